Context: an optimization exercise on an open-source flow, tuned for small area. The choices shown serve that exercise and are no tape-out recipe. Where RTL was checked, it was by simulation tests only, not by an equivalence proof against the original. Runs are listed by start time; runs that overlapped did not see each other's results, and the first one shown may already differ from the original design. Some runs may be left out. An edit can pass the tests and still lose a function that they never use. For runs 1 and 24 to 26, only the layout was checked, not whether the RTL still works. Power and IR drop assume default switching activity.

--- design/flow/run.sh ---
#!/bin/bash
# synth_recipe.tcl (not shown) runs the flow's synth.tcl, then flattens the netlist and writes it again
# the make line also repeats each setting of config.mk as NAME=value (left out here)
make -C /OpenROAD-flow-scripts/flow DESIGN_CONFIG=/design/flow/config.mk WORK_HOME=/design/flow/orfs CLKGATE_MAP_FILE= SYNTH_SCRIPT=/design/flow/synth_recipe.tcl finish
--- design/flow/config.mk ---
export PLATFORM = sky130hd
export DESIGN_NAME = execute_mc
export DESIGN_NICKNAME = execute_mc
export VERILOG_FILES = /design/flow/design.v
export SDC_FILE = /design/flow/constraint.sdc
export NUM_CORES = 4
export LEC_CHECK = 0
export CAP_MARGIN = 20
export CORE_MARGIN = 2
export CORE_UTILIZATION = 40
export SLEW_MARGIN = 20
--- design/flow/constraint.sdc ---
create_clock -name core_clock -period 7.0 [get_ports {clk}]
set_input_delay 1.4000 -clock core_clock [delete_from_list [all_inputs] [get_ports {clk}]]
set_output_delay 1.4000 -clock core_clock [all_outputs]
set_load 0.01 [all_outputs]
--- design/flow/design.v ---
module execute_mc #(
  parameter int N      = 64,
  parameter int MUL_EN = 1
) (
  input  logic         clk,
  input  logic         reset,
  input  logic         valid_E,
  input  logic         flush_E,
  input  logic         AluSrc,
  input  logic [3:0]   AluControl,
  input  logic         MulOp,
  input  logic [N-1:0] PC_E,
  input  logic [N-1:0] signImm_E,
  input  logic [N-1:0] readData1_E,
  input  logic [N-1:0] readData2_E,
  output logic         stall_E,
  output logic [N-1:0] PCBranch_M,
  output logic [N-1:0] aluResult_M,
  output logic [N-1:0] writeData_M,
  output logic         zero_M,
  output logic         valid_M
);
  localparam int W = 16;            
  localparam int C = N / W;         
  logic [7:0]   cnt_q;              
  logic         carry_q;            
  logic         pcarry_q;           
  logic         pmsb_q;             
  logic [1:0]   imsb_q;             
  logic [1:0]   ph;
  logic [5:0]   rnd;
  logic [5:0]   mbit;
  logic         mul;
  logic         pres, last, done;
  logic [1:0]   bsel;
  logic [W-1:0] a_c, b_c, imm_c, pc_c;
  logic [W-1:0] alu_b, x, y, res;
  logic         sub, cin, b_i;
  logic [W:0]   sum;
  logic [W:0]   psum;
  assign ph   = cnt_q[1:0];
  assign rnd  = cnt_q[7:2];
  assign mbit = ~rnd;               
  assign mul  = (MUL_EN != 0) & MulOp;
  assign pres = valid_E & ~flush_E;
  assign last = (ph == 2'd3);
  assign done = last & (~mul | (rnd == 6'd63));
  assign stall_E = ~done;
  assign bsel  = mul ? mbit[5:4] : ph;
  assign a_c   = readData1_E[ph*W +: W];
  assign b_c   = readData2_E[bsel*W +: W];
  assign imm_c = signImm_E[ph*W +: W];
  assign pc_c  = PC_E[ph*W +: W];
  assign b_i   = b_c[mbit[3:0]];
  function automatic logic [W:0] radd(input logic [W-1:0] p, input logic [W-1:0] q,
                                      input logic ci);
    logic [W:0] c;
    c[0] = ci;
    for (int k = 0; k < W; k++) begin
      radd[k]  = p[k] ^ q[k] ^ c[k];
      c[k+1]   = (p[k] & q[k]) | (c[k] & (p[k] ^ q[k]));
    end
    radd[W] = c[W];
  endfunction
  always_comb begin
    sub   = (AluControl == 4'b0110);
    alu_b = AluSrc ? imm_c : b_c;
    if (mul) begin
      x   = a_c & {W{b_i}};
      y   = (rnd == 6'd0) ? '0 : {aluResult_M[W-2:0], (ph == 2'd0) ? 1'b0 : pmsb_q};
      cin = (ph == 2'd0) ? 1'b0 : carry_q;
    end else begin
      x   = a_c;
      y   = alu_b ^ {W{sub}};
      cin = (ph == 2'd0) ? sub : carry_q;
    end
    sum = radd(x, y, cin);
    if (mul) res = sum[W-1:0];
    else begin
      case (AluControl)
        4'b0000: res = a_c & alu_b;
        4'b0001: res = a_c | alu_b;
        4'b0010: res = sum[W-1:0];
        4'b0110: res = sum[W-1:0];
        4'b0111: res = alu_b;
        4'b1100: res = ~(a_c | alu_b);
        default: res = '0;
      endcase
    end
    psum = radd(pc_c, {imm_c[W-3:0], (ph == 2'd0) ? 2'b00 : imsb_q},
                (ph == 2'd0) ? 1'b0 : pcarry_q);
  end
  always_ff @(posedge clk) begin
    if (reset) begin
      cnt_q   <= '0;
      valid_M <= 1'b0;
    end else begin
      cnt_q   <= (pres & ~done) ? cnt_q + 8'd1 : 8'd0;
      valid_M <= pres & done;
    end
  end
  always_ff @(posedge clk) begin
    carry_q     <= sum[W];
    pcarry_q    <= psum[W];
    pmsb_q      <= aluResult_M[W-1];
    imsb_q      <= imm_c[W-1:W-2];
    aluResult_M <= {res, aluResult_M[N-1:W]};
    PCBranch_M  <= {psum[W-1:0], PCBranch_M[N-1:W]};
    writeData_M <= readData2_E;
  end
  assign zero_M = (aluResult_M == '0);
endmodule
==> flow_summary.toml, run 1 <==
[status]
status = "complete, but fails checks"
check.faults = "negative setup slack"

[floorplanning]
row_count = 54
die_y_um = 153.9
die-width_um = 153.9
die_area_sq_um = 23690
core-area_sq_um = 21960
io_pins = 461
initial_core_util_pct = 40.94

[place]
routabilityCongestion = 0.9118
numPortBuffers = 460
dp_slack_ns = -2.418
placed_area_sq_um = 14790
dp_hpwl_mm = 32.24

[routing]
via_per_inst = 5.315
routed_wl_mm = 38.75
vias = 8712
drt-initial-drc-count = 513
avgRoutedWirePerCell_um = 23.64
drc = 0
final_antenna_net_count = 0
dr.pass1.iters = 5

[timing]
period_share_pct = 120.8
setup_viol = 7
max_slew.worst_pin.slew_ns = 1.118
finalHoldViolations = 0
clock_skew_ns = 0.01918
rsz0062_at_grt = "true"
fmax_mhz = 118.3
whs_ns = 0.3356
drv_slew = 0
min_period_ns = 8.456
setup_ws_ns = -1.456
setup_tns_ns = -5.279
slew_headroom_pct = 25.15

[global_routing]
first_global_vias = 9253
grt_overflow = 0
grt_pass1_wl_mm = 57.20
grt_util_all_layers_pct = 32.31
grt_max_degree = 37
antenna_found_initial = 3

[clock_network]
clkLatencyLatePin_ns = 0.50
cts_htree_levels = 1
path_clk_slew_ns = 0.07
cts_made_buffers = 22
cts_tree = "done"
root_buffer = "clkbuf_16"
cts_hold_buf = 0
clock-sinks = 206
clk_path_buf_depth = 3

[setup_path]
critPathMaxFanout = 4
arrival_ns = 8.85
worstPathRequired_ns = 7.40
crit_type = "input port to register"
worstSetupEndpointType = "register"
critPathLaunchType = "input port"

[finish]
multi_input_area_sq_um = 4743
nNetsFinal = 1642
areaGrowthSynthToFinish_pct = 74.36
fin_util_pct = 71.38
regArea_sq_um = 4129
final_area_sq_um = 15680
layout-drive-gt1-share_pct = 23.82
fillers = 1658

[flow_run]
maxCapViolCount = 0

[yosys]
netlist_instances = 775
synthesis.area_sq_um = 8990
ys_ff_latch = 206
syn_avg_cell_area_sq_um = 11.60
ys_types = 65
synthArstFlopShare_pct = 0
synth_edf_count = 0
ys_seq_area_share_pct = 45.87
ys_warn_count = 1
syn_nets = 1075
synth_flop_cell = "dfxtp_1"

[min_path]
hp-class = "register to register"

[pwr]
ir_drop_uv = 198.7
p_leak_uw = 0.006212
power.density_nw_per_um2 = 249.2
-- metrics by stage --
step                instances  power (uW)
floorplan                 775        1911
global placement         1595        2715
detailed placement       1595        2727
CTS                      1636        3919
global route             1639        4054
finish                   1639        3906
-- placed cells by master, fill, tap and decap left out, drive strengths merged, types with 5 or more instances in the layout --
cell,Yosys,layout
clkdlybuf4s50,0,443
dfxtp,206,206
buf,27,138
nand2,65,65
mux4,50,50
nor2,39,39
o21ai,38,38
fa,32,32
mux2i,29,29
clkbuf,23,29
nor2b,25,25
nor4,24,24
a21oi,22,22
nand3,22,22
inv,17,18
o22ai,16,16
nor3,14,14
xor2,13,13
a32o,13,13
a211o,11,11
dlygate4sd2,0,11
xnor2,9,9
or3,8,8
nand2b,7,7
and3,6,6
o21bai,5,5
nand4,5,5
clkinv,0,5
a211oi,5,5
a22oi,5,5
-- flip-flops by register name, indices dropped and copies added (netlist names) --
register and cells:
carry_q 1, valid_M 1, pmsb_q 1, aluResult_M 64
PCBranch_M 64, writeData_M 64, imsb_q 2, cnt_q 8
pcarry_q 1
-- path summary, 6_finish.rpt --
check	to	from	cells past startpoint	slack, ns
worst min-delay path	PCBranch_M[21]	PCBranch_M[37]	0	0.34
worst max register to register	aluResult_M[63]	cnt_q[6]	25	-0.79
worst min register to register	PCBranch_M[21]	PCBranch_M[37]	0	0.34
worst max-delay path	aluResult_M[63]	MulOp	26	-1.46
-- cells by family after synthesis --
group / share of synthesized area (%)
buffers and inverters: 3.925
multiplexers: 16.01
flip-flops: 45.87
AND/OR/NAND/NOR: 13.24
XOR/XNOR: 2.143
adder cells (fa/ha/maj): 7.738
AO/OA/AOI/OAI: 11.08
-- cell type report --
cell class | count | area share (%)
multi-input cells | 502 | 30.26
diodes | 3 | 0.04789
flip-flops and latches | 206 | 26.34
repair buffers | 593 | 35.97
clock inverters | 9 | 0.6705
inverters | 17 | 0.4071
clock buffers | 29 | 4.071
well taps | 280 | 2.235
-- timing repair --
action                     4_1_cts  5_1_grt
setup endpoints to repair       10        9
resized for setup               59        9
pin swaps                        8        2
setup buffers                    3        0
-- where the power goes --
part	switching, uW	internal (uW)
Sequential	154	1400
Clock	470	715
Combinational	478	688
-- synthesized netlist by cell type (3+ instances only) --
master | count | area (sq um)
a211oi_1 | 4 | 30.03
nor2_1 | 37 | 138.9
clkbuf_1 | 22 | 82.58
o21a_1 | 3 | 22.52
buf_2 | 11 | 55.05
nand2_1 | 64 | 240.2
o21ai_0 | 25 | 125.1
a211o_1 | 11 | 96.34
nor3_1 | 14 | 70.07
nor2b_1 | 25 | 156.4
o21ai_1 | 3 | 15.01
buf_6 | 9 | 101.4
o22ai_1 | 15 | 93.84
buf_4 | 5 | 37.54
dfxtp_1 | 206 | 4124
nand2b_1 | 7 | 43.79
nor4_1 | 24 | 150.1
o21bai_1 | 5 | 37.54
mux4_2 | 50 | 1126
a32o_1 | 12 | 120.1
xnor2_1 | 9 | 78.83
nand3_2 | 10 | 100.1
mux2i_1 | 29 | 290.3
inv_1 | 17 | 63.81
o21ai_2 | 10 | 87.58
a22o_1 | 3 | 26.28
and3_1 | 6 | 37.54
a21oi_1 | 22 | 110.1
a22oi_1 | 5 | 37.54
xor2_1 | 13 | 113.9
nand3_1 | 12 | 60.06
or3_1 | 8 | 50.05
nand4_1 | 5 | 31.28
maj3_1 | 3 | 30.03
fa_1 | 32 | 640.6
-- critical path, stage by stage --
cell,delay [ns]
buf_8,0.10
and2_4,0.15
nor2_4,0.18
mux4_2,0.60
mux2i_4,0.21
xor2_1,0.17
o21ai_1,0.10
fa_2,0.37
fa_2,0.34
fa_2,0.34
fa_2,0.35
fa_2,0.35
fa_2,0.35
fa_2,0.34
fa_2,0.34
fa_2,0.34
fa_2,0.34
fa_2,0.37
fa_2,0.36
fa_2,0.35
inv_2,0.07
fa_2,0.20
inv_2,0.04
fa_2,0.34
fa_2,0.41
a221o_1,0.32
-- metal layers --
layer / share of wire (%) / vias up / global-route usage [%]
met5: 0 / - / 0
met4: 2.2 / 0 / 8.189
met3: 8.2 / 49 / 7.610
met2: 49 / 471 / 56.59
met1: 40 / 4227 / 40.31
li1: - / 3965 / -
==> inputs of run 2 (changes only) <==
--- a/design/flow/design.v
+++ b/design/flow/design.v
@@ -54,13 +54,20 @@
   assign b_i   = b_c[mbit[3:0]];
   function automatic logic [W:0] radd(input logic [W-1:0] p, input logic [W-1:0] q,
                                       input logic ci);
-    logic [W:0] c;
+    logic [W-1:0] g, t;
+    logic [W:0]   c;
+    g = p & q;
+    t = p ^ q;
     c[0] = ci;
-    for (int k = 0; k < W; k++) begin
-      radd[k]  = p[k] ^ q[k] ^ c[k];
-      c[k+1]   = (p[k] & q[k]) | (c[k] & (p[k] ^ q[k]));
+    for (int k = 0; k < W; k += 4) begin
+      c[k+1] = g[k]   | (t[k]   & c[k]);
+      c[k+2] = g[k+1] | (t[k+1] & g[k]) | (t[k+1] & t[k] & c[k]);
+      c[k+3] = g[k+2] | (t[k+2] & g[k+1]) | (t[k+2] & t[k+1] & g[k])
+             | (t[k+2] & t[k+1] & t[k] & c[k]);
+      c[k+4] = g[k+3] | (t[k+3] & g[k+2]) | (t[k+3] & t[k+2] & g[k+1])
+             | (t[k+3] & t[k+2] & t[k+1] & g[k]) | (t[k+3] & t[k+2] & t[k+1] & t[k] & c[k]);
     end
-    radd[W] = c[W];
+    radd = {c[W], t ^ c[W-1:0]};
   endfunction
   always_comb begin
     sub   = (AluControl == 4'b0110);
==> run 2 against run 1 <==
Compared with the run above:
- now clean on timing, DRC and antenna
- via count fell by 9.0%
- register-to-register slack better by 2.5 ns
- count of clock-buffer cells in the layout is the same
- clock skew decreased by 0.011 ns
- area after synthesis shrank 2.5%
- synthesized cell count decreased by 5.9%
- flip-flop and latch count is the same
- largest cell class unchanged
- highest routed layer unchanged
==> flow_summary.toml, run 2 <==
[status]
status = "complete, no violations"

[yosys]
synth_edf_count = 0
synth_commonest_cells = "dfxtp_1, mux4_2, ha_1, nand2_1, nor2_1"
synth-compound-area-share_pct = 7.882
synthesis.area_sq_um = 8762
synth_flop_cell = "dfxtp_1"
syn_nets = 1037
synth_area_leaders = "dfxtp_1, mux4_2, ha_1"
synth_most_common_cell = "dfxtp_1"
ys_ff_latch = 206
syn_avg_cell_area_sq_um = 12.02
netlist_instances = 729
synthArstFlopShare_pct = 0
synthXorXnorAreaFrac_pct = 3.798
ys_seq_area_share_pct = 47.07
synth-simple-area-share_pct = 10.07
synth_top_cell_by_area = "dfxtp_1"
synthAdderAreaFrac_pct = 8.511
synthMuxAreaShare_pct = 19.91
synth_comb_area_leader = "multiplexers"
ys_warn_count = 1
synth_top_cell_area_share_pct = 47.07
ys_types = 57

[finish]
layout-drive-gt1-share_pct = 12.01
areaGrowthSynthToFinish_pct = 65.52
nNetsFinal = 1500
layout_common_cells = "clkdlybuf4s50_1, dfxtp_1, mux4_2"
reg_top3 = "PCBranch_M: 64 flops, aluResult_M: 64 flops, writeData_M: 64 flops"
final_common_cell = "clkdlybuf4s50_1"
fillers = 1715
fin_util_pct = 66.87

[floorplanning]
die_y_um = 152.0
io_pins = 461
row_count = 54
initial_core_util_pct = 40.40
die_area_sq_um = 23110
core-area_sq_um = 21690
die-width_um = 152.0

[clock_network]
clk_path_buf_depth = 3
root_buffer = "clkbuf_16"
cts_made_buffers = 22
clkLatencyLatePin_ns = 0.51
cts_hold_buf = 0
clock-sinks = 206
post_cts_resized = 0
cts_htree_levels = 1
cts_tree = "done"
cts_setup_buffers = 0
path_clk_slew_ns = 0.06

[timing]
min_period_ns = 6.286
slew_headroom_pct = 33.17
setup_viol = 0
clock_skew_ns = 0.008159
drv_slew = 0
period_share_pct = 89.80
max_slew.worst_pin.slew_ns = 0.9950
setup_tns_ns = 0
rsz0062_at_grt = "false"
finalHoldViolations = 0
fmax_mhz = 159.1

[global_routing]
grt_max_degree = 54
grt_util_all_layers_pct = 30.12
grt_overflow = 0
first_global_vias = 8145
antenna_found_initial = 1
grt_pass1_wl_mm = 52.50

[routing]
vias = 7930
avgRoutedWirePerCell_um = 23.70
drc = 0
routed_wl_mm = 35.31
final_antenna_net_count = 0
via_per_inst = 5.322
drt-initial-drc-count = 503
dr.pass1.iters = 5

[setup_path]
arrival_ns = 6.68
worstReg2RegEnd = "aluResult_M[61]"
rrSetupSlack_ns = 1.72
reg2reg_from = "cnt_q[0]"
worstSetupEndpointType = "register"
critPathLaunchType = "input port"
crit_type = "input port to register"
critPathMaxFanout = 16
worstPathRequired_ns = 7.39
reg2regPathDepth = 17

[flow_run]
maxCapViolCount = 0

[min_path]
hold_end = "PCBranch_M[6]"
hold_start = "PCBranch_M[22]"
holdPathStages = 0
hp-class = "register to register"

[pwr]
p_leak_uw = 0.005642
ir_drop_uv = 187.8
power.density_nw_per_um2 = 267.7
p_total_uw = 3882

[place]
dp_hpwl_mm = 29.26
routabilityCongestion = 0.9537
numPortBuffers = 460
run 2: power by group:
part           switching, uW  internal [uW]  total [uW]  leakage (uW)
clock network            482            744        1230      0.000379
registers                149           1390        1540       0.00173
logic                    468            649        1120       0.00353
run 2: worst max path at each step:
stage	from	endpoint	depth (start not counted)
2_1_floorplan	MulOp	aluResult_M[61]	21
5_1_grt	MulOp	aluResult_M[61]	20
3_3_place_gp	MulOp	aluResult_M[61]	21
6_report	MulOp	aluResult_M[61]	20
3_5_place_dp	MulOp	aluResult_M[61]	21
4_1_cts	MulOp	aluResult_M[61]	21
run 2: kinds of logic (layout without fill, tap and decap cells):
logic type,count (synthesis),count (layout)
AOI/OAI and AO/OA,110,110
DFF,206,206
xor gates and xnor gates,38,38
buffers and inverters,60,538
muxes,88,88
adders and majority gates,58,58
other,0,3
and+or+nand+nor,169,169
run 2: layout make-up:
type                       instances  area, sq um  area share, %
timing repair buffer             474         4735          32.65
multi-input combinational        463         4414          30.44
sequential                       206         4129          28.47
clock buffer                      29        626.9          4.322
tap                              280        350.3          2.416
clock inverter                    10        146.4          1.009
inverter                          25        93.84         0.6471
antenna                            3        7.507        0.05176
run 2: stage by stage:
step           instance area, sq um  setup slack, ns  std cells  hold slack (ns)
2_1_floorplan                  8762           0.7331        729           0.3817
3_3_place_gp                  13720           0.3091       1448           0.3341
3_5_place_dp                  13720           0.2169       1448           0.3352
4_1_cts                       14500           0.7476       1487           0.3459
5_1_grt                       14500           0.3764       1488           0.3589
6_report                      14500           0.7142       1490           0.3485
run 2: layer usage:
metal | vias to the layer above | GRT usage [%] | wire [um]
met5 | - | 0 | 0
met4 | 0 | 8.367 | 973
met3 | 59 | 9.669 | 3194
met2 | 388 | 47.98 | 16150
met1 | 3846 | 39.64 | 14990
li1 | 3637 | - | -
run 2: critical path, stage by stage:
cell             delay, ns
clkdlybuf4s50_1       0.70
nor2_4                0.04
a21oi_2               0.16
buf_12                0.20
mux4_2                0.54
mux4_2                0.49
mux4_2                0.50
nor2b_4               0.21
nor2b_1               0.10
ha_1                  0.28
o21a_1                0.20
o21ai_0               0.24
a211oi_1              0.13
o21ai_1               0.20
a21oi_1               0.15
or2_2                 0.32
fa_1                  0.43
xor2_1                0.17
a22oi_1               0.13
o21ai_1               0.08
==> inputs of run 3 (changes only) <==
==> design/flow/flow/run.sh (new file) <==
#!/bin/bash
# The standard layout, with the port buffers made of the smallest buffer cell
# (sky130_fd_sc_hd__buf_1) instead of the one buffer_ports picks by default.
set -euo pipefail
cd "$(dirname "$0")/.."
export BUFFER_PORTS_ARGS="-buffer_cell sky130_fd_sc_hd__buf_1"
bash standard.sh finish > standard_flow.log 2>&1
==> design/flow/standard.sh (new file) <==
#!/bin/bash
# synth_recipe.tcl (not shown) runs the flow's synth.tcl, then flattens the netlist and writes it again
# the make line also repeats each setting of config.mk as NAME=value (left out here)
make -C /OpenROAD-flow-scripts/flow DESIGN_CONFIG=/design/flow/config.mk WORK_HOME=/design/flow/orfs CLKGATE_MAP_FILE= SYNTH_SCRIPT=/design/flow/synth_recipe.tcl "${@:-finish}"
removed: design/flow/run.sh
==> run 3 against run 2 <==
Compared with the run above:
- clock skew shrank 0.0012 ns
- wire length shrank 7.0%
- count of clock-buffer cells in the layout is the same
- flip-flop and latch count is the same
- worst hold slack lost 0.0011 ns
- setup slack gained 0.23 ns
- register-to-register slack lost 0.40 ns
- synthesized cell count is the same
- first-iteration DRC count grew 22%
- area after synthesis is the same
- clock power shrank 3%
- critical path depth is the same
- largest cell class is now multi-input combinational cells
==> flow_summary.toml, run 3 <==
[yosys]
synth_comb_area_leader = "multiplexers"
netlist_instances = 729
ys_warn_count = 1
syn_avg_cell_area_sq_um = 12.02
synthArstFlopShare_pct = 0
synthesis.area_sq_um = 8762
synth_top_cell_area_share_pct = 47.07
synth_flop_cell = "dfxtp_1"
synthXorXnorAreaFrac_pct = 3.798
synth-compound-area-share_pct = 7.882
synth_commonest_cells = "dfxtp_1, mux4_2, ha_1, nand2_1, nor2_1"
ys_types = 57
synth-simple-area-share_pct = 10.07
ys_ff_latch = 206
syn_nets = 1037
synth_most_common_cell = "dfxtp_1"
synth_top_cell_by_area = "dfxtp_1"
ys_seq_area_share_pct = 47.07
synth_edf_count = 0
synth_area_leaders = "dfxtp_1, mux4_2, ha_1"
synthMuxAreaShare_pct = 19.91
synthAdderAreaFrac_pct = 8.511

[floorplanning]
core-area_sq_um = 21690
io_pins = 461
die_y_um = 152.0
initial_core_util_pct = 40.40
die_area_sq_um = 23110
row_count = 54
die-width_um = 152.0

[timing]
period_share_pct = 86.44
rsz0062_at_grt = "false"
clock_skew_ns = 0.006914
slew_headroom_pct = 35.96
max_slew.worst_pin.slew_ns = 0.9534
finalHoldViolations = 0
setup_ws_ns = 0.9489
setup_tns_ns = 0
min_period_ns = 6.051
drv_slew = 0
fmax_mhz = 165.3
setup_viol = 0

[clock_network]
post_cts_resized = 0
cts_htree_levels = 1
cts_setup_buffers = 0
clock-sinks = 206
clkLatencyLatePin_ns = 0.51
clk_path_buf_depth = 3
cts_made_buffers = 23
cts_hold_buf = 0
root_buffer = "clkbuf_16"
path_clk_slew_ns = 0.06
cts_tree = "done"

[place]
dp_slack_ns = 0.4388
numPortBuffers = 460
routabilityCongestion = 0.9049
dp_hpwl_mm = 26.99

[setup_path]
worstPathRequired_ns = 7.40
critPathLaunchType = "input port"
max_stage_delay_ns = 0.58
critPathMaxFanout = 16
crit_type = "input port to register"
path_common_cell = "mux4_2"
slowest_stage = "mux4_2"
worstSetupEndpointType = "register"
crit_path_cell_trace = "clkbuf_2 > nor2_4 > a21oi_2 > buf_4 > mux4_2 > mux4_2 > mux4_2 > nor2b_4 > nor2b_1 > ha_1 > o21a_1 > o21ai_0 > a211oi_1 > o21ai_1 > a21oi_1 > or2_2 > fa_1 > xor2_1 > a22oi_1 > o21ai_1"
arrival_ns = 6.45
reg2regPathDepth = 19

[global_routing]
grt_pass1_wl_mm = 48.57
first_global_vias = 7708
grt_max_degree = 54
grt_overflow = 0
grt_util_all_layers_pct = 27.70
antenna_found_initial = 1

[flow_run]
maxCapViolCount = 0

[finish]
final_common_cell = "buf_1"
layout-drive-gt1-share_pct = 12.01
areaGrowthSynthToFinish_pct = 31.87
layout_common_cells = "buf_1, dfxtp_1, mux4_2"
nNetsFinal = 1498
reg_top3 = "PCBranch_M: 64 flops, aluResult_M: 64 flops, writeData_M: 64 flops"
fillers = 1972

[pwr]
pwr-share-comb_pct = 21.5
switching_share_pct = 31.46
p_leak_uw = 0.004376
ir_drop_uv = 163.8
p_switching_uw = 1092
power.density_nw_per_um2 = 300.5
p_seq_share_pct = 44.3
p_int_uw = 2380
clock_power_share_pct = 34.2

[routing]
final_antenna_net_count = 0
vias = 7810
avgRoutedWirePerCell_um = 22.05
via_per_inst = 5.245
drt-initial-drc-count = 615
drc = 0
dr.pass1.iters = 5
routed_wl_mm = 32.83

[status]
status = "complete, no violations"

[min_path]
holdPathStages = 0
hp-class = "register to register"
[run 3: worst paths after layout]
path / startpoint / to / slack [ns]
hold reg to reg: PCBranch_M[27] / PCBranch_M[11] / 0.35
setup / recovery: MulOp / aluResult_M[61] / 0.95
hold / removal: PCBranch_M[27] / PCBranch_M[11] / 0.35
setup reg to reg: cnt_q[0] / aluResult_M[61] / 1.32
[run 3: layout make-up]
class | count | area, sq um | area share [%]
diodes | 2 | 5.005 | 0.04331
clock buffers | 29 | 639.4 | 5.533
clock inverters | 13 | 112.6 | 0.9746
inverters | 25 | 93.84 | 0.8121
multi-input cells | 463 | 4414 | 38.20
flip-flops and latches | 206 | 4129 | 35.73
well taps | 280 | 350.3 | 3.032
repair buffers | 471 | 1810 | 15.67
[run 3: power groups by stage]
stage,clock network (uW),logic [uW],registers (uW)
final,1190,746,1540
after global routing,1250,809,1560
after CTS,1200,748,1540
after detailed placement,0,745,1560
after global placement,0,744,1560
after floorplan,0,318,1610
[run 3: critical path: cells and delay by family]
kind | cells | cell delay (ns)
compound gates | 8 | 1.21
xor+xnor | 1 | 0.17
fa+ha+maj | 2 | 0.73
buf+inv | 2 | 0.45
mux | 3 | 1.59
simple gates | 4 | 0.90
[run 3: per-layer routing]
| metal | GRT usage (%) | up-vias | share of wire (%) |
|---|---|---|---|
| met1 | 39.82 | 3700 | 46 |
| li1 | - | 3644 | - |
| met4 | 7.655 | 0 | 2.3 |
| met3 | 6.646 | 44 | 8.5 |
| met2 | 41.93 | 422 | 44 |
| met5 | 0 | - | 0 |
[run 3: stage by stage]
step                      instances  cell area (sq um)  total power [uW]  hold WS (ns)  util (%)
after floorplan                 729               8762              1932        0.3817         -
after global placement         1445              10800              2305        0.3333     49.79
after detailed placement       1445              10800              2307        0.3342     49.79
after CTS                      1487              11550              3491        0.3483     53.25
after global routing           1488              11550              3626        0.3531     53.27
final                          1489              11550              3472        0.3474     53.28
[run 3: logic make-up (layout without fill, tap and decap cells)]
group | count (synthesis) | after routing
flip-flops | 206 | 206
AND/OR/NAND/NOR | 169 | 169
AO/OA/AOI/OAI | 110 | 110
multiplexers | 88 | 88
buffers and inverters | 60 | 538
adder cells (fa/ha/maj) | 58 | 58
XOR/XNOR | 38 | 38
other | 0 | 2
==> inputs of run 4 (changes only) <==
--- a/design/flow/config.mk
+++ b/design/flow/config.mk
@@ -7,5 +7,6 @@
 export LEC_CHECK = 0
 export CAP_MARGIN = 20
 export CORE_MARGIN = 2
-export CORE_UTILIZATION = 40
+export CORE_UTILIZATION = 65
+export CTS_BUF_LIST = sky130_fd_sc_hd__clkbuf_4
 export SLEW_MARGIN = 20
==> run 4 against run 3 <==
Compared with the run above:
- the run now fails in I/O pin placement
- synthesized cell count did not move
- area after synthesis stayed put
==> flow_summary.toml, run 4 <==
[yosys]
synthesis.area_sq_um = 8762
netlist_instances = 729
synth_top_cell_area_share_pct = 47.07
ys_types = 57
synth_area_leaders = "dfxtp_1, mux4_2, ha_1"
synth_flop_cell = "dfxtp_1"
synth_most_common_cell = "dfxtp_1"
syn_nets = 1037
synth_commonest_cells = "dfxtp_1, mux4_2, ha_1, nand2_1, nor2_1"
syn_avg_cell_area_sq_um = 12.02
ys_ff_latch = 206
ys_warn_count = 1
synthArstFlopShare_pct = 0
synth_edf_count = 0
ys_seq_area_share_pct = 47.07
synth_top_cell_by_area = "dfxtp_1"

[status]
status = "stopped before the end"
tool.error = "[ERROR PPL-0024] Number of IO pins (461) exceeds maximum number of available positions (426). Increase the die perimeter from 480.42um to 626.96um."
lastStage = "I/O pin placement"

[floorplanning]
row_count = 42
die_y_um = 120.1
initial_core_util_pct = 66.43
die-width_um = 120.1
## run 4: cell counts after synthesis
Identical to the previous run, type by type.
## run 4: cell families after synthesis
family / Yosys count / synth area share [%]
AOI/OAI and AO/OA: 110 / 7.882
adders and majority gates: 58 / 8.511
muxes: 88 / 19.91
buffers and inverters: 60 / 2.770
and+or+nand+nor: 169 / 10.07
xor gates and xnor gates: 38 / 3.798
DFF: 206 / 47.07
==> inputs of run 5 (changes only) <==
--- a/design/flow/config.mk
+++ b/design/flow/config.mk
@@ -8,5 +8,6 @@
 export CAP_MARGIN = 20
 export CORE_MARGIN = 2
 export CORE_UTILIZATION = 65
-export CTS_BUF_LIST = sky130_fd_sc_hd__clkbuf_4
+export CTS_BUF_LIST = sky130_fd_sc_hd__clkbuf_8
+export CTS_CLUSTER_SIZE = 30
 export SLEW_MARGIN = 20
==> run 5 against run 4 <==
Compared with the run above:
- area after synthesis did not move
- synthesized cell count is the same
- the run again fails in I/O pin placement
==> flow_summary.toml, run 5 <==
[status]
status = "stopped before the end"
lastStage = "I/O pin placement"
tool.error = "[ERROR PPL-0024] Number of IO pins (461) exceeds maximum number of available positions (426). Increase the die perimeter from 480.42um to 626.96um."

[yosys]
ys_warn_count = 1
synth_top_cell_area_share_pct = 47.07
ys_types = 57
netlist_instances = 729
ys_seq_area_share_pct = 47.07
synthesis.area_sq_um = 8762
synthXorXnorAreaFrac_pct = 3.798
synth_comb_area_leader = "multiplexers"
synthAdderAreaFrac_pct = 8.511
synthMuxAreaShare_pct = 19.91
synth_edf_count = 0
syn_avg_cell_area_sq_um = 12.02
synth-compound-area-share_pct = 7.882
synth-simple-area-share_pct = 10.07
synth_area_leaders = "dfxtp_1, mux4_2, ha_1"
ys_ff_latch = 206
synth_top_cell_by_area = "dfxtp_1"
syn_nets = 1037
synthArstFlopShare_pct = 0
synth_flop_cell = "dfxtp_1"
synth_most_common_cell = "dfxtp_1"
synth_commonest_cells = "dfxtp_1, mux4_2, ha_1, nand2_1, nor2_1"

[floorplanning]
die-width_um = 120.1
initial_core_util_pct = 66.43
die_y_um = 120.1
row_count = 42
[run 5: cell counts after synthesis]
Identical to the previous run, type by type.
[run 5: cells by family after synthesis]
| group | after synthesis |
|---|---|
| flip-flops | 206 |
| XOR/XNOR | 38 |
| AO/OA/AOI/OAI | 110 |
| AND/OR/NAND/NOR | 169 |
| multiplexers | 88 |
| buffers and inverters | 60 |
| adder cells (fa/ha/maj) | 58 |
==> inputs of run 6 (changes only) <==
==> design/flow/config.mk (replaced) <==
export PLATFORM = sky130hd
export DESIGN_NAME = execute_mc
export DESIGN_NICKNAME = execute_mc
export VERILOG_FILES = /design/flow/design.v
export SDC_FILE = /design/flow/constraint.sdc
export NUM_CORES = 4
export LEC_CHECK = 0
export CAP_MARGIN = 20
export CORE_ASPECT_RATIO = 0.35
export CORE_MARGIN = 2
export CORE_UTILIZATION = 55
export CTS_BUF_LIST = sky130_fd_sc_hd__clkbuf_4
export SLEW_MARGIN = 20
==> run 6 against run 5 <==
Compared with the run above:
- the run now finishes clean
- area after synthesis unchanged
- synthesized cell count unchanged
==> flow_summary.toml, run 6 <==
[status]
status = "complete, no violations"

[setup_path]
critPathLaunchType = "input port"
rrSetupSlack_ns = 1.22
worstSetupEndpointType = "register"
reg2regPathDepth = 19
worstReg2RegEnd = "aluResult_M[61]"
critPathMaxFanout = 16
crit_type = "input port to register"
endpoint = "aluResult_M[61]"
worstPathRequired_ns = 7.54
reg2reg_from = "cnt_q[0]"
arrival_ns = 6.72
cp-startpoint = "MulOp"

[clock_network]
clkLatencyLatePin_ns = 0.66
post_cts_resized = 0
cts_hold_buf = 0
cts_made_buffers = 41
cts_setup_buffers = 0
cts_htree_levels = 2
cts_tree = "done"
clk_path_buf_depth = 3
root_buffer = "clkbuf_4"
clock-sinks = 206
path_clk_slew_ns = 0.10

[yosys]
synth-simple-area-share_pct = 10.07
synthMuxAreaShare_pct = 19.91
synth_most_common_cell = "dfxtp_1"
ys_warn_count = 1
syn_avg_cell_area_sq_um = 12.02
ys_seq_area_share_pct = 47.07
synth_top_cell_area_share_pct = 47.07
synthXorXnorAreaFrac_pct = 3.798
synth-compound-area-share_pct = 7.882
ys_ff_latch = 206
synth_flop_cell = "dfxtp_1"
ys_types = 57
synth_top_cell_by_area = "dfxtp_1"
synth_edf_count = 0
synth_commonest_cells = "dfxtp_1, mux4_2, ha_1, nand2_1, nor2_1"
synth_area_leaders = "dfxtp_1, mux4_2, ha_1"
synth_comb_area_leader = "multiplexers"
synthAdderAreaFrac_pct = 8.511
syn_nets = 1037
synthesis.area_sq_um = 8762
netlist_instances = 729
synthArstFlopShare_pct = 0

[timing]
rsz0062_at_grt = "false"
drv_slew = 0
setup_viol = 0
slew_headroom_pct = 22.95
period_share_pct = 88.24
fmax_mhz = 161.9
max_slew.worst_pin.slew_ns = 1.156
setup_tns_ns = 0
min_period_ns = 6.177
clock_skew_ns = 0.04856
finalHoldViolations = 0

[finish]
final_area_sq_um = 11240
nNetsFinal = 1514
reg_top3 = "PCBranch_M: 64 flops, aluResult_M: 64 flops, writeData_M: 64 flops"
fin_util_pct = 71.88
layout_common_cells = "buf_1, dfxtp_1, mux4_2"
areaGrowthSynthToFinish_pct = 28.32
layout-drive-gt1-share_pct = 13.86
final_common_cell = "buf_1"

[floorplanning]
die_area_sq_um = 17100
core-area_sq_um = 15640
io_pins = 461
die-width_um = 217.4
die_y_um = 78.67
row_count = 27
initial_core_util_pct = 56.02

[min_path]
hp-class = "register to register"
hold_start = "PCBranch_M[41]"

[global_routing]
first_global_vias = 7852
grt_util_all_layers_pct = 38.69
grt_max_degree = 54
antenna_found_initial = 3
grt_pass1_wl_mm = 47.88
grt_overflow = 0

[routing]
vias = 8250
routed_wl_mm = 33.34
via_per_inst = 5.674
dr.pass1.iters = 5
drt-initial-drc-count = 787
drc = 0
avgRoutedWirePerCell_um = 22.93
final_antenna_net_count = 0

[place]
placed_area_sq_um = 10700
routabilityCongestion = 0.9954
numPortBuffers = 460
dp_hpwl_mm = 27.34

[pwr]
ir_drop_uv = 184.3
p_total_uw = 3227
power.density_nw_per_um2 = 287.0
p_leak_uw = 0.004306

[flow_run]
maxCapViolCount = 0
## run 6: cell counts after synthesis
Identical to the previous run, type by type.
## run 6: worst min path at each step
stage / end / slack, ns / cells after the start
final: PCBranch_M[25] / 0.32 / 0
after global routing: PCBranch_M[25] / 0.34 / 0
after CTS: PCBranch_M[25] / 0.32 / 0
after detailed placement: PCBranch_M[31] / 0.33 / 0
after global placement: PCBranch_M[18] / 0.33 / 0
after floorplan: PCBranch_M[0] / 0.38 / 0
## run 6: per-stage QoR
stage	setup slack, ns	hold WS, ns	cells
floorplan	0.7331	0.3817	729
global placement	0.3998	0.3336	1380
detailed placement	0.2528	0.3336	1380
CTS	0.9211	0.3225	1451
global route	0.5460	0.3401	1453
finish	0.8233	0.3156	1454
## run 6: critical path, stage by stage
cell and delay (ns):
clkbuf_2 0.27, nor2_4 0.04, a21oi_2 0.10, buf_4 0.31, mux4_2 0.59, mux4_2 0.50
mux4_2 0.51, nor2b_4 0.41, nor2b_1 0.15, ha_1 0.31, o21a_1 0.20, o21ai_0 0.23
a211oi_1 0.12, o21ai_1 0.22, a21oi_1 0.18, or2_2 0.33, fa_1 0.44, xor2_1 0.17
a22oi_1 0.13, o21ai_1 0.08
## run 6: cell families after synthesis
| group | after synthesis |
|---|---|
| flops | 206 |
| simple gates | 169 |
| compound gates | 110 |
| mux | 88 |
| buf+inv | 60 |
| fa+ha+maj | 58 |
| xor+xnor | 38 |
## run 6: layout make-up
cell class                 instances  area, sq um
antenna                            3        7.507
clock buffer                      60        450.4
clock inverter                    11        81.33
fill                            1228         4398
inverter                          25        93.84
multi-input combinational        463         4414
sequential                       206         4129
tap                              217        271.5
timing repair buffer             469         1795
## run 6: routing by layer
layer	part of all wire [%]	track usage (%)	vias up
met2	42	55.18	502
met3	13	16.71	60
met5	0	0	-
met1	42	53.32	4008
li1	-	-	3680
met4	2.2	10.96	0
## run 6: report_power, final
group / internal [uW] / switching [uW]
Combinational: 299 / 456
Sequential: 1390 / 176
Clock: 434 / 474
==> inputs of run 7 (changes only) <==
==> design/flow/config.mk (replaced) <==
export PLATFORM = sky130hd
export DESIGN_NAME = execute_mc
export DESIGN_NICKNAME = execute_mc
export VERILOG_FILES = /design/flow/design.v
export SDC_FILE = /design/flow/constraint.sdc
export NUM_CORES = 4
export LEC_CHECK = 0
export CAP_MARGIN = 20
export CORE_ASPECT_RATIO = 0.28
export CORE_MARGIN = 2
export CORE_UTILIZATION = 65
export CTS_BUF_LIST = sky130_fd_sc_hd__clkbuf_8
export CTS_CLUSTER_SIZE = 30
export SLEW_MARGIN = 20
==> run 7 against run 6 <==
Compared with the run above:
- utilization increased by 13 points
- worst hold slack better by 0.033 ns
- highest routed layer is now met5
- largest cell class unchanged
- cell count shrank 4.6%
==> flow_summary.toml, run 7 <==
[place]
routabilityCongestion = 1.014
numPortBuffers = 460
place_inst = 1346
dp_slack_ns = 0.4514
dp_hpwl_mm = 27.10

[yosys]
ys_types = 57
ys_warn_count = 1
synth_top_cell_by_area = "dfxtp_1"
ys_ff_latch = 206
synthesis.area_sq_um = 8762
synth_most_common_cell = "dfxtp_1"
syn_avg_cell_area_sq_um = 12.02
ys_seq_area_share_pct = 47.07
synth_area_leaders = "dfxtp_1, mux4_2, ha_1"
netlist_instances = 729
synth_top_cell_area_share_pct = 47.07
synthArstFlopShare_pct = 0
syn_nets = 1037
synth_commonest_cells = "dfxtp_1, mux4_2, ha_1, nand2_1, nor2_1"
synth_flop_cell = "dfxtp_1"
synth_edf_count = 0

[floorplanning]
io_pins = 461
row_count = 22
initial_core_util_pct = 66.87
die-width_um = 223.4
die_area_sq_um = 14620
die_y_um = 65.44
core-area_sq_um = 13100

[timing]
max_slew.worst_pin.slew_ns = 1.129
period_share_pct = 86.86
clock_skew_ns = 0.02962
rsz0062_at_grt = "false"
finalHoldViolations = 0
setup_tns_ns = 0
setup_viol = 0
setup_ws_ns = 0.9195
slew_headroom_pct = 24.19
fmax_mhz = 164.5
min_period_ns = 6.081
drv_slew = 0

[flow_run]
maxCapViolCount = 0

[routing]
drc = 0
drt-initial-drc-count = 1180
routed_wl_mm = 34.03
avgRoutedWirePerCell_um = 24.54
vias = 8710
final_antenna_net_count = 0
dr.pass1.iters = 6
via_per_inst = 6.280

[clock_network]
cts_htree_levels = 1
cts_tree = "done"
root_buffer = "clkbuf_8"
clock-sinks = 206
cts_made_buffers = 24
post_cts_resized = 0
path_clk_slew_ns = 0.09
clk_path_buf_depth = 3
clkLatencyLatePin_ns = 0.55
cts_setup_buffers = 0
cts_hold_buf = 0

[pwr]
p_leak_uw = 0.004265
p_total_uw = 3161
power.density_nw_per_um2 = 284.0
ir_drop_uv = 160.1

[min_path]
hp-class = "register to register"
hold_start = "PCBranch_M[27]"

[global_routing]
grt_max_degree = 54
first_global_vias = 8080
antenna_found_initial = 3
grt_overflow = 0
grt_pass1_wl_mm = 48.32
grt_util_all_layers_pct = 45.71

[finish]
final_common_cell = "buf_1"
nNetsFinal = 1500
fin_cells = 1387
reg_top3 = "PCBranch_M: 64 flops, aluResult_M: 64 flops, writeData_M: 64 flops"
layout-drive-gt1-share_pct = 11.54
areaGrowthSynthToFinish_pct = 27.00
fin_util_pct = 84.93
layout_common_cells = "buf_1, dfxtp_1, mux4_2"

[setup_path]
cp-startpoint = "MulOp"
critPathLaunchType = "input port"
crit_type = "input port to register"
worstPathRequired_ns = 7.41
worstSetupEndpointType = "register"
arrival_ns = 6.49
critPathMaxFanout = 16
reg2reg_from = "cnt_q[0]"

[status]
status = "complete, no violations"
-- run 7: changes by cell type in the layout (fill, tap and decap cells not counted) --
cell | before | now
buf_4 | 9 | 12
clkinv_1 | 4 | 0
nor3_1 | 18 | 17
clkbuf_4 | 60 | 0
diode_2 | 3 | 2
clkinvlp_4 | 1 | 0
nor3_2 | 0 | 1
clkbuf_8 | 0 | 26
clkinv_4 | 1 | 0
inv_1 | 10 | 18
-- run 7: path summary, 6_finish.rpt --
path / endpoint / slack [ns] / depth (start not counted)
worst max-delay path: aluResult_M[60] / 0.92 / 19
worst min-delay path: PCBranch_M[11] / 0.35 / 0
worst max register to register: aluResult_M[60] / 1.23 / 18
worst min register to register: PCBranch_M[11] / 0.35 / 0
-- run 7: where the power goes --
group          switching, uW  internal, uW
Combinational            479           301
Clock                    446           378
Sequential               168          1390
-- run 7: per-layer routing --
layer / track usage, % / up-vias / wire [um]
met2: 67.37 / 745 / 14530
li1: - / 3629 / -
met5: 0 / - / 22
met3: 19.45 / 129 / 5343
met4: 14.92 / 4 / 1082
met1: 61.31 / 4203 / 13060
-- run 7: metrics by stage --
stage / cell area, sq um / hold slack, ns
3_5_place_dp: 10690 / 0.3329
4_1_cts: 11120 / 0.3484
2_1_floorplan: 8762 / 0.3817
5_1_grt: 11120 / 0.3530
6_report: 11130 / 0.3485
3_3_place_gp: 10690 / 0.3329
-- run 7: layout make-up --
cell class	count	area [sq um]
multi-input cells	463	4419
flip-flops and latches	206	4129
fillers	737	1974
repair buffers	472	1818
clock buffers	26	357.8
well taps	180	225.2
inverters	25	93.84
clock inverters	13	80.08
diodes	2	5.005
-- run 7: kinds of logic (layout without fill, tap and decap cells) --
logic type / count (synthesis) / in the layout / share of synthesized area [%]
AOI/OAI and AO/OA: 110 / 110 / 7.882
DFF: 206 / 206 / 47.07
and+or+nand+nor: 169 / 169 / 10.07
muxes: 88 / 88 / 19.91
adders and majority gates: 58 / 58 / 8.511
xor gates and xnor gates: 38 / 38 / 3.798
buffers and inverters: 60 / 536 / 2.770
other: 0 / 2 / 0
-- run 7: critical path, cell delays in order --
cell and delay (ns):
clkbuf_2 0.17, nor2_4 0.04, a21oi_2 0.10, buf_4 0.30, mux4_2 0.57, mux4_2 0.56, mux4_2 0.53, nor2b_4 0.24
buf_4 0.23, nor2b_1 0.07, ha_1 0.35, nand3_1 0.11, a211oi_1 0.54, o21ai_1 0.15, a21oi_1 0.29, or2_2 0.18
fa_1 0.39, a22oi_1 0.17, o21ai_1 0.09
==> inputs of run 8 (changes only) <==
==> design/flow/flow/run.sh (replaced) <==
#!/bin/bash
# The standard layout (standard.sh) with two changes:
#  - synthesis maps the logic with an area-oriented ABC script (flow/abc_area.script, used
#    through ABC_AREA=1 on a copy of ORFS's scripts folder); registers are untouched;
#  - the port buffers are the smallest buffer cell, sky130_fd_sc_hd__buf_1.
set -euo pipefail
cd "$(dirname "$0")/.."
W=$PWD
rm -rf "$W/scripts_area"
cp -r "$FLOW_HOME/scripts" "$W/scripts_area"
cp "$W/flow/abc_area.script" "$W/scripts_area/abc_area.script"
export BUFFER_PORTS_ARGS="-buffer_cell sky130_fd_sc_hd__buf_1"
bash standard.sh SCRIPTS_DIR="$W/scripts_area" ABC_AREA=1 finish > standard_flow.log 2>&1
==> design/flow/flow/abc_area.script (new file) <==
strash
dch
map -a
mfs2
strash
dch
map -a
topo
stime -c
==> run 8 against run 7 <==
Compared with the run above:
- cell area grew 1.7%
- non-clock buffer count grew 5
- area after synthesis fell by 2.2%
- combinational power barely moved
- worst hold slack worse by 0.0081 ns
- sequential power is essentially flat
- critical path type unchanged
- critical endpoint is now aluResult_M[61]
==> flow_summary.toml, run 8 <==
[status]
status = "complete, no violations"

[pwr]
ir_drop_uv = 352.4
pwr-share-comb_pct = 23.7
switching_share_pct = 34.50
p_int_uw = 2156
p_total_uw = 3292
power.density_nw_per_um2 = 290.9
p_seq_share_pct = 47.4
clock_power_share_pct = 28.9
p_switching_uw = 1135
p_leak_uw = 0.004393

[timing]
period_share_pct = 93.18
rsz0062_at_grt = "false"
drv_slew = 0
setup_viol = 0
finalHoldViolations = 0
fmax_mhz = 153.3
setup_tns_ns = 0
clock_skew_ns = 0.03228
slew_headroom_pct = 39.76
max_slew.worst_pin.slew_ns = 0.8942
min_period_ns = 6.523

[finish]
layout_common_cells = "buf_1, dfxtp_1, nor2_1"
reg_top3 = "PCBranch_M: 64 flops, aluResult_M: 64 flops, writeData_M: 64 flops"
fin_util_pct = 87.28
areaGrowthSynthToFinish_pct = 32.01
nNetsFinal = 1842
final_common_cell = "buf_1"
layout-drive-gt1-share_pct = 5.746

[yosys]
syn_avg_cell_area_sq_um = 8.314
synth_top_cell_by_area = "dfxtp_1"
ys_warn_count = 1
synth_flop_cell = "dfxtp_1"
ys_seq_area_share_pct = 48.11
ys_ff_latch = 206
synthArstFlopShare_pct = 0
synth_most_common_cell = "dfxtp_1"
synth_commonest_cells = "dfxtp_1, nor2_1, nand2_1"
netlist_instances = 1031
synth_edf_count = 0
ys_types = 36
synthesis.area_sq_um = 8572
synth_area_leaders = "dfxtp_1, o21ai_0, nor2_1"
synth_top_cell_area_share_pct = 48.11
syn_nets = 1339

[setup_path]
cp-startpoint = "MulOp"
crit_type = "input port to register"
max_stage_delay_ns = 0.43
arrival_ns = 6.95
cp_top_family = "compound AO/OA/AOI/OAI gates"
worstSetupEndpointType = "register"
reg2regPathDepth = 24
critPathLaunchType = "input port"
rrSetupSlack_ns = 1.03
path_depth = 30
reg2reg_from = "cnt_q[1]"
worstPathRequired_ns = 7.43
path_common_cell = "nor2_1"
path_buf_inv = 5
critPathMaxFanout = 33
slowest_stage = "fa_2"

[clock_network]
post_cts_resized = 0
cts_htree_levels = 1
cts_tree = "done"
path_clk_slew_ns = 0.09
clkLatencyLatePin_ns = 0.56
clock-sinks = 206
root_buffer = "clkbuf_8"
cts_made_buffers = 24
clk_path_buf_depth = 3

[global_routing]
grt_max_degree = 67
antenna_found_initial = 2
grt_util_all_layers_pct = 51.65
first_global_vias = 9826
grt_overflow = 0
grt_pass1_wl_mm = 56.12

[floorplanning]
core-area_sq_um = 12960
row_count = 22
io_pins = 461
die_y_um = 64.77
die-width_um = 221.0
die_area_sq_um = 14310
initial_core_util_pct = 66.12

[routing]
final_antenna_net_count = 0
via_per_inst = 6.429
dr.pass1.iters = 13
avgRoutedWirePerCell_um = 22.36
routed_wl_mm = 38.68
vias = 11123
drt-initial-drc-count = 2296
drc = 0

[place]
routabilityCongestion = 1.130
numPortBuffers = 460
dp_hpwl_mm = 28.07

[min_path]
hp-class = "register to register"
hold_start = "PCBranch_M[49]"
holdPathStages = 0

[flow_run]
maxCapViolCount = 0
[run 8: cell count changes after synthesis, sizes merged, moves of 16 or more]
cell	previous run	this run
mux2i	19	0
o22ai	16	41
clkinv	0	83
a21oi	32	51
clkbuf	25	0
nand3	8	25
nand2	34	144
inv	25	0
o21ai	21	142
nor2	34	164
mux4	69	0
xor2	31	14
maj3	16	0
nor2b	24	0
[run 8: cell type report]
cell class | instances | area, sq um
clock buffer | 31 | 426.7
antenna | 1 | 2.502
timing repair buffer | 477 | 1867
fill | 693 | 1649
tap | 180 | 225.2
clock inverter | 10 | 118.9
sequential | 206 | 4126
multi-input combinational | 742 | 4235
inverter | 83 | 314.1
[run 8: kinds of logic (layout without fill, tap and decap cells)]
family	Yosys count	in the layout	synth area share (%)
and+or+nand+nor	367	367	17.25
AOI/OAI and AO/OA	315	315	22.33
DFF	206	206	48.11
buffers and inverters	83	601	3.635
adders and majority gates	42	42	6.831
xor gates and xnor gates	18	18	1.839
other	0	1	0
[run 8: timing repair]
item / 4_1_cts / 5_1_grt
setup buffers: 0 / 1
hold buffers: 0 / 0
setup endpoints to repair: 0 / 1
[run 8: power by group through the flow]
stage	Combinational, uW	Clock, uW	Sequential [uW]
3_3_place_gp	699	0	1540
2_1_floorplan	275	0	1620
4_1_cts	747	937	1540
5_1_grt	816	991	1570
3_5_place_dp	724	0	1560
6_report	779	951	1560
[run 8: per-layer routing]
metal / GRT usage, % / share of wire [%]
met3: 29.84 / 20
met2: 74.49 / 40
met1: 63.44 / 35
met5: 3.943 / 0.44
met4: 19.71 / 5.2
[run 8: worst paths after layout]
| path | end |
|---|---|
| setup / recovery | aluResult_M[61] |
| hold / removal | PCBranch_M[33] |
| setup reg to reg | aluResult_M[61] |
| hold reg to reg | PCBranch_M[33] |
[run 8: per-stage QoR]
stage                     std cells  hold WS [ns]  cell area (sq um)  worst slack, ns
after detailed placement       1687        0.3339              10750         -0.02971
after CTS                      1728        0.3421              11300           0.3448
after global routing           1729        0.3496              11310           0.1738
after global placement         1687        0.3321              10750           0.2432
final                          1730        0.3403              11320           0.4774
after floorplan                1031        0.3817               8658           -1.561
==> inputs of run 9 (changes only) <==
--- a/design/flow/config.mk
+++ b/design/flow/config.mk
@@ -6,9 +6,9 @@
 export NUM_CORES = 4
 export LEC_CHECK = 0
 export CAP_MARGIN = 20
-export CORE_ASPECT_RATIO = 0.28
+export CORE_ASPECT_RATIO = 0.35
 export CORE_MARGIN = 2
-export CORE_UTILIZATION = 65
+export CORE_UTILIZATION = 55
 export CTS_BUF_LIST = sky130_fd_sc_hd__clkbuf_8
 export CTS_CLUSTER_SIZE = 30
 export SLEW_MARGIN = 20
==> run 9 against run 8 <==
Compared with the run above:
- area after synthesis is the same
- register-to-register slack lost 0.24 ns
- highest routed layer unchanged
- power shrank 2.5%
- cell count grew 2.0%
==> flow_summary.toml, run 9 <==
[setup_path]
arrival_ns = 6.92
cp_top_family = "compound AO/OA/AOI/OAI gates"
path_buf_inv = 3
rrSetupSlack_ns = 0.79
worstPathRequired_ns = 7.45
max_stage_delay_ns = 0.53
worstSetupEndpointType = "register"
slowest_stage = "a31oi_4"
crit_type = "input port to register"
path_common_cell = "nor2_1"
critPathLaunchType = "input port"
critPathMaxFanout = 25

[yosys]
synth_most_common_cell = "dfxtp_1"
synth-simple-area-share_pct = 17.25
synth_flop_cell = "dfxtp_1"
synth_top_cell_area_share_pct = 48.11
synth_commonest_cells = "dfxtp_1, nor2_1, nand2_1"
ys_seq_area_share_pct = 48.11
synth_area_leaders = "dfxtp_1, o21ai_0, nor2_1"
synthMuxAreaShare_pct = 0
synth_comb_area_leader = "compound AO/OA/AOI/OAI gates"
synth-compound-area-share_pct = 22.33
synth_edf_count = 0
syn_avg_cell_area_sq_um = 8.314
ys_types = 36
synthArstFlopShare_pct = 0
synth_top_cell_by_area = "dfxtp_1"
ys_ff_latch = 206
netlist_instances = 1031
synthAdderAreaFrac_pct = 6.831
syn_nets = 1339
synthesis.area_sq_um = 8572
ys_warn_count = 1
synthXorXnorAreaFrac_pct = 1.839

[timing]
clock_skew_ns = 0.03859
setup_viol = 0
drv_slew = 0
max_slew.worst_pin.slew_ns = 1.059
finalHoldViolations = 0
slew_headroom_pct = 28.65
period_share_pct = 92.44
whs_ns = 0.3504
fmax_mhz = 154.5
rsz0062_at_grt = "false"
min_period_ns = 6.471

[routing]
drt-initial-drc-count = 1225
routed_wl_mm = 35.87
final_antenna_net_count = 0
dr.pass1.iters = 6
drc = 0
top_layer_used = "met5"
wl_met2_mm = 15.83
wl_met1_mm = 14.62
wl_met3_mm = 4.535
via_per_inst = 5.848
vias = 10321
avgRoutedWirePerCell_um = 20.32

[floorplanning]
die-width_um = 215.0
io_pins = 461
core-area_sq_um = 14900
initial_core_util_pct = 57.53
die_y_um = 77.86
die_area_sq_um = 16740
row_count = 26

[pwr]
ir_drop_uv = 278.9
power.density_nw_per_um2 = 283.4
p_leak_uw = 0.004384

[finish]
final_area_sq_um = 11320
final_common_cell = "buf_1"
layout-drive-gt1-share_pct = 5.860
layout_common_cells = "buf_1, dfxtp_1, nor2_1"
nNetsFinal = 1841
reg_top3 = "PCBranch_M: 64 flops, aluResult_M: 64 flops, writeData_M: 64 flops"
areaGrowthSynthToFinish_pct = 32.10

[clock_network]
clk_path_buf_depth = 3
clkLatencyLatePin_ns = 0.59
cts_made_buffers = 26
root_buffer = "clkbuf_8"
cts_hold_buf = 0
path_clk_slew_ns = 0.08
cts_tree = "done"
post_cts_resized = 0
clock-sinks = 206
cts_htree_levels = 1
cts_setup_buffers = 0

[global_routing]
first_global_vias = 9423
grt_overflow = 0
grt_util_all_layers_pct = 41.48
grt_max_degree = 60
antenna_found_initial = 4
grt_pass1_wl_mm = 52.99

[place]
routabilityCongestion = 1.003
dp_hpwl_mm = 27.79
placed_area_sq_um = 10780
numPortBuffers = 460

[flow_run]
maxCapViolCount = 0

[status]
status = "complete, no violations"

[min_path]
hp-class = "register to register"
## run 9: cell counts after synthesis
Identical to the previous run, type by type.
## run 9: cell type report
class                   count  area (sq um)
clock buffers              30         412.9
well taps                 210         262.8
fillers                  1115          3576
diodes                      2         5.005
repair buffers            474          1844
multi-input cells         742          4235
clock inverters            18         122.6
inverters                  83         314.1
flip-flops and latches    206          4126
## run 9: power by group
group | internal (uW) | leakage (uW) | total, uW | switching, uW
clock | 439 | 0.000305 | 923 | 484
combinational | 255 | 0.00235 | 744 | 489
sequential | 1390 | 0.00173 | 1540 | 150
## run 9: per-layer routing
metal  up-vias  global-route usage, %
met5         -                      0
li1       4661                      -
met4         4                  11.24
met2       749                  64.89
met3        91                  13.57
met1      4816                  55.37
## run 9: logic make-up (layout without fill, tap and decap cells)
logic type / after synthesis / count (layout)
simple gates: 367 / 367
other cells: 0 / 2
xor+xnor: 18 / 18
flops: 206 / 206
compound gates: 315 / 315
fa+ha+maj: 42 / 42
buf+inv: 83 / 605
## run 9: worst paths after layout
check / startpoint / end / cells after the start
min: PCBranch_M[39] / PCBranch_M[23] / 0
max: MulOp / aluResult_M[61] / 29
max reg2reg: cnt_q[0] / aluResult_M[61] / 23
min reg2reg: PCBranch_M[39] / PCBranch_M[23] / 0
## run 9: metrics by stage
| stage | total power, uW | setup slack (ns) | TNS [ns] | instances | util [%] |
|---|---|---|---|---|---|
| after floorplan | 1897 | -1.561 | -11.41 | 1031 | - |
| after global placement | 2247 | 0.1308 | 0 | 1715 | 72.32 |
| after detailed placement | 2277 | -0.06246 | -0.06246 | 1715 | 72.32 |
| after CTS | 3174 | 0.4658 | 0 | 1763 | 75.92 |
| after global routing | 3323 | 0.1325 | 0 | 1763 | 75.97 |
| final | 3209 | 0.5294 | 0 | 1765 | 76.00 |
==> inputs of run 10 (changes only) <==
==> design/flow/flow/abc_area.script (replaced) <==
strash
&get -n
&fraig -x
&put
scorr
dc2
dretime
strash
&get -n
&dch -f
&nf
&put
topo
stime -c
==> design/flow/config.mk (replaced) <==
export PLATFORM = sky130hd
export DESIGN_NAME = execute_mc
export DESIGN_NICKNAME = execute_mc
export VERILOG_FILES = /design/flow/design.v
export SDC_FILE = /design/flow/constraint.sdc
export NUM_CORES = 4
export LEC_CHECK = 0
export CAP_MARGIN = 20
export CORE_MARGIN = 2
export CORE_UTILIZATION = 50
export CTS_BUF_LIST = sky130_fd_sc_hd__clkbuf_16
export CTS_CLUSTER_DIAMETER = 80
export CTS_CLUSTER_SIZE = 50
export SLEW_MARGIN = 20
==> run 10 against run 9 <==
Compared with the run above:
- synthesized cell count down 34%
- largest power group unchanged
- die area is 5.0% higher
- critical endpoint unchanged
- wire length shrank 11%
- highest routed layer is now met4
==> flow_summary.toml, run 10 <==
[finish]
nNetsFinal = 1482
layout_common_cells = "buf_1, dfxtp_1, a21oi_1"
fillers = 1389
layout-drive-gt1-share_pct = 8.998
final_common_cell = "buf_1"
areaGrowthSynthToFinish_pct = 31.10
final_area_sq_um = 10840
reg_top3 = "PCBranch_M: 64 flops, aluResult_M: 64 flops, writeData_M: 64 flops"
fin_cells = 1401
fin_util_pct = 66.30

[setup_path]
cp_top_family = "compound AO/OA/AOI/OAI gates"
critPathMaxFanout = 16
worstReg2RegEnd = "aluResult_M[61]"
crit_type = "input port to register"
max_stage_delay_ns = 0.53
critPathLaunchType = "input port"
path_buf_inv = 3
rrSetupSlack_ns = 1.30
reg2regPathDepth = 26
worstSetupEndpointType = "register"
path_depth = 27
cp-startpoint = "MulOp"
slowest_stage = "mux4_2"
worstPathRequired_ns = 7.37
path_common_cell = "a21oi_1"
reg2reg_from = "cnt_q[1]"
arrival_ns = 6.86
endpoint = "aluResult_M[61]"

[timing]
max_slew.worst_pin.slew_ns = 1.049
fmax_mhz = 154.1
rsz0062_at_grt = "false"
finalHoldViolations = 0
min_period_ns = 6.490
setup_viol = 0
slew_headroom_pct = 29.52
setup_tns_ns = 0
drv_slew = 0
clock_skew_ns = 0.02210
period_share_pct = 92.72

[clock_network]
clkLatencyLatePin_ns = 0.47
cts_htree_levels = 1
cts_made_buffers = 11
cts_tree = "done"
clock-sinks = 206
root_buffer = "clkbuf_16"
post_cts_resized = 0
cts_setup_buffers = 0
clk_path_buf_depth = 3
cts_hold_buf = 0
path_clk_slew_ns = 0.11

[routing]
dr.pass1.iters = 5
via_per_inst = 5.490
drc = 0
final_antenna_net_count = 0
vias = 7691
avgRoutedWirePerCell_um = 22.70
drt-initial-drc-count = 578
routed_wl_mm = 31.81

[place]
place_inst = 1381
dp_hpwl_mm = 26.65
routabilityCongestion = 0.9422
numPortBuffers = 460
placed_area_sq_um = 10480

[pwr]
p_total_uw = 2932
p_leak_uw = 0.003980
ir_drop_uv = 274.8
power.density_nw_per_um2 = 270.5

[yosys]
synth_area_leaders = "dfxtp_1, mux4_2, ha_1"
syn_avg_cell_area_sq_um = 12.16
synth_flop_cell = "dfxtp_1"
ys_types = 40
syn_nets = 988
synth_commonest_cells = "dfxtp_1, a21oi_1, mux4_2"
synthesis.area_sq_um = 8268
synth_most_common_cell = "dfxtp_1"
synth_top_cell_by_area = "dfxtp_1"
netlist_instances = 680
synth_top_cell_area_share_pct = 49.88
synth_edf_count = 0
ys_seq_area_share_pct = 49.88
ys_ff_latch = 206
synthArstFlopShare_pct = 0
ys_warn_count = 1

[floorplanning]
die_area_sq_um = 17580
initial_core_util_pct = 50.57
core-area_sq_um = 16350
die_y_um = 132.6
io_pins = 461
die-width_um = 132.6
row_count = 47

[status]
status = "complete, no violations"

[global_routing]
grt_max_degree = 39
grt_overflow = 0
first_global_vias = 7662
grt_util_all_layers_pct = 35.61
antenna_found_initial = 3
grt_pass1_wl_mm = 46.35

[min_path]
holdPathStages = 0
hp-class = "register to register"

[flow_run]
maxCapViolCount = 0
run 10: cell types whose count changed in the layout (fill, tap and decap cells not counted), sizes merged, moves of 14 or more:
cell	before	now
o21ai	142	26
mux4	0	63
o22ai	41	12
clkbuf	30	11
a21oi	51	69
a32oi	14	0
nand3	25	4
clkinv	89	17
nand2	144	34
nor2	164	49
xnor2	4	22
mux2i	0	16
and2	0	18
run 10: per-layer routing:
layer | GRT usage, % | wire, um | vias to the layer above
met1 | 43.01 | 12010 | 3648
met4 | 24.97 | 2416 | 0
met3 | 5.249 | 2157 | 84
li1 | - | - | 3550
met5 | 0 | 0 | -
met2 | 58.75 | 15220 | 409
run 10: kinds of logic (layout without fill, tap and decap cells):
family	after synthesis	in the layout	synth area share [%]
compound gates	140	140	9.791
xor+xnor	31	31	3.284
fa+ha+maj	42	42	7.082
buf+inv	13	511	0.5902
flops	206	206	49.88
mux	79	79	19.10
other cells	0	3	0
simple gates	169	169	10.28
run 10: final cells by class:
| class | instances | area, sq um | share of cell area (%) |
|---|---|---|---|
| repair buffers | 481 | 1909 | 17.62 |
| flip-flops and latches | 206 | 4129 | 38.09 |
| inverters | 13 | 48.80 | 0.4502 |
| clock inverters | 6 | 76.32 | 0.7041 |
| multi-input cells | 461 | 4118 | 37.99 |
| diodes | 3 | 7.507 | 0.06926 |
| well taps | 220 | 275.3 | 2.540 |
| clock buffers | 11 | 275.3 | 2.540 |
run 10: worst register-to-register path, cell delays in order, from the launching register on:
cell	delay [ns]
dfxtp_2	0.63
nor2_1	0.12
a21oi_2	0.17
buf_12	0.17
mux4_2	0.33
o22ai_1	0.17
nor3_1	0.08
o32ai_1	0.31
nand2_1	0.20
and2_0	0.22
ha_1	0.28
a21oi_1	0.14
o21bai_1	0.09
a21o_1	0.21
a21oi_1	0.20
o21ai_0	0.15
a21oi_1	0.21
o21bai_1	0.12
a31oi_1	0.23
o21bai_1	0.13
a21oi_1	0.21
clkinv_1	0.12
fa_1	0.44
xor2_1	0.19
a221oi_1	0.23
nor3b_1	0.23
nor2_1	0.05
run 10: metrics by stage:
stage | hold slack (ns) | worst slack [ns]
5_1_grt | 0.3632 | 0.05347
2_1_floorplan | 0.3817 | 0.07393
3_3_place_gp | 0.3326 | 0.2396
4_1_cts | 0.3517 | 0.5648
3_5_place_dp | 0.3329 | 0.09823
6_report | 0.3510 | 0.5096
run 10: worst min-delay path by stage:
stage | slack, ns | end | from
6_report | 0.35 | PCBranch_M[44] | PCBranch_M[60]
3_3_place_gp | 0.33 | PCBranch_M[35] | PCBranch_M[51]
3_5_place_dp | 0.33 | PCBranch_M[14] | PCBranch_M[30]
4_1_cts | 0.35 | PCBranch_M[44] | PCBranch_M[60]
2_1_floorplan | 0.38 | PCBranch_M[0] | PCBranch_M[16]
5_1_grt | 0.36 | PCBranch_M[11] | PCBranch_M[27]
run 10: where the power goes:
| part | switching (uW) | leakage (uW) | internal [uW] | total, uW |
|---|---|---|---|---|
| combinational | 417 | 0.00207 | 277 | 694 |
| clock | 407 | 0.000172 | 309 | 716 |
| sequential | 139 | 0.00173 | 1380 | 1520 |
| total | 963 | 0.00398 | 1970 | 2930 |
==> inputs of run 11 (changes only) <==
==> design/flow/design.v (replaced) <==
module execute_mc #(
  parameter int N      = 64,
  parameter int MUL_EN = 1
) (
  input  logic         clk,
  input  logic         reset,
  input  logic         valid_E,
  input  logic         flush_E,
  input  logic         AluSrc,
  input  logic [3:0]   AluControl,
  input  logic         MulOp,
  input  logic [N-1:0] PC_E,
  input  logic [N-1:0] signImm_E,
  input  logic [N-1:0] readData1_E,
  input  logic [N-1:0] readData2_E,
  output logic         stall_E,
  output logic [N-1:0] PCBranch_M,
  output logic [N-1:0] aluResult_M,
  output logic [N-1:0] writeData_M,
  output logic         zero_M,
  output logic         valid_M
);
  localparam int W = 8;             
  localparam int C = N / W;         
  logic [2:0]   pc_q;               
  logic [C-1:0] ph_q;               
  logic [4:0]   rnd_q;              
  logic         cq;                 
  logic         kq;                 
  logic         amsb_q;             
  logic [1:0]   pmsb_q;             
  logic         pcq;                
  logic [1:0]   imsb_q;             
  logic         ph0, last, done, mul, pres, sub, d0, d1;
  logic [4:0]   dig;
  logic [C-1:0] bsel;
  logic [W-1:0] a_c, b_c, imm_c, pc_c, alu_b, a2_c, x1, x2, y, s, k, res;
  logic [W:0]   sum, psum;
  function automatic logic [W-1:0] pick(input logic [N-1:0] v, input logic [C-1:0] sel);
    pick = '0;
    for (int i = 0; i < C; i++) pick = pick | (v[i*W +: W] & {W{sel[i]}});
  endfunction
  function automatic logic [W:0] cla(input logic [W-1:0] p, input logic [W-1:0] q,
                                     input logic ci);
    logic [W-1:0] g, t;
    logic [W:0]   c;
    g = p & q;
    t = p ^ q;
    c[0] = ci;
    for (int i = 0; i < W; i += 4) begin
      c[i+1] = g[i]   | (t[i]   & c[i]);
      c[i+2] = g[i+1] | (t[i+1] & g[i]) | (t[i+1] & t[i] & c[i]);
      c[i+3] = g[i+2] | (t[i+2] & g[i+1]) | (t[i+2] & t[i+1] & g[i])
             | (t[i+2] & t[i+1] & t[i] & c[i]);
      c[i+4] = g[i+3] | (t[i+3] & g[i+2]) | (t[i+3] & t[i+2] & g[i+1])
             | (t[i+3] & t[i+2] & t[i+1] & g[i]) | (t[i+3] & t[i+2] & t[i+1] & t[i] & c[i]);
    end
    cla = {c[W], t ^ c[W-1:0]};
  endfunction
  assign ph_q = 8'd1 << pc_q;
  assign ph0  = ph_q[0];
  assign last = ph_q[C-1];
  assign mul  = (MUL_EN != 0) & MulOp;
  assign pres = valid_E & ~flush_E;
  assign done = last & (~mul | (rnd_q == 5'd31));
  assign stall_E = ~done;
  assign dig   = ~rnd_q;            
  assign bsel  = mul ? (8'd1 << dig[4:2]) : ph_q;
  assign a_c   = pick(readData1_E, ph_q);
  assign b_c   = pick(readData2_E, bsel);
  assign imm_c = pick(signImm_E, ph_q);
  assign pc_c  = pick(PC_E, ph_q);
  assign d0    = b_c[{dig[1:0], 1'b0}];
  assign d1    = b_c[{dig[1:0], 1'b1}];
  always_comb begin
    sub   = ~mul & (AluControl == 4'b0110);
    alu_b = AluSrc ? imm_c : b_c;
    a2_c  = {a_c[W-2:0], ph0 ? 1'b0 : amsb_q};
    x1    = a_c & {W{~mul | d0}};
    x2    = a2_c & {W{mul & d1}};
    if (mul) y = (rnd_q == 5'd0) ? '0 : {aluResult_M[W-3:0], ph0 ? 2'b00 : pmsb_q};
    else     y = alu_b ^ {W{sub}};
    s     = x1 ^ x2 ^ y;
    k     = (x1 & x2) | (x1 & y) | (x2 & y);
    sum   = cla(s, {k[W-2:0], ph0 ? 1'b0 : kq}, ph0 ? sub : cq);
    if (mul) res = sum[W-1:0];
    else begin
      case (AluControl)
        4'b0000: res = a_c & alu_b;
        4'b0001: res = a_c | alu_b;
        4'b0010: res = sum[W-1:0];
        4'b0110: res = sum[W-1:0];
        4'b0111: res = alu_b;
        4'b1100: res = ~(a_c | alu_b);
        default: res = '0;
      endcase
    end
    psum = cla(pc_c, {imm_c[W-3:0], ph0 ? 2'b00 : imsb_q}, ph0 ? 1'b0 : pcq);
  end
  always_ff @(posedge clk) begin
    if (reset) begin
      pc_q    <= '0;
      rnd_q   <= '0;
      valid_M <= 1'b0;
    end else begin
      if (pres & ~done) begin
        pc_q  <= pc_q + 3'd1;
        rnd_q <= rnd_q + {4'd0, last};
      end else begin
        pc_q  <= '0;
        rnd_q <= '0;
      end
      valid_M <= pres & done;
    end
  end
  always_ff @(posedge clk) begin
    cq          <= sum[W];
    kq          <= k[W-1];
    amsb_q      <= a_c[W-1];
    pmsb_q      <= aluResult_M[W-1:W-2];
    pcq         <= psum[W];
    imsb_q      <= imm_c[W-1:W-2];
    aluResult_M <= {res, aluResult_M[N-1:W]};
    PCBranch_M  <= {psum[W-1:0], PCBranch_M[N-1:W]};
    writeData_M <= readData2_E;
  end
  assign zero_M = (aluResult_M == '0);
endmodule
==> run 11 against run 10 <==
Compared with the run above:
- the flow now stops in I/O pin placement
- area after synthesis down 13%
- synthesized cell count decreased by 8.2%
==> flow_summary.toml, run 11 <==
[status]
status = "stopped before the end"
lastStage = "I/O pin placement"
tool.error = "[ERROR PPL-0024] Number of IO pins (461) exceeds maximum number of available positions (440). Increase the die perimeter from 495.72um to 626.96um."

[yosys]
ys_warn_count = 1
ys_seq_area_share_pct = 58.18
synth_most_common_cell = "dfxtp_1"
syn_nets = 926
synth_flop_cell = "dfxtp_1"
synth_area_leaders = "dfxtp_1, a222oi_1, ha_1"
netlist_instances = 624
ys_ff_latch = 209
synth_edf_count = 0
synthesis.area_sq_um = 7192
synth_top_cell_area_share_pct = 58.18
synth_top_cell_by_area = "dfxtp_1"
syn_avg_cell_area_sq_um = 11.53
synthArstFlopShare_pct = 0
synth_commonest_cells = "dfxtp_1, a222oi_1, nor2_1"
ys_types = 42

[floorplanning]
row_count = 43
die_y_um = 123.9
initial_core_util_pct = 51.41
die-width_um = 123.9
==> run 11: cell count changes after synthesis, sizes merged, moves of 18 or more <==
| cell | previous run | this run |
|---|---|---|
| a222oi | 0 | 62 |
| a22oi | 2 | 33 |
| nand3 | 4 | 24 |
| a21oi | 69 | 17 |
| mux4 | 63 | 0 |
| and3 | 4 | 22 |
==> run 11: cell families after synthesis <==
family          Yosys count  share of synthesized area [%]
mux                       1                         0.1566
xor+xnor                 10                          1.218
simple gates            172                          12.60
flops                   209                          58.18
fa+ha+maj                36                          7.516
buf+inv                  23                          1.200
compound gates          173                          19.14
==> inputs of run 12 (changes only) <==
==> design/flow/config.mk (replaced) <==
export PLATFORM = sky130hd
export DESIGN_NAME = execute_mc
export DESIGN_NICKNAME = execute_mc
export VERILOG_FILES = /design/flow/design.v
export SDC_FILE = /design/flow/constraint.sdc
export NUM_CORES = 4
export LEC_CHECK = 0
export CAP_MARGIN = 20
export CORE_AREA = 2 2 168 148
export CTS_BUF_LIST = sky130_fd_sc_hd__clkbuf_16
export CTS_CLUSTER_DIAMETER = 60
export CTS_CLUSTER_SIZE = 40
export DIE_AREA = 0 0 170 150
export SLEW_MARGIN = 20
==> run 12 against run 11 <==
Compared with the run above:
- the run now finishes clean
- area after synthesis did not move
- synthesized cell count unchanged
==> flow_summary.toml, run 12 <==
[status]
status = "complete, no violations"

[finish]
reg_top3 = "PCBranch_M: 64 flops, aluResult_M: 64 flops, writeData_M: 64 flops"
diodes = 0
final_common_cell = "buf_1"
areaGrowthSynthToFinish_pct = 39.48
fillers = 2356
nNetsFinal = 1419
layout_common_cells = "buf_1, dfxtp_1, a222oi_1"
layout-drive-gt1-share_pct = 3.911
fin_cells = 1427

[timing]
min_period_ns = 5.847
slew_headroom_pct = 46.50
rsz0062_at_grt = "false"
whs_ns = 0.3469
setup_viol = 0
clock_skew_ns = 0.04057
drv_slew = 0
fmax_mhz = 171.0
max_slew.worst_pin.slew_ns = 0.8025
finalHoldViolations = 0
period_share_pct = 83.53
setup_tns_ns = 0

[yosys]
synth_top_cell_by_area = "dfxtp_1"
ys_ff_latch = 209
syn_avg_cell_area_sq_um = 11.53
ys_warn_count = 1
ys_seq_area_share_pct = 58.18
netlist_instances = 624
synthArstFlopShare_pct = 0
synth_area_leaders = "dfxtp_1, a222oi_1, ha_1"
synthesis.area_sq_um = 7192
synth_most_common_cell = "dfxtp_1"
synth_top_cell_area_share_pct = 58.18
syn_nets = 926
synth_flop_cell = "dfxtp_1"
synth_commonest_cells = "dfxtp_1, a222oi_1, nor2_1"
synth_edf_count = 0
ys_types = 42

[routing]
vias = 7590
drt-initial-drc-count = 931
dr.pass1.iters = 9
final_antenna_net_count = 0
routed_wl_mm = 32.48
drc = 0
via_per_inst = 5.319
avgRoutedWirePerCell_um = 22.76

[setup_path]
arrival_ns = 6.23
worstSetupEndpointType = "register"
rrSetupSlack_ns = 1.44
path_buf_inv = 2
cp_top_family = "compound AO/OA/AOI/OAI gates"
critPathMaxFanout = 8
reg2reg_from = "pc_q[0]"
worstReg2RegEnd = "aluResult_M[63]"
crit_path_cell_trace = "buf_1 > nand2_1 > o2bb2ai_1 > a222oi_1 > and3_1 > nand3b_1 > nand3_1 > a211oi_1 > buf_4 > and3_1 > fa_1 > ha_1 > a31o_1 > a21oi_1 > o21bai_1 > a21oi_1 > o21ai_0 > and2_0 > o21a_1 > o32ai_1"
max_stage_delay_ns = 0.62
reg2regPathDepth = 23
crit_type = "input port to register"
worstPathRequired_ns = 7.38
slowest_stage = "o2bb2ai_1"
critPathLaunchType = "input port"

[global_routing]
grt_util_all_layers_pct = 24.34
grt_max_degree = 39
grt_overflow = 0
first_global_vias = 7184
antenna_found_initial = 0
grt_pass1_wl_mm = 45.25

[place]
numPortBuffers = 460
routabilityCongestion = 0.9544
place_inst = 1402
dp_hpwl_mm = 26.56

[floorplanning]
die_y_um = 150
row_count = 53
initial_core_util_pct = 30.13
die_area_sq_um = 25500
core-area_sq_um = 23870
io_pins = 461
die-width_um = 170

[min_path]
holdPathStages = 0
hp-class = "register to register"
hold_end = "PCBranch_M[17]"
hold_start = "PCBranch_M[25]"

[pwr]
p_leak_uw = 0.003706
p_total_uw = 3093
ir_drop_uv = 153.1
power.density_nw_per_um2 = 308.4

[clock_network]
cts_hold_buf = 0
clkLatencyLatePin_ns = 0.51
clk_path_buf_depth = 3
cts_htree_levels = 1
cts_tree = "done"
cts_setup_buffers = 0
cts_made_buffers = 15
post_cts_resized = 0
root_buffer = "clkbuf_16"
path_clk_slew_ns = 0.09
clock-sinks = 209

[flow_run]
maxCapViolCount = 0
-- run 12: cell counts after synthesis --
Identical to the previous run, type by type.
-- run 12: cell families (layout without fill, tap and decap cells) --
logic type      Yosys count  after routing  synth area share [%]
compound gates          173            173                 19.14
xor+xnor                 10             10                 1.218
fa+ha+maj                36             36                 7.516
buf+inv                  23            524                 1.200
flops                   209            209                 58.18
mux                       1              1                0.1566
simple gates            172            172                 12.60
-- run 12: report_power, final --
part           switching (uW)  leakage [uW]  total (uW)  internal, uW
sequential                136       0.00176        1540          1410
clock                     514      0.000279        1000           486
combinational             354       0.00167         551           197
total                    1000       0.00371        3090          2090
-- run 12: metal layers --
layer	part of all wire, %	track usage (%)	vias up
met4	2.6	6.624	2
met3	11	7.538	52
met2	45	39.47	492
met1	41	31.33	3605
li1	-	-	3439
met5	0.11	1.186	-
-- run 12: final cells by class --
class | count | area, sq um | area share (%)
clock buffers | 15 | 375.4 | 3.742
inverters | 23 | 86.33 | 0.8607
clock inverters | 10 | 226.5 | 2.258
flip-flops and latches | 209 | 4184 | 41.71
multi-input cells | 392 | 2934 | 29.25
well taps | 302 | 377.9 | 3.767
repair buffers | 476 | 1847 | 18.41
-- run 12: worst register-to-register path: stages (launching register included) --
cell      delay [ns]
dfxtp_1         0.41
ha_1            0.20
ha_1            0.48
buf_4           0.36
clkinv_1        0.11
o32ai_1         0.13
buf_4           0.21
a222oi_1        0.09
and3_1          0.26
nand3b_1        0.09
nand3_1         0.07
a211oi_1        0.22
buf_4           0.19
and3_1          0.19
fa_1            0.45
ha_1            0.28
a31o_1          0.17
a21oi_1         0.25
o21bai_1        0.14
a21oi_1         0.28
o21ai_0         0.16
and2_0          0.22
o21a_1          0.20
o32ai_1         0.25
-- run 12: worst max-delay path by stage --
stage | startpoint | endpoint | slack [ns] | depth (start not counted)
after global routing | MulOp | aluResult_M[63] | 0.78 | 20
after global placement | MulOp | aluResult_M[63] | 0.93 | 20
after detailed placement | MulOp | aluResult_M[63] | 0.75 | 20
after CTS | MulOp | aluResult_M[63] | 1.25 | 20
after floorplan | MulOp | aluResult_M[61] | 1.47 | 18
final | MulOp | aluResult_M[63] | 1.15 | 20
-- run 12: stage by stage --
stage / cell area, sq um / worst slack (ns) / utilization (%)
detailed placement: 9429 / 0.7529 / 39.50
global route: 10030 / 0.7832 / 42.02
CTS: 10030 / 1.249 / 42.02
global placement: 9429 / 0.9349 / 39.50
finish: 10030 / 1.153 / 42.02
floorplan: 7192 / 1.465 / -
==> inputs of run 13 (changes only) <==
==> design/flow/flow/run.sh (replaced) <==
#!/bin/bash
# The standard layout (standard.sh) with two changes:
#  - synthesis maps the logic with an area-oriented ABC script (flow/abc_area.script, used
#    through ABC_AREA=1 on a copy of ORFS's scripts folder); registers are untouched;
#  - the port buffers are the smallest buffer cell, sky130_fd_sc_hd__buf_1;
#  - clock tree synthesis inserts no dummy loads (CTS_ARGS replaces its arguments).
set -euo pipefail
cd "$(dirname "$0")/.."
W=$PWD
rm -rf "$W/scripts_area"
cp -r "$FLOW_HOME/scripts" "$W/scripts_area"
cp "$W/flow/abc_area.script" "$W/scripts_area/abc_area.script"
export CTS_ARGS="-sink_clustering_enable -repair_clock_nets -sink_clustering_size 40 -sink_clustering_max_diameter 60 -buf_list sky130_fd_sc_hd__clkbuf_16 -dont_use_dummy_load"
export BUFFER_PORTS_ARGS="-buffer_cell sky130_fd_sc_hd__buf_1"
bash standard.sh SCRIPTS_DIR="$W/scripts_area" ABC_AREA=1 finish > standard_flow.log 2>&1
--- a/design/flow/config.mk
+++ b/design/flow/config.mk
@@ -7,8 +7,5 @@
 export LEC_CHECK = 0
 export CAP_MARGIN = 20
 export CORE_AREA = 2 2 168 148
-export CTS_BUF_LIST = sky130_fd_sc_hd__clkbuf_16
-export CTS_CLUSTER_DIAMETER = 60
-export CTS_CLUSTER_SIZE = 40
 export DIE_AREA = 0 0 170 150
 export SLEW_MARGIN = 20
==> run 13 against run 12 <==
Compared with the run above:
- clock skew up 0.036 ns
- die area unchanged
- cell count shrank 0.70%
- critical path depth stayed put
- sequential share of layout area rose by 0.96 points
- largest cell class unchanged
- non-clock buffer count is the same
- synthesized cell count unchanged
- setup slack worse by 0.033 ns
- wire length down 0.10%
==> flow_summary.toml, run 13 <==
[setup_path]
crit_path_cell_trace = "buf_1 > nand2_1 > o2bb2ai_1 > a222oi_1 > and3_1 > nand3_1 > nand3_1 > a211oi_1 > buf_4 > and3_1 > fa_1 > ha_1 > a31o_1 > a21oi_1 > o21bai_1 > a21oi_1 > o21ai_0 > and2_0 > o21a_1 > o32ai_1"
crit_type = "input port to register"
critPathMaxFanout = 8
slowest_stage = "o2bb2ai_1"
critPathLaunchType = "input port"
rrSetupSlack_ns = 1.53
reg2reg_from = "pc_q[0]"
arrival_ns = 6.22
cp-startpoint = "MulOp"
max_stage_delay_ns = 0.65
worstPathRequired_ns = 7.34
cp_top_family = "compound AO/OA/AOI/OAI gates"
path_buf_inv = 2
worstSetupEndpointType = "register"
worstReg2RegEnd = "aluResult_M[63]"
reg2regPathDepth = 23

[yosys]
synth_most_common_cell = "dfxtp_1"
synthesis.area_sq_um = 7192
ys_seq_area_share_pct = 58.18
syn_nets = 926
netlist_instances = 624
ys_ff_latch = 209
synth_top_cell_by_area = "dfxtp_1"
synth_edf_count = 0
synth_commonest_cells = "dfxtp_1, a222oi_1, nor2_1"
synthArstFlopShare_pct = 0
synth_flop_cell = "dfxtp_1"
synth_area_leaders = "dfxtp_1, a222oi_1, ha_1"
ys_warn_count = 1
ys_types = 42
syn_avg_cell_area_sq_um = 11.53
synth_top_cell_area_share_pct = 58.18

[finish]
final_area_sq_um = 9804
reg_top3 = "PCBranch_M: 64 flops, aluResult_M: 64 flops, writeData_M: 64 flops"
final_common_cell = "buf_1"
fillers = 2374
diodes = 0
areaGrowthSynthToFinish_pct = 36.33
layout-drive-gt1-share_pct = 3.049
layout_common_cells = "buf_1, dfxtp_1, a222oi_1"
nNetsFinal = 1419

[place]
dp_hpwl_mm = 26.56
routabilityCongestion = 0.9544
dp_slack_ns = 0.7529
numPortBuffers = 460
placed_area_sq_um = 9429

[timing]
rsz0062_at_grt = "false"
finalHoldViolations = 0
min_period_ns = 5.880
setup_tns_ns = 0
drv_slew = 0
max_slew.worst_pin.slew_ns = 0.7736
period_share_pct = 84.00
setup_ws_ns = 1.120
whs_ns = 0.3027
fmax_mhz = 170.1
slew_headroom_pct = 48.42
clock_skew_ns = 0.07678
setup_viol = 0

[clock_network]
path_clk_slew_ns = 0.12
cts_made_buffers = 15
root_buffer = "clkbuf_16"
clk_path_buf_depth = 3
post_cts_resized = 0
cts_hold_buf = 0
clkLatencyLatePin_ns = 0.51
clock-sinks = 209
cts_htree_levels = 1
cts_tree = "done"
cts_setup_buffers = 0

[min_path]
hold_end = "aluResult_M[55]"
hold_start = "aluResult_M[63]"
hp-class = "register to register"
holdPathStages = 0

[pwr]
switching_share_pct = 30.56
p_seq_share_pct = 54.0
power.density_nw_per_um2 = 291.6
pwr-share-comb_pct = 19.3
p_leak_uw = 0.003611
p_int_uw = 1985
p_switching_uw = 873.5
clock_power_share_pct = 26.7
ir_drop_uv = 153.9

[global_routing]
globalRouteMet2Util_pct = 39.65
antenna_found_initial = 1
grt_pass1_wl_mm = 45.14
grt_util_all_layers_pct = 24.28
grtUsageMet1_pct = 31.28
first_global_vias = 7166
grt_busiest_layer = "met2"
grt_use_met3_pct = 7.009
grt_max_degree = 39
grt_overflow = 0

[flow_run]
maxCapViolCount = 0

[routing]
vias = 7583
dr.pass1.iters = 9
final_antenna_net_count = 0
drt-initial-drc-count = 805
drc = 0
avgRoutedWirePerCell_um = 22.90
via_per_inst = 5.351
routed_wl_mm = 32.45

[floorplanning]
row_count = 53
initial_core_util_pct = 30.13
die_y_um = 150
core-area_sq_um = 23870
die-width_um = 170
io_pins = 461
die_area_sq_um = 25500

[status]
status = "complete, no violations"
## run 13: final cells by class
type                            count  area, sq um  area share, %
Clock buffer                       15        375.4          3.828
Sequential cell                   209         4184          42.67
Timing Repair Buffer              476         1847          18.84
Tap cell                          302        377.9          3.854
Inverter                           23        86.33         0.8806
Multi-Input combinational cell    392         2934          29.93
## run 13: per-layer routing
metal	vias up	part of all wire, %
met1	3607	41
met5	-	0.21
met2	483	46
met4	4	2.4
met3	60	11
li1	3429	-
## run 13: per-stage QoR
stage | utilization [%] | power, uW | cells
4_1_cts | 41.07 | 2883 | 1417
3_3_place_gp | 39.50 | 2121 | 1402
6_report | 41.07 | 2859 | 1417
3_5_place_dp | 39.50 | 2124 | 1402
2_1_floorplan | - | 1784 | 624
5_1_grt | 41.07 | 3002 | 1417
## run 13: cells by family after synthesis
group	share of synthesized area, %
muxes	0.1566
and+or+nand+nor	12.60
DFF	58.18
xor gates and xnor gates	1.218
buffers and inverters	1.200
AOI/OAI and AO/OA	19.14
adders and majority gates	7.516
## run 13: power groups by stage
stage,logic (uW),registers (uW),clock network (uW)
after floorplan,148,1640,0
after global placement,550,1570,0
after detailed placement,549,1580,0
after CTS,551,1550,783
after global routing,605,1570,827
final,551,1540,763
## run 13: worst max path at each step
stage / slack (ns) / cells after the start / end
2_1_floorplan: 1.47 / 18 / aluResult_M[61]
3_3_place_gp: 0.93 / 20 / aluResult_M[63]
3_5_place_dp: 0.75 / 20 / aluResult_M[63]
4_1_cts: 1.22 / 20 / aluResult_M[63]
5_1_grt: 0.76 / 20 / aluResult_M[63]
6_report: 1.12 / 20 / aluResult_M[63]
==> inputs of run 14 (changes only) <==
--- a/design/flow/flow/run.sh
+++ b/design/flow/flow/run.sh
@@ -1,5 +1,5 @@
 #!/bin/bash
-# The standard layout (standard.sh) with two changes:
+# The standard layout (standard.sh) with these changes:
 #  - synthesis maps the logic with an area-oriented ABC script (flow/abc_area.script, used
 #    through ABC_AREA=1 on a copy of ORFS's scripts folder); registers are untouched;
 #  - the port buffers are the smallest buffer cell, sky130_fd_sc_hd__buf_1;
==> run 14 against run 13 <==
Compared with the run above:
- still clean on timing, DRC and antenna
- combinational power is essentially flat
- setup slack stayed put
- critical path depth unchanged
- synthesized cell count unchanged
- register-to-register slack is essentially flat
- non-clock buffer count unchanged
- sequential share of layout area stayed put
==> flow_summary.toml, run 14 <==
[status]
status = "complete, no violations"

[global_routing]
antenna_found_initial = 1
grt_overflow = 0
first_global_vias = 7166
grt_max_degree = 39
grt_pass1_wl_mm = 45.14
grt_util_all_layers_pct = 24.28

[clock_network]
cts_htree_levels = 1
cts_setup_buffers = 0
cts_made_buffers = 15
clkLatencyLatePin_ns = 0.51
cts_tree = "done"
clk_path_buf_depth = 3
clock-sinks = 209
path_clk_slew_ns = 0.12
cts_hold_buf = 0
root_buffer = "clkbuf_16"
post_cts_resized = 0

[yosys]
synth_top_cell_area_share_pct = 58.18
synth_edf_count = 0
synth_top_cell_by_area = "dfxtp_1"
ys_ff_latch = 209
syn_nets = 926
ys_seq_area_share_pct = 58.18
synth_area_leaders = "dfxtp_1, a222oi_1, ha_1"
ys_warn_count = 1
syn_avg_cell_area_sq_um = 11.53
netlist_instances = 624
ys_types = 42
synth_commonest_cells = "dfxtp_1, a222oi_1, nor2_1"
synthesis.area_sq_um = 7192
synthArstFlopShare_pct = 0
synth_most_common_cell = "dfxtp_1"
synth_flop_cell = "dfxtp_1"

[finish]
layout-drive-gt1-share_pct = 3.049
final_area_sq_um = 9804
final_common_cell = "buf_1"
layout_common_cells = "buf_1, dfxtp_1, a222oi_1"
fin_util_pct = 41.07
regArea_sq_um = 4184
fillers = 2374
areaGrowthSynthToFinish_pct = 36.33
multi_input_area_sq_um = 2934
nNetsFinal = 1419
fin_cells = 1417
diodes = 0
reg_top3 = "PCBranch_M: 64 flops, aluResult_M: 64 flops, writeData_M: 64 flops"

[place]
placed_area_sq_um = 9429
routabilityCongestion = 0.9544
place_inst = 1402
dp_slack_ns = 0.7529
numPortBuffers = 460
dp_hpwl_mm = 26.56

[min_path]
hold_start = "aluResult_M[63]"
hp-class = "register to register"

[timing]
finalHoldViolations = 0
min_period_ns = 5.880
rsz0062_at_grt = "false"
clock_skew_ns = 0.07678
drv_slew = 0
slew_headroom_pct = 48.42
period_share_pct = 84.00
max_slew.worst_pin.slew_ns = 0.7736
setup_tns_ns = 0
setup_ws_ns = 1.120
fmax_mhz = 170.1
setup_viol = 0

[floorplanning]
row_count = 53
die_area_sq_um = 25500
die-width_um = 170
die_y_um = 150
io_pins = 461
core-area_sq_um = 23870
initial_core_util_pct = 30.13

[flow_run]
maxCapViolCount = 0

[routing]
dr.pass1.iters = 9
via_per_inst = 5.351
vias = 7583
routed_wl_mm = 32.45
final_antenna_net_count = 0
drc = 0
avgRoutedWirePerCell_um = 22.90
drt-initial-drc-count = 805

[pwr]
ir_drop_uv = 153.9
power.density_nw_per_um2 = 291.6
p_leak_uw = 0.003611

[setup_path]
worstSetupEndpointType = "register"
critPathMaxFanout = 8
cp-startpoint = "MulOp"
crit_type = "input port to register"
arrival_ns = 6.22
reg2reg_from = "pc_q[0]"
critPathLaunchType = "input port"
worstPathRequired_ns = 7.34
## run 14: per-layer routing
| metal | global-route usage (%) | up-vias | share of wire, % |
|---|---|---|---|
| met3 | 7.009 | 60 | 11 |
| met4 | 6.667 | 4 | 2.4 |
| met5 | 1.581 | - | 0.21 |
| met2 | 39.65 | 483 | 46 |
| li1 | - | 3429 | - |
| met1 | 31.28 | 3607 | 41 |
## run 14: layout make-up
class,instances,share of cell area (%)
inverters,23,0.8806
well taps,302,3.854
clock buffers,15,3.828
multi-input cells,392,29.93
repair buffers,476,18.84
flip-flops and latches,209,42.67
## run 14: final timing paths
path | endpoint | slack [ns] | cells after the start
hold / removal | aluResult_M[55] | 0.30 | 0
hold reg to reg | aluResult_M[55] | 0.30 | 0
setup / recovery | aluResult_M[63] | 1.12 | 20
setup reg to reg | aluResult_M[63] | 1.53 | 23
## run 14: stage by stage
| stage | hold slack (ns) | total power, uW |
|---|---|---|
| finish | 0.3027 | 2859 |
| CTS | 0.3141 | 2883 |
| global route | 0.3081 | 3002 |
| floorplan | 0.3817 | 1784 |
| detailed placement | 0.3350 | 2124 |
| global placement | 0.3342 | 2121 |
## run 14: report_power, final
part | total, uW | internal [uW] | switching [uW]
combinational | 551 | 197 | 354
clock | 763 | 381 | 383
sequential | 1540 | 1410 | 137
## run 14: worst max-delay path: stages
cell       delay (ns)
buf_1            0.32
nand2_1          0.21
o2bb2ai_1        0.65
a222oi_1         0.25
and3_1           0.25
nand3_1          0.08
nand3_1          0.08
a211oi_1         0.22
buf_4            0.19
and3_1           0.19
fa_1             0.45
ha_1             0.28
a31o_1           0.17
a21oi_1          0.25
o21bai_1         0.14
a21oi_1          0.26
o21ai_0          0.16
and2_0           0.22
o21a_1           0.19
o32ai_1          0.25
## run 14: kinds of logic after synthesis
family          Yosys count  share of synthesized area [%]
compound gates          173                          19.14
xor+xnor                 10                          1.218
fa+ha+maj                36                          7.516
buf+inv                  23                          1.200
flops                   209                          58.18
mux                       1                         0.1566
simple gates            172                          12.60
==> inputs of run 15 (changes only) <==
--- a/design/flow/flow/run.sh
+++ b/design/flow/flow/run.sh
@@ -10,6 +10,6 @@
 rm -rf "$W/scripts_area"
 cp -r "$FLOW_HOME/scripts" "$W/scripts_area"
 cp "$W/flow/abc_area.script" "$W/scripts_area/abc_area.script"
-export CTS_ARGS="-sink_clustering_enable -repair_clock_nets -sink_clustering_size 40 -sink_clustering_max_diameter 60 -buf_list sky130_fd_sc_hd__clkbuf_16 -dont_use_dummy_load"
+export CTS_ARGS="-sink_clustering_enable -repair_clock_nets -sink_clustering_size 20 -sink_clustering_max_diameter 40 -buf_list sky130_fd_sc_hd__clkbuf_8 -dont_use_dummy_load"
 export BUFFER_PORTS_ARGS="-buffer_cell sky130_fd_sc_hd__buf_1"
 bash standard.sh SCRIPTS_DIR="$W/scripts_area" ABC_AREA=1 finish > standard_flow.log 2>&1
==> run 15 against run 14 <==
Compared with the run above:
- critical endpoint unchanged
- synthesized cell count unchanged
- still clean
- worst hold slack improved by 0.0066 ns
- largest power group unchanged
- sequential share of layout area increased by 0.076 points
- sequential power about the same
- count of clock-buffer cells in the layout increased by 11
- setup slack improved by 0.11 ns
- die area unchanged
- flip-flop and latch count unchanged
- register-to-register slack about the same
==> flow_summary.toml, run 15 <==
[yosys]
synthArstFlopShare_pct = 0
synth_top_cell_by_area = "dfxtp_1"
synth_area_leaders = "dfxtp_1, a222oi_1, ha_1"
synth_commonest_cells = "dfxtp_1, a222oi_1, nor2_1"
synth_edf_count = 0
synth_top_cell_area_share_pct = 58.18
synthesis.area_sq_um = 7192
ys_ff_latch = 209
syn_nets = 926
synth_most_common_cell = "dfxtp_1"
ys_seq_area_share_pct = 58.18
netlist_instances = 624
synth_flop_cell = "dfxtp_1"
syn_avg_cell_area_sq_um = 11.53
ys_types = 42
ys_warn_count = 1

[routing]
vias = 7625
avgRoutedWirePerCell_um = 22.83
drt-initial-drc-count = 854
via_per_inst = 5.340
final_antenna_net_count = 0
routed_wl_mm = 32.61
dr.pass1.iters = 11
drc = 0

[finish]
layout_common_cells = "buf_1, dfxtp_1, a222oi_1"
areaGrowthSynthToFinish_pct = 36.08
final_common_cell = "buf_1"
nNetsFinal = 1430
final_area_sq_um = 9787
reg_top3 = "PCBranch_M: 64 flops, aluResult_M: 64 flops, writeData_M: 64 flops"
diodes = 0
layout-drive-gt1-share_pct = 3.996

[clock_network]
cts_setup_buffers = 0
root_buffer = "clkbuf_8"
clock-sinks = 209
clk_path_buf_depth = 3
path_clk_slew_ns = 0.07
clkLatencyLatePin_ns = 0.56
cts_hold_buf = 0
post_cts_resized = 0
cts_tree = "done"
cts_made_buffers = 26
cts_htree_levels = 1

[global_routing]
grt_pass1_wl_mm = 45.23
grt_max_degree = 25
antenna_found_initial = 1
first_global_vias = 7286
grt_util_all_layers_pct = 24.29
grt_overflow = 0

[timing]
clock_skew_ns = 0.06252
slew_headroom_pct = 46.77
rsz0062_at_grt = "false"
period_share_pct = 82.37
max_slew.worst_pin.slew_ns = 0.7984
finalHoldViolations = 0
setup_viol = 0
drv_slew = 0
min_period_ns = 5.766
setup_tns_ns = 0
fmax_mhz = 173.4

[setup_path]
critPathLaunchType = "input port"
worstSetupEndpointType = "register"
crit_type = "input port to register"
worstPathRequired_ns = 7.42
critPathMaxFanout = 8
cp_top_family = "compound AO/OA/AOI/OAI gates"
crit_path_cell_trace = "buf_1 > nand2_1 > o2bb2ai_1 > a222oi_1 > and3_1 > nand3b_1 > nand3_1 > a211oi_1 > buf_4 > and3_1 > fa_1 > ha_1 > a31o_1 > a21oi_1 > o21bai_1 > a21oi_1 > o21ai_0 > and2_0 > o21a_1 > o32ai_1"
max_stage_delay_ns = 0.62
path_buf_inv = 2
slowest_stage = "o2bb2ai_1"
rrSetupSlack_ns = 1.54
arrival_ns = 6.18

[min_path]
hp-class = "register to register"

[pwr]
power.density_nw_per_um2 = 287.3
p_leak_uw = 0.003614
p_total_uw = 2812
ir_drop_uv = 95.10

[place]
routabilityCongestion = 0.9544
placed_area_sq_um = 9429
dp_hpwl_mm = 26.56
numPortBuffers = 460

[floorplanning]
io_pins = 461
die_area_sq_um = 25500
row_count = 53
core-area_sq_um = 23870
die_y_um = 150
initial_core_util_pct = 30.13
die-width_um = 170

[flow_run]
maxCapViolCount = 0

[status]
status = "complete, no violations"
run 15: cell counts after synthesis:
No cell type changed its count.
run 15: cell type report:
type                            count  area, sq um
Fill cell                        2391        14090
Sequential cell                   209         4184
Multi-Input combinational cell    392         2934
Timing Repair Buffer              476         1847
Tap cell                          302        377.9
Clock buffer                       26        357.8
Inverter                           23        86.33
run 15: worst paths after layout:
kind	cells past startpoint	to	from
hold reg to reg	0	PCBranch_M[7]	PCBranch_M[15]
setup reg to reg	23	aluResult_M[63]	pc_q[0]
setup / recovery	20	aluResult_M[63]	MulOp
hold / removal	0	PCBranch_M[7]	PCBranch_M[15]
run 15: kinds of logic after synthesis:
logic type	synth area share [%]
buf+inv	1.200
compound gates	19.14
simple gates	12.60
fa+ha+maj	7.516
xor+xnor	1.218
mux	0.1566
flops	58.18
run 15: stage by stage:
stage	utilization (%)	setup WS [ns]	instances	hold slack, ns
final	41.00	1.234	1428	0.3092
after floorplan	-	1.465	624	0.3817
after global routing	41.00	0.8360	1428	0.3094
after global placement	39.50	0.9349	1402	0.3342
after detailed placement	39.50	0.7529	1402	0.3350
after CTS	41.00	1.314	1428	0.3100
run 15: power by group:
| group | total [uW] | internal, uW | switching [uW] | leakage, uW |
|---|---|---|---|---|
| registers | 1540 | 1410 | 136 | 0.00176 |
| clock network | 717 | 326 | 391 | 0.000187 |
| logic | 550 | 197 | 353 | 0.00167 |
run 15: routing by layer:
metal	wire, um	GRT usage [%]	part of all wire [%]
met2	14680	39.45	45
met1	13030	31.00	40
met5	67	1.581	0.21
met3	3873	7.485	12
met4	956	7.179	2.9
==> inputs of run 16 (changes only) <==
--- a/design/flow/flow/run.sh
+++ b/design/flow/flow/run.sh
@@ -10,6 +10,6 @@
 rm -rf "$W/scripts_area"
 cp -r "$FLOW_HOME/scripts" "$W/scripts_area"
 cp "$W/flow/abc_area.script" "$W/scripts_area/abc_area.script"
-export CTS_ARGS="-sink_clustering_enable -repair_clock_nets -sink_clustering_size 20 -sink_clustering_max_diameter 40 -buf_list sky130_fd_sc_hd__clkbuf_8 -dont_use_dummy_load"
+export CTS_ARGS="-sink_clustering_enable -repair_clock_nets -buf_list sky130_fd_sc_hd__clkbuf_4 -dont_use_dummy_load"
 export BUFFER_PORTS_ARGS="-buffer_cell sky130_fd_sc_hd__buf_1"
 bash standard.sh SCRIPTS_DIR="$W/scripts_area" ABC_AREA=1 finish > standard_flow.log 2>&1
==> run 16 against run 15 <==
Compared with the run above:
- wire length rose by 0.81%
- utilization up 0.15 points
- cell count grew 1.9%
- critical path depth is the same
- setup slack gained 0.036 ns
- sequential share of layout area shrank 0.15 points
- critical path type unchanged
- largest cell class unchanged
==> flow_summary.toml, run 16 <==
[status]
status = "complete, no violations"

[finish]
areaGrowthSynthToFinish_pct = 36.57
final_common_cell = "buf_1"
layout-drive-gt1-share_pct = 6.163
reg_top3 = "PCBranch_M: 64 flops, aluResult_M: 64 flops, writeData_M: 64 flops"
layout_common_cells = "buf_1, dfxtp_1, a222oi_1"
nNetsFinal = 1456
fin_util_pct = 41.14

[floorplanning]
row_count = 53
io_pins = 461
initial_core_util_pct = 30.13
die_area_sq_um = 25500
core-area_sq_um = 23870
die-width_um = 170
die_y_um = 150

[routing]
dr.pass1.iters = 9
drc = 0
vias = 7786
drt-initial-drc-count = 987
routed_wl_mm = 32.87
final_antenna_net_count = 0
avgRoutedWirePerCell_um = 22.59
via_per_inst = 5.351

[yosys]
synth_commonest_cells = "dfxtp_1, a222oi_1, nor2_1"
ys_seq_area_share_pct = 58.18
synthArstFlopShare_pct = 0
syn_nets = 926
synth_top_cell_area_share_pct = 58.18
synth_flop_cell = "dfxtp_1"
synthesis.area_sq_um = 7192
synth_top_cell_by_area = "dfxtp_1"
synth_edf_count = 0
ys_ff_latch = 209
ys_types = 42
netlist_instances = 624
ys_warn_count = 1
synth_area_leaders = "dfxtp_1, a222oi_1, ha_1"
syn_avg_cell_area_sq_um = 11.53
synth_most_common_cell = "dfxtp_1"

[timing]
finalHoldViolations = 0
rsz0062_at_grt = "false"
slew_headroom_pct = 47.80
period_share_pct = 81.85
max_slew.worst_pin.slew_ns = 0.7830
clock_skew_ns = 0.07383
drv_slew = 0
fmax_mhz = 174.5
setup_tns_ns = 0
min_period_ns = 5.730
setup_viol = 0

[clock_network]
cts_tree = "done"
clock-sinks = 209
post_cts_resized = 0
root_buffer = "clkbuf_4"
cts_setup_buffers = 0
path_clk_slew_ns = 0.07
cts_htree_levels = 2
clkLatencyLatePin_ns = 0.64
cts_hold_buf = 0
clk_path_buf_depth = 3
cts_made_buffers = 52

[setup_path]
worstPathRequired_ns = 7.49
slowest_stage = "o2bb2ai_1"
crit_type = "input port to register"
arrival_ns = 6.22
path_buf_inv = 2
critPathMaxFanout = 8
crit_path_cell_trace = "buf_1 > nand2_1 > o2bb2ai_1 > a222oi_1 > and3_1 > nand3_1 > nand3_1 > a211oi_1 > buf_4 > and3_1 > fa_1 > ha_1 > a31o_1 > a21oi_1 > o21bai_1 > a21oi_1 > o21ai_0 > and2_0 > o21a_1 > o32ai_1"
max_stage_delay_ns = 0.63
worstSetupEndpointType = "register"
cp_top_family = "compound AO/OA/AOI/OAI gates"
critPathLaunchType = "input port"

[min_path]
hp-class = "register to register"

[place]
routabilityCongestion = 0.9544
dp_hpwl_mm = 26.56
numPortBuffers = 460

[pwr]
p_leak_uw = 0.003666
ir_drop_uv = 79.87
power.density_nw_per_um2 = 290.3

[global_routing]
grt_use_met3_pct = 8.358
grt_overflow = 0
grt_max_degree = 25
first_global_vias = 7482
antenna_found_initial = 2
grt_pass1_wl_mm = 45.91
grtUsageMet1_pct = 31.34
globalRouteMet2Util_pct = 40.37
grt_busiest_layer = "met2"
grt_util_all_layers_pct = 24.77

[flow_run]
maxCapViolCount = 0
-- run 16: final timing paths --
| path | start | cells after the start | slack (ns) | end |
|---|---|---|---|---|
| setup / recovery | MulOp | 20 | 1.27 | aluResult_M[63] |
| hold / removal | aluResult_M[19] | 0 | 0.32 | aluResult_M[11] |
| setup reg to reg | pc_q[2] | 22 | 1.50 | aluResult_M[63] |
| hold reg to reg | aluResult_M[19] | 0 | 0.32 | aluResult_M[11] |
-- run 16: per-layer routing --
| metal | share of wire [%] | wire length, um |
|---|---|---|
| met5 | 0 | 0 |
| met4 | 2.1 | 690 |
| met2 | 46 | 15000 |
| met3 | 11 | 3753 |
| met1 | 41 | 13420 |
-- run 16: where the power goes --
part           internal [uW]  switching, uW  leakage [uW]
clock                    336            419      0.000239
sequential              1410            136       0.00176
combinational            197            354       0.00167
total                   1940            909       0.00367
-- run 16: final cells by class --
type,count,area [sq um]
fillers,2405,14050
clock buffers,52,390.4
inverters,23,86.33
well taps,302,377.9
flip-flops and latches,209,4184
repair buffers,476,1847
diodes,1,2.502
multi-input cells,392,2934
-- run 16: cell families after synthesis --
group                      synth area share, %
AOI/OAI and AO/OA                        19.14
and+or+nand+nor                          12.60
buffers and inverters                    1.200
DFF                                      58.18
adders and majority gates                7.516
muxes                                   0.1566
xor gates and xnor gates                 1.218
-- run 16: per-stage QoR --
step           power, uW  area, sq um  hold slack [ns]  setup slack, ns  instances
2_1_floorplan       1784         7192           0.3817            1.465        624
3_3_place_gp        2121         9429           0.3342           0.9349       1402
3_5_place_dp        2124         9429           0.3350           0.7529       1402
4_1_cts             2883         9819           0.3051            1.396       1454
5_1_grt             3014         9822           0.2995           0.9334       1455
6_report            2852         9822           0.3183            1.270       1455
==> inputs of run 17 (changes only) <==
--- a/design/flow/flow/run.sh
+++ b/design/flow/flow/run.sh
@@ -10,6 +10,6 @@
 rm -rf "$W/scripts_area"
 cp -r "$FLOW_HOME/scripts" "$W/scripts_area"
 cp "$W/flow/abc_area.script" "$W/scripts_area/abc_area.script"
-export CTS_ARGS="-sink_clustering_enable -repair_clock_nets -buf_list sky130_fd_sc_hd__clkbuf_4 -dont_use_dummy_load"
+export CTS_ARGS="-sink_clustering_enable -repair_clock_nets -sink_clustering_size 10 -sink_clustering_max_diameter 30 -buf_list sky130_fd_sc_hd__clkbuf_4 -dont_use_dummy_load"
 export BUFFER_PORTS_ARGS="-buffer_cell sky130_fd_sc_hd__buf_1"
 bash standard.sh SCRIPTS_DIR="$W/scripts_area" ABC_AREA=1 finish > standard_flow.log 2>&1
==> run 17 against run 16 <==
Compared with the run above:
- clock skew is 0.013 ns higher
- utilization is 0.33 points lower
- largest power group unchanged
- via count is 1.4% lower
- setup slack worse by 0.026 ns
==> flow_summary.toml, run 17 <==
[floorplanning]
core-area_sq_um = 23870
initial_core_util_pct = 30.13
io_pins = 461
die_area_sq_um = 25500
row_count = 53
die-width_um = 170
die_y_um = 150

[place]
numPortBuffers = 460
routabilityCongestion = 0.9544
dp_hpwl_mm = 26.56
place_inst = 1402

[setup_path]
max_stage_delay_ns = 0.63
slowest_stage = "o2bb2ai_1"
crit_type = "input port to register"
cp_top_family = "compound AO/OA/AOI/OAI gates"
worstPathRequired_ns = 7.47
arrival_ns = 6.23
worstSetupEndpointType = "register"
path_buf_inv = 2
critPathLaunchType = "input port"
crit_path_cell_trace = "buf_1 > nand2_1 > o2bb2ai_1 > a222oi_1 > and3_1 > nand3_1 > nand3_1 > a211oi_1 > buf_4 > and3_1 > fa_1 > ha_1 > a31o_1 > a21oi_1 > o21bai_1 > a21oi_1 > o21ai_0 > and2_0 > o21a_1 > o32ai_1"
critPathMaxFanout = 8

[pwr]
power.density_nw_per_um2 = 282.2
clock_power_share_pct = 23.9
p_seq_share_pct = 56.1
switching_share_pct = 31.94
p_int_uw = 1872
pwr-share-comb_pct = 20.0
p_leak_uw = 0.003615
ir_drop_uv = 94.52
p_switching_uw = 878.3

[yosys]
synth_top_cell_area_share_pct = 58.18
ys_ff_latch = 209
ys_seq_area_share_pct = 58.18
synthArstFlopShare_pct = 0
synth_edf_count = 0
synthesis.area_sq_um = 7192
synth_most_common_cell = "dfxtp_1"
ys_types = 42
netlist_instances = 624
synth_flop_cell = "dfxtp_1"
synth_top_cell_by_area = "dfxtp_1"
syn_avg_cell_area_sq_um = 11.53
synth_area_leaders = "dfxtp_1, a222oi_1, ha_1"
synth_commonest_cells = "dfxtp_1, a222oi_1, nor2_1"
ys_warn_count = 1
syn_nets = 926

[timing]
setup_tns_ns = 0
fmax_mhz = 173.7
rsz0062_at_grt = "false"
max_slew.worst_pin.slew_ns = 0.8091
min_period_ns = 5.756
period_share_pct = 82.22
finalHoldViolations = 0
drv_slew = 0
slew_headroom_pct = 46.06
clock_skew_ns = 0.08645
setup_viol = 0

[global_routing]
antenna_found_initial = 2
first_global_vias = 7415
grt_max_degree = 25
grt_pass1_wl_mm = 45.62
grt_util_all_layers_pct = 24.57
grt_overflow = 0

[finish]
reg_top3 = "PCBranch_M: 64 flops, aluResult_M: 64 flops, writeData_M: 64 flops"
areaGrowthSynthToFinish_pct = 35.49
final_common_cell = "buf_1"
fin_cells = 1446
layout_common_cells = "buf_1, dfxtp_1, a222oi_1"
nNetsFinal = 1445
layout-drive-gt1-share_pct = 5.259
fin_util_pct = 40.82

[clock_network]
root_buffer = "clkbuf_4"
path_clk_slew_ns = 0.10
post_cts_resized = 0
clock-sinks = 209
cts_tree = "done"
cts_htree_levels = 2
clk_path_buf_depth = 3
cts_setup_buffers = 0
cts_hold_buf = 0
clkLatencyLatePin_ns = 0.62
cts_made_buffers = 41

[min_path]
hp-class = "register to register"

[status]
status = "complete, no violations"

[routing]
dr.pass1.iters = 6
routed_wl_mm = 32.68
vias = 7680
drc = 0
drt-initial-drc-count = 940
avgRoutedWirePerCell_um = 22.60
final_antenna_net_count = 0
via_per_inst = 5.311

[flow_run]
maxCapViolCount = 0
-- run 17: cell counts after synthesis --
Identical to the previous run, type by type.
-- run 17: cell type report --
type                       instances  area [sq um]
tap                              302         377.9
fill                            2408         14130
antenna                            3         7.507
inverter                          23         86.33
timing repair buffer             476          1847
multi-input combinational        392          2934
sequential                       209          4184
clock buffer                      41         307.8
-- run 17: final timing paths --
kind / slack [ns] / start / cells past startpoint / to
setup reg to reg: 1.47 / pc_q[0] / 23 / aluResult_M[63]
hold reg to reg: 0.29 / PCBranch_M[62] / 0 / PCBranch_M[54]
hold / removal: 0.29 / PCBranch_M[62] / 0 / PCBranch_M[54]
setup / recovery: 1.24 / MulOp / 20 / aluResult_M[63]
-- run 17: metal layers --
| metal | vias up | global-route usage (%) | wire [um] |
|---|---|---|---|
| met5 | - | 0 | 0 |
| met4 | 0 | 7.735 | 755 |
| met3 | 61 | 7.802 | 3592 |
| met2 | 496 | 39.98 | 14860 |
| met1 | 3633 | 31.11 | 13470 |
| li1 | 3490 | - | - |
-- run 17: worst register-to-register path: stages (launching register included) --
cell      delay (ns)
dfxtp_1         0.40
ha_1            0.20
ha_1            0.46
buf_4           0.35
clkinv_1        0.11
o32ai_1         0.12
buf_4           0.22
a222oi_1        0.09
and3_1          0.25
nand3b_1        0.09
nand3_1         0.07
a211oi_1        0.22
buf_4           0.19
and3_1          0.19
fa_1            0.45
ha_1            0.28
a31o_1          0.17
a21oi_1         0.26
o21bai_1        0.14
a21oi_1         0.27
o21ai_0         0.16
and2_0          0.22
o21a_1          0.19
o32ai_1         0.25
-- run 17: through the flow --
stage	setup slack, ns	power (uW)	instance area [sq um]	hold slack (ns)
after detailed placement	0.7529	2124	9429	0.3350
after global routing	0.9017	2900	9742	0.2900
final	1.244	2750	9744	0.2927
after CTS	1.394	2780	9737	0.2944
after global placement	0.9349	2121	9429	0.3342
after floorplan	1.465	1784	7192	0.3817
-- run 17: logic make-up after synthesis --
logic type	share of synthesized area (%)
buffers and inverters	1.200
and+or+nand+nor	12.60
muxes	0.1566
adders and majority gates	7.516
DFF	58.18
xor gates and xnor gates	1.218
AOI/OAI and AO/OA	19.14
-- run 17: power by group through the flow --
stage | clock, uW | combinational [uW] | sequential (uW)
after floorplan | 0 | 148 | 1640
after global placement | 0 | 550 | 1570
after detailed placement | 0 | 549 | 1580
after CTS | 680 | 551 | 1550
after global routing | 726 | 606 | 1570
final | 656 | 551 | 1540
==> inputs of run 18 (changes only) <==
--- a/design/flow/flow/run.sh
+++ b/design/flow/flow/run.sh
@@ -10,6 +10,6 @@
 rm -rf "$W/scripts_area"
 cp -r "$FLOW_HOME/scripts" "$W/scripts_area"
 cp "$W/flow/abc_area.script" "$W/scripts_area/abc_area.script"
-export CTS_ARGS="-sink_clustering_enable -repair_clock_nets -sink_clustering_size 10 -sink_clustering_max_diameter 30 -buf_list sky130_fd_sc_hd__clkbuf_4 -dont_use_dummy_load"
+export CTS_ARGS="-sink_clustering_enable -repair_clock_nets -sink_clustering_size 14 -sink_clustering_max_diameter 25 -buf_list sky130_fd_sc_hd__clkbuf_4 -dont_use_dummy_load"
 export BUFFER_PORTS_ARGS="-buffer_cell sky130_fd_sc_hd__buf_1"
 bash standard.sh SCRIPTS_DIR="$W/scripts_area" ABC_AREA=1 finish > standard_flow.log 2>&1
==> run 18 against run 17 <==
Compared with the run above:
- wire length is 0.22% higher
- sequential power hardly changed
- cell area is 0.44% higher
- first-iteration DRC count is 8.9% lower
- register-to-register slack better by 0.04 ns
- cell count is 0.35% higher
- flip-flop and latch count stayed put
- maximum frequency is 0.66% higher
- critical endpoint unchanged
- largest power group unchanged
==> flow_summary.toml, run 18 <==
[yosys]
netlist_instances = 624
synth_top_cell_area_share_pct = 58.18
synthesis.area_sq_um = 7192
ys_seq_area_share_pct = 58.18
synth_top_cell_by_area = "dfxtp_1"
synth_most_common_cell = "dfxtp_1"
syn_nets = 926
ys_warn_count = 1
synthArstFlopShare_pct = 0
synth_flop_cell = "dfxtp_1"
synth_commonest_cells = "dfxtp_1, a222oi_1, nor2_1"
ys_types = 42
synth_area_leaders = "dfxtp_1, a222oi_1, ha_1"
syn_avg_cell_area_sq_um = 11.53
ys_ff_latch = 209
synth_edf_count = 0

[clock_network]
path_clk_slew_ns = 0.10
cts_tree = "done"
cts_hold_buf = 0
cts_setup_buffers = 0
clkLatencyLatePin_ns = 0.64
root_buffer = "clkbuf_4"
clock-sinks = 209
clk_path_buf_depth = 3
cts_made_buffers = 47
post_cts_resized = 0
cts_htree_levels = 2

[timing]
setup_tns_ns = 0
drv_slew = 0
setup_ws_ns = 1.282
finalHoldViolations = 0
rsz0062_at_grt = "false"
whs_ns = 0.2947
max_slew.worst_pin.slew_ns = 0.8104
clock_skew_ns = 0.05830
fmax_mhz = 174.9
setup_viol = 0
slew_headroom_pct = 45.97
period_share_pct = 81.68
min_period_ns = 5.718

[setup_path]
worstReg2RegEnd = "aluResult_M[63]"
rrSetupSlack_ns = 1.51
critPathMaxFanout = 8
critPathLaunchType = "input port"
reg2regPathDepth = 23
reg2reg_from = "pc_q[0]"
crit_type = "input port to register"
worstPathRequired_ns = 7.50
worstSetupEndpointType = "register"
arrival_ns = 6.22

[place]
routabilityCongestion = 0.9544
numPortBuffers = 460
dp_slack_ns = 0.7529
placed_area_sq_um = 9429
dp_hpwl_mm = 26.56

[global_routing]
grt_util_all_layers_pct = 24.56
grt_pass1_wl_mm = 45.46
grt_overflow = 0
first_global_vias = 7460
antenna_found_initial = 1
grt_max_degree = 25

[routing]
routed_wl_mm = 32.75
via_per_inst = 5.345
avgRoutedWirePerCell_um = 22.57
dr.pass1.iters = 8
vias = 7755
drt-initial-drc-count = 856
drc = 0
final_antenna_net_count = 0

[floorplanning]
io_pins = 461
die-width_um = 170
initial_core_util_pct = 30.13
core-area_sq_um = 23870
row_count = 53
die_area_sq_um = 25500
die_y_um = 150

[min_path]
hold_end = "PCBranch_M[54]"
hp-class = "register to register"
holdPathStages = 0
hold_start = "PCBranch_M[62]"

[pwr]
switching_share_pct = 31.79
p_int_uw = 1909
clock_power_share_pct = 25.2
ir_drop_uv = 86.66
p_switching_uw = 889.9
p_seq_share_pct = 55.2
power.density_nw_per_um2 = 286.0
p_leak_uw = 0.003643
pwr-share-comb_pct = 19.7

[finish]
areaGrowthSynthToFinish_pct = 36.08
fillers = 2410
final_area_sq_um = 9787
multi_input_area_sq_um = 2934
nNetsFinal = 1451
layout_common_cells = "buf_1, dfxtp_1, a222oi_1"
layout-drive-gt1-share_pct = 5.754
final_common_cell = "buf_1"
regArea_sq_um = 4184
reg_top3 = "PCBranch_M: 64 flops, aluResult_M: 64 flops, writeData_M: 64 flops"

[flow_run]
maxCapViolCount = 0

[status]
status = "complete, no violations"
==> run 18: cell counts after synthesis <==
Identical to the previous run, type by type.
==> run 18: stage by stage <==
| step | total power [uW] | instances | util (%) |
|---|---|---|---|
| 6_report | 2799 | 1451 | 41.00 |
| 5_1_grt | 2955 | 1450 | 40.99 |
| 4_1_cts | 2826 | 1449 | 40.97 |
| 3_5_place_dp | 2124 | 1402 | 39.50 |
| 3_3_place_gp | 2121 | 1402 | 39.50 |
| 2_1_floorplan | 1784 | 624 | - |
==> run 18: layout make-up <==
type / instances / share of cell area (%)
clock buffer: 47 / 3.605
antenna: 2 / 0.05114
timing repair buffer: 476 / 18.87
multi-input combinational: 392 / 29.98
sequential: 209 / 42.75
inverter: 23 / 0.8821
tap: 302 / 3.861
==> run 18: worst max-delay path: stages <==
cell and delay, ns:
buf_1 0.32, nand2b_1 0.20, o2bb2ai_1 0.66, a222oi_1 0.23, and3_1 0.25, nand3b_1 0.09
nand3_1 0.07, a211oi_1 0.22, buf_4 0.19, and3_1 0.19, fa_1 0.45, ha_1 0.28
a31o_1 0.17, a21oi_1 0.25, o21bai_1 0.14, a21oi_1 0.27, o21ai_0 0.16, and2_0 0.22
o21a_1 0.19, o32ai_1 0.25
==> run 18: worst max-delay path by stage <==
stage / start / end / slack [ns] / depth (start not counted)
finish: MulOp / aluResult_M[63] / 1.28 / 20
global route: MulOp / aluResult_M[63] / 0.95 / 20
CTS: MulOp / aluResult_M[63] / 1.42 / 20
detailed placement: MulOp / aluResult_M[63] / 0.75 / 20
global placement: MulOp / aluResult_M[63] / 0.93 / 20
floorplan: MulOp / aluResult_M[61] / 1.47 / 18
==> run 18: routing by layer <==
layer	global-route usage [%]	wire, um	vias to the layer above
li1	-	-	3509
met1	30.79	13090	3649
met2	39.96	14970	542
met3	8.331	4050	55
met4	7.607	637	0
met5	0	0	-
==> run 18: cell families (layout without fill, tap and decap cells) <==
| group | count (synthesis) | count (layout) | synth area share, % |
|---|---|---|---|
| adders and majority gates | 36 | 36 | 7.516 |
| other | 0 | 2 | 0 |
| buffers and inverters | 23 | 546 | 1.200 |
| xor gates and xnor gates | 10 | 10 | 1.218 |
| muxes | 1 | 1 | 0.1566 |
| DFF | 209 | 209 | 58.18 |
| AOI/OAI and AO/OA | 173 | 173 | 19.14 |
| and+or+nand+nor | 172 | 172 | 12.60 |
==> run 18: power by group through the flow <==
stage,Sequential [uW],Combinational (uW),Clock [uW]
2_1_floorplan,1640,148,0
3_3_place_gp,1570,550,0
3_5_place_dp,1580,549,0
4_1_cts,1550,551,726
5_1_grt,1570,606,780
6_report,1540,551,704
==> inputs of run 19 (changes only) <==
--- a/design/flow/flow/run.sh
+++ b/design/flow/flow/run.sh
@@ -10,6 +10,6 @@
 rm -rf "$W/scripts_area"
 cp -r "$FLOW_HOME/scripts" "$W/scripts_area"
 cp "$W/flow/abc_area.script" "$W/scripts_area/abc_area.script"
-export CTS_ARGS="-sink_clustering_enable -repair_clock_nets -sink_clustering_size 14 -sink_clustering_max_diameter 25 -buf_list sky130_fd_sc_hd__clkbuf_4 -dont_use_dummy_load"
+export CTS_ARGS="-sink_clustering_enable -repair_clock_nets -sink_clustering_size 10 -sink_clustering_max_diameter 30 -buf_list sky130_fd_sc_hd__clkbuf_4 -dont_use_dummy_load"
 export BUFFER_PORTS_ARGS="-buffer_cell sky130_fd_sc_hd__buf_1"
 bash standard.sh SCRIPTS_DIR="$W/scripts_area" ABC_AREA=1 finish > standard_flow.log 2>&1
--- a/design/flow/config.mk
+++ b/design/flow/config.mk
@@ -8,4 +8,5 @@
 export CAP_MARGIN = 20
 export CORE_AREA = 2 2 168 148
 export DIE_AREA = 0 0 170 150
+export GPL_TIMING_DRIVEN = 0
 export SLEW_MARGIN = 20
==> run 19 against run 18 <==
Compared with the run above:
- critical path depth decreased by 1
- combinational power hardly changed
- cell count decreased by 1.1%
- sequential share of layout area down 0.24 points
- clock skew rose by 0.011 ns
- setup slack got worse by 0.57 ns
- worst hold slack improved by 0.016 ns
- first-iteration DRC count fell by 14%
- global-route usage is 0.51 points lower
- flip-flop and latch count unchanged
- synthesized cell count did not move
- critical path type unchanged
- critical endpoint unchanged
- highest routed layer is now met5
==> flow_summary.toml, run 19 <==
[floorplanning]
row_count = 53
die-width_um = 170
die_area_sq_um = 25500
io_pins = 461
initial_core_util_pct = 30.13
core-area_sq_um = 23870
die_y_um = 150

[clock_network]
path_clk_slew_ns = 0.09
root_buffer = "clkbuf_4"
clock-sinks = 209
cts_made_buffers = 40
clkLatencyLatePin_ns = 0.61
cts_tree = "done"
clk_path_buf_depth = 3
cts_htree_levels = 2
cts_hold_buf = 0

[finish]
fin_cells = 1435
multi_input_area_sq_um = 2997
reg_top3 = "PCBranch_M: 64 flops, aluResult_M: 64 flops, writeData_M: 64 flops"
layout-drive-gt1-share_pct = 5.575
layout_common_cells = "buf_1, dfxtp_1, a222oi_1"
areaGrowthSynthToFinish_pct = 36.85
fin_util_pct = 41.23
fillers = 2443
regArea_sq_um = 4184
nNetsFinal = 1434
final_common_cell = "buf_1"

[min_path]
hold_end = "PCBranch_M[33]"
holdPathStages = 0
hold_start = "PCBranch_M[41]"
hp-class = "register to register"

[global_routing]
grt_busiest_layer = "met2"
grtUsageMet1_pct = 30.36
grt_pass1_wl_mm = 44.59
first_global_vias = 7211
globalRouteMet2Util_pct = 39.35
grt_overflow = 0
antenna_found_initial = 3
grt_use_met3_pct = 6.718
grt_util_all_layers_pct = 24.05
grt_max_degree = 26

[setup_path]
worstSetupEndpointType = "register"
crit_path_cell_trace = "clkbuf_2 > nand2b_1 > o2bb2ai_1 > a222oi_1 > and3_1 > nand3b_1 > nand3_1 > a211oi_2 > and3_1 > fa_1 > ha_1 > a31o_1 > a21oi_1 > o21bai_1 > a21oi_1 > o21ai_0 > and2_0 > o21a_1 > o32ai_1"
critPathLaunchType = "input port"
critPathMaxFanout = 18
arrival_ns = 6.76
worstReg2RegEnd = "aluResult_M[63]"
crit_type = "input port to register"
rrSetupSlack_ns = 0.89
reg2reg_from = "pc_q[0]"
reg2regPathDepth = 20
worstPathRequired_ns = 7.46
slowest_stage = "o2bb2ai_1"
max_stage_delay_ns = 0.73

[pwr]
p_leak_uw = 0.003616
power.density_nw_per_um2 = 277.5
ir_drop_uv = 81.01

[yosys]
synthXorXnorAreaFrac_pct = 1.218
synth_edf_count = 0
synth_area_leaders = "dfxtp_1, a222oi_1, ha_1"
ys_ff_latch = 209
ys_seq_area_share_pct = 58.18
synthAdderAreaFrac_pct = 7.516
synth-simple-area-share_pct = 12.60
synth_commonest_cells = "dfxtp_1, a222oi_1, nor2_1"
synthArstFlopShare_pct = 0
ys_warn_count = 1
synth-compound-area-share_pct = 19.14
syn_nets = 926
syn_avg_cell_area_sq_um = 11.53
synth_top_cell_area_share_pct = 58.18
synth_flop_cell = "dfxtp_1"
synthesis.area_sq_um = 7192
ys_types = 42
synth_most_common_cell = "dfxtp_1"
synth_top_cell_by_area = "dfxtp_1"
netlist_instances = 624
synth_comb_area_leader = "compound AO/OA/AOI/OAI gates"
synthMuxAreaShare_pct = 0.1566

[timing]
min_period_ns = 6.293
drv_slew = 0
fmax_mhz = 158.9
finalHoldViolations = 0
clock_skew_ns = 0.06886
setup_viol = 0
slew_headroom_pct = 35.28
period_share_pct = 89.90
max_slew.worst_pin.slew_ns = 0.9607
rsz0062_at_grt = "false"

[status]
status = "complete, no violations"

[routing]
drc = 0
routed_wl_mm = 32.09
dr.pass1.iters = 8
via_per_inst = 5.287
avgRoutedWirePerCell_um = 22.36
drt-initial-drc-count = 736
final_antenna_net_count = 0
vias = 7587

[place]
routabilityCongestion = 0.9472
dp_hpwl_mm = 25.86
numPortBuffers = 460
place_inst = 1392

[flow_run]
maxCapViolCount = 0
==> run 19: per-layer routing <==
metal	share of wire, %	wire (um)
met1	41	13110
met2	46	14750
met3	10	3239
met4	3.1	982
met5	0.044	14
==> run 19: worst max path at each step <==
stage	startpoint	to	cells past startpoint
2_1_floorplan	MulOp	aluResult_M[61]	18
4_1_cts	MulOp	aluResult_M[63]	19
6_report	MulOp	aluResult_M[63]	19
3_3_place_gp	MulOp	aluResult_M[63]	19
3_5_place_dp	MulOp	aluResult_M[63]	19
5_1_grt	MulOp	aluResult_M[63]	19
==> run 19: through the flow <==
step	hold slack, ns	instance area, sq um	total power [uW]	setup TNS, ns	setup slack [ns]
after CTS	0.3123	9811	2766	0	0.1967
after global routing	0.3138	9839	2894	0	0.3919
after global placement	0.3330	9296	2111	-3.576	-0.8118
final	0.3107	9842	2731	0	0.7071
after floorplan	0.3817	7192	1784	0	1.465
after detailed placement	0.3359	9500	2119	-3.033	-0.6941
==> run 19: what timing repair did <==
action / in CTS / in global routing
hold endpoints to repair: 0 / 0
gates resized for setup: 2 / 6
setup buffers: 0 / 0
endpoints found under the setup margin: 3 / 5
pin swaps: 0 / 0
==> run 19: final cells by class <==
cell class                      instances  area share, %
Antenna cell                            3        0.07628
Clock buffer                           40          3.051
Inverter                               23         0.9153
Multi-Input combinational cell        392          30.45
Sequential cell                       209          42.51
Tap cell                              302          3.839
Timing Repair Buffer                  466          19.16
==> run 19: logic make-up (layout without fill, tap and decap cells) <==
logic type | count (synthesis) | after routing
mux | 1 | 1
flops | 209 | 209
buf+inv | 23 | 529
other cells | 0 | 3
xor+xnor | 10 | 10
fa+ha+maj | 36 | 36
compound gates | 173 | 173
simple gates | 172 | 172
==> run 19: where the power goes <==
group,switching (uW),internal (uW)
logic,354,198
registers,130,1410
clock network,380,262
==> run 19: critical path, delay by kind of cell <==
kind                       cells  cell delay [ns]
buffers and inverters          1             0.39
and+or+nand+nor                6             1.18
AOI/OAI and AO/OA             10             3.03
adders and majority gates      2             0.74
==> inputs of run 20 (changes only) <==
==> design/flow/config.mk (replaced) <==
export PLATFORM = sky130hd
export DESIGN_NAME = execute_mc
export DESIGN_NICKNAME = execute_mc
export VERILOG_FILES = /design/flow/design.v
export SDC_FILE = /design/flow/constraint.sdc
export NUM_CORES = 4
export LEC_CHECK = 0
export CAP_MARGIN = 5
export CORE_AREA = 2 2 168 148
export DIE_AREA = 0 0 170 150
export SLEW_MARGIN = 5
==> run 20 against run 19 <==
Compared with the run above:
- still clean
- sequential share of layout area grew 0.43 points
- area after synthesis unchanged
- register-to-register slack improved by 0.58 ns
- combinational power hardly changed
- sequential power barely moved
- die area unchanged
==> flow_summary.toml, run 20 <==
[status]
status = "complete, no violations"

[yosys]
synth_top_cell_by_area = "dfxtp_1"
netlist_instances = 624
ys_warn_count = 1
synth_commonest_cells = "dfxtp_1, a222oi_1, nor2_1"
synth_top_cell_area_share_pct = 58.18
synth_most_common_cell = "dfxtp_1"
synth_flop_cell = "dfxtp_1"
ys_types = 42
syn_nets = 926
syn_avg_cell_area_sq_um = 11.53
synthArstFlopShare_pct = 0
ys_seq_area_share_pct = 58.18
synthesis.area_sq_um = 7192
ys_ff_latch = 209
synth_edf_count = 0
synth_area_leaders = "dfxtp_1, a222oi_1, ha_1"

[routing]
via_per_inst = 5.311
drc = 0
dr.pass1.iters = 6
routed_wl_mm = 32.68
avgRoutedWirePerCell_um = 22.60
vias = 7680
drt-initial-drc-count = 940
final_antenna_net_count = 0

[place]
dp_slack_ns = 0.7529
place_inst = 1402
dp_hpwl_mm = 26.56
numPortBuffers = 460
routabilityCongestion = 0.9544

[floorplanning]
die_y_um = 150
die_area_sq_um = 25500
initial_core_util_pct = 30.13
die-width_um = 170
io_pins = 461
core-area_sq_um = 23870
row_count = 53

[timing]
min_period_ns = 5.756
setup_viol = 0
max_slew.worst_pin.slew_ns = 0.8091
rsz0062_at_grt = "false"
drv_slew = 0
finalHoldViolations = 0
setup_ws_ns = 1.244
period_share_pct = 82.22
setup_tns_ns = 0
fmax_mhz = 173.7
slew_headroom_pct = 46.06
clock_skew_ns = 0.08645

[global_routing]
antenna_found_initial = 2
grt_pass1_wl_mm = 45.62
first_global_vias = 7415
grt_max_degree = 25
grt_util_all_layers_pct = 24.57
grt_overflow = 0

[clock_network]
cts_hold_buf = 0
cts_setup_buffers = 0
cts_tree = "done"
path_clk_slew_ns = 0.10
cts_made_buffers = 41
clkLatencyLatePin_ns = 0.62
post_cts_resized = 0
root_buffer = "clkbuf_4"
clock-sinks = 209
clk_path_buf_depth = 3
cts_htree_levels = 2

[setup_path]
critPathLaunchType = "input port"
crit_path_cell_trace = "buf_1 > nand2_1 > o2bb2ai_1 > a222oi_1 > and3_1 > nand3_1 > nand3_1 > a211oi_1 > buf_4 > and3_1 > fa_1 > ha_1 > a31o_1 > a21oi_1 > o21bai_1 > a21oi_1 > o21ai_0 > and2_0 > o21a_1 > o32ai_1"
critPathMaxFanout = 8
max_stage_delay_ns = 0.63
worstPathRequired_ns = 7.47
crit_type = "input port to register"
arrival_ns = 6.23
worstSetupEndpointType = "register"
slowest_stage = "o2bb2ai_1"

[finish]
layout_common_cells = "buf_1, dfxtp_1, a222oi_1"
fin_util_pct = 40.82
areaGrowthSynthToFinish_pct = 35.49
fillers = 2408
final_common_cell = "buf_1"
fin_cells = 1446
layout-drive-gt1-share_pct = 5.259
nNetsFinal = 1445
reg_top3 = "PCBranch_M: 64 flops, aluResult_M: 64 flops, writeData_M: 64 flops"

[min_path]
hp-class = "register to register"

[flow_run]
maxCapViolCount = 0

[pwr]
p_leak_uw = 0.003615
power.density_nw_per_um2 = 282.2
ir_drop_uv = 94.52
run 20: stage by stage:
step | total power (uW) | instance area, sq um | hold WS (ns)
4_1_cts | 2780 | 9737 | 0.2944
3_3_place_gp | 2121 | 9429 | 0.3342
5_1_grt | 2900 | 9742 | 0.2900
2_1_floorplan | 1784 | 7192 | 0.3817
6_report | 2750 | 9744 | 0.2927
3_5_place_dp | 2124 | 9429 | 0.3350
run 20: metal layers:
layer / vias up / routed length, um / global-route usage, %
met3: 61 / 3592 / 7.802
li1: 3490 / - / -
met5: - / 0 / 0
met2: 496 / 14860 / 39.98
met1: 3633 / 13470 / 31.11
met4: 0 / 755 / 7.735
run 20: final cells by class:
type                            instances  area [sq um]  share of cell area (%)
Antenna cell                            3         7.507                 0.07704
Clock buffer                           41         307.8                   3.159
Inverter                               23         86.33                  0.8860
Multi-Input combinational cell        392          2934                   30.11
Sequential cell                       209          4184                   42.94
Tap cell                              302         377.9                   3.878
Timing Repair Buffer                  476          1847                   18.95
run 20: where the power goes:
part | internal [uW] | switching, uW | total (uW) | leakage (uW)
clock | 267 | 390 | 656 | 0.000189
sequential | 1410 | 135 | 1540 | 0.00176
combinational | 197 | 354 | 551 | 0.00167
run 20: logic make-up after synthesis:
| kind of cell | Yosys count | synth area share, % |
|---|---|---|
| buffers and inverters | 23 | 1.200 |
| DFF | 209 | 58.18 |
| muxes | 1 | 0.1566 |
| AOI/OAI and AO/OA | 173 | 19.14 |
| xor gates and xnor gates | 10 | 1.218 |
| and+or+nand+nor | 172 | 12.60 |
| adders and majority gates | 36 | 7.516 |
run 20: worst paths after layout:
| check | depth (start not counted) | startpoint | slack (ns) | to |
|---|---|---|---|---|
| max reg2reg | 23 | pc_q[0] | 1.47 | aluResult_M[63] |
| max | 20 | MulOp | 1.24 | aluResult_M[63] |
| min reg2reg | 0 | PCBranch_M[62] | 0.29 | PCBranch_M[54] |
| min | 0 | PCBranch_M[62] | 0.29 | PCBranch_M[54] |
run 20: critical path: cells and delay by family:
family          cells  cell delay [ns]
fa+ha+maj           2             0.73
buf+inv             2             0.51
simple gates        6             1.03
compound gates     10             2.54
==> inputs of run 21 (changes only) <==
--- a/design/flow/flow/run.sh
+++ b/design/flow/flow/run.sh
@@ -10,6 +10,6 @@
 rm -rf "$W/scripts_area"
 cp -r "$FLOW_HOME/scripts" "$W/scripts_area"
 cp "$W/flow/abc_area.script" "$W/scripts_area/abc_area.script"
-export CTS_ARGS="-sink_clustering_enable -repair_clock_nets -sink_clustering_size 10 -sink_clustering_max_diameter 30 -buf_list sky130_fd_sc_hd__clkbuf_4 -dont_use_dummy_load"
+export CTS_ARGS="-sink_clustering_enable -repair_clock_nets -sink_clustering_size 16 -sink_clustering_max_diameter 60 -buf_list sky130_fd_sc_hd__clkbuf_8 -dont_use_dummy_load"
 export BUFFER_PORTS_ARGS="-buffer_cell sky130_fd_sc_hd__buf_1"
 bash standard.sh SCRIPTS_DIR="$W/scripts_area" ABC_AREA=1 finish > standard_flow.log 2>&1
--- a/design/flow/config.mk
+++ b/design/flow/config.mk
@@ -5,7 +5,7 @@
 export SDC_FILE = /design/flow/constraint.sdc
 export NUM_CORES = 4
 export LEC_CHECK = 0
-export CAP_MARGIN = 5
+export CAP_MARGIN = 20
 export CORE_AREA = 2 2 168 148
 export DIE_AREA = 0 0 170 150
-export SLEW_MARGIN = 5
+export SLEW_MARGIN = 20
==> run 21 against run 20 <==
Compared with the run above:
- synthesized cell count unchanged
- via count down 1.7%
- still clean on timing, DRC and antenna
- largest power group unchanged
- setup slack worse by 0.049 ns
- critical path type unchanged
==> flow_summary.toml, run 21 <==
[floorplanning]
row_count = 53
core-area_sq_um = 23870
die_area_sq_um = 25500
io_pins = 461
initial_core_util_pct = 30.13
die-width_um = 170
die_y_um = 150

[setup_path]
crit_type = "input port to register"
endpoint = "aluResult_M[63]"
rrSetupSlack_ns = 1.51
critPathLaunchType = "input port"
slowest_stage = "o2bb2ai_1"
crit_path_cell_trace = "buf_1 > nand2_1 > o2bb2ai_1 > a222oi_1 > and3_1 > nand3b_1 > nand3_1 > a211oi_1 > buf_4 > and3_1 > fa_1 > ha_1 > a31o_1 > a21oi_1 > o21bai_1 > a21oi_1 > o21ai_0 > and2_0 > o21a_1 > o32ai_1"
arrival_ns = 6.20
cp-startpoint = "MulOp"
worstReg2RegEnd = "aluResult_M[63]"
reg2regPathDepth = 23
worstSetupEndpointType = "register"
path_buf_inv = 2
max_stage_delay_ns = 0.62
critPathMaxFanout = 8
reg2reg_from = "pc_q[0]"
worstPathRequired_ns = 7.39
cp_top_family = "compound AO/OA/AOI/OAI gates"
path_depth = 20

[clock_network]
clock-sinks = 209
cts_setup_buffers = 0
cts_hold_buf = 0
post_cts_resized = 0
clkLatencyLatePin_ns = 0.52
cts_htree_levels = 1
clk_path_buf_depth = 3
cts_made_buffers = 18
root_buffer = "clkbuf_8"
path_clk_slew_ns = 0.09
cts_tree = "done"

[finish]
layout_common_cells = "buf_1, dfxtp_1, a222oi_1"
areaGrowthSynthToFinish_pct = 34.55
final_common_cell = "buf_1"
fillers = 2393
diodes = 0
reg_top3 = "PCBranch_M: 64 flops, aluResult_M: 64 flops, writeData_M: 64 flops"
layout-drive-gt1-share_pct = 3.309
regArea_sq_um = 4184
multi_input_area_sq_um = 2934
nNetsFinal = 1422

[yosys]
synthAdderAreaFrac_pct = 7.516
synth_edf_count = 0
synth-simple-area-share_pct = 12.60
synth_comb_area_leader = "compound AO/OA/AOI/OAI gates"
synth_area_leaders = "dfxtp_1, a222oi_1, ha_1"
synth_top_cell_area_share_pct = 58.18
synthMuxAreaShare_pct = 0.1566
synth-compound-area-share_pct = 19.14
synthesis.area_sq_um = 7192
synthXorXnorAreaFrac_pct = 1.218
synth_most_common_cell = "dfxtp_1"
synth_top_cell_by_area = "dfxtp_1"
netlist_instances = 624
synth_commonest_cells = "dfxtp_1, a222oi_1, nor2_1"
ys_warn_count = 1
syn_avg_cell_area_sq_um = 11.53
syn_nets = 926
ys_ff_latch = 209
synth_flop_cell = "dfxtp_1"
synthArstFlopShare_pct = 0
ys_types = 42
ys_seq_area_share_pct = 58.18

[place]
numPortBuffers = 460
dp_hpwl_mm = 26.56
routabilityCongestion = 0.9544

[global_routing]
grt_pass1_wl_mm = 45.08
first_global_vias = 7194
grt_max_degree = 25
grt_util_all_layers_pct = 24.28
antenna_found_initial = 0
grt_overflow = 0

[routing]
via_per_inst = 5.318
avgRoutedWirePerCell_um = 22.87
vias = 7552
final_antenna_net_count = 0
routed_wl_mm = 32.48
drt-initial-drc-count = 882
dr.pass1.iters = 8
drc = 0

[status]
status = "complete, no violations"

[flow_run]
maxCapViolCount = 0

[pwr]
power.density_nw_per_um2 = 278.7
p_leak_uw = 0.003556
p_total_uw = 2697
ir_drop_uv = 101.5

[timing]
drv_slew = 0
fmax_mhz = 172.3
period_share_pct = 82.93
min_period_ns = 5.805
clock_skew_ns = 0.04150
slew_headroom_pct = 47.73
max_slew.worst_pin.slew_ns = 0.7840
finalHoldViolations = 0
setup_viol = 0
setup_tns_ns = 0
rsz0062_at_grt = "false"

[min_path]
hp-class = "register to register"
hold_start = "PCBranch_M[46]"
==> run 21: worst min-delay path by stage <==
stage          slack (ns)  depth (start not counted)        endpoint
2_1_floorplan        0.38                          0   PCBranch_M[0]
3_3_place_gp         0.33                          0  PCBranch_M[32]
3_5_place_dp         0.33                          0  PCBranch_M[10]
4_1_cts              0.34                          0  PCBranch_M[38]
5_1_grt              0.35                          0  PCBranch_M[38]
6_report             0.33                          0  PCBranch_M[38]
==> run 21: per-layer routing <==
layer  wire length [um]  vias to the layer above  GRT usage, %
li1                   -                     3432             -
met1              13110                     3578         31.09
met2              14740                      487         39.63
met3               3822                       55         7.511
met4                809                        0         6.795
met5                  0                        -             0
==> run 21: report_power, final <==
| part | switching (uW) | internal [uW] | leakage (uW) |
|---|---|---|---|
| clock | 371 | 231 | 0.000129 |
| sequential | 136 | 1410 | 0.00176 |
| combinational | 354 | 197 | 0.00167 |
| total | 861 | 1840 | 0.00356 |
==> run 21: area by class of cell <==
cell class	instances	area share (%)
tap	302	3.905
sequential	209	43.24
timing repair buffer	476	19.08
clock buffer	18	2.560
multi-input combinational	392	30.32
inverter	23	0.8922
==> run 21: logic make-up (layout without fill, tap and decap cells) <==
kind of cell	Yosys count	in the layout
AO/OA/AOI/OAI	173	173
adder cells (fa/ha/maj)	36	36
flip-flops	209	209
multiplexers	1	1
XOR/XNOR	10	10
buffers and inverters	23	517
AND/OR/NAND/NOR	172	172
==> run 21: stage by stage <==
step                      util, %  hold WS (ns)  instances  worst slack (ns)  instance area [sq um]
after floorplan                 -        0.3817        624             1.465                   7192
after global placement      39.50        0.3342       1402            0.9349                   9429
after detailed placement    39.50        0.3350       1402            0.7529                   9429
after CTS                   40.53        0.3415       1420             1.294                   9677
after global routing        40.53        0.3464       1420            0.7987                   9677
final                       40.53        0.3340       1420             1.195                   9677
==> inputs of run 22 (changes only) <==
--- a/design/flow/flow/run.sh
+++ b/design/flow/flow/run.sh
@@ -10,6 +10,6 @@
 rm -rf "$W/scripts_area"
 cp -r "$FLOW_HOME/scripts" "$W/scripts_area"
 cp "$W/flow/abc_area.script" "$W/scripts_area/abc_area.script"
-export CTS_ARGS="-sink_clustering_enable -repair_clock_nets -sink_clustering_size 16 -sink_clustering_max_diameter 60 -buf_list sky130_fd_sc_hd__clkbuf_8 -dont_use_dummy_load"
+export CTS_ARGS="-sink_clustering_enable -repair_clock_nets -sink_clustering_size 8 -sink_clustering_max_diameter 60 -buf_list sky130_fd_sc_hd__clkbuf_4 -dont_use_dummy_load"
 export BUFFER_PORTS_ARGS="-buffer_cell sky130_fd_sc_hd__buf_1"
 bash standard.sh SCRIPTS_DIR="$W/scripts_area" ABC_AREA=1 finish > standard_flow.log 2>&1
==> run 22 against run 21 <==
Compared with the run above:
- critical path type unchanged
- clock skew rose by 0.0043 ns
- critical path depth did not move
- largest cell class unchanged
- clock power fell by 4.5%
- combinational power barely moved
- utilization fell by 0.073 points
- global-route usage rose by 0.19 points
- wire length rose by 0.53%
==> flow_summary.toml, run 22 <==
[status]
status = "complete, no violations"

[routing]
drt-initial-drc-count = 855
final_antenna_net_count = 0
via_per_inst = 5.326
drc = 0
avgRoutedWirePerCell_um = 22.77
vias = 7637
dr.pass1.iters = 10
routed_wl_mm = 32.66

[clock_network]
cts_hold_buf = 0
path_clk_slew_ns = 0.09
cts_made_buffers = 30
clk_path_buf_depth = 3
post_cts_resized = 0
cts_tree = "done"
clock-sinks = 209
cts_htree_levels = 1
root_buffer = "clkbuf_4"
clkLatencyLatePin_ns = 0.68
cts_setup_buffers = 0

[pwr]
p_leak_uw = 0.003565
ir_drop_uv = 83.65
power.density_nw_per_um2 = 276.2

[timing]
setup_viol = 0
slew_headroom_pct = 48.08
period_share_pct = 80.85
setup_tns_ns = 0
rsz0062_at_grt = "false"
drv_slew = 0
clock_skew_ns = 0.04576
finalHoldViolations = 0
setup_ws_ns = 1.341
max_slew.worst_pin.slew_ns = 0.7789
min_period_ns = 5.659
fmax_mhz = 176.7

[finish]
reg_top3 = "PCBranch_M: 64 flops, aluResult_M: 64 flops, writeData_M: 64 flops"
layout-drive-gt1-share_pct = 4.336
areaGrowthSynthToFinish_pct = 34.31
final_common_cell = "buf_1"
layout_common_cells = "buf_1, dfxtp_1, a222oi_1"
nNetsFinal = 1434

[yosys]
synth_flop_cell = "dfxtp_1"
ys_warn_count = 1
ys_ff_latch = 209
syn_nets = 926
synth_top_cell_by_area = "dfxtp_1"
synth_edf_count = 0
synth_area_leaders = "dfxtp_1, a222oi_1, ha_1"
synth_commonest_cells = "dfxtp_1, a222oi_1, nor2_1"
netlist_instances = 624
synth_top_cell_area_share_pct = 58.18
synthesis.area_sq_um = 7192
synth_most_common_cell = "dfxtp_1"
syn_avg_cell_area_sq_um = 11.53
synthArstFlopShare_pct = 0
ys_types = 42
ys_seq_area_share_pct = 58.18

[setup_path]
reg2regPathDepth = 23
slowest_stage = "o2bb2ai_1"
crit_type = "input port to register"
reg2reg_from = "pc_q[0]"
endpoint = "aluResult_M[63]"
worstSetupEndpointType = "register"
critPathMaxFanout = 8
max_stage_delay_ns = 0.64
cp-startpoint = "MulOp"
worstReg2RegEnd = "aluResult_M[63]"
crit_path_cell_trace = "buf_1 > nand2b_1 > o2bb2ai_1 > a222oi_1 > and3_1 > nand3_1 > nand3_1 > a211oi_1 > buf_4 > and3_1 > fa_1 > ha_1 > a31o_1 > a21oi_1 > o21bai_1 > a21oi_1 > o21ai_0 > and2_0 > o21a_1 > o32ai_1"
rrSetupSlack_ns = 1.49
arrival_ns = 6.21
worstPathRequired_ns = 7.55
critPathLaunchType = "input port"

[floorplanning]
die-width_um = 170
initial_core_util_pct = 30.13
die_y_um = 150
row_count = 53
die_area_sq_um = 25500
core-area_sq_um = 23870
io_pins = 461

[global_routing]
grt_overflow = 0
first_global_vias = 7318
grt_util_all_layers_pct = 24.47
grt_pass1_wl_mm = 45.60
antenna_found_initial = 1
grt_max_degree = 25

[place]
numPortBuffers = 460
dp_hpwl_mm = 26.56
routabilityCongestion = 0.9544
dp_slack_ns = 0.7529

[flow_run]
maxCapViolCount = 0

[min_path]
hp-class = "register to register"
run 22: cell counts after synthesis:
Identical to the previous run, type by type.
run 22: how the worst min path moves through the flow:
stage                     slack, ns            from  cells past startpoint        endpoint
after floorplan                0.38   PCBranch_M[8]                      0   PCBranch_M[0]
after global placement         0.33  PCBranch_M[40]                      0  PCBranch_M[32]
after detailed placement       0.33  PCBranch_M[18]                      0  PCBranch_M[10]
after CTS                      0.34  PCBranch_M[18]                      0  PCBranch_M[10]
after global routing           0.32  aluResult_M[8]                      0  aluResult_M[0]
final                          0.33  PCBranch_M[18]                      0  PCBranch_M[10]
run 22: layout make-up:
cell class	instances	area, sq um
fill	2410	14210
sequential	209	4184
multi-input combinational	392	2934
timing repair buffer	476	1847
tap	302	377.9
clock buffer	30	225.2
inverter	23	86.33
antenna	2	5.005
run 22: critical path, delay by kind of cell:
kind                       cells  cell delay, ns
buffers and inverters          2            0.51
AOI/OAI and AO/OA             10            2.54
and+or+nand+nor                6            1.01
adders and majority gates      2            0.73
run 22: where the power goes:
group | internal, uW | switching [uW]
logic | 197 | 353
clock network | 195 | 380
registers | 1410 | 136
total | 1800 | 869
run 22: metal layers:
metal,wire length (um),track usage (%),part of all wire [%]
met5,0,0,0
met4,759,6.667,2.3
met3,3436,7.485,11
met2,14750,39.84,45
met1,13710,31.53,42
run 22: logic make-up after synthesis:
group | count (synthesis) | synth area share (%)
flip-flops | 209 | 58.18
AO/OA/AOI/OAI | 173 | 19.14
AND/OR/NAND/NOR | 172 | 12.60
adder cells (fa/ha/maj) | 36 | 7.516
buffers and inverters | 23 | 1.200
XOR/XNOR | 10 | 1.218
multiplexers | 1 | 0.1566
run 22: stage by stage:
stage	cells	hold slack [ns]	util, %	power, uW	instance area [sq um]
floorplan	624	0.3817	-	1784	7192
global placement	1402	0.3342	39.50	2121	9429
detailed placement	1402	0.3350	39.50	2124	9429
CTS	1432	0.3428	40.44	2697	9654
global route	1433	0.3247	40.45	2819	9657
finish	1434	0.3324	40.46	2668	9659
==> inputs of run 23 (changes only) <==
--- a/design/flow/config.mk
+++ b/design/flow/config.mk
@@ -8,4 +8,5 @@
 export CAP_MARGIN = 20
 export CORE_AREA = 2 2 168 148
 export DIE_AREA = 0 0 170 150
+export PLACE_DENSITY = 0.8
 export SLEW_MARGIN = 20
==> run 23 against run 22 <==
Compared with the run above:
- still clean on timing, DRC and antenna
- sequential share of layout area barely moved
- synthesized cell count did not move
- flip-flop and latch count did not move
- cell count did not move
- power rose by 1.0%
- first-iteration DRC count rose by 34%
- worst hold slack improved by 0.011 ns
- critical path depth did not move
- sequential power barely moved
- largest power group unchanged
- highest routed layer is now met5
==> flow_summary.toml, run 23 <==
[pwr]
ir_drop_uv = 92.55
clock_power_share_pct = 21.8
pwr-share-comb_pct = 20.4
p_int_uw = 1799
p_seq_share_pct = 57.8
p_leak_uw = 0.003568
switching_share_pct = 33.23
p_switching_uw = 895.5
power.density_nw_per_um2 = 278.8

[finish]
reg_top3 = "PCBranch_M: 64 flops, aluResult_M: 64 flops, writeData_M: 64 flops"
multi_input_area_sq_um = 2944
layout_common_cells = "buf_1, dfxtp_1, a222oi_1"
final_common_cell = "buf_1"
fillers = 2332
regArea_sq_um = 4184
layout-drive-gt1-share_pct = 4.252
nNetsFinal = 1433
areaGrowthSynthToFinish_pct = 34.38

[setup_path]
max_stage_delay_ns = 0.49
crit_path_cell_trace = "buf_1 > clkinv_1 > o2bb2ai_1 > a222oi_1 > and3_1 > nand3b_1 > nand3_1 > a211oi_1 > buf_4 > and3_1 > fa_1 > ha_1 > a31o_1 > a21oi_1 > o21bai_1 > a21oi_1 > o21ai_0 > and2_0 > o21a_1 > o32ai_1"
slowest_stage = "fa_1"
critPathMaxFanout = 12
worstSetupEndpointType = "register"
critPathLaunchType = "input port"
worstPathRequired_ns = 7.55
crit_type = "input port to register"
cp_top_family = "compound AO/OA/AOI/OAI gates"
arrival_ns = 6.28
rrSetupSlack_ns = 1.59
path_buf_inv = 3

[floorplanning]
row_count = 53
initial_core_util_pct = 30.13
die_y_um = 150
core-area_sq_um = 23870
die_area_sq_um = 25500
io_pins = 461
die-width_um = 170

[yosys]
syn_avg_cell_area_sq_um = 11.53
synth_flop_cell = "dfxtp_1"
syn_nets = 926
synthArstFlopShare_pct = 0
synth_most_common_cell = "dfxtp_1"
synthesis.area_sq_um = 7192
ys_types = 42
synth_top_cell_by_area = "dfxtp_1"
synth_area_leaders = "dfxtp_1, a222oi_1, ha_1"
ys_ff_latch = 209
ys_seq_area_share_pct = 58.18
synth_commonest_cells = "dfxtp_1, a222oi_1, nor2_1"
netlist_instances = 624
synth_edf_count = 0
ys_warn_count = 1
synth_top_cell_area_share_pct = 58.18

[routing]
drt-initial-drc-count = 1148
dr.pass1.iters = 8
routed_wl_mm = 33.70
drc = 0
avgRoutedWirePerCell_um = 23.50
final_antenna_net_count = 0
via_per_inst = 5.489
vias = 7871

[clock_network]
cts_hold_buf = 0
post_cts_resized = 0
cts_made_buffers = 30
clkLatencyLatePin_ns = 0.68
path_clk_slew_ns = 0.09
clock-sinks = 209
root_buffer = "clkbuf_4"
cts_setup_buffers = 0
clk_path_buf_depth = 3
cts_htree_levels = 1
cts_tree = "done"

[place]
routabilityCongestion = 0.9779
dp_hpwl_mm = 26.79
numPortBuffers = 460
dp_slack_ns = 0.7252

[timing]
slew_headroom_pct = 49.27
rsz0062_at_grt = "false"
setup_tns_ns = 0
fmax_mhz = 174.5
setup_viol = 0
drv_slew = 0
clock_skew_ns = 0.04745
setup_ws_ns = 1.268
period_share_pct = 81.88
min_period_ns = 5.732
max_slew.worst_pin.slew_ns = 0.7609
finalHoldViolations = 0

[global_routing]
grt_max_degree = 26
grt_pass1_wl_mm = 46.90
grt_overflow = 0
grt_util_all_layers_pct = 25.16
antenna_found_initial = 5
first_global_vias = 7540

[status]
status = "complete, no violations"

[min_path]
hp-class = "register to register"

[flow_run]
maxCapViolCount = 0
==> run 23: cell type report <==
| cell class | count | area share (%) |
|---|---|---|
| Antenna cell | 3 | 0.07768 |
| Clock buffer | 30 | 2.330 |
| Inverter | 23 | 0.8933 |
| Multi-Input combinational cell | 392 | 30.46 |
| Sequential cell | 209 | 43.29 |
| Tap cell | 302 | 3.910 |
| Timing Repair Buffer | 475 | 19.03 |
==> run 23: power by group through the flow <==
stage	clock network (uW)	registers [uW]	logic (uW)
finish	588	1560	549
global route	651	1580	600
CTS	601	1560	547
detailed placement	0	1590	545
global placement	0	1580	537
floorplan	0	1640	148
==> run 23: cell families (layout without fill, tap and decap cells) <==
group	after synthesis	count (layout)	share of synthesized area, %
multiplexers	1	1	0.1566
flip-flops	209	209	58.18
AO/OA/AOI/OAI	173	173	19.14
buffers and inverters	23	528	1.200
other	0	3	0
XOR/XNOR	10	10	1.218
adder cells (fa/ha/maj)	36	36	7.516
AND/OR/NAND/NOR	172	172	12.60
==> run 23: path summary, 6_finish.rpt <==
check / startpoint / to / cells after the start
setup / recovery: MulOp / aluResult_M[63] / 20
hold / removal: PCBranch_M[44] / PCBranch_M[36] / 0
setup reg to reg: pc_q[2] / aluResult_M[63] / 20
hold reg to reg: PCBranch_M[44] / PCBranch_M[36] / 0
==> run 23: metrics by stage <==
stage	cells	cell area [sq um]	power, uW	hold slack [ns]	util, %
2_1_floorplan	624	7192	1784	0.3817	-
3_3_place_gp	1401	9432	2121	0.3330	39.51
3_5_place_dp	1401	9432	2132	0.3329	39.51
4_1_cts	1431	9657	2708	0.3125	40.45
5_1_grt	1433	9662	2832	0.3534	40.47
6_report	1434	9664	2695	0.3429	40.48
==> run 23: routing by layer <==
metal | share of wire [%] | track usage, %
met1 | 38 | 30.94
met2 | 46 | 41.65
met3 | 12 | 7.088
met4 | 4.4 | 10.26
met5 | 0.11 | 0
==> inputs of run 24 (changes only) <==
--- a/design/flow/design.v
+++ b/design/flow/design.v
@@ -121,8 +121,8 @@
     pcq         <= psum[W];
     imsb_q      <= imm_c[W-1:W-2];
     aluResult_M <= {res, aluResult_M[N-1:W]};
+    zero_M      <= (ph0 | zero_M) & ~|res;
     PCBranch_M  <= {psum[W-1:0], PCBranch_M[N-1:W]};
     writeData_M <= readData2_E;
   end
-  assign zero_M = (aluResult_M == '0);
 endmodule
--- a/design/flow/config.mk
+++ b/design/flow/config.mk
@@ -8,5 +8,4 @@
 export CAP_MARGIN = 20
 export CORE_AREA = 2 2 168 148
 export DIE_AREA = 0 0 170 150
-export PLACE_DENSITY = 0.8
 export SLEW_MARGIN = 20
==> run 24 against run 23 <==
Compared with the run above:
- still clean
- combinational power rose by 3%
- power rose by 0.36%
- sequential share of layout area rose by 0.19 points
- clock skew rose by 0.029 ns
- synthesized cell count fell by 0.32%
- global-route usage fell by 0.95 points
- worst hold slack got worse by 0.049 ns
- flip-flop and latch count rose by 1
- highest routed layer unchanged
==> flow_summary.toml, run 24 <==
[status]
status = "complete, no violations"

[timing]
max_slew.worst_pin.slew_ns = 0.9383
setup_tns_ns = 0
drv_slew = 0
whs_ns = 0.2939
period_share_pct = 86.21
clock_skew_ns = 0.07615
min_period_ns = 6.035
rsz0062_at_grt = "false"
fmax_mhz = 165.7
setup_viol = 0
slew_headroom_pct = 36.78
finalHoldViolations = 0

[setup_path]
worstSetupEndpointType = "register"
critPathLaunchType = "input port"
crit_type = "input port to register"
rrSetupSlack_ns = 1.17
worstPathRequired_ns = 7.56
critPathMaxFanout = 19
reg2reg_from = "pc_q[0]"
arrival_ns = 6.60
endpoint = "zero_M"
cp-startpoint = "MulOp"
worstReg2RegEnd = "zero_M"
reg2regPathDepth = 24

[pwr]
p_leak_uw = 0.003688
ir_drop_uv = 183.8
power.density_nw_per_um2 = 279.8
p_total_uw = 2705

[yosys]
synth_commonest_cells = "dfxtp_1, a222oi_1, nand2_1"
ys_seq_area_share_pct = 58.57
ys_warn_count = 1
syn_nets = 924
synth_most_common_cell = "dfxtp_1"
synth_top_cell_by_area = "dfxtp_1"
synth_edf_count = 0
synth_area_leaders = "dfxtp_1, a222oi_1, ha_1"
syn_avg_cell_area_sq_um = 11.54
synth_flop_cell = "dfxtp_1"
ys_types = 42
synth_top_cell_area_share_pct = 58.57
synthesis.area_sq_um = 7178
netlist_instances = 622
synthArstFlopShare_pct = 0
ys_ff_latch = 210

[floorplanning]
row_count = 53
die-width_um = 170
die_area_sq_um = 25500
io_pins = 461
core-area_sq_um = 23870
die_y_um = 150
initial_core_util_pct = 30.07

[global_routing]
antenna_found_initial = 4
grt_util_all_layers_pct = 24.22
first_global_vias = 7020
grt_overflow = 0
grt_max_degree = 25
grt_pass1_wl_mm = 44.64

[finish]
final_common_cell = "buf_1"
nNetsFinal = 1434
layout_common_cells = "buf_1, dfxtp_1, a222oi_1"
layout-drive-gt1-share_pct = 4.513
reg_top3 = "PCBranch_M: 64 flops, aluResult_M: 64 flops, writeData_M: 64 flops"
fin_util_pct = 40.50
final_area_sq_um = 9668
areaGrowthSynthToFinish_pct = 34.69

[clock_network]
path_clk_slew_ns = 0.09
cts_htree_levels = 1
cts_made_buffers = 31
clock-sinks = 210
clk_path_buf_depth = 3
post_cts_resized = 0
cts_hold_buf = 0
root_buffer = "clkbuf_4"
clkLatencyLatePin_ns = 0.71
cts_tree = "done"
cts_setup_buffers = 0

[routing]
drc = 0
routed_wl_mm = 32.66
avgRoutedWirePerCell_um = 22.79
final_antenna_net_count = 0
vias = 7526
via_per_inst = 5.252
drt-initial-drc-count = 860
dr.pass1.iters = 10

[place]
placed_area_sq_um = 9433
dp_hpwl_mm = 25.96
routabilityCongestion = 0.9054
numPortBuffers = 460

[min_path]
hold_start = "aluResult_M[31]"
hp-class = "register to register"

[flow_run]
maxCapViolCount = 0
run 24: layer usage:
| metal | up-vias | GRT usage, % | wire (um) |
|---|---|---|---|
| li1 | 3393 | - | - |
| met1 | 3510 | 30.55 | 13260 |
| met2 | 532 | 39.92 | 14860 |
| met3 | 89 | 6.109 | 3262 |
| met4 | 2 | 9.359 | 1263 |
| met5 | - | 0 | 10 |
run 24: layout make-up:
type	instances	area (sq um)
fill	2407	14200
timing repair buffer	477	1854
inverter	21	78.83
clock buffer	31	232.7
tap	302	377.9
sequential	210	4204
antenna	1	2.502
multi-input combinational	391	2918
run 24: critical path, cell delays in order:
cell	delay, ns
buf_1	0.14
buf_4	0.26
nand2_1	0.15
o2bb2ai_1	0.73
a222oi_1	0.25
nand3_1	0.19
nor2_1	0.07
nor3_1	0.16
and3_1	0.38
and3_1	0.25
fa_1	0.45
ha_1	0.29
a31o_1	0.18
a21o_1	0.20
a21o_1	0.22
a21oi_1	0.27
fa_1	0.24
xnor2_1	0.07
o21ai_0	0.06
o21ai_0	0.13
nor4_1	0.28
nor4bb_1	0.23
run 24: cell families (layout without fill, tap and decap cells):
logic type / Yosys count / in the layout / synth area share, %
compound gates: 162 / 162 / 17.92
xor+xnor: 10 / 10 / 1.220
fa+ha+maj: 36 / 36 / 7.530
buf+inv: 21 / 529 / 1.098
flops: 210 / 210 / 58.57
mux: 11 / 11 / 1.621
other cells: 0 / 1 / 0
simple gates: 172 / 172 / 12.04
run 24: metrics by stage:
| step | cells | setup WS, ns |
|---|---|---|
| CTS | 1432 | 1.162 |
| detailed placement | 1401 | 0.4376 |
| finish | 1433 | 0.9651 |
| global route | 1433 | 0.7389 |
| global placement | 1401 | 0.6628 |
| floorplan | 622 | 1.387 |
run 24: where the power goes:
part	leakage, uW	switching [uW]	internal, uW	total, uW
logic	0.00178	368	197	565
registers	0.00176	120	1420	1540
clock network	0.000143	394	201	596
run 24: worst min path at each step:
| stage | end | cells after the start |
|---|---|---|
| after floorplan | PCBranch_M[0] | 0 |
| after global placement | aluResult_M[46] | 0 |
| after detailed placement | PCBranch_M[3] | 0 |
| after CTS | aluResult_M[23] | 0 |
| after global routing | PCBranch_M[3] | 0 |
| final | aluResult_M[23] | 0 |
==> inputs of run 25 (changes only) <==
==> design/flow/design.v (replaced) <==
module execute_mc #(
  parameter int N      = 64,
  parameter int MUL_EN = 1
) (
  input  logic         clk,
  input  logic         reset,
  input  logic         valid_E,
  input  logic         flush_E,
  input  logic         AluSrc,
  input  logic [3:0]   AluControl,
  input  logic         MulOp,
  input  logic [N-1:0] PC_E,
  input  logic [N-1:0] signImm_E,
  input  logic [N-1:0] readData1_E,
  input  logic [N-1:0] readData2_E,
  output logic         stall_E,
  output logic [N-1:0] PCBranch_M,
  output logic [N-1:0] aluResult_M,
  output logic [N-1:0] writeData_M,
  output logic         zero_M,
  output logic         valid_M
);
  localparam int W = 4;             
  localparam int C = N / W;         
  logic [3:0]   pc_q;               
  logic [3:0]   rnd_q;              
  logic [3:0]   cq;                 
  logic [W-2:0] amsb_q;             
  logic [W-1:0] pprev_q;            
  logic         pcq;                
  logic [1:0]   imsb_q;             
  logic [C-1:0] ph, bsel;
  logic         ph0, last, done, mul, pres, sub;
  logic [3:0]   dig;
  logic [W-1:0] a_c, b_c, imm_c, pc_c, alu_b, x0, x1, x2, x3, y, res;
  logic [2*W-2:0] aw;
  logic [W:0]   sum;
  logic [W-1:0] s1, c1, s2, c2, s3, c3;
  logic [W:0]   psum;
  function automatic logic [W-1:0] pick(input logic [N-1:0] v, input logic [C-1:0] sel);
    pick = '0;
    for (int i = 0; i < C; i++) pick = pick | (v[i*W +: W] & {W{sel[i]}});
  endfunction
  assign ph   = 16'd1 << pc_q;
  assign ph0  = ph[0];
  assign last = ph[C-1];
  assign mul  = (MUL_EN != 0) & MulOp;
  assign pres = valid_E & ~flush_E;
  assign done = last & (~mul | (rnd_q == 4'd15));
  assign stall_E = ~done;
  assign dig   = ~rnd_q;            
  assign bsel  = mul ? (16'd1 << dig) : ph;
  assign a_c   = pick(readData1_E, ph);
  assign b_c   = pick(readData2_E, bsel);
  assign imm_c = pick(signImm_E, ph);
  assign pc_c  = pick(PC_E, ph);
  always_comb begin
    sub   = ~mul & (AluControl == 4'b0110);
    alu_b = AluSrc ? imm_c : b_c;
    aw    = {a_c, ph0 ? 3'b000 : amsb_q};      
    x0    = a_c       & {W{~mul | b_c[0]}};
    x1    = aw[5:2]   & {W{mul & b_c[1]}};
    x2    = aw[4:1]   & {W{mul & b_c[2]}};
    x3    = aw[3:0]   & {W{mul & b_c[3]}};
    if (mul) y = ((rnd_q == 4'd0) | ph0) ? '0 : pprev_q;
    else     y = alu_b ^ {W{sub}};
    s1    = x0 ^ x1 ^ x2;
    c1    = (x0 & x1) | (x0 & x2) | (x1 & x2);
    s2    = s1 ^ x3 ^ y;
    c2    = (s1 & x3) | (s1 & y) | (x3 & y);
    begin
      logic [W-1:0] u, v;
      u   = {c1[W-2:0], ~ph0 & cq[0]};
      v   = {c2[W-2:0], ~ph0 & cq[1]};
      s3  = s2 ^ u ^ v;
      c3  = (s2 & u) | (s2 & v) | (u & v);
    end
    sum   = {1'b0, s3} + {1'b0, c3[W-2:0], ~ph0 & cq[2]} + {4'b0000, ph0 ? sub : cq[3]};
    if (mul) res = sum[W-1:0];
    else begin
      case (AluControl)
        4'b0000: res = a_c & alu_b;
        4'b0001: res = a_c | alu_b;
        4'b0010: res = sum[W-1:0];
        4'b0110: res = sum[W-1:0];
        4'b0111: res = alu_b;
        4'b1100: res = ~(a_c | alu_b);
        default: res = '0;
      endcase
    end
    psum = {1'b0, pc_c} + {1'b0, imm_c[W-3:0], ph0 ? 2'b00 : imsb_q} + {4'b0000, ~ph0 & pcq};
  end
  always_ff @(posedge clk) begin
    if (reset) begin
      pc_q    <= '0;
      rnd_q   <= '0;
      valid_M <= 1'b0;
    end else begin
      if (pres & ~done) begin
        pc_q  <= pc_q + 4'd1;
        rnd_q <= rnd_q + {3'd0, last};
      end else begin
        pc_q  <= '0;
        rnd_q <= '0;
      end
      valid_M <= pres & done;
    end
  end
  always_ff @(posedge clk) begin
    cq          <= {sum[W], c3[W-1], c2[W-1], c1[W-1]};
    amsb_q      <= a_c[W-1:1];
    pprev_q     <= aluResult_M[W-1:0];
    pcq         <= psum[W];
    imsb_q      <= imm_c[W-1:W-2];
    aluResult_M <= {res, aluResult_M[N-1:W]};
    PCBranch_M  <= {psum[W-1:0], PCBranch_M[N-1:W]};
    writeData_M <= readData2_E;
  end
  assign zero_M = (aluResult_M == '0);
endmodule
==> run 25 against run 24 <==
Compared with the run above:
- first-iteration DRC count shrank 11%
- combinational power decreased by 18%
- utilization rose by 0.37 points
- clock power decreased by 2%
- register-to-register slack got worse by 0.22 ns
- cell area up 0.91%
- count of clock-buffer cells in the layout unchanged
- global-route usage decreased by 0.57 points
==> flow_summary.toml, run 25 <==
[global_routing]
grt_util_all_layers_pct = 23.64
grt_max_degree = 23
grt_pass1_wl_mm = 44.75
grt_overflow = 0
antenna_found_initial = 3
first_global_vias = 7321

[yosys]
ys_types = 49
synth_edf_count = 0
syn_nets = 922
synth_most_common_cell = "dfxtp_1"
synth_top_cell_area_share_pct = 59.10
ys_ff_latch = 215
synthesis.area_sq_um = 7283
netlist_instances = 626
synth_area_leaders = "dfxtp_1, a222oi_1, a22oi_1"
synth_commonest_cells = "dfxtp_1, nand2_1, a222oi_1, a22oi_1, clkinv_1"
ys_warn_count = 1
synthArstFlopShare_pct = 0
synth_flop_cell = "dfxtp_1"
syn_avg_cell_area_sq_um = 11.63
synth_top_cell_by_area = "dfxtp_1"
ys_seq_area_share_pct = 59.10

[timing]
setup_tns_ns = 0
clock_skew_ns = 0.08958
setup_ws_ns = 0.7882
rsz0062_at_grt = "false"
drv_slew = 0
finalHoldViolations = 0
slew_headroom_pct = 38.25
setup_viol = 0
max_slew.worst_pin.slew_ns = 0.9262
min_period_ns = 6.212
fmax_mhz = 161.0
period_share_pct = 88.74

[place]
dp_hpwl_mm = 25.34
placed_area_sq_um = 9515
numPortBuffers = 460
routabilityCongestion = 0.8968
dp_slack_ns = 0.2315

[routing]
dr.pass1.iters = 9
drc = 0
final_antenna_net_count = 0
drt-initial-drc-count = 768
via_per_inst = 5.282
avgRoutedWirePerCell_um = 21.96
routed_wl_mm = 31.56
vias = 7590

[clock_network]
path_clk_slew_ns = 0.09
cts_made_buffers = 31
cts_hold_buf = 0
cts_tree = "done"
root_buffer = "clkbuf_4"
clk_path_buf_depth = 3
cts_setup_buffers = 0
clkLatencyLatePin_ns = 0.70
cts_htree_levels = 1
post_cts_resized = 0
clock-sinks = 215

[setup_path]
arrival_ns = 6.77
endpoint = "aluResult_M[62]"
crit_type = "input port to register"
reg2regPathDepth = 18
crit_path_cell_trace = "buf_1 > clkinv_1 > buf_4 > o2bb2ai_1 > a222oi_1 > nand4_1 > o21ai_0 > nor2_1 > fa_1 > fa_1 > fa_1 > clkinv_1 > fa_1 > fa_1 > xor2_1 > o21ai_0 > a21oi_1 > a32oi_1"
path_common_cell = "fa_1"
reg2reg_from = "pc_q[0]"
max_stage_delay_ns = 0.57
critPathLaunchType = "input port"
slowest_stage = "fa_1"
critPathMaxFanout = 20
rrSetupSlack_ns = 0.95
cp-startpoint = "MulOp"
worstPathRequired_ns = 7.55
worstSetupEndpointType = "register"
worstReg2RegEnd = "aluResult_M[62]"

[finish]
final_common_cell = "buf_1"
final_area_sq_um = 9756
nNetsFinal = 1430
layout-drive-gt1-share_pct = 4.329
areaGrowthSynthToFinish_pct = 33.95
layout_common_cells = "buf_1, dfxtp_1, nand2_1"
reg_top3 = "PCBranch_M: 64 flops, aluResult_M: 64 flops, writeData_M: 64 flops"

[floorplanning]
die_y_um = 150
die-width_um = 170
die_area_sq_um = 25500
initial_core_util_pct = 30.51
io_pins = 461
core-area_sq_um = 23870
row_count = 53

[pwr]
power.density_nw_per_um2 = 266.0
ir_drop_uv = 76.93
p_leak_uw = 0.003626

[min_path]
hp-class = "register to register"

[flow_run]
maxCapViolCount = 0

[status]
status = "complete, no violations"
-- run 25: cells by family after synthesis --
| kind of cell | share of synthesized area [%] |
|---|---|
| muxes | 0.2749 |
| AOI/OAI and AO/OA | 17.28 |
| buffers and inverters | 1.443 |
| DFF | 59.10 |
| and+or+nand+nor | 14.26 |
| xor gates and xnor gates | 0.8418 |
| adders and majority gates | 6.803 |
-- run 25: how the worst min path moves through the flow --
stage | startpoint | to | slack, ns | cells after the start
floorplan | PCBranch_M[4] | PCBranch_M[0] | 0.38 | 0
global route | PCBranch_M[58] | PCBranch_M[54] | 0.34 | 0
finish | PCBranch_M[58] | PCBranch_M[54] | 0.33 | 0
detailed placement | PCBranch_M[40] | PCBranch_M[36] | 0.33 | 0
global placement | PCBranch_M[14] | PCBranch_M[10] | 0.33 | 0
CTS | PCBranch_M[58] | PCBranch_M[54] | 0.34 | 0
-- run 25: layout make-up --
type	instances	area (sq um)
inverters	28	105.1
well taps	302	377.9
multi-input cells	383	2889
flip-flops and latches	215	4304
clock buffers	31	232.7
diodes	3	7.507
repair buffers	475	1839
fillers	2412	14120
-- run 25: stage by stage --
step | hold WS [ns] | utilization [%] | total power [uW] | cells
floorplan | 0.3817 | - | 1741 | 626
global placement | 0.3312 | 39.86 | 2040 | 1403
detailed placement | 0.3342 | 39.86 | 2041 | 1403
CTS | 0.3422 | 40.83 | 2626 | 1434
global route | 0.3368 | 40.86 | 2747 | 1437
finish | 0.3292 | 40.86 | 2595 | 1437
-- run 25: layer usage --
metal	wire length [um]	vias up	global-route usage, %	share of wire, %
met2	15340	467	41.96	49
met5	0	-	0	0
li1	-	3446	-	-
met3	2606	85	4.152	8.3
met1	12600	3592	28.88	40
met4	1015	0	8.291	3.2
-- run 25: worst max-delay path: cells and delay by family --
| family | cells | cell delay (ns) |
|---|---|---|
| buffers and inverters | 4 | 0.86 |
| AND/OR/NAND/NOR | 2 | 0.37 |
| AO/OA/AOI/OAI | 6 | 1.56 |
| XOR/XNOR | 1 | 0.17 |
| adder cells (fa/ha/maj) | 5 | 2.39 |
-- run 25: power by group --
part | switching [uW] | internal (uW) | leakage (uW)
sequential | 123 | 1420 | 0.00181
combinational | 298 | 166 | 0.00167
clock | 384 | 202 | 0.000143
==> inputs of run 26 (changes only) <==
--- a/design/flow/design.v
+++ b/design/flow/design.v
@@ -24,7 +24,7 @@
   localparam int C = N / W;         
   logic [3:0]   pc_q;               
   logic [3:0]   rnd_q;              
-  logic [3:0]   cq;                 
+  logic [2:0]   cq;                 
   logic [W-2:0] amsb_q;             
   logic [W-1:0] pprev_q;            
   logic         pcq;                
@@ -34,8 +34,7 @@
   logic [3:0]   dig;
   logic [W-1:0] a_c, b_c, imm_c, pc_c, alu_b, x0, x1, x2, x3, y, res;
   logic [2*W-2:0] aw;
-  logic [W:0]   sum;
-  logic [W-1:0] s1, c1, s2, c2, s3, c3;
+  logic [W+2:0] sum;
   logic [W:0]   psum;
   function automatic logic [W-1:0] pick(input logic [N-1:0] v, input logic [C-1:0] sel);
     pick = '0;
@@ -64,18 +63,8 @@
     x3    = aw[3:0]   & {W{mul & b_c[3]}};
     if (mul) y = ((rnd_q == 4'd0) | ph0) ? '0 : pprev_q;
     else     y = alu_b ^ {W{sub}};
-    s1    = x0 ^ x1 ^ x2;
-    c1    = (x0 & x1) | (x0 & x2) | (x1 & x2);
-    s2    = s1 ^ x3 ^ y;
-    c2    = (s1 & x3) | (s1 & y) | (x3 & y);
-    begin
-      logic [W-1:0] u, v;
-      u   = {c1[W-2:0], ~ph0 & cq[0]};
-      v   = {c2[W-2:0], ~ph0 & cq[1]};
-      s3  = s2 ^ u ^ v;
-      c3  = (s2 & u) | (s2 & v) | (u & v);
-    end
-    sum   = {1'b0, s3} + {1'b0, c3[W-2:0], ~ph0 & cq[2]} + {4'b0000, ph0 ? sub : cq[3]};
+    sum   = {3'b000, x0} + {3'b000, x1} + {3'b000, x2} + {3'b000, x3} + {3'b000, y}
+          + {4'b0000, ph0 ? {2'b00, sub} : cq};
     if (mul) res = sum[W-1:0];
     else begin
       case (AluControl)
@@ -107,7 +96,7 @@
     end
   end
   always_ff @(posedge clk) begin
-    cq          <= {sum[W], c3[W-1], c2[W-1], c1[W-1]};
+    cq          <= sum[W+2:W];
     amsb_q      <= a_c[W-1:1];
     pprev_q     <= aluResult_M[W-1:0];
     pcq         <= psum[W];
==> design/flow/flow/run.sh (replaced) <==
#!/bin/bash
# The standard layout (standard.sh) with these changes:
#  - synthesis maps the logic with an area-oriented ABC script (flow/abc_area.script, used
#    through ABC_AREA=1 on a copy of ORFS's scripts folder); registers are untouched;
#  - the port buffers are the smallest buffer cell, sky130_fd_sc_hd__buf_1;
#  - clock tree synthesis inserts no dummy loads (CTS_ARGS replaces its arguments);
#  - synthesis leaves adders to ABC (no full/half-adder cell extraction: ADDER_MAP_FILE empty).
set -euo pipefail
cd "$(dirname "$0")/.."
W=$PWD
rm -rf "$W/scripts_area"
cp -r "$FLOW_HOME/scripts" "$W/scripts_area"
cp "$W/flow/abc_area.script" "$W/scripts_area/abc_area.script"
export CTS_ARGS="-sink_clustering_enable -repair_clock_nets -sink_clustering_size 8 -sink_clustering_max_diameter 60 -buf_list sky130_fd_sc_hd__clkbuf_4 -dont_use_dummy_load"
export BUFFER_PORTS_ARGS="-buffer_cell sky130_fd_sc_hd__buf_1"
bash standard.sh SCRIPTS_DIR="$W/scripts_area" ABC_AREA=1 ADDER_MAP_FILE= finish > standard_flow.log 2>&1
==> run 26 against run 25 <==
Compared with the run above:
- clock power is 1% higher
- power increased by 5.3%
- clock skew rose by 0.011 ns
- combinational power grew 17%
- sequential power is 4% higher
- die area unchanged
- maximum frequency up 1.4%
- via count rose by 1.3%
- count of clock-buffer cells in the layout is the same
- synthesized cell count down 0.32%
- critical path type unchanged
- still clean
==> flow_summary.toml, run 26 <==
[finish]
fin_cells = 1439
fin_util_pct = 40.90
fillers = 2397
final_common_cell = "buf_1"
layout_common_cells = "buf_1, dfxtp_1, a22oi_1"
final_area_sq_um = 9763
layout-drive-gt1-share_pct = 5.379
nNetsFinal = 1402
areaGrowthSynthToFinish_pct = 36.46
reg_top3 = "PCBranch_M: 64 flops, aluResult_M: 64 flops, writeData_M: 64 flops"

[routing]
wl_met3_mm = 2.950
dr.pass1.iters = 8
via_per_inst = 5.344
drt-initial-drc-count = 731
vias = 7690
avgRoutedWirePerCell_um = 22.27
wl_met1_mm = 12.66
final_antenna_net_count = 0
top_layer_used = "met4"
wl_met2_mm = 15.30
drc = 0
routed_wl_mm = 32.05

[yosys]
netlist_instances = 624
synth_edf_count = 0
syn_nets = 890
synth_commonest_cells = "dfxtp_1, a22oi_1, a222oi_1"
synth_flop_cell = "dfxtp_1"
ys_types = 48
synthArstFlopShare_pct = 0
synth_top_cell_area_share_pct = 59.88
synth_top_cell_by_area = "dfxtp_1"
ys_warn_count = 1
ys_seq_area_share_pct = 59.88
synthesis.area_sq_um = 7154
synth_most_common_cell = "dfxtp_1"
synth_area_leaders = "dfxtp_1, a222oi_1, a22oi_1"
syn_avg_cell_area_sq_um = 11.47
ys_ff_latch = 214

[global_routing]
antenna_found_initial = 4
grt_overflow = 0
grt_util_all_layers_pct = 23.68
grt_max_degree = 22
grt_pass1_wl_mm = 44.84
first_global_vias = 7311

[status]
status = "complete, no violations"

[setup_path]
path_common_cell = "maj3_1"
worstPathRequired_ns = 7.54
max_stage_delay_ns = 0.52
reg2reg_from = "pc_q[0]"
path_depth = 16
reg2regPathDepth = 16
critPathLaunchType = "input port"
arrival_ns = 6.67
worstSetupEndpointType = "register"
slowest_stage = "clkinv_1"
cp_top_family = "compound AO/OA/AOI/OAI gates"
path_buf_inv = 2
critPathMaxFanout = 19
endpoint = "cq[2]"
cp-startpoint = "MulOp"
crit_path_cell_trace = "buf_1 > clkinv_1 > o2bb2ai_1 > a222oi_1 > nand4_1 > o31ai_1 > nor2_1 > a211oi_1 > xnor2_1 > o21ai_0 > xnor3_1 > maj3_1 > xor3_1 > o32ai_1 > maj3_1 > nor2b_1"
rrSetupSlack_ns = 1.15
worstReg2RegEnd = "cq[2]"
crit_type = "input port to register"

[timing]
max_slew.worst_pin.slew_ns = 0.8978
slew_headroom_pct = 40.06
period_share_pct = 87.53
finalHoldViolations = 0
fmax_mhz = 163.2
setup_viol = 0
rsz0062_at_grt = "false"
whs_ns = 0.2962
min_period_ns = 6.127
setup_tns_ns = 0
clock_skew_ns = 0.1003
drv_slew = 0

[place]
numPortBuffers = 460
place_inst = 1405
placed_area_sq_um = 9523
routabilityCongestion = 0.9368
dp_hpwl_mm = 25.83

[clock_network]
clock-sinks = 214
clk_path_buf_depth = 3
path_clk_slew_ns = 0.08
post_cts_resized = 0
cts_hold_buf = 0
cts_htree_levels = 1
clkLatencyLatePin_ns = 0.70
cts_setup_buffers = 0
root_buffer = "clkbuf_4"
cts_tree = "done"
cts_made_buffers = 31

[pwr]
clock_power_share_pct = 21.7
p_leak_uw = 0.003382
p_seq_share_pct = 58.5
power.density_nw_per_um2 = 279.9
p_switching_uw = 879.7
p_int_uw = 1853
ir_drop_uv = 90.39
pwr-share-comb_pct = 19.8
switching_share_pct = 32.19

[floorplanning]
row_count = 53
core-area_sq_um = 23870
die_y_um = 150
die_area_sq_um = 25500
die-width_um = 170
initial_core_util_pct = 29.97
io_pins = 461

[min_path]
hp-class = "register to register"

[flow_run]
maxCapViolCount = 0
==> run 26: logic make-up after synthesis <==
family                   Yosys count  synth area share [%]
AND/OR/NAND/NOR                  185                 14.27
adder cells (fa/ha/maj)           11                 1.539
buffers and inverters             10                0.5247
flip-flops                       214                 59.88
AO/OA/AOI/OAI                    163                 18.14
XOR/XNOR                          40                 5.491
multiplexers                       1                0.1574
==> run 26: power groups by stage <==
stage | Clock (uW) | Combinational (uW) | Sequential (uW)
2_1_floorplan | 0 | 149 | 1690
6_report | 592 | 542 | 1600
3_5_place_dp | 0 | 542 | 1630
4_1_cts | 626 | 544 | 1600
3_3_place_gp | 0 | 545 | 1630
5_1_grt | 671 | 589 | 1630
==> run 26: per-layer routing <==
metal,global-route usage [%],vias up
li1,-,3484
met3,4.205,75
met5,0,-
met2,40.76,535
met4,9.274,0
met1,29.51,3596
==> run 26: cell type report <==
type,instances,area (sq um),share of cell area [%]
antenna,3,7.507,0.07689
clock buffer,31,232.7,2.384
inverter,10,37.54,0.3845
multi-input combinational,400,2954,30.26
sequential,214,4284,43.88
tap,302,377.9,3.870
timing repair buffer,479,1869,19.15
==> run 26: stage by stage <==
stage	total power, uW	setup WS [ns]
after floorplan	1840	1.543
after global placement	2171	0.4973
after detailed placement	2172	0.4050
after CTS	2772	1.058
after global routing	2888	0.5905
final	2733	0.8726
==> run 26: worst min path at each step <==
| stage | cells after the start | to | start | slack, ns |
|---|---|---|---|---|
| 5_1_grt | 0 | PCBranch_M[13] | PCBranch_M[17] | 0.33 |
| 3_3_place_gp | 0 | PCBranch_M[48] | PCBranch_M[52] | 0.33 |
| 4_1_cts | 0 | PCBranch_M[41] | PCBranch_M[45] | 0.33 |
| 2_1_floorplan | 0 | PCBranch_M[0] | PCBranch_M[4] | 0.38 |
| 6_report | 0 | PCBranch_M[13] | PCBranch_M[17] | 0.30 |
| 3_5_place_dp | 0 | PCBranch_M[31] | PCBranch_M[35] | 0.33 |
==> inputs of run 27 (changes only) <==
==> design/flow/design.v: back to that of run 11 <==
==> run 27 against run 26 <==
Compared with the run above:
- count of clock-buffer cells in the layout down 1
- highest routed layer unchanged
- sequential power is 3% lower
- largest cell class unchanged
- still clean
- critical path depth grew 2
- utilization shrank 0.62 points
- area after synthesis about the same
- setup slack improved by 0.53 ns
- combinational power rose by 6.6%
- global-route usage down 1.5 points
- maximum frequency rose by 9.4%
==> flow_summary.toml, run 27 <==
[finish]
reg_top3 = "PCBranch_M: 64 flops, aluResult_M: 64 flops, writeData_M: 64 flops"
final_common_cell = "buf_1"
layout-drive-gt1-share_pct = 4.279
fillers = 2431
fin_util_pct = 40.28
areaGrowthSynthToFinish_pct = 34.38
nNetsFinal = 1413
layout_common_cells = "buf_1, dfxtp_1, a222oi_1"

[yosys]
ys_ff_latch = 209
ys_types = 48
syn_nets = 908
synth_edf_count = 0
synth_top_cell_area_share_pct = 58.47
ys_warn_count = 1
synth_area_leaders = "dfxtp_1, a222oi_1, a22oi_1"
syn_avg_cell_area_sq_um = 11.15
synthesis.area_sq_um = 7156
ys_seq_area_share_pct = 58.47
synth_top_cell_by_area = "dfxtp_1"
synth_commonest_cells = "dfxtp_1, a222oi_1, nor2_1"
netlist_instances = 642
synthArstFlopShare_pct = 0
synth_flop_cell = "dfxtp_1"
synth_most_common_cell = "dfxtp_1"

[routing]
avgRoutedWirePerCell_um = 20.68
vias = 7655
dr.pass1.iters = 8
routed_wl_mm = 29.94
via_per_inst = 5.287
final_antenna_net_count = 0
drc = 0
drt-initial-drc-count = 791

[global_routing]
grt_overflow = 0
grt_max_degree = 26
grt_pass1_wl_mm = 42.69
first_global_vias = 7145
grt_util_all_layers_pct = 22.19
antenna_found_initial = 1

[floorplanning]
row_count = 53
initial_core_util_pct = 29.97
core-area_sq_um = 23870
die_area_sq_um = 25500
die_y_um = 150
die-width_um = 170
io_pins = 461

[flow_run]
maxCapViolCount = 0

[setup_path]
critPathLaunchType = "input port"
max_stage_delay_ns = 0.51
slowest_stage = "nor2_1"
critPathMaxFanout = 10
path_buf_inv = 2
cp_top_family = "compound AO/OA/AOI/OAI gates"
arrival_ns = 6.09
crit_type = "input port to register"
worstSetupEndpointType = "register"
crit_path_cell_trace = "buf_1 > clkinv_1 > a32o_1 > a222oi_1 > and4_1 > o221ai_1 > nor2_1 > nor2_1 > xor2_1 > xnor2_1 > xnor2_1 > o21a_1 > o21ai_0 > a21oi_1 > o21a_1 > o21bai_1 > and3_1 > o32ai_1"
worstPathRequired_ns = 7.49

[timing]
drv_slew = 0
finalHoldViolations = 0
fmax_mhz = 178.6
min_period_ns = 5.600
period_share_pct = 80.00
setup_viol = 0
rsz0062_at_grt = "false"
clock_skew_ns = 0.05661
setup_ws_ns = 1.400
setup_tns_ns = 0
slew_headroom_pct = 46.80
max_slew.worst_pin.slew_ns = 0.7980

[clock_network]
cts_setup_buffers = 0
cts_made_buffers = 30
root_buffer = "clkbuf_4"
post_cts_resized = 0
clkLatencyLatePin_ns = 0.66
path_clk_slew_ns = 0.09
cts_tree = "done"
cts_htree_levels = 1
clock-sinks = 209
clk_path_buf_depth = 3
cts_hold_buf = 0

[place]
numPortBuffers = 460
dp_slack_ns = 0.8930
routabilityCongestion = 0.9348
dp_hpwl_mm = 24.47

[pwr]
ir_drop_uv = 96.46
power.density_nw_per_um2 = 281.3
p_total_uw = 2705
p_leak_uw = 0.003364

[min_path]
hp-class = "register to register"

[status]
status = "complete, no violations"
run 27: changes by cell type in the layout (fill, tap and decap cells not counted), moves of 10 or more:
cell,previous run,this run
a22oi_1,54,33
and3_1,3,24
nand4_1,23,7
o2bb2ai_1,14,2
o21ai_0,14,25
a221oi_1,1,11
run 27: report_power, final:
group          total [uW]  switching [uW]  internal (uW)  leakage [uW]
sequential           1560             145           1420       0.00176
clock                 566             370            196      0.000138
combinational         578             367            211       0.00147
total                2700             882           1820       0.00336
run 27: layer usage:
layer,vias to the layer above,global-route usage [%],routed length (um)
met5,-,0,0
met4,0,5.812,531
met3,40,3.967,2642
met2,458,39.02,14500
met1,3614,28.07,12260
li1,3543,-,-
run 27: kinds of logic after synthesis:
kind of cell,Yosys count,synth area share (%)
multiplexers,9,1.416
XOR/XNOR,37,4.721
adder cells (fa/ha/maj),9,1.259
AO/OA/AOI/OAI,181,19.97
flip-flops,209,58.47
buffers and inverters,11,0.5770
AND/OR/NAND/NOR,186,13.59
run 27: area by class of cell:
class                      count  area, sq um  area share [%]
antenna                        1        2.502         0.02602
clock buffer                  30        225.2           2.342
inverter                      11        41.29          0.4294
multi-input combinational    422         2960           30.79
sequential                   209         4184           43.51
tap                          302        377.9           3.930
timing repair buffer         473         1824           18.97
run 27: stage by stage:
stage | instance area [sq um] | hold WS (ns) | cells
2_1_floorplan | 7156 | 0.3817 | 642
3_3_place_gp | 9380 | 0.3334 | 1417
3_5_place_dp | 9380 | 0.3354 | 1417
4_1_cts | 9605 | 0.3484 | 1447
5_1_grt | 9615 | 0.3484 | 1448
6_report | 9615 | 0.3445 | 1448
run 27: final timing paths:
kind	startpoint	endpoint	slack, ns	depth (start not counted)
max	MulOp	aluResult_M[63]	1.40	18
min	PCBranch_M[12]	PCBranch_M[4]	0.34	0
max reg2reg	pc_q[1]	aluResult_M[63]	1.73	17
min reg2reg	PCBranch_M[12]	PCBranch_M[4]	0.34	0
==> inputs of run 28 (changes only) <==
--- a/design/flow/config.mk
+++ b/design/flow/config.mk
@@ -8,4 +8,5 @@
 export CAP_MARGIN = 20
 export CORE_AREA = 2 2 168 148
 export DIE_AREA = 0 0 170 150
+export GPL_ROUTABILITY_DRIVEN = 0
 export SLEW_MARGIN = 20
==> run 28 against run 27 <==
Compared with the run above:
- still clean
- sequential share of layout area about the same
- non-clock buffer count fell by 1
- cell count about the same
- synthesized cell count stayed put
- cell area barely moved
- critical path type unchanged
- largest cell class unchanged
==> flow_summary.toml, run 28 <==
[status]
status = "complete, no violations"

[clock_network]
clkLatencyLatePin_ns = 0.67
post_cts_resized = 0
clk_path_buf_depth = 3
cts_hold_buf = 0
clock-sinks = 209
cts_made_buffers = 30
path_clk_slew_ns = 0.10
root_buffer = "clkbuf_4"
cts_htree_levels = 1
cts_setup_buffers = 0
cts_tree = "done"

[flow_run]
maxCapViolCount = 0

[global_routing]
antenna_found_initial = 1
grt_overflow = 0
grt_max_degree = 26
grt_util_all_layers_pct = 22.20
grt_pass1_wl_mm = 42.64
first_global_vias = 7203

[setup_path]
arrival_ns = 6.12
worstSetupEndpointType = "register"
endpoint = "aluResult_M[63]"
crit_type = "input port to register"
cp-startpoint = "MulOp"
rrSetupSlack_ns = 1.69
critPathMaxFanout = 10
worstPathRequired_ns = 7.50
reg2regPathDepth = 17
worstReg2RegEnd = "aluResult_M[63]"
critPathLaunchType = "input port"
reg2reg_from = "pc_q[2]"

[min_path]
hp-class = "register to register"

[yosys]
netlist_instances = 642
synth_flop_cell = "dfxtp_1"
synthesis.area_sq_um = 7156
synth_area_leaders = "dfxtp_1, a222oi_1, a22oi_1"
synth_top_cell_area_share_pct = 58.47
syn_nets = 908
synth_edf_count = 0
ys_seq_area_share_pct = 58.47
ys_ff_latch = 209
synthArstFlopShare_pct = 0
ys_warn_count = 1
syn_avg_cell_area_sq_um = 11.15
synth_commonest_cells = "dfxtp_1, a222oi_1, nor2_1"
synth_most_common_cell = "dfxtp_1"
ys_types = 48
synth_top_cell_by_area = "dfxtp_1"

[routing]
drc = 0
avgRoutedWirePerCell_um = 20.70
routed_wl_mm = 29.95
drt-initial-drc-count = 726
via_per_inst = 5.255
dr.pass1.iters = 8
vias = 7604
final_antenna_net_count = 0

[floorplanning]
core-area_sq_um = 23870
die-width_um = 170
die_area_sq_um = 25500
io_pins = 461
die_y_um = 150
row_count = 53
initial_core_util_pct = 29.97

[pwr]
pwr-share-comb_pct = 21.2
power.density_nw_per_um2 = 281.6
p_switching_uw = 882.4
switching_share_pct = 32.61
p_leak_uw = 0.003359
ir_drop_uv = 89.90
p_seq_share_pct = 57.9
p_int_uw = 1823
clock_power_share_pct = 20.9

[place]
place_inst = 1416
numPortBuffers = 460
dp_hpwl_mm = 24.44

[timing]
rsz0062_at_grt = "false"
min_period_ns = 5.616
slew_headroom_pct = 49.09
setup_viol = 0
drv_slew = 0
fmax_mhz = 178.1
finalHoldViolations = 0
period_share_pct = 80.23
setup_tns_ns = 0
max_slew.worst_pin.slew_ns = 0.7636
clock_skew_ns = 0.08295

[finish]
areaGrowthSynthToFinish_pct = 34.27
nNetsFinal = 1412
final_common_cell = "buf_1"
layout-drive-gt1-share_pct = 4.196
fin_util_pct = 40.25
reg_top3 = "PCBranch_M: 64 flops, aluResult_M: 64 flops, writeData_M: 64 flops"
fin_cells = 1447
layout_common_cells = "buf_1, dfxtp_1, a222oi_1"
==> run 28: cell counts after synthesis <==
Identical to the previous run, type by type.
==> run 28: logic make-up after synthesis <==
group           after synthesis  synth area share, %
compound gates              181                19.97
xor+xnor                     37                4.721
fa+ha+maj                     9                1.259
mux                           9                1.416
flops                       209                58.47
buf+inv                      11               0.5770
simple gates                186                13.59
==> run 28: power groups by stage <==
stage	clock network (uW)	logic, uW	registers [uW]
after floorplan	0	166	1660
after global placement	0	577	1600
after detailed placement	0	577	1600
after CTS	588	578	1570
after global routing	644	629	1600
final	566	574	1570
==> run 28: area by class of cell <==
type	instances	area [sq um]
Inverter	11	41.29
Tap cell	302	377.9
Fill cell	2441	14260
Multi-Input combinational cell	422	2960
Sequential cell	209	4184
Antenna cell	1	2.502
Timing Repair Buffer	472	1817
Clock buffer	30	225.2
==> run 28: routing by layer <==
layer	global-route usage, %	wire, um	up-vias
li1	-	-	3545
met1	27.00	11840	3580
met2	39.49	14790	434
met3	4.840	2659	45
met4	6.325	654	0
met5	0	0	-
==> run 28: worst min path at each step <==
| stage | cells after the start | slack, ns | endpoint | startpoint |
|---|---|---|---|---|
| global route | 0 | 0.35 | PCBranch_M[26] | PCBranch_M[34] |
| finish | 0 | 0.34 | PCBranch_M[26] | PCBranch_M[34] |
| detailed placement | 0 | 0.33 | PCBranch_M[6] | PCBranch_M[14] |
| CTS | 0 | 0.34 | PCBranch_M[26] | PCBranch_M[34] |
| floorplan | 0 | 0.38 | PCBranch_M[0] | PCBranch_M[8] |
| global placement | 0 | 0.33 | PCBranch_M[42] | PCBranch_M[50] |
==> run 28: worst max-delay path: stages <==
cell and delay, ns:
buf_1 0.36, clkinv_1 0.39, a32o_1 0.44, a222oi_1 0.39
nand3_1 0.15, a22o_1 0.28, nor2_1 0.54, nor2_1 0.19
xor2_1 0.21, xnor2_1 0.24, xnor2_1 0.13, o21a_1 0.14
o21ai_0 0.28, a21oi_1 0.16, o21a_1 0.22, o21bai_1 0.26
a21oi_1 0.12, o32ai_1 0.21
==> run 28: stage by stage <==
step	power, uW	cell area (sq um)	setup slack [ns]	hold slack, ns
final	2706	9608	1.384	0.3446
after global routing	2871	9608	0.9926	0.3480
after CTS	2739	9598	1.552	0.3401
after detailed placement	2176	9373	0.9056	0.3330
after global placement	2173	9373	1.060	0.3327
after floorplan	1822	7156	1.791	0.3817
==> inputs of run 29 (changes only) <==
--- a/design/flow/config.mk
+++ b/design/flow/config.mk
@@ -6,7 +6,6 @@
 export NUM_CORES = 4
 export LEC_CHECK = 0
 export CAP_MARGIN = 20
-export CORE_AREA = 2 2 168 148
-export DIE_AREA = 0 0 170 150
-export GPL_ROUTABILITY_DRIVEN = 0
+export CORE_AREA = 2 2 158 158
+export DIE_AREA = 0 0 160 160
 export SLEW_MARGIN = 20
==> run 29 against run 28 <==
Compared with the run above:
- critical path type unchanged
- combinational power up 1%
- critical endpoint unchanged
- count of clock-buffer cells in the layout unchanged
- highest routed layer is now met5
- maximum frequency down 2.7%
- sequential power about the same
- clock skew up 0.036 ns
- wire length down 0.39%
==> flow_summary.toml, run 29 <==
[status]
status = "complete, no violations"

[yosys]
ys_ff_latch = 209
syn_avg_cell_area_sq_um = 11.15
ys_seq_area_share_pct = 58.47
syn_nets = 908
ys_warn_count = 1
synthesis.area_sq_um = 7156
synth_top_cell_by_area = "dfxtp_1"
netlist_instances = 642
synth_flop_cell = "dfxtp_1"
synth_edf_count = 0
synth_commonest_cells = "dfxtp_1, a222oi_1, nor2_1"
synthArstFlopShare_pct = 0
synth_area_leaders = "dfxtp_1, a222oi_1, a22oi_1"
ys_types = 48
synth_top_cell_area_share_pct = 58.47
synth_most_common_cell = "dfxtp_1"

[timing]
setup_tns_ns = 0
slew_headroom_pct = 35.24
setup_viol = 0
clock_skew_ns = 0.1188
max_slew.worst_pin.slew_ns = 0.9672
finalHoldViolations = 0
drv_slew = 0
fmax_mhz = 173.2
rsz0062_at_grt = "false"
period_share_pct = 82.46
setup_ws_ns = 1.228
min_period_ns = 5.772

[routing]
via_per_inst = 5.238
dr.pass1.iters = 10
vias = 7684
routed_wl_mm = 29.83
drt-initial-drc-count = 684
final_antenna_net_count = 0
drc = 0
avgRoutedWirePerCell_um = 20.34

[clock_network]
clock-sinks = 209
cts_made_buffers = 30
cts_tree = "done"
cts_setup_buffers = 0
cts_hold_buf = 0
clkLatencyLatePin_ns = 0.68
post_cts_resized = 0
clk_path_buf_depth = 3
path_clk_slew_ns = 0.09
root_buffer = "clkbuf_4"
cts_htree_levels = 1

[flow_run]
maxCapViolCount = 0

[pwr]
switching_share_pct = 32.32
p_leak_uw = 0.003344
p_int_uw = 1822
power.density_nw_per_um2 = 280.0
p_seq_share_pct = 57.7
ir_drop_uv = 151.6
clock_power_share_pct = 20.7
pwr-share-comb_pct = 21.5
p_switching_uw = 870.2

[finish]
reg_top3 = "PCBranch_M: 64 flops, aluResult_M: 64 flops, writeData_M: 64 flops"
fin_cells = 1467
multi_input_area_sq_um = 2960
final_common_cell = "buf_1"
layout-drive-gt1-share_pct = 3.944
fin_util_pct = 39.89
final_area_sq_um = 9615
fillers = 2483
layout_common_cells = "buf_1, dfxtp_1, a222oi_1"
areaGrowthSynthToFinish_pct = 34.38
nNetsFinal = 1409
regArea_sq_um = 4184

[setup_path]
worstSetupEndpointType = "register"
crit_type = "input port to register"
max_stage_delay_ns = 0.52
worstPathRequired_ns = 7.48
slowest_stage = "nor2_1"
crit_path_cell_trace = "buf_1 > clkinv_1 > a32o_1 > a222oi_1 > nand3_1 > a22o_1 > nor2_1 > nor2_1 > xor2_1 > xnor2_1 > xnor2_1 > o21a_1 > o21ai_0 > a21oi_1 > o21a_1 > o21bai_1 > a21oi_1 > o32ai_1"
critPathMaxFanout = 10
critPathLaunchType = "input port"
arrival_ns = 6.25

[place]
routabilityCongestion = 0.9748
dp_slack_ns = 0.8394
numPortBuffers = 460
dp_hpwl_mm = 24.28
place_inst = 1435
placed_area_sq_um = 9378

[global_routing]
grt_overflow = 0
grt_max_degree = 26
antenna_found_initial = 2
first_global_vias = 7271
grt_util_all_layers_pct = 22.07
grt_pass1_wl_mm = 43.57

[floorplanning]
die_area_sq_um = 25600
die_y_um = 160
die-width_um = 160
io_pins = 461
initial_core_util_pct = 29.68
core-area_sq_um = 24110
row_count = 57

[min_path]
hp-class = "register to register"
run 29: cell counts after synthesis:
No cell type changed its count.
run 29: metrics by stage:
stage / hold slack, ns / total power [uW]
after global placement: 0.3330 / 2166
after global routing: 0.2843 / 2844
after CTS: 0.2821 / 2724
final: 0.2585 / 2692
after floorplan: 0.3817 / 1822
after detailed placement: 0.3344 / 2168
run 29: final cells by class:
class	count	share of cell area [%]
sequential	209	43.51
antenna	2	0.05205
tap	324	4.216
multi-input combinational	422	30.79
clock buffer	30	2.342
timing repair buffer	469	18.66
inverter	11	0.4294
run 29: cells by family (layout without fill, tap and decap cells):
family | Yosys count | count (layout) | share of synthesized area [%]
fa+ha+maj | 9 | 9 | 1.259
compound gates | 181 | 181 | 19.97
xor+xnor | 37 | 37 | 4.721
mux | 9 | 9 | 1.416
simple gates | 186 | 186 | 13.59
other cells | 0 | 2 | 0
buf+inv | 11 | 510 | 0.5770
flops | 209 | 209 | 58.47
run 29: per-layer routing:
layer	wire length (um)	vias up	GRT usage, %	part of all wire (%)
li1	-	3536	-	-
met3	2531	54	4.000	8.5
met5	1	-	0	0.0034
met4	793	2	7.658	2.7
met1	11980	3611	27.59	40
met2	14530	481	38.29	49
run 29: path summary, 6_finish.rpt:
check	end	cells after the start	from	slack, ns
worst min-delay path	PCBranch_M[42]	0	PCBranch_M[50]	0.26
worst min register to register	PCBranch_M[42]	0	PCBranch_M[50]	0.26
worst max-delay path	aluResult_M[63]	18	MulOp	1.23
worst max register to register	aluResult_M[63]	17	pc_q[2]	1.38
run 29: worst max-delay path, delay by kind of cell:
| family | cells | cell delay (ns) |
|---|---|---|
| buffers and inverters | 2 | 0.77 |
| xor gates and xnor gates | 3 | 0.59 |
| and+or+nand+nor | 3 | 0.91 |
| AOI/OAI and AO/OA | 10 | 2.58 |
run 29: power by group through the flow:
stage / clock [uW] / sequential (uW) / combinational, uW
6_report: 558 / 1550 / 580
2_1_floorplan: 0 / 1660 / 166
5_1_grt: 636 / 1580 / 624
3_3_place_gp: 0 / 1580 / 582
4_1_cts: 581 / 1560 / 582
3_5_place_dp: 0 / 1590 / 580

## separate check: timing with driven ports
The results above use ideal ports. As a check the final layouts listed here were re-extracted and re-timed, cells and wires unchanged.
Step 1 assumes that a clkbuf_16 drives the clock port and a buf_2 every other input.
Step 2, shift: input delay + t, output delay - t, t = (earliest + latest rising clock arrival at the registers) / 2. This alone moves slack from input paths to output paths.
Three values: no drivers, after step 1, after step 2; two values: the first two.
| run | shift t [ns] | setup WS [ns] | worst hold slack (ns) | worst data-port slew with drivers (ns) |
|---|---|---|---|---|
| run 1 | 0.546 | -1.456 / -1.463 / -2.009 | 0.336 / 0.336 / 0.336 | 0.10 |
| run 2 | 0.556 | 0.714 / 0.725 / 0.169 | 0.349 / 0.349 / 0.349 | 0.10 |
| run 3 | 0.552 | 0.949 / 0.945 / 0.393 | 0.347 / 0.347 / 0.347 | 0.11 |
| run 6 | 0.674 | 0.823 / 0.821 / 0.147 | 0.316 / 0.316 / 0.316 | 0.10 |
| run 7 | 0.586 | 0.919 / 0.933 / 0.347 | 0.348 / 0.348 / 0.348 | 0.09 |
| run 8 | 0.586 | 0.477 / 0.485 / -0.101 | 0.340 / 0.340 / 0.340 | 0.09 |
| run 9 | 0.610 | 0.529 / 0.477 / -0.133 | 0.350 / 0.350 / 0.350 | 0.09 |
| run 10 | 0.507 | 0.510 / 0.489 / -0.018 | 0.351 / 0.351 / 0.351 | 0.11 |
| run 12 | 0.534 | 1.153 / 1.126 / 0.591 | 0.347 / 0.347 / 0.347 | 0.07 |
| run 13 | 0.516 | 1.120 / 1.094 / 0.578 | 0.303 / 0.303 / 0.303 | 0.07 |
| run 14 | 0.516 | 1.120 / 1.094 / 0.578 | 0.303 / 0.303 / 0.303 | 0.07 |
| run 15 | 0.564 | 1.234 / 1.202 / 0.638 | 0.309 / 0.309 / 0.309 | 0.07 |
| run 16 | 0.643 | 1.270 / 1.240 / 0.597 | 0.318 / 0.318 / 0.318 | 0.07 |
| run 17 | 0.627 | 1.244 / 1.215 / 0.588 | 0.293 / 0.293 / 0.293 | 0.07 |
| run 18 | 0.650 | 1.282 / 1.248 / 0.598 | 0.295 / 0.295 / 0.295 | 0.07 |
| run 19 | 0.623 | 0.707 / 0.715 / 0.092 | 0.311 / 0.311 / 0.311 | 0.13 |
| run 20 | 0.627 | 1.244 / 1.215 / 0.588 | 0.293 / 0.293 / 0.293 | 0.07 |
| run 21 | 0.537 | 1.195 / 1.165 / 0.628 | 0.334 / 0.334 / 0.334 | 0.07 |
| run 22 | 0.691 | 1.341 / 1.309 / 0.618 | 0.332 / 0.332 / 0.332 | 0.07 |
| run 23 | 0.710 | 1.268 / 1.272 / 0.562 | 0.343 / 0.343 / 0.343 | 0.13 |
| run 24 | 0.709 | 0.965 / 0.984 / 0.276 | 0.294 / 0.294 / 0.294 | 0.13 |
| run 25 | 0.701 | 0.788 / 0.777 / 0.076 | 0.329 / 0.329 / 0.329 | 0.09 |
| run 26 | 0.696 | 0.873 / 0.821 / 0.125 | 0.296 / 0.296 / 0.296 | 0.09 |
| run 27 | 0.666 | 1.400 / 1.409 / 0.743 | 0.345 / 0.345 / 0.345 | 0.05 |
| run 28 | 0.665 | 1.384 / 1.385 / 0.720 | 0.345 / 0.345 / 0.345 | 0.06 |
| run 29 | 0.660 | 1.228 / 1.235 / 0.575 | 0.258 / 0.258 / 0.258 | 0.08 |
With both steps, setup timing fails in run 8, run 9 and run 10, where it was met with ideal ports. For run 26, which loses most, drivers alone change the setup slack by -0.052 ns; drivers and shift together by -0.748 ns.
